This design comes from an exercise in tuning for small area on the open sky130 flow, not from production work. Where RTL was checked, it was by simulation tests only, not by an equivalence proof against the original. Order is by start time. A run may have started before the one above it ended, and the first run may already hold edits. The series may have gaps, and a smaller design here may also do less where the tests do not look. For runs 2 to 5, only the layout was checked, not whether the RTL still works. In runs 9 to 21 the design's own scripts or RTL, not TritonCTS, make the clock network. The clock input has no modelled driver; a real chip could not lean on it and would need a root buffer or a full tree. Power and IR drop assume default switching activity.

===== flow/run.sh =====
#!/bin/bash
# synth_recipe.tcl (not shown) runs the flow's synth.tcl, then flattens the netlist and writes it again
# the make line also repeats each setting of config.mk as NAME=value (left out here)
make -C /OpenROAD-flow-scripts/flow DESIGN_CONFIG=/design/flow/config.mk WORK_HOME=/design/flow/orfs CLKGATE_MAP_FILE= SYNTH_SCRIPT=/design/flow/synth_recipe.tcl finish

===== flow/config.mk =====
export PLATFORM = sky130hd
export DESIGN_NAME = processor
export DESIGN_NICKNAME = processor
export VERILOG_FILES = /design/flow/design.v
export SDC_FILE = /design/flow/constraint.sdc
export NUM_CORES = 4
export LEC_CHECK = 0
export CAP_MARGIN = 20
export CORE_MARGIN = 2
export CORE_UTILIZATION = 40
export SLEW_MARGIN = 20

===== flow/constraint.sdc =====
create_clock -name core_clock -period 9.0 [get_ports {clock}]
set_input_delay 1.8000 -clock core_clock [delete_from_list [all_inputs] [get_ports {clock}]]
set_output_delay 1.8000 -clock core_clock [all_outputs]
set_load 0.01 [all_outputs]

===== flow/design.v =====
`timescale 1ns/1ps
module processor #(
    parameter logic [31:0] RESET_PC = '0
) (
    input  logic        clock,
    input  logic        rst_n,
    output logic [31:0] address_imem,
    input  logic [31:0] q_imem,
    output logic [31:0] address_dmem,
    output logic [31:0] data,
    output logic        wren,
    input  logic [31:0] q_dmem,
    output logic        ctrl_write_enable,
    output logic [4:0]  ctrl_write_reg,
    output logic [4:0]  ctrl_read_reg_a,
    output logic [4:0]  ctrl_read_reg_b,
    output logic [31:0] data_write_reg,
    input  logic [31:0] data_read_reg_a,
    input  logic [31:0] data_read_reg_b
);
    logic [4:0]  cnt;
    logic [31:0] pc;
    logic [31:0] r;
    logic [3:0]  prev;
    logic        carry;
    logic        pcarry;
    logic        neq;
    logic        m_add;
    logic        m_jmp;
    logic        m_jal;
    logic        pending;
    logic       in_p;
    logic       in_init;
    logic       in_prime;
    logic       first_a;
    logic       last_a;
    logic       first_p;
    logic       last_p;
    logic [2:0] c;
    assign c        = cnt[2:0];
    assign in_p     = cnt[4];
    assign in_init  = cnt[4] & cnt[3];
    assign in_prime = ~cnt[4] & ~cnt[3];              
    assign first_a  = (cnt == 5'd8);
    assign last_a   = (cnt == 5'd15);
    assign first_p  = (cnt == 5'd16);
    assign last_p   = cnt[4] & (c == 3'd7);
    logic [31:0] insn;
    logic [2:0]  o;
    logic        is_lw, is_r, is_j, is_bne, is_jal, is_jr, is_addi, is_blt, is_sw;
    logic [2:0]  aop;
    logic        is_sh, is_sra, is_sll;
    logic        use_imm;
    logic        binv;
    logic        cin0;
    logic [4:0]  rd;
    assign insn    = q_imem;
    assign o       = insn[29:27];
    assign is_lw   = insn[30];
    assign is_r    = ~insn[30] & (o == 3'd0);
    assign is_j    = (o == 3'd1);
    assign is_bne  = (o == 3'd2);
    assign is_jal  = (o == 3'd3);
    assign is_jr   = (o == 3'd4);
    assign is_addi = (o == 3'd5);
    assign is_blt  = (o == 3'd6);
    assign is_sw   = (o == 3'd7);
    assign aop     = insn[4:2];
    assign is_sh   = is_r & aop[2];
    assign is_sra  = is_sh & aop[0];
    assign is_sll  = is_sh & ~aop[0];
    assign use_imm = is_addi | is_sw | is_lw;
    assign cin0    = is_r & (aop[1:0] == 2'd1);        
    assign binv    = cin0 | is_blt;                      
    assign rd      = insn[26:22];
    assign ctrl_read_reg_a = insn[21:17];
    assign ctrl_read_reg_b = (o == 3'd0) ? insn[16:12] : insn[26:22];
    logic [1:0]  q_r;
    logic [2:0]  q_q;
    logic [4:0]  e7;
    logic [4:0]  gi;
    logic [3:0]  a_grp;
    logic [3:0]  cur;
    logic [1:0]  t;
    logic [7:0]  w;
    logic [3:0]  a_bits;
    assign q_r = insn[8:7];
    assign q_q = insn[11:9];
    always_comb begin
        if (is_sll) begin
            e7 = ((q_r == 2'd0) ? (5'd0 - {2'b0, q_q}) : ~{2'b0, q_q}) - 5'd7;
        end else if (is_sra) begin
            e7 = {2'b0, q_q} - 5'd7;
        end else begin
            e7 = -5'd7;
        end
    end
    assign gi    = {1'b0, cnt[3:0]} + e7;
    assign a_grp = data_read_reg_a[{gi[2:0], 2'b00} +: 4];
    always_comb begin
        if (gi[4]) begin
            cur = 4'd0;
        end else if (gi[3]) begin
            cur = {4{data_read_reg_a[31]}};
        end else begin
            cur = a_grp;
        end
    end
    always_comb begin
        if (is_sll) begin
            t = 2'd0 - q_r;
        end else if (is_sra) begin
            t = q_r;
        end else begin
            t = 2'd0;
        end
    end
    assign w      = {cur, prev};
    assign a_bits = w[t +: 4];
    logic [31:0] immt;
    logic [3:0]  immt_grp;
    logic [3:0]  b_grp;
    logic [3:0]  b_bits;
    logic [3:0]  bx;
    logic        ci;
    logic [4:0]  s5;
    logic [3:0]  sum;
    logic        co;
    logic        ne_now;
    logic        lt_now;
    logic        taken;
    assign immt     = (is_j | is_jal) ? {5'd0, insn[26:0]} : {{15{insn[16]}}, insn[16:0]};
    assign immt_grp = immt[{c, 2'b00} +: 4];
    assign b_grp    = data_read_reg_b[{c, 2'b00} +: 4];
    assign b_bits   = use_imm ? immt_grp : b_grp;
    assign bx       = b_bits ^ {4{binv}};
    assign ci       = first_a ? cin0 : carry;
    assign s5       = {1'b0, a_bits} + {1'b0, bx} + {4'd0, ci};
    assign sum      = s5[3:0];
    assign co       = s5[4];
    assign ne_now   = |(a_bits ^ b_bits);
    assign lt_now   = a_bits[3] ^ b_bits[3] ^ co;        
    assign taken    = (is_bne & (neq | ne_now)) | (is_blt & lt_now);
    logic [4:0] p5;
    logic [3:0] pc_in;
    logic [3:0] r_in;
    assign p5 = {1'b0, pc[3:0]} + {1'b0, (m_add ? r[3:0] : 4'd0)} + {4'd0, (first_p | pcarry)};
    always_comb begin
        if (in_init) begin
            pc_in = RESET_PC[{c, 2'b00} +: 4];
        end else if (m_jmp) begin
            pc_in = r[3:0];
        end else begin
            pc_in = p5[3:0];
        end
    end
    always_comb begin
        if (in_p) begin
            r_in = p5[3:0];                          
        end else if (is_jr) begin
            r_in = b_grp;
        end else if (is_j | is_jal | is_bne | is_blt) begin
            r_in = immt_grp;
        end else if (is_sh) begin
            r_in = a_bits;
        end else if (is_r & aop[1]) begin
            r_in = aop[0] ? (a_bits | b_bits) : (a_bits & b_bits);
        end else begin
            r_in = sum;
        end
    end
    always_ff @(posedge clock or negedge rst_n) begin
        if (!rst_n) begin
            cnt <= 5'd24;
        end else if (last_p) begin
            cnt <= (m_jal & ~in_init) ? 5'd6 : 5'd7;
        end else begin
            cnt <= cnt + 5'd1;
        end
    end
    always_ff @(posedge clock) begin
        r       <= {r_in, r[31:4]};
        prev    <= cur;
        carry   <= co;
        pcarry  <= p5[4];
        neq     <= (~first_a & neq) | ne_now;
        pending <= last_p & ~in_init & m_jal;
        if (last_a) begin
            m_add <= taken;
            m_jmp <= is_j | is_jal | is_jr;
            m_jal <= is_jal;
        end
        if (in_p) begin
            pc <= {pc_in, pc[31:4]};
        end
    end
    assign address_imem      = pc;
    assign address_dmem      = r;
    assign data              = data_read_reg_b;
    assign wren              = first_p & is_sw;
    assign ctrl_write_enable = (first_p & (is_r | is_addi | is_lw) & (rd != 5'd0)) |
                               (in_prime & pending);
    assign ctrl_write_reg    = rd | {5{pending}};
    assign data_write_reg    = (is_lw & ~pending) ? q_dmem : r;
endmodule

==> results of run 1 <==
## power by group
group	switching, uW	internal [uW]	total [uW]
sequential	66.9	457	524
clock	154	247	401
combinational	315	388	703
total	536	1090	1630
## state kept, by name (all words and copies together), names as in the netlist
signal,flops
pc,32
r,32
cnt,5
prev,4
carry,1
m_add,1
m_jal,1
m_jmp,1
neq,1
pcarry,1
pending,1
## stage by stage
stage               util (%)  area (um2)  instances
global placement        60.3        7890        875
finish                  62.8        8220        891
global route            62.8        8220        891
detailed placement      60.3        7890        875
CTS                     62.8        8210        891
floorplan                  -        5300        482
## Yosys cell counts, drive strengths merged, types with 2 or more instances
library cell,n,area share (%)
nor2b,7,0.83
nor3,3,0.28
or4,2,0.28
or2,8,0.94
mux2,47,10
o221ai,2,0.33
nand3,3,0.28
mux2i,26,4.9
dfstp,2,0.99
inv,19,1.3
ha,26,6.1
fa,5,1.9
nand2b,9,1.1
xnor2,10,1.7
nand4,2,0.24
nor4,2,0.52
and2,6,0.71
a21oi,27,2.6
nor4b,3,0.50
clkbuf,11,0.78
a32oi,2,0.33
edfxtp,35,20
o2111ai,2,0.33
a221oi,4,0.66
buf,48,6.6
a21o,7,0.99
o21a,7,0.99
and3,3,0.35
mux4,18,7.8
dfrtp,3,1.4
nor2,27,1.9
nand2,25,1.8
dfxtp,40,15
xor2,7,1.2
o21ai,14,1.3
and4,2,0.33
## final cells by class
class | instances | area [um2] | share of cell area, %
clock inverter | 7 | 103 | 1.25
multi-input combinational | 323 | 2860 | 34.8
sequential | 80 | 1980 | 24.1
inverter | 20 | 75.1 | 0.913
timing repair buffer | 276 | 2760 | 33.5
clock buffer | 9 | 225 | 2.74
tap | 176 | 220 | 2.68
## metal layers
metal	part of all wire [%]	up-vias	GRT usage, %
met4	1.3	0	6.77
li1	-	2191	-
met1	40	2212	28.2
met5	0	-	0
met3	7.2	17	4.65
met2	51	220	43.2
## cells by family after synthesis
group,after synthesis,synth area share (%)
compound gates,79,9.81
fa+ha+maj,31,8.02
mux,91,22.7
flops,80,37.3
simple gates,105,10.5
xor+xnor,17,2.81
buf+inv,79,8.82
## final timing paths
kind                                  startpoint               end  cells after the start  slack (ns)
worst max-delay path                   q_imem[9]     r[31]$_DFF_P_                     23        1.29
worst min-delay path               r[25]$_DFF_P_     r[21]$_DFF_P_                      0        0.37
worst max register to register  cnt[0]$_DFF_PN0_     r[31]$_DFF_P_                     16        4.15
worst min register to register     r[25]$_DFF_P_     r[21]$_DFF_P_                      0        0.37
max in group asynchronous                  rst_n  cnt[3]$_DFF_PN1_                      1        7.06
min in group asynchronous                  rst_n  cnt[2]$_DFF_PN0_                      1        1.68
## worst register-to-register path: stages (launching register included)
cell and delay, ns:
dfrtp_1 0.38, ha_1 0.20, inv_1 0.06, fa_1 0.97, mux2i_1 0.20, mux4_2 0.52
o21a_1 0.23, or4_1 0.50, o211ai_2 0.17, ha_1 0.30, nor2b_1 0.13, o21a_1 0.18
or3_1 0.31, a31oi_1 0.19, a21oi_1 0.09, o21ai_0 0.24, a21oi_2 0.07
==> results.txt, run 1 <==
# TYPE chip_impl_metric gauge
chip_impl_metric{name="clock_sink_count",unit=""} 80
chip_impl_metric{name="cellLeakagePower",unit="uW"} 0.00323
chip_impl_metric{name="ys_seq_area_share",unit="%"} 37.3
chip_impl_metric{name="cts_repair_resize_count",unit=""} 0
chip_impl_metric{name="port_buffers",unit=""} 273
chip_impl_metric{name="final_max_slew_viol_count",unit=""} 0
chip_impl_metric{name="postSynthAreaPerCell",unit="um2"} 11.0
chip_impl_metric{name="routed-via-count",unit=""} 4640
chip_impl_metric{name="finalPower",unit="uW"} 1630
chip_impl_metric{name="whs",unit="ns"} 0.367
chip_impl_info{name="synth_top_flop_cell",value="dfxtp_1"} 1
chip_impl_info{name="grt_setup_unrepaired",value="no"} 1
chip_impl_metric{name="die_x",unit="um"} 119
chip_impl_metric{name="synth_nets",unit=""} 643
chip_impl_metric{name="timing.final.crit_period",unit="ns"} 7.71
chip_impl_metric{name="final_nets",unit=""} 871
chip_impl_info{name="cts-root-buf",value="clkbuf_16"} 1
chip_impl_metric{name="place_ws",unit="ns"} 1.01
chip_impl_metric{name="final.fill_count",unit=""} 1068
chip_impl_metric{name="floorplan.die_area",unit="um2"} 14200
chip_impl_metric{name="netlist-cell-type-count",unit=""} 63
chip_impl_metric{name="syn_inst",unit=""} 482
chip_impl_metric{name="cts_made_buffers",unit=""} 9
chip_impl_metric{name="synthesis.yosys.warnings",unit=""} 1
chip_impl_metric{name="timing.final.hold_violations",unit=""} 0
chip_impl_info{name="crit_slowest_cell",value="fa_1"} 1
chip_impl_metric{name="placement_rows",unit=""} 42
chip_impl_metric{name="clock_insertion_delay_worst_skew",unit="ns"} 0.34
chip_impl_metric{name="timing.slew.headroom",unit="%"} 31.5
chip_impl_info{name="path_cells",value="clkdlybuf4s50_1, inv_1, ha_1, nand2_1, o21ai_0, ha_1, mux2_2, and3_1, inv_1, fa_1, mux2i_1, mux4_2, o21a_1, or4_1, o211ai_2, ha_1, nor2b_1, o21a_1, or3_1, a31oi_1, a21oi_1, o21ai_0, a21oi_2"} 1
chip_impl_info{name="run_status",value="finished clean"} 1
chip_impl_metric{name="power.density",unit="nW/um2"} 198
chip_impl_metric{name="synth-edff-count",unit=""} 35
chip_impl_metric{name="grt_pass1_wl",unit="mm"} 26.0
chip_impl_metric{name="worst-endpoint-required",unit="ns"} 9.22
chip_impl_metric{name="routedWlPerCell",unit="um"} 19.0
chip_impl_metric{name="max_clock_freq",unit="GHz"} 0.130
chip_impl_metric{name="via_per_inst",unit=""} 5.21
chip_impl_info{name="critPathCaptureType",value="flip-flop"} 1
chip_impl_info{name="mostFrequentLayoutCell",value="clkdlybuf4s50_1"} 1
chip_impl_info{name="cts_tree",value="built"} 1
chip_impl_metric{name="hpwl",unit="mm"} 13.9
chip_impl_info{name="path_class",value="in -> reg"} 1
chip_impl_metric{name="place_congestion",unit=""} 0.850
chip_impl_metric{name="grt_overflow",unit=""} 0
chip_impl_metric{name="finalCritPeriodShare",unit="%"} 85.7
chip_impl_metric{name="finalClockSkew",unit="ns"} 0.00652
chip_impl_metric{name="global_route_usage_over_all_layers",unit="%"} 23.7
chip_impl_metric{name="initial_core_utilization",unit="%"} 40.5
chip_impl_info{name="cpLargestDelayFamily",value="adder cells"} 1
chip_impl_metric{name="antenna_cells",unit=""} 0
chip_impl_metric{name="synth_area",unit="um2"} 5300
chip_impl_info{name="most-common-layout-cells",value="clkdlybuf4s50_1 (273), mux2_2 (46), dfxtp_1 (40)"} 1
chip_impl_metric{name="ys_seq_elements",unit=""} 80
chip_impl_metric{name="tightestPinTransition",unit="ns"} 1.03
chip_impl_metric{name="drt-pass1-iter-count",unit=""} 4
chip_impl_metric{name="path_max_fanout",unit=""} 14
chip_impl_metric{name="post-cts-setup-buffers",unit=""} 0
chip_impl_metric{name="cts-hold-fix-buffers",unit=""} 0
chip_impl_metric{name="area_delta_synth_final",unit="%"} 55.0
chip_impl_metric{name="vdd_ir_drop_max",unit="mV"} 0.0932
chip_impl_metric{name="antenna_found_initial",unit=""} 0
chip_impl_metric{name="timing.final.ws_setup",unit="ns"} 1.29
chip_impl_metric{name="detail_route.wirelength",unit="mm"} 16.9
chip_impl_metric{name="cts_buffer_depth",unit=""} 2
chip_impl_metric{name="via_count_of_the_first_global_routing_pass",unit=""} 4641
chip_impl_metric{name="grt_start_max_net_pins",unit=""} 51
chip_impl_metric{name="final_layout_size_suffix_gt1_share",unit="%"} 13.1
chip_impl_metric{name="fin_setup_tns",unit="ns"} 0
chip_impl_info{name="crit_top_cell",value="ha_1"} 1
chip_impl_metric{name="io_pins",unit=""} 275
chip_impl_metric{name="path_buf_inv",unit=""} 3
chip_impl_metric{name="iteration_0_drc_count_of_the_detailed_router",unit=""} 279
chip_impl_metric{name="crit_path_max_incr_delay",unit="ns"} 0.99
chip_impl_metric{name="cts.clk_slew.worst_paths",unit="ns"} 0.06
chip_impl_metric{name="synthArstFlopShare",unit="%"} 6.25
chip_impl_metric{name="cts_h_tree_lvls",unit=""} 3
chip_impl_metric{name="drtAntennaViolNets",unit=""} 0
chip_impl_metric{name="count_of_endpoints_failing_setup_in_the_final_report",unit=""} 0
chip_impl_info{name="worst_setup_path_start_kind",value="input port"} 1
chip_impl_metric{name="cp.arrival",unit="ns"} 7.93
chip_impl_metric{name="drv_cap",unit=""} 0
chip_impl_metric{name="die_ht",unit="um"} 119
chip_impl_info{name="worst_hold_check_path_type",value="reg -> reg"} 1
chip_impl_metric{name="detail_route.drc_violations",unit=""} 0
chip_impl_metric{name="core_area",unit="um2"} 13100
==> run 2: changes to the inputs <==
--- a/flow/design.v
+++ b/flow/design.v
@@ -76,26 +76,42 @@
     assign ctrl_read_reg_a = insn[21:17];
     assign ctrl_read_reg_b = (o == 3'd0) ? insn[16:12] : insn[26:22];
-    logic [1:0]  q_r;
-    logic [2:0]  q_q;
-    logic [4:0]  e7;
+    logic [2:0]  sh_q;
+    logic [1:0]  sh_r;
+    logic [2:0]  qx;
+    logic        g_cin;
+    logic [4:0]  c_eff;
+    logic [4:0]  g_add;
+    logic [5:0]  gk;
     logic [4:0]  gi;
     logic [3:0]  a_grp;
     logic [3:0]  cur;
-    logic [1:0]  t;
+    logic [1:0]  u;
     logic [7:0]  w;
     logic [3:0]  a_bits;
-    assign q_r = insn[8:7];
-    assign q_q = insn[11:9];
-    always_comb begin
-        if (is_sll) begin
-            e7 = ((q_r == 2'd0) ? (5'd0 - {2'b0, q_q}) : ~{2'b0, q_q}) - 5'd7;
-        end else if (is_sra) begin
-            e7 = {2'b0, q_q} - 5'd7;
-        end else begin
-            e7 = -5'd7;
-        end
-    end
-    assign gi    = {1'b0, cnt[3:0]} + e7;
-    assign a_grp = data_read_reg_a[{gi[2:0], 2'b00} +: 4];
+    assign sh_q  = insn[11:9] & {3{is_sh}};
+    assign sh_r  = insn[8:7];
+    assign qx    = sh_q ^ {3{is_sll}};
+    assign g_cin = is_sll | (is_sra & (sh_r != 2'd0));
+    assign c_eff = {{2{~cnt[3]}}, cnt[2:0]};
+    assign g_add = {{2{is_sll}}, qx};
+    always_comb begin
+        gk[0] = g_cin;
+        for (int i = 0; i < 5; i++) begin
+            gi[i]     = c_eff[i] ^ g_add[i] ^ gk[i];
+            gk[i + 1] = (c_eff[i] & g_add[i]) | (gk[i] & (c_eff[i] ^ g_add[i]));
+        end
+    end
+    always_comb begin
+        case (gi[2:0])
+            3'd0: a_grp = data_read_reg_a[3:0];
+            3'd1: a_grp = data_read_reg_a[7:4];
+            3'd2: a_grp = data_read_reg_a[11:8];
+            3'd3: a_grp = data_read_reg_a[15:12];
+            3'd4: a_grp = data_read_reg_a[19:16];
+            3'd5: a_grp = data_read_reg_a[23:20];
+            3'd6: a_grp = data_read_reg_a[27:24];
+            default: a_grp = data_read_reg_a[31:28];
+        endcase
+    end
     always_comb begin
         if (gi[4]) begin
@@ -109,20 +125,27 @@
     always_comb begin
         if (is_sll) begin
-            t = 2'd0 - q_r;
+            u = sh_r;
         end else if (is_sra) begin
-            t = q_r;
-        end else begin
-            t = 2'd0;
-        end
-    end
-    assign w      = {cur, prev};
-    assign a_bits = w[t +: 4];
-    logic [31:0] immt;
+            u = {sh_r[1] ^ sh_r[0], sh_r[0]};
+        end else begin
+            u = 2'd0;
+        end
+    end
+    assign w = {cur, prev};
+    always_comb begin
+        case (u)
+            2'd0: a_bits = w[7:4];
+            2'd1: a_bits = w[6:3];
+            2'd2: a_bits = w[5:2];
+            default: a_bits = w[4:1];
+        endcase
+    end
+    logic        sx;
+    logic        tg;
     logic [3:0]  immt_grp;
     logic [3:0]  b_grp;
     logic [3:0]  b_bits;
     logic [3:0]  bx;
-    logic        ci;
-    logic [4:0]  s5;
+    logic [4:0]  k;
     logic [3:0]  sum;
     logic        co;
@@ -130,32 +153,77 @@
     logic        lt_now;
     logic        taken;
-    assign immt     = (is_j | is_jal) ? {5'd0, insn[26:0]} : {{15{insn[16]}}, insn[16:0]};
-    assign immt_grp = immt[{c, 2'b00} +: 4];
-    assign b_grp    = data_read_reg_b[{c, 2'b00} +: 4];
-    assign b_bits   = use_imm ? immt_grp : b_grp;
-    assign bx       = b_bits ^ {4{binv}};
-    assign ci       = first_a ? cin0 : carry;
-    assign s5       = {1'b0, a_bits} + {1'b0, bx} + {4'd0, ci};
-    assign sum      = s5[3:0];
-    assign co       = s5[4];
-    assign ne_now   = |(a_bits ^ b_bits);
-    assign lt_now   = a_bits[3] ^ b_bits[3] ^ co;        
-    assign taken    = (is_bne & (neq | ne_now)) | (is_blt & lt_now);
-    logic [4:0] p5;
+    assign sx = insn[16];
+    assign tg = is_j | is_jal;
+    always_comb begin
+        case (c)
+            3'd0: immt_grp = insn[3:0];
+            3'd1: immt_grp = insn[7:4];
+            3'd2: immt_grp = insn[11:8];
+            3'd3: immt_grp = insn[15:12];
+            3'd4: immt_grp = tg ? insn[19:16] : {{3{sx}}, insn[16]};
+            3'd5: immt_grp = tg ? insn[23:20] : {4{sx}};
+            3'd6: immt_grp = tg ? {1'b0, insn[26:24]} : {4{sx}};
+            default: immt_grp = tg ? 4'd0 : {4{sx}};
+        endcase
+    end
+    always_comb begin
+        case (c)
+            3'd0: b_grp = data_read_reg_b[3:0];
+            3'd1: b_grp = data_read_reg_b[7:4];
+            3'd2: b_grp = data_read_reg_b[11:8];
+            3'd3: b_grp = data_read_reg_b[15:12];
+            3'd4: b_grp = data_read_reg_b[19:16];
+            3'd5: b_grp = data_read_reg_b[23:20];
+            3'd6: b_grp = data_read_reg_b[27:24];
+            default: b_grp = data_read_reg_b[31:28];
+        endcase
+    end
+    assign b_bits = use_imm ? immt_grp : b_grp;
+    assign bx     = b_bits ^ {4{binv}};
+    always_comb begin
+        k[0] = first_a ? cin0 : carry;
+        for (int i = 0; i < 4; i++) begin
+            sum[i]   = a_bits[i] ^ bx[i] ^ k[i];
+            k[i + 1] = (a_bits[i] & bx[i]) | (k[i] & (a_bits[i] ^ bx[i]));
+        end
+    end
+    assign co     = k[4];
+    assign ne_now = |(a_bits ^ b_bits);
+    assign lt_now = a_bits[3] ^ b_bits[3] ^ co;         
+    assign taken  = (is_bne & (neq | ne_now)) | (is_blt & lt_now);
+    logic [3:0] py;
+    logic [4:0] pk;
+    logic [3:0] psum;
     logic [3:0] pc_in;
     logic [3:0] r_in;
-    assign p5 = {1'b0, pc[3:0]} + {1'b0, (m_add ? r[3:0] : 4'd0)} + {4'd0, (first_p | pcarry)};
+    assign py = r[3:0] & {4{m_add}};
+    always_comb begin
+        pk[0] = first_p | pcarry;
+        for (int i = 0; i < 4; i++) begin
+            psum[i]   = pc[i] ^ py[i] ^ pk[i];
+            pk[i + 1] = (pc[i] & py[i]) | (pk[i] & (pc[i] ^ py[i]));
+        end
+    end
     always_comb begin
         if (in_init) begin
-            pc_in = RESET_PC[{c, 2'b00} +: 4];
+            case (c)
+                3'd0: pc_in = RESET_PC[3:0];
+                3'd1: pc_in = RESET_PC[7:4];
+                3'd2: pc_in = RESET_PC[11:8];
+                3'd3: pc_in = RESET_PC[15:12];
+                3'd4: pc_in = RESET_PC[19:16];
+                3'd5: pc_in = RESET_PC[23:20];
+                3'd6: pc_in = RESET_PC[27:24];
+                default: pc_in = RESET_PC[31:28];
+            endcase
         end else if (m_jmp) begin
             pc_in = r[3:0];
         end else begin
-            pc_in = p5[3:0];
+            pc_in = psum;
         end
     end
     always_comb begin
         if (in_p) begin
-            r_in = p5[3:0];                          
+            r_in = psum;                             
         end else if (is_jr) begin
             r_in = b_grp;
@@ -183,5 +251,5 @@
         prev    <= cur;
         carry   <= co;
-        pcarry  <= p5[4];
+        pcarry  <= pk[4];
         neq     <= (~first_a & neq) | ne_now;
         pending <= last_p & ~in_init & m_jal;
==> flow/flow/run.sh (new file) <==
#!/bin/bash
# The standard layout, with every port buffered by the smallest buffer
# (buf_1) instead of the cell buffer_ports picks by default.
set -euo pipefail
export BUFFER_PORTS_ARGS="-buffer_cell sky130_fd_sc_hd__buf_1"
bash standard.sh > standard.log 2>&1
==> flow/standard.sh (new file) <==
#!/bin/bash
# synth_recipe.tcl (not shown) runs the flow's synth.tcl, then flattens the netlist and writes it again
# the make line also repeats each setting of config.mk as NAME=value (left out here)
make -C /OpenROAD-flow-scripts/flow DESIGN_CONFIG=/design/flow/config.mk WORK_HOME=/design/flow/orfs CLKGATE_MAP_FILE= SYNTH_SCRIPT=/design/flow/synth_recipe.tcl "${@:-finish}"
--- a/flow/config.mk
+++ b/flow/config.mk
@@ -9,3 +9,4 @@
 export CORE_MARGIN = 2
 export CORE_UTILIZATION = 40
+export CTS_BUF_LIST = sky130_fd_sc_hd__clkbuf_8
 export SLEW_MARGIN = 20
removed: flow/run.sh
==> run 2 against run 1 <==
Net effect:
- cell count up 3.7%
- first-iteration DRC count up 46%
- register-to-register slack worse by 0.67 ns
- worst hold slack worse by 0.0019 ns
- die area down 1.7%
- largest power group unchanged
==> results.txt, run 2 <==
# TYPE chip_impl_metric gauge
chip_impl_info{name="crit_slowest_cell",value="fa_1"} 1
chip_impl_metric{name="synthArstFlopShare",unit="%"} 6.33
chip_impl_info{name="yosysTopAreaCell",value="edfxtp_1"} 1
chip_impl_metric{name="drv_cap",unit=""} 0
chip_impl_metric{name="floorplan.die_area",unit="um2"} 14000
chip_impl_metric{name="vdd_ir_drop_max",unit="mV"} 0.0914
chip_impl_metric{name="hpwl",unit="mm"} 12.3
chip_impl_info{name="path_class",value="in -> reg"} 1
chip_impl_metric{name="via_per_inst",unit=""} 5.24
chip_impl_metric{name="grt_start_max_net_pins",unit=""} 50
chip_impl_metric{name="path_buf_inv",unit=""} 4
chip_impl_metric{name="detail_route.wirelength",unit="mm"} 15.3
chip_impl_metric{name="reg2reg_depth",unit=""} 20
chip_impl_metric{name="initial_core_utilization",unit="%"} 41.1
chip_impl_info{name="run_status",value="finished clean"} 1
chip_impl_info{name="mostFrequentLayoutCell",value="buf_1"} 1
chip_impl_info{name="reg.largest.list",value="pc: 32 flops, r: 32 flops, cnt: 5 flops"} 1
chip_impl_metric{name="cts-hold-fix-buffers",unit=""} 0
chip_impl_metric{name="cts_buffer_depth",unit=""} 2
chip_impl_metric{name="ys_seq_elements",unit=""} 79
chip_impl_metric{name="drt-pass1-iter-count",unit=""} 6
chip_impl_info{name="path_cells",value="buf_1, nor2b_1, nand2_1, a21oi_1, fa_1, inv_1, fa_1, fa_1, mux2i_1, nor3_1, o32ai_1, or2_1, a21oi_1, o21a_1, fa_1, inv_1, fa_1, fa_1, inv_1, fa_1, mux2i_1, o221ai_1, nand2_1, o21ai_1"} 1
chip_impl_metric{name="power.density",unit="nW/um2"} 219
chip_impl_metric{name="ys_seq_area_share",unit="%"} 37.6
chip_impl_metric{name="timing.slew.headroom",unit="%"} 32.3
chip_impl_info{name="cts-root-buf",value="clkbuf_8"} 1
chip_impl_info{name="grt_setup_unrepaired",value="no"} 1
chip_impl_metric{name="worst-endpoint-required",unit="ns"} 9.22
chip_impl_metric{name="synth_area",unit="um2"} 5210
chip_impl_info{name="synth_top_cells_by_area",value="edfxtp_1 (20%), dfxtp_1 (15%), mux2_2 (8.4%), buf_4 (5.3%), mux2i_1 (5.0%)"} 1
chip_impl_metric{name="finalCritPeriodShare",unit="%"} 83.1
chip_impl_metric{name="io_pins",unit=""} 275
chip_impl_metric{name="routedWlPerCell",unit="um"} 16.5
chip_impl_metric{name="port_buffers",unit=""} 273
chip_impl_metric{name="cp.arrival",unit="ns"} 7.70
chip_impl_metric{name="core_area",unit="um2"} 12700
chip_impl_info{name="synth_top_flop_cell",value="dfxtp_1"} 1
chip_impl_metric{name="synthesis.yosys.warnings",unit=""} 1
chip_impl_metric{name="post-cts-setup-buffers",unit=""} 0
chip_impl_metric{name="cellLeakagePower",unit="uW"} 0.00236
chip_impl_metric{name="antenna_cells",unit=""} 0
chip_impl_metric{name="place_congestion",unit=""} 0.928
chip_impl_metric{name="count_of_endpoints_failing_setup_in_the_final_report",unit=""} 0
chip_impl_metric{name="cts.clk_slew.worst_paths",unit="ns"} 0.08
chip_impl_metric{name="timing.final.crit_period",unit="ns"} 7.48
chip_impl_metric{name="die_ht",unit="um"} 118
chip_impl_metric{name="synth-edff-count",unit=""} 35
chip_impl_metric{name="drtAntennaViolNets",unit=""} 0
chip_impl_info{name="cts_tree",value="built"} 1
chip_impl_metric{name="iteration_0_drc_count_of_the_detailed_router",unit=""} 407
chip_impl_metric{name="final_max_slew_viol_count",unit=""} 0
chip_impl_info{name="synth_commonest_cells",value="nand2_1 (48), dfxtp_1 (39), mux2_2 (39), buf_4 (37), edfxtp_1 (35)"} 1
chip_impl_metric{name="fin_setup_tns",unit="ns"} 0
chip_impl_metric{name="clock_insertion_delay_worst_skew",unit="ns"} 0.34
chip_impl_info{name="synth_comb_area_leader",value="simple AND/OR/NAND/NOR gates"} 1
chip_impl_metric{name="antenna_found_initial",unit=""} 0
chip_impl_info{name="critPathCaptureType",value="flip-flop"} 1
chip_impl_metric{name="finalNonFillerCells",unit=""} 924
chip_impl_metric{name="via_count_of_the_first_global_routing_pass",unit=""} 4614
chip_impl_metric{name="path_max_fanout",unit=""} 17
chip_impl_metric{name="crit_path_max_incr_delay",unit="ns"} 0.93
chip_impl_metric{name="syn_inst",unit=""} 529
chip_impl_metric{name="detail_route.drc_violations",unit=""} 0
chip_impl_metric{name="synth_nets",unit=""} 687
chip_impl_metric{name="synth_simple_gate_area_share",unit="%"} 14.5
chip_impl_info{name="most-common-layout-cells",value="buf_1 (273), nand2_1 (48), mux2_2 (39), dfxtp_1 (39), edfxtp_1 (35)"} 1
chip_impl_metric{name="placement_rows",unit=""} 41
chip_impl_metric{name="tightestPinTransition",unit="ns"} 1.02
chip_impl_metric{name="grt_overflow",unit=""} 0
chip_impl_info{name="min_delay_worst_endpoint",value="r[5]$_DFF_P_"} 1
chip_impl_metric{name="postSynthAreaPerCell",unit="um2"} 9.85
chip_impl_metric{name="clock_sink_count",unit=""} 79
chip_impl_metric{name="worst-r2r-setup-slack",unit="ns"} 3.48
chip_impl_metric{name="max_clock_freq",unit="GHz"} 0.134
chip_impl_metric{name="synthXorXnorAreaFrac",unit="%"} 2.02
chip_impl_metric{name="synthMuxAreaShare",unit="%"} 13.4
chip_impl_metric{name="synth-compound-area-share",unit="%"} 14.3
chip_impl_info{name="worst_hold_check_path_type",value="reg -> reg"} 1
chip_impl_info{name="timing.rr.end",value="r[31]$_DFF_P_"} 1
chip_impl_metric{name="final_layout_size_suffix_gt1_share",unit="%"} 9.97
chip_impl_info{name="min_from",value="r[9]$_DFF_P_"} 1
chip_impl_metric{name="area_delta_synth_final",unit="%"} 20.4
chip_impl_info{name="synthMostInstantiatedCell",value="nand2_1"} 1
chip_impl_info{name="cpLargestDelayFamily",value="adder cells"} 1
chip_impl_metric{name="cts_repair_resize_count",unit=""} 0
chip_impl_info{name="worst_r2r_startpoint",value="cnt[0]$_DFF_PN0_"} 1
chip_impl_metric{name="final_nets",unit=""} 905
chip_impl_metric{name="netlist-cell-type-count",unit=""} 62
chip_impl_metric{name="final.fill_count",unit=""} 1284
chip_impl_metric{name="grt_pass1_wl",unit="mm"} 24.2
chip_impl_metric{name="worstHoldPathCells",unit=""} 0
chip_impl_info{name="crit_top_cell",value="fa_1"} 1
chip_impl_metric{name="timing.final.hold_violations",unit=""} 0
chip_impl_metric{name="synthDominantCellAreaShare",unit="%"} 20.2
chip_impl_metric{name="number_of_placed_cells_counting_well_taps",unit=""} 908
chip_impl_metric{name="routed-via-count",unit=""} 4843
chip_impl_metric{name="cts_h_tree_lvls",unit=""} 3
chip_impl_metric{name="finalClockSkew",unit="ns"} 0.0109
chip_impl_info{name="worst_setup_path_start_kind",value="input port"} 1
chip_impl_metric{name="global_route_usage_over_all_layers",unit="%"} 21.5
chip_impl_metric{name="cts_made_buffers",unit=""} 9
chip_impl_metric{name="die_x",unit="um"} 118
chip_impl_metric{name="whs",unit="ns"} 0.366
chip_impl_metric{name="post_synth_fa_ha_maj_area_fraction",unit="%"} 8.31
-- run 2: report_power, final --
group	total, uW	internal, uW	switching [uW]
clock network	284	158	127
logic	560	230	330
registers	529	454	74.8
total	1370	842	531
-- run 2: metrics by stage --
stage	setup WS (ns)	util [%]	total power [uW]	cell area, um2
final	1.52	49.5	1370	6270
after global routing	1.13	49.5	1470	6270
after CTS	1.58	49.5	1380	6270
after detailed placement	1.19	47.8	1090	6050
after global placement	1.34	47.8	1080	6050
after floorplan	1.82	-	905	5210
-- run 2: final cells by class --
class | count | area (um2) | area share (%)
clock buffers | 9 | 124 | 1.97
clock inverters | 7 | 97.6 | 1.56
inverters | 25 | 93.8 | 1.50
multi-input cells | 356 | 2740 | 43.6
flip-flops and latches | 79 | 1960 | 31.2
well taps | 172 | 215 | 3.43
repair buffers | 276 | 1050 | 16.7
-- run 2: how the worst max path moves through the flow --
stage / start / to / slack [ns] / cells after the start
6_report: q_imem[30] / r[31]$_DFF_P_ / 1.52 / 24
3_5_place_dp: q_imem[30] / r[31]$_DFF_P_ / 1.19 / 24
5_1_grt: q_imem[30] / r[30]$_DFF_P_ / 1.13 / 22
2_1_floorplan: q_imem[28] / r[31]$_DFF_P_ / 1.82 / 27
3_3_place_gp: q_imem[30] / r[30]$_DFF_P_ / 1.34 / 22
4_1_cts: q_imem[30] / r[31]$_DFF_P_ / 1.58 / 24
-- run 2: routing by layer --
metal  wire (um)  GRT usage (%)  share of wire, %  vias to the layer above
li1            -              -                 -                     2308
met5           0              0                 0                        -
met1        6780           29.5                44                     2368
met2        7560           35.3                50                      149
met3         774           3.92               5.1                       18
met4         144           4.44              0.94                        0
-- run 2: worst register-to-register path, delay by kind of cell, from the launching register on --
kind                     cells  cell delay, ns
buffers and inverters        3            0.20
AO/OA/AOI/OAI                5            0.76
flip-flops                   1            0.52
adder cells (fa/ha/maj)      7            3.06
AND/OR/NAND/NOR              3            0.54
multiplexers                 2            0.33
-- run 2: cell families after synthesis --
group	count (synthesis)
DFF	79
muxes	65
and+or+nand+nor	148
AOI/OAI and AO/OA	103
xor gates and xnor gates	12
buffers and inverters	94
adders and majority gates	28
==> run 3: changes to the inputs <==
==> flow/flow/run.sh (replaced) <==
#!/bin/bash
set -euo pipefail
export BUFFER_PORTS_ARGS="-buffer_cell sky130_fd_sc_hd__buf_1"
export CTS_ARGS="-sink_clustering_enable -repair_clock_nets -dont_use_dummy_load -buf_list sky130_fd_sc_hd__clkbuf_8"
bash standard.sh > standard.log 2>&1
--- a/flow/config.mk
+++ b/flow/config.mk
@@ -9,4 +9,3 @@
 export CORE_MARGIN = 2
 export CORE_UTILIZATION = 40
-export CTS_BUF_LIST = sky130_fd_sc_hd__clkbuf_8
 export SLEW_MARGIN = 20
==> run 3 against run 2 <==
Net effect:
- maximum frequency is 0.45% lower
- clock-buffer cell count unchanged
- sequential cell count unchanged
- die area stayed put
- first-iteration DRC count decreased by 9.8%
- sequential share of layout area up 0.49 points
- sequential power about the same
- still clean on timing, DRC and antenna
==> results.txt, run 3 <==
# TYPE chip_impl_metric gauge
chip_impl_metric{name="grt_overflow",unit=""} 0
chip_impl_metric{name="final_max_slew_viol_count",unit=""} 0
chip_impl_metric{name="final.fill_count",unit=""} 1297
chip_impl_info{name="path_class",value="in -> reg"} 1
chip_impl_metric{name="syn_inst",unit=""} 529
chip_impl_metric{name="core_area",unit="um2"} 12700
chip_impl_metric{name="power.density",unit="nW/um2"} 208
chip_impl_info{name="mostFrequentLayoutCell",value="buf_1"} 1
chip_impl_metric{name="die_ht",unit="um"} 118
chip_impl_metric{name="cts_buffer_depth",unit=""} 2
chip_impl_metric{name="clock_insertion_delay_worst_skew",unit="ns"} 0.34
chip_impl_metric{name="final_nets",unit=""} 905
chip_impl_metric{name="whs",unit="ns"} 0.358
chip_impl_metric{name="cts_h_tree_lvls",unit=""} 3
chip_impl_metric{name="cts-hold-fix-buffers",unit=""} 0
chip_impl_metric{name="cts_made_buffers",unit=""} 9
chip_impl_metric{name="iteration_0_drc_count_of_the_detailed_router",unit=""} 367
chip_impl_metric{name="fin_setup_tns",unit="ns"} 0
chip_impl_metric{name="initial_core_utilization",unit="%"} 41.1
chip_impl_metric{name="switching_power",unit="uW"} 508
chip_impl_metric{name="count_of_endpoints_failing_setup_in_the_final_report",unit=""} 0
chip_impl_metric{name="synthDominantCellAreaShare",unit="%"} 20.2
chip_impl_metric{name="routed-via-count",unit=""} 4787
chip_impl_metric{name="synthArstFlopShare",unit="%"} 6.33
chip_impl_metric{name="cts_repair_resize_count",unit=""} 0
chip_impl_metric{name="ys_seq_elements",unit=""} 79
chip_impl_metric{name="placement_rows",unit=""} 41
chip_impl_metric{name="footprint_of_the_multi_input_gates",unit="um2"} 2740
chip_impl_metric{name="via_per_inst",unit=""} 5.22
chip_impl_info{name="worst_hold_check_path_type",value="reg -> reg"} 1
chip_impl_info{name="run_status",value="finished clean"} 1
chip_impl_metric{name="seq_area",unit="um2"} 1960
chip_impl_metric{name="place_congestion",unit=""} 0.928
chip_impl_metric{name="routedWlPerCell",unit="um"} 16.5
chip_impl_metric{name="finish.utilization",unit="%"} 48.7
chip_impl_metric{name="grt_start_max_net_pins",unit=""} 50
chip_impl_metric{name="area_delta_synth_final",unit="%"} 18.5
chip_impl_metric{name="final_layout_size_suffix_gt1_share",unit="%"} 9.26
chip_impl_metric{name="internal_power",unit="uW"} 774
chip_impl_metric{name="cellLeakagePower",unit="uW"} 0.00231
chip_impl_metric{name="ys_seq_area_share",unit="%"} 37.6
chip_impl_metric{name="post-cts-setup-buffers",unit=""} 0
chip_impl_metric{name="synth-edff-count",unit=""} 35
chip_impl_metric{name="cp.arrival",unit="ns"} 7.72
chip_impl_info{name="most-common-layout-cells",value="buf_1 (273), nand2_1 (48), mux2_2 (39), dfxtp_1 (39), edfxtp_1 (35)"} 1
chip_impl_info{name="yosysTopAreaCell",value="edfxtp_1"} 1
chip_impl_metric{name="clock_power_share",unit="%"} 15.1
chip_impl_metric{name="netlist-cell-type-count",unit=""} 62
chip_impl_metric{name="timing.final.crit_period",unit="ns"} 7.52
chip_impl_metric{name="antenna_cells",unit=""} 0
chip_impl_metric{name="hpwl",unit="mm"} 12.3
chip_impl_info{name="synth_commonest_cells",value="nand2_1 (48), dfxtp_1 (39), mux2_2 (39), buf_4 (37), edfxtp_1 (35)"} 1
chip_impl_metric{name="cts.clk_slew.worst_paths",unit="ns"} 0.07
chip_impl_metric{name="drv_cap",unit=""} 0
chip_impl_metric{name="via_count_of_the_first_global_routing_pass",unit=""} 4615
chip_impl_info{name="synth_top_flop_cell",value="dfxtp_1"} 1
chip_impl_metric{name="path_max_fanout",unit=""} 17
chip_impl_metric{name="tightestPinTransition",unit="ns"} 1.02
chip_impl_metric{name="die_x",unit="um"} 118
chip_impl_info{name="synthMostInstantiatedCell",value="nand2_1"} 1
chip_impl_metric{name="finalClockSkew",unit="ns"} 0.0345
chip_impl_info{name="cts_tree",value="built"} 1
chip_impl_metric{name="vdd_ir_drop_max",unit="mV"} 0.0629
chip_impl_metric{name="synth_nets",unit=""} 687
chip_impl_info{name="cts-root-buf",value="clkbuf_8"} 1
chip_impl_metric{name="timing.final.hold_violations",unit=""} 0
chip_impl_metric{name="clock_sink_count",unit=""} 79
chip_impl_info{name="grt_setup_unrepaired",value="no"} 1
chip_impl_metric{name="antenna_found_initial",unit=""} 0
chip_impl_metric{name="postSynthAreaPerCell",unit="um2"} 9.85
chip_impl_metric{name="swShare",unit="%"} 39.6
chip_impl_metric{name="timing.slew.headroom",unit="%"} 31.9
chip_impl_metric{name="detail_route.drc_violations",unit=""} 0
chip_impl_info{name="synth_top_cells_by_area",value="edfxtp_1 (20%), dfxtp_1 (15%), mux2_2 (8.4%), buf_4 (5.3%), mux2i_1 (5.0%)"} 1
chip_impl_metric{name="detail_route.wirelength",unit="mm"} 15.2
chip_impl_metric{name="worst-endpoint-required",unit="ns"} 9.20
chip_impl_metric{name="synth_area",unit="um2"} 5210
chip_impl_metric{name="place_ws",unit="ns"} 1.19
chip_impl_metric{name="synthesis.yosys.warnings",unit=""} 1
chip_impl_info{name="worst_setup_path_start_kind",value="input port"} 1
chip_impl_metric{name="grt_pass1_wl",unit="mm"} 24.1
chip_impl_metric{name="io_pins",unit=""} 275
chip_impl_metric{name="drtAntennaViolNets",unit=""} 0
chip_impl_metric{name="floorplan.die_area",unit="um2"} 14000
chip_impl_metric{name="timing.final.ws_setup",unit="ns"} 1.48
chip_impl_metric{name="global_route_usage_over_all_layers",unit="%"} 21.4
chip_impl_info{name="reg.largest.list",value="pc: 32 flops, r: 32 flops, cnt: 5 flops"} 1
chip_impl_metric{name="port_buffers",unit=""} 273
chip_impl_info{name="critPathCaptureType",value="flip-flop"} 1
chip_impl_metric{name="comb_power_share",unit="%"} 43.7
chip_impl_metric{name="finalCritPeriodShare",unit="%"} 83.5
chip_impl_metric{name="finalPower",unit="uW"} 1280
chip_impl_metric{name="drt-pass1-iter-count",unit=""} 5
chip_impl_metric{name="p_seq_share",unit="%"} 41.2
chip_impl_metric{name="max_clock_freq",unit="GHz"} 0.133
run 3: cell types whose count changed in the layout (fill, tap and decap cells not counted), sizes merged:
cell / previous run / this run
bufinv: 2 / 0
inv: 26 / 24
clkinv: 4 / 1
run 3: cell type report:
cell class,count,area share [%]
inverters,25,1.52
clock buffers,9,2.01
repair buffers,276,17.0
flip-flops and latches,79,31.7
multi-input cells,356,44.3
well taps,172,3.49
run 3: final timing paths:
check                                      start  slack, ns  cells past startpoint          endpoint
min in group asynchronous                  rst_n       1.28                      1  cnt[1]$_DFF_PN0_
worst min register to register      r[9]$_DFF_P_       0.36                      0      r[5]$_DFF_P_
worst min-delay path                r[9]$_DFF_P_       0.36                      0      r[5]$_DFF_P_
max in group asynchronous                  rst_n       7.43                      1  cnt[3]$_DFF_PN1_
worst max-delay path                  q_imem[30]       1.48                     24     r[31]$_DFF_P_
worst max register to register  cnt[0]$_DFF_PN0_       3.47                     20     r[31]$_DFF_P_
run 3: critical path: stages:
cell and delay, ns:
buf_1 0.16, nor2b_1 0.38, nand2_1 0.29, a21oi_1 0.24, fa_1 0.20, inv_1 0.05
fa_1 0.41, fa_1 0.94, nand2_1 0.11, o221ai_1 0.22, o32ai_1 0.17, or2_1 0.25
a21oi_1 0.19, o21a_1 0.19, fa_1 0.18, inv_1 0.06, fa_1 0.46, fa_1 0.43
inv_1 0.09, fa_1 0.42, mux2i_1 0.18, o221ai_1 0.12, nand2_1 0.12, o21ai_1 0.08
run 3: power groups by stage:
| stage | clock network, uW | registers, uW | logic (uW) |
|---|---|---|---|
| after floorplan | 0 | 528 | 377 |
| after global placement | 0 | 534 | 549 |
| after detailed placement | 0 | 536 | 558 |
| after CTS | 202 | 529 | 561 |
| after global routing | 216 | 540 | 624 |
| final | 194 | 528 | 560 |
run 3: kinds of logic after synthesis:
kind of cell	count (synthesis)	synth area share, %
mux	65	13.4
buf+inv	94	9.87
xor+xnor	12	2.02
flops	79	37.6
simple gates	148	14.5
compound gates	103	14.3
fa+ha+maj	28	8.31
run 3: stage by stage:
stage / cells / area, um2
2_1_floorplan: 529 / 5210
3_3_place_gp: 908 / 6050
3_5_place_dp: 908 / 6050
4_1_cts: 917 / 6170
5_1_grt: 917 / 6170
6_report: 917 / 6170
run 3: layer usage:
| metal | up-vias | part of all wire, % | GRT usage, % |
|---|---|---|---|
| met3 | 21 | 5.2 | 3.97 |
| met5 | - | 0 | 0 |
| met4 | 0 | 1.2 | 4.44 |
| met1 | 2316 | 44 | 29.3 |
| li1 | 2298 | - | - |
| met2 | 152 | 49 | 35.2 |
==> run 4: changes to the inputs <==
--- a/flow/config.mk
+++ b/flow/config.mk
@@ -6,4 +6,5 @@
 export NUM_CORES = 4
 export LEC_CHECK = 0
+export ABC_AREA = 1
 export CAP_MARGIN = 20
 export CORE_MARGIN = 2
==> run 4 against run 3 <==
Net effect:
- maximum frequency is 4.4% higher
- worst hold slack worse by 0.00065 ns
- setup slack better by 0.31 ns
- critical path type unchanged
==> results.txt, run 4 <==
# TYPE chip_impl_metric gauge
chip_impl_metric{name="internal_power",unit="uW"} 758
chip_impl_metric{name="path_max_fanout",unit=""} 12
chip_impl_metric{name="number_of_placed_cells_counting_well_taps",unit=""} 1027
chip_impl_metric{name="hpwl",unit="mm"} 12.3
chip_impl_metric{name="finalClockSkew",unit="ns"} 0.0273
chip_impl_metric{name="drt-pass1-iter-count",unit=""} 4
chip_impl_metric{name="comb_power_share",unit="%"} 45.9
chip_impl_metric{name="detail_route.wirelength.met1",unit="mm"} 6.93
chip_impl_info{name="synthMostInstantiatedCell",value="nand2_1"} 1
chip_impl_metric{name="drv_cap",unit=""} 0
chip_impl_metric{name="die_ht",unit="um"} 118
chip_impl_metric{name="vdd_ir_drop_max",unit="mV"} 0.118
chip_impl_metric{name="finalNonFillerCells",unit=""} 1036
chip_impl_metric{name="synthArstFlopShare",unit="%"} 6.33
chip_impl_metric{name="antenna_cells",unit=""} 0
chip_impl_info{name="critPathCaptureType",value="flip-flop"} 1
chip_impl_metric{name="power.density",unit="nW/um2"} 207
chip_impl_info{name="cts-root-buf",value="clkbuf_8"} 1
chip_impl_metric{name="timing.final.hold_violations",unit=""} 0
chip_impl_metric{name="cts_buffer_depth",unit=""} 2
chip_impl_metric{name="seq_area",unit="um2"} 1960
chip_impl_metric{name="final_nets",unit=""} 1024
chip_impl_metric{name="switching_power",unit="uW"} 531
chip_impl_metric{name="tightestPinTransition",unit="ns"} 0.611
chip_impl_info{name="synth_top_flop_cell",value="dfxtp_1"} 1
chip_impl_info{name="yosysTopAreaCell",value="edfxtp_1"} 1
chip_impl_metric{name="cp.arrival",unit="ns"} 7.42
chip_impl_metric{name="fin_setup_tns",unit="ns"} 0
chip_impl_metric{name="ys_seq_elements",unit=""} 79
chip_impl_metric{name="grt_pass1_wl",unit="mm"} 23.9
chip_impl_metric{name="clock_insertion_delay_worst_skew",unit="ns"} 0.35
chip_impl_metric{name="final_max_slew_viol_count",unit=""} 0
chip_impl_metric{name="synthDominantCellAreaShare",unit="%"} 20.3
chip_impl_info{name="synth_commonest_cells",value="nand2_1 (123), inv_1 (85), nor2_1 (52), dfxtp_1 (39), buf_4 (37)"} 1
chip_impl_metric{name="synthesis.yosys.warnings",unit=""} 1
chip_impl_metric{name="global_route_usage_over_all_layers",unit="%"} 21.5
chip_impl_info{name="grt_setup_unrepaired",value="no"} 1
chip_impl_metric{name="cts_repair_resize_count",unit=""} 0
chip_impl_metric{name="finalCritPeriodShare",unit="%"} 80.0
chip_impl_metric{name="crit_path_max_incr_delay",unit="ns"} 0.79
chip_impl_metric{name="place_congestion",unit=""} 0.923
chip_impl_metric{name="area_delta_synth_final",unit="%"} 20.3
chip_impl_info{name="reg.largest.list",value="pc: 32 flops, r: 32 flops, cnt: 5 flops"} 1
chip_impl_metric{name="final.fill_count",unit=""} 1322
chip_impl_metric{name="cts-hold-fix-buffers",unit=""} 0
chip_impl_info{name="most-common-layout-cells",value="buf_1 (273), nand2_1 (123), inv_1 (85)"} 1
chip_impl_metric{name="timing.slew.headroom",unit="%"} 59.1
chip_impl_metric{name="die_x",unit="um"} 118
chip_impl_info{name="path_class",value="in -> reg"} 1
chip_impl_metric{name="routedWlPerCell",unit="um"} 14.3
chip_impl_metric{name="count_of_endpoints_failing_setup_in_the_final_report",unit=""} 0
chip_impl_metric{name="post-cts-setup-buffers",unit=""} 0
chip_impl_metric{name="detail_route.wirelength",unit="mm"} 14.9
chip_impl_metric{name="synth_area",unit="um2"} 5170
chip_impl_metric{name="placement_rows",unit=""} 41
chip_impl_metric{name="routed-via-count",unit=""} 4979
chip_impl_metric{name="cts_made_buffers",unit=""} 9
chip_impl_metric{name="clock_power_share",unit="%"} 15.0
chip_impl_metric{name="p_seq_share",unit="%"} 39.2
chip_impl_metric{name="postSynthAreaPerCell",unit="um2"} 8.23
chip_impl_metric{name="cts_h_tree_lvls",unit=""} 3
chip_impl_info{name="worst_setup_path_start_kind",value="input port"} 1
chip_impl_metric{name="max_clock_freq",unit="GHz"} 0.139
chip_impl_metric{name="iteration_0_drc_count_of_the_detailed_router",unit=""} 341
chip_impl_metric{name="drtAntennaViolNets",unit=""} 0
chip_impl_metric{name="cellLeakagePower",unit="uW"} 0.00266
chip_impl_metric{name="footprint_of_the_multi_input_gates",unit="um2"} 2540
chip_impl_metric{name="initial_core_utilization",unit="%"} 41.0
chip_impl_metric{name="worst-endpoint-required",unit="ns"} 9.22
chip_impl_metric{name="core_area",unit="um2"} 12600
chip_impl_metric{name="netlist-cell-type-count",unit=""} 45
chip_impl_info{name="synth_top_cells_by_area",value="edfxtp_1 (20%), dfxtp_1 (15%), nand2_1 (8.9%), mux2_2 (7.2%), inv_1 (6.2%)"} 1
chip_impl_info{name="run_status",value="finished clean"} 1
chip_impl_metric{name="antenna_found_initial",unit=""} 0
chip_impl_metric{name="ys_seq_area_share",unit="%"} 37.9
chip_impl_metric{name="timing.final.ws_setup",unit="ns"} 1.80
chip_impl_metric{name="grt_start_max_net_pins",unit=""} 44
chip_impl_metric{name="synth_nets",unit=""} 787
chip_impl_info{name="worst_hold_check_path_type",value="reg -> reg"} 1
chip_impl_metric{name="via_count_of_the_first_global_routing_pass",unit=""} 4745
chip_impl_info{name="crit_top_cell",value="nand2_1"} 1
chip_impl_info{name="mostFrequentLayoutCell",value="buf_1"} 1
chip_impl_metric{name="cts.clk_slew.worst_paths",unit="ns"} 0.06
chip_impl_metric{name="floorplan.die_area",unit="um2"} 13900
chip_impl_metric{name="synth-edff-count",unit=""} 35
chip_impl_metric{name="dr_wl_met2",unit="mm"} 6.80
chip_impl_metric{name="final_layout_size_suffix_gt1_share",unit="%"} 9.26
chip_impl_info{name="cts_tree",value="built"} 1
chip_impl_metric{name="swShare",unit="%"} 41.2
chip_impl_info{name="highest-signal-layer",value="met4"} 1
chip_impl_metric{name="syn_inst",unit=""} 629
chip_impl_metric{name="io_pins",unit=""} 275
chip_impl_metric{name="clock_sink_count",unit=""} 79
chip_impl_metric{name="timing.final.crit_period",unit="ns"} 7.20
chip_impl_metric{name="place_ws",unit="ns"} 1.47
chip_impl_metric{name="port_buffers",unit=""} 273
chip_impl_metric{name="grt_overflow",unit=""} 0
chip_impl_metric{name="detail_route.drc_violations",unit=""} 0
chip_impl_metric{name="via_per_inst",unit=""} 4.81
chip_impl_info{name="crit_slowest_cell",value="fa_1"} 1
chip_impl_metric{name="met3_length",unit="um"} 880
run 4: final timing paths:
kind                                   from          endpoint  slack [ns]  cells after the start
setup / recovery                 q_imem[27]     r[31]$_DFF_P_        1.80                     31
hold / removal                r[23]$_DFF_P_     r[19]$_DFF_P_        0.36                      0
setup reg to reg           cnt[0]$_DFF_PN0_     r[31]$_DFF_P_        3.50                     27
hold reg to reg               r[23]$_DFF_P_     r[19]$_DFF_P_        0.36                      0
max in group asynchronous             rst_n  cnt[4]$_DFF_PN1_        7.40                      1
min in group asynchronous             rst_n  cnt[1]$_DFF_PN0_        1.31                      1
run 4: final cells by class:
class                      count  area share [%]
inverter                      91            5.49
sequential                    79            31.5
timing repair buffer         275            16.7
multi-input combinational    410            40.9
tap                          172            3.46
clock buffer                   9            1.99
run 4: through the flow:
step                      area, um2  util [%]  power (uW)  hold WS [ns]
final                          6220      49.3        1290         0.357
after global routing           6220      49.3        1410         0.364
after CTS                      6220      49.3        1300         0.361
after detailed placement       6100      48.3        1100         0.354
after global placement         6100      48.3        1100         0.354
after floorplan                5170         -         915         0.390
run 4: per-layer routing:
| metal | track usage [%] | vias up |
|---|---|---|
| li1 | - | 2498 |
| met1 | 29.9 | 2297 |
| met2 | 33.7 | 163 |
| met3 | 4.80 | 21 |
| met4 | 5.87 | 0 |
| met5 | 0 | - |
run 4: cells by family after synthesis:
group / after synthesis / share of synthesized area, %
AOI/OAI and AO/OA: 83 / 9.67
xor gates and xnor gates: 7 / 1.19
adders and majority gates: 28 / 8.37
buffers and inverters: 140 / 13.0
DFF: 79 / 37.9
muxes: 33 / 7.18
and+or+nand+nor: 259 / 22.7
run 4: power groups by stage:
stage,logic (uW),clock network (uW),registers (uW)
4_1_cts,594,204,505
2_1_floorplan,387,0,528
3_5_place_dp,591,0,512
6_report,591,193,505
5_1_grt,682,215,514
3_3_place_gp,590,0,512
run 4: worst max-delay path, delay by kind of cell:
| kind | cells | cell delay, ns |
|---|---|---|
| AOI/OAI and AO/OA | 2 | 0.32 |
| and+or+nand+nor | 16 | 1.75 |
| buffers and inverters | 6 | 0.67 |
| adders and majority gates | 7 | 2.87 |
==> run 5: changes to the inputs <==
==> flow/flow/run.sh (replaced) <==
#!/bin/bash
# The standard layout (standard.sh) with three changes:
#  - synthesis maps with an area-oriented ABC script (abc_area.script here,
#    used with ABC_AREA 1 from config.mk) instead of ORFS's own;
#  - every port is buffered by the smallest buffer (buf_1);
#  - clock tree synthesis uses clkbuf_8 and adds no dummy loads.
# Each tool's output is in orfs/logs; make's own output is in standard.log.
set -euo pipefail
here=$(pwd)
rm -rf "$here/scripts_custom"
cp -r "$FLOW_HOME/scripts" "$here/scripts_custom"
cp "$here/flow/abc_area.script" "$here/scripts_custom/abc_area.script"
export BUFFER_PORTS_ARGS="-buffer_cell sky130_fd_sc_hd__buf_1"
export CTS_ARGS="-sink_clustering_enable -repair_clock_nets -dont_use_dummy_load -buf_list sky130_fd_sc_hd__clkbuf_8"
bash standard.sh SCRIPTS_DIR="$here/scripts_custom" finish > standard.log 2>&1
==> flow/flow/abc_area.script (new file) <==
strash
&get -n
&deepsyn -T 30
&put
dch
amap
topo
==> run 5 against run 4 <==
Net effect:
- total power shrank 4.5%
- die area decreased by 13%
- clock skew increased by 0.0043 ns
- cell count shrank 18%
- combinational power is 12% lower
- area after synthesis fell by 13%
- worst hold slack improved by 0.00060 ns
- sequential share of layout area up 3.8 points
- critical endpoint unchanged
==> results.txt, run 5 <==
# TYPE chip_impl_metric gauge
chip_impl_info{name="run_status",value="finished clean"} 1
chip_impl_metric{name="clock_sink_count",unit=""} 79
chip_impl_info{name="most-common-layout-cells",value="buf_1 (273), clkinv_1 (68), nor2_1 (43)"} 1
chip_impl_metric{name="grt_overflow",unit=""} 0
chip_impl_metric{name="grt_pass1_wl",unit="mm"} 21.4
chip_impl_info{name="cts_tree",value="built"} 1
chip_impl_info{name="synthMostInstantiatedCell",value="clkinv_1"} 1
chip_impl_metric{name="cts_h_tree_lvls",unit=""} 3
chip_impl_metric{name="post-cts-setup-buffers",unit=""} 0
chip_impl_metric{name="floorplan.die_area",unit="um2"} 12100
chip_impl_metric{name="cts_repair_resize_count",unit=""} 0
chip_impl_metric{name="synth_nets",unit=""} 617
chip_impl_metric{name="netlist-cell-type-count",unit=""} 42
chip_impl_metric{name="final_max_slew_viol_count",unit=""} 0
chip_impl_metric{name="global_route_usage_over_all_layers",unit="%"} 23.5
chip_impl_metric{name="finalCritPeriodShare",unit="%"} 87.3
chip_impl_metric{name="fin_setup_tns",unit="ns"} 0
chip_impl_metric{name="cellLeakagePower",unit="uW"} 0.00191
chip_impl_metric{name="worst-endpoint-required",unit="ns"} 9.18
chip_impl_info{name="crit_top_cell",value="clkinv_1"} 1
chip_impl_metric{name="place_congestion",unit=""} 0.973
chip_impl_info{name="synth_commonest_cells",value="clkinv_1 (68), nor2_1 (44), dfxtp_1 (39), buf_4 (37), edfxtp_1 (35)"} 1
chip_impl_metric{name="syn_inst",unit=""} 459
chip_impl_metric{name="core_area",unit="um2"} 10900
chip_impl_metric{name="antenna_cells",unit=""} 0
chip_impl_metric{name="clock_insertion_delay_worst_skew",unit="ns"} 0.34
chip_impl_metric{name="timing.final.hold_violations",unit=""} 0
chip_impl_metric{name="initial_core_utilization",unit="%"} 41.2
chip_impl_metric{name="count_of_endpoints_failing_setup_in_the_final_report",unit=""} 0
chip_impl_metric{name="cts-hold-fix-buffers",unit=""} 0
chip_impl_info{name="path_class",value="in -> reg"} 1
chip_impl_metric{name="synthArstFlopShare",unit="%"} 6.33
chip_impl_metric{name="finalNonFillerCells",unit=""} 848
chip_impl_metric{name="number_of_placed_cells_counting_well_taps",unit=""} 839
chip_impl_info{name="crit_slowest_cell",value="fa_1"} 1
chip_impl_metric{name="routed-via-count",unit=""} 4582
chip_impl_metric{name="worst-r2r-setup-slack",unit="ns"} 3.33
chip_impl_metric{name="path_max_fanout",unit=""} 8
chip_impl_metric{name="detail_route.drc_violations",unit=""} 0
chip_impl_metric{name="vdd_ir_drop_max",unit="mV"} 0.125
chip_impl_info{name="critPathCaptureType",value="flip-flop"} 1
chip_impl_metric{name="cp.arrival",unit="ns"} 8.04
chip_impl_metric{name="hpwl",unit="mm"} 12.4
chip_impl_metric{name="antenna_found_initial",unit=""} 0
chip_impl_metric{name="final_layout_size_suffix_gt1_share",unit="%"} 2.26
chip_impl_metric{name="die_x",unit="um"} 110
chip_impl_metric{name="timing.slew.headroom",unit="%"} 21.5
chip_impl_metric{name="timing.final.crit_period",unit="ns"} 7.86
chip_impl_info{name="worst_hold_check_path_type",value="reg -> reg"} 1
chip_impl_metric{name="path_buf_inv",unit=""} 9
chip_impl_info{name="worst_setup_path_start_kind",value="input port"} 1
chip_impl_metric{name="routedWlPerCell",unit="um"} 17.6
chip_impl_metric{name="via_count_of_the_first_global_routing_pass",unit=""} 4145
chip_impl_metric{name="crit_path_max_incr_delay",unit="ns"} 0.58
chip_impl_info{name="reg.largest.list",value="pc: 32 flops, r: 32 flops, cnt: 5 flops"} 1
chip_impl_metric{name="iteration_0_drc_count_of_the_detailed_router",unit=""} 372
chip_impl_metric{name="finalClockSkew",unit="ns"} 0.0316
chip_impl_metric{name="drtAntennaViolNets",unit=""} 0
chip_impl_metric{name="postLayoutCellArea",unit="um2"} 5560
chip_impl_metric{name="cts_made_buffers",unit=""} 9
chip_impl_metric{name="io_pins",unit=""} 275
chip_impl_metric{name="synth-edff-count",unit=""} 35
chip_impl_info{name="yosysTopAreaCell",value="edfxtp_1"} 1
chip_impl_metric{name="placement_rows",unit=""} 38
chip_impl_metric{name="synthDominantCellAreaShare",unit="%"} 23.5
chip_impl_metric{name="ys_seq_elements",unit=""} 79
chip_impl_metric{name="whs",unit="ns"} 0.358
chip_impl_metric{name="drt-pass1-iter-count",unit=""} 6
chip_impl_metric{name="area_delta_synth_final",unit="%"} 24.1
chip_impl_metric{name="post_dp_cell_area",unit="um2"} 5440
chip_impl_metric{name="drv_cap",unit=""} 0
chip_impl_metric{name="synth_area",unit="um2"} 4480
chip_impl_metric{name="cts_buffer_depth",unit=""} 2
chip_impl_metric{name="synthesis.yosys.warnings",unit=""} 1
chip_impl_metric{name="ys_seq_area_share",unit="%"} 43.7
chip_impl_metric{name="grt_start_max_net_pins",unit=""} 38
chip_impl_info{name="cts-root-buf",value="clkbuf_8"} 1
chip_impl_metric{name="port_buffers",unit=""} 273
chip_impl_metric{name="via_per_inst",unit=""} 5.40
chip_impl_metric{name="die_ht",unit="um"} 110
chip_impl_metric{name="place_ws",unit="ns"} 0.831
chip_impl_metric{name="power.density",unit="nW/um2"} 221
chip_impl_metric{name="detail_route.wirelength",unit="mm"} 14.9
chip_impl_metric{name="final.fill_count",unit=""} 1082
chip_impl_metric{name="postSynthAreaPerCell",unit="um2"} 9.76
chip_impl_metric{name="timing.final.ws_setup",unit="ns"} 1.14
chip_impl_info{name="grt_setup_unrepaired",value="no"} 1
chip_impl_metric{name="cts.clk_slew.worst_paths",unit="ns"} 0.09
chip_impl_metric{name="tightestPinTransition",unit="ns"} 1.15
chip_impl_metric{name="final_nets",unit=""} 868
chip_impl_info{name="synth_top_flop_cell",value="dfxtp_1"} 1
chip_impl_info{name="cpLargestDelayFamily",value="adder cells"} 1
chip_impl_info{name="mostFrequentLayoutCell",value="buf_1"} 1
chip_impl_info{name="synth_top_cells_by_area",value="edfxtp_1 (23%), dfxtp_1 (17%), o22a_1 (6.6%), buf_4 (6.2%), clkinv_1 (5.7%)"} 1
chip_impl_metric{name="max_clock_freq",unit="GHz"} 0.127
## run 5: path summary, 6_finish.rpt
check / cells after the start / from / endpoint
max in group asynchronous: 1 / rst_n / cnt[3]$_DFF_PN1_
worst max-delay path: 30 / q_imem[28] / r[31]$_DFF_P_
min in group asynchronous: 1 / rst_n / cnt[2]$_DFF_PN0_
worst min register to register: 0 / r[6]$_DFF_P_ / r[2]$_DFF_P_
worst max register to register: 18 / cnt[0]$_DFF_PN0_ / r[31]$_DFF_P_
worst min-delay path: 0 / r[6]$_DFF_P_ / r[2]$_DFF_P_
## run 5: worst reg2reg max path, cell delays in order (launching register included)
cell       delay [ns]
dfrtp_1          0.51
clkinv_1         0.17
ha_1             0.30
nand2_1          0.19
clkinv_1         0.28
a22o_1           0.31
a2111oi_0        0.96
o22ai_1          0.32
o22ai_1          0.29
fa_1             0.21
clkinv_1         0.09
fa_1             0.45
fa_1             0.43
clkinv_1         0.06
fa_1             0.40
o211ai_1         0.21
a2111oi_0        0.10
o21ai_0          0.12
o21ai_0          0.14
## run 5: stage by stage
step	total power, uW	util [%]
finish	1230	51.1
floorplan	851	-
detailed placement	1040	49.9
global route	1330	51.1
CTS	1240	51.1
global placement	1040	49.9
## run 5: power by group
part | total, uW | internal, uW | switching, uW
registers | 517 | 454 | 62.9
logic | 520 | 198 | 322
clock network | 194 | 89.3 | 104
total | 1230 | 741 | 489
## run 5: layout make-up
| class | instances | area, um2 | area share, % |
|---|---|---|---|
| Clock buffer | 9 | 124 | 2.23 |
| Timing Repair Buffer | 277 | 1050 | 19.0 |
| Sequential cell | 79 | 1960 | 35.2 |
| Inverter | 68 | 255 | 4.59 |
| Multi-Input combinational cell | 275 | 1990 | 35.8 |
| Tap cell | 140 | 175 | 3.15 |
## run 5: layer usage
metal	wire, um	GRT usage (%)	vias to the layer above
met5	0	0	-
met4	67	5.70	0
met3	908	3.73	4
met2	7120	35.8	195
met1	6810	34.6	2214
li1	-	-	2169
## run 5: kinds of logic (layout without fill, tap and decap cells)
logic type / Yosys count / after routing / share of synthesized area [%]
AND/OR/NAND/NOR: 102 / 102 / 10.4
adder cells (fa/ha/maj): 28 / 28 / 9.66
buffers and inverters: 105 / 354 / 11.9
AO/OA/AOI/OAI: 145 / 145 / 24.3
flip-flops: 79 / 79 / 43.7
==> run 6: changes to the inputs <==
--- a/flow/design.v
+++ b/flow/design.v
@@ -24,6 +24,6 @@
     logic [3:0]  prev;
     logic        carry;
-    logic        pcarry;
     logic        neq;
+    logic [1:0]  mode;
     logic        m_add;
     logic        m_jmp;
@@ -46,4 +46,8 @@
     assign first_p  = (cnt == 5'd16);
     assign last_p   = cnt[4] & (c == 3'd7);
+    assign pending  = (cnt == 5'd6);                  
+    assign m_add = neq;
+    assign m_jmp = mode[1];
+    assign m_jal = mode[0];
     logic [31:0] insn;
     logic [2:0]  o;
@@ -199,5 +203,5 @@
     assign py = r[3:0] & {4{m_add}};
     always_comb begin
-        pk[0] = first_p | pcarry;
+        pk[0] = first_p | carry;
         for (int i = 0; i < 4; i++) begin
             psum[i]   = pc[i] ^ py[i] ^ pk[i];
@@ -250,12 +254,10 @@
         r       <= {r_in, r[31:4]};
         prev    <= cur;
-        carry   <= co;
-        pcarry  <= pk[4];
-        neq     <= (~first_a & neq) | ne_now;
-        pending <= last_p & ~in_init & m_jal;
+        carry   <= in_p ? pk[4] : co;
         if (last_a) begin
-            m_add <= taken;
-            m_jmp <= is_j | is_jal | is_jr;
-            m_jal <= is_jal;
+            neq  <= taken;
+            mode <= {is_j | is_jal | is_jr, is_jal};
+        end else if (!in_p) begin
+            neq  <= (~first_a & neq) | ne_now;
         end
         if (in_p) begin
==> run 6 against run 5 <==
Net effect:
- worst hold slack improved by 0.0016 ns
- combinational power is 6.2% higher
- largest power group unchanged
- critical path type unchanged
- clock power barely moved
- largest cell class unchanged
==> results.txt, run 6 <==
# TYPE chip_impl_metric gauge
chip_impl_info{name="run_status",value="finished clean"} 1
chip_impl_metric{name="hpwl",unit="mm"} 13.0
chip_impl_info{name="most-common-layout-cells",value="buf_1 (273), clkinv_1 (76), dfxtp_1 (36)"} 1
chip_impl_metric{name="synth_nets",unit=""} 625
chip_impl_metric{name="core_area",unit="um2"} 10800
chip_impl_info{name="yosysTopAreaCell",value="edfxtp_1"} 1
chip_impl_metric{name="area_delta_synth_final",unit="%"} 24.0
chip_impl_metric{name="cts_buffer_depth",unit=""} 2
chip_impl_metric{name="reg2reg_depth",unit=""} 22
chip_impl_metric{name="final_max_slew_viol_count",unit=""} 0
chip_impl_metric{name="die_ht",unit="um"} 110
chip_impl_metric{name="placement_rows",unit=""} 38
chip_impl_metric{name="via_per_inst",unit=""} 5.50
chip_impl_metric{name="max_clock_freq",unit="GHz"} 0.125
chip_impl_metric{name="synthesis.yosys.warnings",unit=""} 1
chip_impl_metric{name="count_of_endpoints_failing_setup_in_the_final_report",unit=""} 0
chip_impl_metric{name="clock_sink_count",unit=""} 76
chip_impl_info{name="cts_tree",value="built"} 1
chip_impl_metric{name="tightestPinTransition",unit="ns"} 0.919
chip_impl_metric{name="cts_repair_resize_count",unit=""} 0
chip_impl_metric{name="drv_cap",unit=""} 0
chip_impl_metric{name="crit_path_max_incr_delay",unit="ns"} 0.61
chip_impl_metric{name="detail_route.wirelength",unit="mm"} 15.8
chip_impl_info{name="critPathCaptureType",value="flip-flop"} 1
chip_impl_info{name="cts-root-buf",value="clkbuf_8"} 1
chip_impl_metric{name="power.density",unit="nW/um2"} 228
chip_impl_metric{name="grt_start_max_net_pins",unit=""} 42
chip_impl_info{name="reg.largest.list",value="pc: 32 flops, r: 32 flops, cnt: 5 flops"} 1
chip_impl_metric{name="finalCritPeriodShare",unit="%"} 88.9
chip_impl_metric{name="synth-edff-count",unit=""} 35
chip_impl_metric{name="timing.final.hold_violations",unit=""} 0
chip_impl_metric{name="cellLeakagePower",unit="uW"} 0.00194
chip_impl_metric{name="synth_area",unit="um2"} 4460
chip_impl_metric{name="routed-via-count",unit=""} 4700
chip_impl_metric{name="clock_insertion_delay_worst_skew",unit="ns"} 0.35
chip_impl_metric{name="timing.slew.headroom",unit="%"} 38.1
chip_impl_metric{name="syn_inst",unit=""} 467
chip_impl_info{name="grt_setup_unrepaired",value="no"} 1
chip_impl_metric{name="cts_h_tree_lvls",unit=""} 3
chip_impl_metric{name="worst-r2r-setup-slack",unit="ns"} 3.57
chip_impl_metric{name="grt_util_met2",unit="%"} 48.7
chip_impl_info{name="worst_setup_path_start_kind",value="input port"} 1
chip_impl_metric{name="postSynthAreaPerCell",unit="um2"} 9.56
chip_impl_info{name="worst_hold_check_path_type",value="reg -> reg"} 1
chip_impl_metric{name="floorplan.die_area",unit="um2"} 12000
chip_impl_metric{name="final_nets",unit=""} 875
chip_impl_metric{name="io_pins",unit=""} 275
chip_impl_metric{name="cts_made_buffers",unit=""} 9
chip_impl_metric{name="fin_setup_tns",unit="ns"} 0
chip_impl_info{name="synthMostInstantiatedCell",value="clkinv_1"} 1
chip_impl_metric{name="routedWlPerCell",unit="um"} 18.5
chip_impl_metric{name="via_count_of_the_first_global_routing_pass",unit=""} 4409
chip_impl_metric{name="drt-pass1-iter-count",unit=""} 5
chip_impl_metric{name="die_x",unit="um"} 110
chip_impl_metric{name="worst-endpoint-required",unit="ns"} 9.26
chip_impl_metric{name="port_buffers",unit=""} 273
chip_impl_info{name="synth_commonest_cells",value="clkinv_1 (76), buf_4 (37), dfxtp_1 (36), edfxtp_1 (35), nor2_1 (34)"} 1
chip_impl_info{name="crit_slowest_cell",value="fa_1"} 1
chip_impl_metric{name="finalClockSkew",unit="ns"} 0.0247
chip_impl_metric{name="met3_usage",unit="%"} 4.39
chip_impl_metric{name="cts.clk_slew.worst_paths",unit="ns"} 0.06
chip_impl_metric{name="antenna_found_initial",unit=""} 0
chip_impl_info{name="synth_top_flop_cell",value="dfxtp_1"} 1
chip_impl_info{name="min_from",value="r[24]$_DFF_P_"} 1
chip_impl_metric{name="synthDominantCellAreaShare",unit="%"} 23.5
chip_impl_metric{name="ys_seq_area_share",unit="%"} 42.6
chip_impl_metric{name="post-cts-setup-buffers",unit=""} 0
chip_impl_metric{name="grt_overflow",unit=""} 0
chip_impl_info{name="timing.rr.end",value="r[31]$_DFF_P_"} 1
chip_impl_metric{name="cp.arrival",unit="ns"} 8.26
chip_impl_metric{name="netlist-cell-type-count",unit=""} 41
chip_impl_info{name="min_delay_worst_endpoint",value="r[20]$_DFF_P_"} 1
chip_impl_metric{name="synthArstFlopShare",unit="%"} 6.58
chip_impl_metric{name="initial_core_utilization",unit="%"} 41.2
chip_impl_metric{name="cts-hold-fix-buffers",unit=""} 0
chip_impl_metric{name="ys_seq_elements",unit=""} 76
chip_impl_metric{name="worstHoldPathCells",unit=""} 0
chip_impl_metric{name="global_route_usage_over_all_layers",unit="%"} 25.7
chip_impl_metric{name="final_layout_size_suffix_gt1_share",unit="%"} 2.10
chip_impl_metric{name="vdd_ir_drop_max",unit="mV"} 0.0927
chip_impl_info{name="path_class",value="in -> reg"} 1
chip_impl_info{name="global_route.peak_usage_layer",value="met2"} 1
chip_impl_metric{name="drtAntennaViolNets",unit=""} 0
chip_impl_metric{name="timing.final.crit_period",unit="ns"} 8.00
chip_impl_metric{name="whs",unit="ns"} 0.359
chip_impl_info{name="synth_top_cells_by_area",value="edfxtp_1 (24%), dfxtp_1 (16%), clkinv_1 (6.4%), a22o_1 (6.3%), buf_4 (6.2%)"} 1
chip_impl_metric{name="grt_pass1_wl",unit="mm"} 23.1
chip_impl_metric{name="antenna_cells",unit=""} 0
chip_impl_metric{name="path_max_fanout",unit=""} 7
chip_impl_info{name="mostFrequentLayoutCell",value="buf_1"} 1
chip_impl_metric{name="iteration_0_drc_count_of_the_detailed_router",unit=""} 246
chip_impl_metric{name="grt.met1_usage",unit="%"} 28.3
chip_impl_metric{name="detail_route.drc_violations",unit=""} 0
chip_impl_info{name="worst_r2r_startpoint",value="cnt[0]$_DFF_PN0_"} 1
chip_impl_metric{name="place_congestion",unit=""} 0.982
[run 6: power by group]
part	switching [uW]	internal, uW	total [uW]
sequential	67.8	448	516
clock	107	89.2	196
combinational	346	206	552
[run 6: worst max path at each step]
stage / from / end / slack, ns
2_1_floorplan: q_imem[27] / neq$_DFFE_PP_ / 1.40
3_3_place_gp: q_imem[28] / neq$_DFFE_PP_ / 0.88
3_5_place_dp: q_imem[28] / r[31]$_DFF_P_ / 0.64
4_1_cts: q_imem[28] / r[31]$_DFF_P_ / 0.98
5_1_grt: q_imem[28] / r[31]$_DFF_P_ / 0.25
6_report: q_imem[28] / r[31]$_DFF_P_ / 1.0
[run 6: critical path: cells and delay by family]
family          cells  cell delay (ns)
simple gates        6             1.09
buf+inv             9             1.07
fa+ha+maj           7             2.48
compound gates      9             1.81
[run 6: metrics by stage]
stage / cell area, um2 / std cells / setup WS (ns) / power (uW) / utilization (%)
after CTS: 5530 / 855 / 0.982 / 1270 / 51.1
final: 5530 / 855 / 0.995 / 1260 / 51.1
after floorplan: 4460 / 467 / 1.40 / 860 / -
after detailed placement: 5410 / 846 / 0.642 / 1070 / 49.9
after global routing: 5530 / 855 / 0.247 / 1360 / 51.1
after global placement: 5410 / 846 / 0.881 / 1060 / 49.9
[run 6: final cells by class]
class	count	area, um2
fillers	1070	5310
multi-input cells	278	2000
flip-flops and latches	76	1900
repair buffers	276	1050
inverters	76	285
well taps	140	175
clock buffers	9	124
[run 6: layer usage]
layer | routed length (um) | share of wire (%)
met1 | 5920 | 37
met2 | 8400 | 53
met3 | 1080 | 6.8
met4 | 423 | 2.7
met5 | 0 | 0
[run 6: kinds of logic after synthesis]
kind of cell	count (synthesis)	synth area share, %
compound gates	147	24.7
buf+inv	113	12.6
simple gates	103	10.4
flops	76	42.6
fa+ha+maj	28	9.70
==> run 7: changes to the inputs <==
--- a/flow/flow/run.sh
+++ b/flow/flow/run.sh
@@ -12,4 +12,4 @@
 cp "$here/flow/abc_area.script" "$here/scripts_custom/abc_area.script"
 export BUFFER_PORTS_ARGS="-buffer_cell sky130_fd_sc_hd__buf_1"
-export CTS_ARGS="-sink_clustering_enable -repair_clock_nets -dont_use_dummy_load -buf_list sky130_fd_sc_hd__clkbuf_8"
+export CTS_ARGS="-sink_clustering_enable -repair_clock_nets -dont_use_dummy_load -buf_list {sky130_fd_sc_hd__clkbuf_4 sky130_fd_sc_hd__clkbuf_8}"
 bash standard.sh SCRIPTS_DIR="$here/scripts_custom" finish > standard.log 2>&1
==> run 7 against run 6 <==
Net effect:
- non-clock buffer count did not move
- clock power barely moved
- maximum frequency did not move
- worst hold slack did not move
- final area did not move
- clock-buffer cell count did not move
- sequential cell count did not move
- setup slack did not move
- global-route usage did not move
- register-to-register slack barely moved
- critical path depth did not move
- largest cell class unchanged
- largest power group unchanged
- highest routed layer unchanged
==> results.txt, run 7 <==
# TYPE chip_impl_metric gauge
chip_impl_info{name="run_status",value="finished clean"} 1
chip_impl_metric{name="finalCritPeriodShare",unit="%"} 88.9
chip_impl_metric{name="worst-r2r-setup-slack",unit="ns"} 3.57
chip_impl_metric{name="crit_path_max_incr_delay",unit="ns"} 0.61
chip_impl_metric{name="cts_made_buffers",unit=""} 9
chip_impl_metric{name="place_congestion",unit=""} 0.982
chip_impl_metric{name="vdd_ir_drop_max",unit="mV"} 0.0927
chip_impl_metric{name="final_max_slew_viol_count",unit=""} 0
chip_impl_metric{name="die_x",unit="um"} 110
chip_impl_metric{name="routed-via-count",unit=""} 4700
chip_impl_metric{name="routedWlPerCell",unit="um"} 18.5
chip_impl_metric{name="worst-endpoint-required",unit="ns"} 9.26
chip_impl_info{name="cts-root-buf",value="clkbuf_8"} 1
chip_impl_info{name="path_class",value="in -> reg"} 1
chip_impl_info{name="yosysTopAreaCell",value="edfxtp_1"} 1
chip_impl_info{name="grt_setup_unrepaired",value="no"} 1
chip_impl_info{name="worst_r2r_startpoint",value="cnt[0]$_DFF_PN0_"} 1
chip_impl_metric{name="area_delta_synth_final",unit="%"} 24.0
chip_impl_info{name="critPathLaunch",value="q_imem[28]"} 1
chip_impl_info{name="mostFrequentLayoutCell",value="buf_1"} 1
chip_impl_metric{name="timing.final.hold_violations",unit=""} 0
chip_impl_metric{name="grt_overflow",unit=""} 0
chip_impl_metric{name="synth_area",unit="um2"} 4460
chip_impl_metric{name="iteration_0_drc_count_of_the_detailed_router",unit=""} 246
chip_impl_metric{name="post-cts-setup-buffers",unit=""} 0
chip_impl_metric{name="via_per_inst",unit=""} 5.50
chip_impl_metric{name="clock_insertion_delay_worst_skew",unit="ns"} 0.35
chip_impl_metric{name="cp.arrival",unit="ns"} 8.26
chip_impl_info{name="synth_top_cells_by_area",value="edfxtp_1 (24%), dfxtp_1 (16%), clkinv_1 (6.4%), a22o_1 (6.3%), buf_4 (6.2%)"} 1
chip_impl_info{name="cpLargestDelayFamily",value="adder cells"} 1
chip_impl_metric{name="syn_inst",unit=""} 467
chip_impl_metric{name="drtAntennaViolNets",unit=""} 0
chip_impl_metric{name="hpwl",unit="mm"} 13.0
chip_impl_metric{name="clock_sink_count",unit=""} 76
chip_impl_metric{name="path_depth",unit=""} 31
chip_impl_metric{name="core_area",unit="um2"} 10800
chip_impl_metric{name="placement_rows",unit=""} 38
chip_impl_metric{name="initial_core_utilization",unit="%"} 41.2
chip_impl_metric{name="global_route_usage_over_all_layers",unit="%"} 25.7
chip_impl_info{name="timing.rr.end",value="r[31]$_DFF_P_"} 1
chip_impl_metric{name="grt_pass1_wl",unit="mm"} 23.1
chip_impl_metric{name="detail_route.drc_violations",unit=""} 0
chip_impl_metric{name="synthArstFlopShare",unit="%"} 6.58
chip_impl_metric{name="synthDominantCellAreaShare",unit="%"} 23.5
chip_impl_metric{name="timing.final.crit_period",unit="ns"} 8.00
chip_impl_info{name="synthMostInstantiatedCell",value="clkinv_1"} 1
chip_impl_metric{name="die_ht",unit="um"} 110
chip_impl_metric{name="cts_repair_resize_count",unit=""} 0
chip_impl_metric{name="floorplan.die_area",unit="um2"} 12000
chip_impl_metric{name="postSynthAreaPerCell",unit="um2"} 9.56
chip_impl_metric{name="antenna_cells",unit=""} 0
chip_impl_metric{name="synth-edff-count",unit=""} 35
chip_impl_metric{name="fin_setup_tns",unit="ns"} 0
chip_impl_info{name="crit_slowest_cell",value="fa_1"} 1
chip_impl_metric{name="finalClockSkew",unit="ns"} 0.0247
chip_impl_metric{name="finalPower",unit="uW"} 1260
chip_impl_metric{name="reg2reg_depth",unit=""} 22
chip_impl_metric{name="drv_cap",unit=""} 0
chip_impl_metric{name="synthesis.yosys.warnings",unit=""} 1
chip_impl_info{name="critPathCaptureType",value="flip-flop"} 1
chip_impl_metric{name="netlist-cell-type-count",unit=""} 41
chip_impl_metric{name="count_of_endpoints_failing_setup_in_the_final_report",unit=""} 0
chip_impl_metric{name="worstHoldPathCells",unit=""} 0
chip_impl_info{name="worstSetupEndpoint",value="r[31]$_DFF_P_"} 1
chip_impl_metric{name="antenna_found_initial",unit=""} 0
chip_impl_info{name="synth_top_flop_cell",value="dfxtp_1"} 1
chip_impl_metric{name="path_max_fanout",unit=""} 7
chip_impl_info{name="most-common-layout-cells",value="buf_1 (273), clkinv_1 (76), dfxtp_1 (36)"} 1
chip_impl_info{name="synth_commonest_cells",value="clkinv_1 (76), buf_4 (37), dfxtp_1 (36), edfxtp_1 (35), nor2_1 (34)"} 1
chip_impl_metric{name="via_count_of_the_first_global_routing_pass",unit=""} 4409
chip_impl_metric{name="detail_route.wirelength",unit="mm"} 15.8
chip_impl_metric{name="ys_seq_area_share",unit="%"} 42.6
chip_impl_info{name="worst_hold_check_path_type",value="reg -> reg"} 1
chip_impl_metric{name="io_pins",unit=""} 275
chip_impl_metric{name="grt_start_max_net_pins",unit=""} 42
chip_impl_metric{name="tightestPinTransition",unit="ns"} 0.919
chip_impl_info{name="worst_setup_path_start_kind",value="input port"} 1
chip_impl_info{name="cts_tree",value="built"} 1
chip_impl_metric{name="max_clock_freq",unit="GHz"} 0.125
chip_impl_metric{name="power.density",unit="nW/um2"} 228
chip_impl_metric{name="final_nets",unit=""} 875
chip_impl_metric{name="final_layout_size_suffix_gt1_share",unit="%"} 2.10
chip_impl_metric{name="cts_h_tree_lvls",unit=""} 3
chip_impl_metric{name="synth_nets",unit=""} 625
chip_impl_info{name="reg.largest.list",value="pc: 32 flops, r: 32 flops, cnt: 5 flops"} 1
chip_impl_metric{name="drt-pass1-iter-count",unit=""} 5
chip_impl_metric{name="path_buf_inv",unit=""} 9
chip_impl_metric{name="cts.clk_slew.worst_paths",unit="ns"} 0.06
chip_impl_metric{name="port_buffers",unit=""} 273
chip_impl_metric{name="cts_buffer_depth",unit=""} 2
chip_impl_metric{name="timing.slew.headroom",unit="%"} 38.1
chip_impl_metric{name="cts-hold-fix-buffers",unit=""} 0
chip_impl_metric{name="cellLeakagePower",unit="uW"} 0.00194
chip_impl_metric{name="ys_seq_elements",unit=""} 76
[run 7: cell counts after synthesis]
Identical to the previous run, type by type.
[run 7: worst min path at each step]
stage                             start             to  slack [ns]
after detailed placement  r[28]$_DFF_P_  r[24]$_DFF_P_        0.36
after global routing      r[24]$_DFF_P_  r[20]$_DFF_P_        0.37
after global placement    r[23]$_DFF_P_  r[19]$_DFF_P_        0.35
after CTS                 r[24]$_DFF_P_  r[20]$_DFF_P_        0.36
final                     r[24]$_DFF_P_  r[20]$_DFF_P_        0.36
after floorplan            r[4]$_DFF_P_   r[0]$_DFF_P_        0.39
[run 7: area by class of cell]
class                   count  area, um2
flip-flops and latches     76       1900
repair buffers            276       1050
inverters                  76        285
fillers                  1070       5310
multi-input cells         278       2000
clock buffers               9        124
well taps                 140        175
[run 7: logic make-up after synthesis]
kind of cell	after synthesis	synth area share (%)
AND/OR/NAND/NOR	103	10.4
flip-flops	76	42.6
buffers and inverters	113	12.6
adder cells (fa/ha/maj)	28	9.70
AO/OA/AOI/OAI	147	24.7
[run 7: metrics by stage]
step / worst slack, ns / hold WS, ns / utilization, % / instance area, um2 / instances
after floorplan: 1.40 / 0.393 / - / 4460 / 467
after global placement: 0.881 / 0.354 / 49.9 / 5410 / 846
after detailed placement: 0.642 / 0.358 / 49.9 / 5410 / 846
after CTS: 0.982 / 0.364 / 51.1 / 5530 / 855
after global routing: 0.247 / 0.368 / 51.1 / 5530 / 855
final: 0.995 / 0.359 / 51.1 / 5530 / 855
[run 7: routing by layer]
layer / GRT usage, % / vias to the layer above / wire length, um
li1: - / 2199 / -
met1: 28.3 / 2208 / 5920
met2: 48.7 / 261 / 8400
met3: 4.39 / 32 / 1080
met4: 10.1 / 0 / 423
met5: 0 / - / 0
[run 7: worst reg2reg max path: stages (launching register included)]
cell	delay [ns]
dfrtp_1	0.48
fa_1	0.22
clkinv_1	0.08
fa_1	0.41
fa_1	0.61
clkinv_1	0.15
nand2_1	0.23
o221a_1	0.22
o221ai_1	0.10
a31o_1	0.24
o21ai_0	0.20
o22ai_1	0.16
clkinv_1	0.11
fa_1	0.16
clkinv_1	0.08
fa_1	0.48
fa_1	0.44
clkinv_1	0.07
fa_1	0.17
nor2_1	0.05
a2111oi_0	0.42
o21ai_0	0.16
o21ai_0	0.09
[run 7: power breakdown]
group / internal [uW] / total (uW) / switching, uW
Clock: 89.2 / 196 / 107
Sequential: 448 / 516 / 67.8
Combinational: 206 / 552 / 346
Total: 743 / 1260 / 521
==> run 8: changes to the inputs <==
--- a/flow/design.v
+++ b/flow/design.v
@@ -56,4 +56,5 @@
     logic        is_sh, is_sra, is_sll;
     logic        use_imm;
+    logic        zero_a;
     logic        binv;
     logic        cin0;
@@ -74,6 +75,7 @@
     assign is_sra  = is_sh & aop[0];
     assign is_sll  = is_sh & ~aop[0];
-    assign use_imm = is_addi | is_sw | is_lw;
-    assign cin0    = is_r & (aop[1:0] == 2'd1);        
+    assign zero_a  = is_j | is_jal | is_jr;             
+    assign use_imm = is_addi | is_sw | is_lw | is_j | is_jal;
+    assign cin0    = (is_r & (aop == 3'd1)) | is_bne;    
     assign binv    = cin0 | is_blt;                      
     assign rd      = insn[26:22];
@@ -119,5 +121,5 @@
     end
     always_comb begin
-        if (gi[4]) begin
+        if (gi[4] | zero_a) begin
             cur = 4'd0;
         end else if (gi[3]) begin
@@ -183,5 +185,5 @@
         endcase
     end
-    assign b_bits = use_imm ? immt_grp : b_grp;
+    assign b_bits = is_sh ? 4'd0 : use_imm ? immt_grp : b_grp;    
     assign bx     = b_bits ^ {4{binv}};
     always_comb begin
@@ -193,5 +195,5 @@
     end
     assign co     = k[4];
-    assign ne_now = |(a_bits ^ b_bits);
+    assign ne_now = |sum;                               
     assign lt_now = a_bits[3] ^ b_bits[3] ^ co;         
     assign taken  = (is_bne & (neq | ne_now)) | (is_blt & lt_now);
@@ -230,10 +232,6 @@
         if (in_p) begin
             r_in = psum;                             
-        end else if (is_jr) begin
-            r_in = b_grp;
-        end else if (is_j | is_jal | is_bne | is_blt) begin
+        end else if (is_bne | is_blt) begin
             r_in = immt_grp;
-        end else if (is_sh) begin
-            r_in = a_bits;
         end else if (is_r & aop[1]) begin
             r_in = aop[0] ? (a_bits | b_bits) : (a_bits & b_bits);
--- a/flow/flow/run.sh
+++ b/flow/flow/run.sh
@@ -12,4 +12,4 @@
 cp "$here/flow/abc_area.script" "$here/scripts_custom/abc_area.script"
 export BUFFER_PORTS_ARGS="-buffer_cell sky130_fd_sc_hd__buf_1"
-export CTS_ARGS="-sink_clustering_enable -repair_clock_nets -dont_use_dummy_load -buf_list {sky130_fd_sc_hd__clkbuf_4 sky130_fd_sc_hd__clkbuf_8}"
+export CTS_ARGS="-sink_clustering_enable -repair_clock_nets -dont_use_dummy_load -buf_list sky130_fd_sc_hd__clkbuf_8"
 bash standard.sh SCRIPTS_DIR="$here/scripts_custom" finish > standard.log 2>&1
==> run 8 against run 7 <==
Net effect:
- still clean on timing, DRC and antenna
- first-iteration DRC count rose by 41%
- non-clock buffer count did not move
- sequential power rose by 5.8%
- critical endpoint is now neq$_DFFE_PP_
- highest routed layer unchanged
==> results.txt, run 8 <==
# TYPE chip_impl_metric gauge
chip_impl_info{name="run_status",value="finished clean"} 1
chip_impl_metric{name="power.density",unit="nW/um2"} 239
chip_impl_metric{name="netlist-cell-type-count",unit=""} 44
chip_impl_metric{name="via_count_of_the_first_global_routing_pass",unit=""} 4100
chip_impl_metric{name="synth_area",unit="um2"} 4360
chip_impl_metric{name="detail_route.wirelength",unit="mm"} 14.8
chip_impl_metric{name="drt-pass1-iter-count",unit=""} 5
chip_impl_metric{name="iteration_0_drc_count_of_the_detailed_router",unit=""} 346
chip_impl_metric{name="final_layout_size_suffix_gt1_share",unit="%"} 2.14
chip_impl_info{name="synth_commonest_cells",value="clkinv_1 (72), buf_4 (37), dfxtp_1 (36), edfxtp_1 (35), nor2_1 (34)"} 1
chip_impl_metric{name="grt_start_max_net_pins",unit=""} 41
chip_impl_metric{name="synthDominantCellAreaShare",unit="%"} 24.1
chip_impl_metric{name="drv_cap",unit=""} 0
chip_impl_metric{name="clock_sink_count",unit=""} 76
chip_impl_metric{name="final_nets",unit=""} 856
chip_impl_metric{name="cts.clk_slew.worst_paths",unit="ns"} 0.08
chip_impl_info{name="grt_setup_unrepaired",value="no"} 1
chip_impl_metric{name="finalClockSkew",unit="ns"} 0.0269
chip_impl_metric{name="fin_setup_tns",unit="ns"} 0
chip_impl_metric{name="whs",unit="ns"} 0.356
chip_impl_metric{name="grt_pass1_wl",unit="mm"} 20.9
chip_impl_metric{name="final_max_slew_viol_count",unit=""} 0
chip_impl_metric{name="post-cts-setup-buffers",unit=""} 0
chip_impl_metric{name="clock_insertion_delay_worst_skew",unit="ns"} 0.34
chip_impl_metric{name="timing.slew.headroom",unit="%"} 32.7
chip_impl_metric{name="cts_h_tree_lvls",unit=""} 3
chip_impl_metric{name="syn_inst",unit=""} 454
chip_impl_metric{name="floorplan.die_area",unit="um2"} 11700
chip_impl_info{name="worst_setup_path_start_kind",value="input port"} 1
chip_impl_metric{name="cts_buffer_depth",unit=""} 2
chip_impl_metric{name="synth_nets",unit=""} 606
chip_impl_info{name="worst_hold_check_path_type",value="reg -> reg"} 1
chip_impl_info{name="cts-root-buf",value="clkbuf_8"} 1
chip_impl_metric{name="count_of_endpoints_failing_setup_in_the_final_report",unit=""} 0
chip_impl_metric{name="io_pins",unit=""} 275
chip_impl_metric{name="detail_route.drc_violations",unit=""} 0
chip_impl_metric{name="ys_seq_elements",unit=""} 76
chip_impl_info{name="path_class",value="in -> reg"} 1
chip_impl_metric{name="synth-edff-count",unit=""} 35
chip_impl_metric{name="port_buffers",unit=""} 273
chip_impl_metric{name="placement_rows",unit=""} 38
chip_impl_metric{name="die_ht",unit="um"} 108
chip_impl_metric{name="grt_overflow",unit=""} 0
chip_impl_metric{name="drtAntennaViolNets",unit=""} 0
chip_impl_metric{name="vdd_ir_drop_max",unit="mV"} 0.112
chip_impl_info{name="reg.largest.list",value="pc: 32 flops, r: 32 flops, cnt: 5 flops"} 1
chip_impl_info{name="synthMostInstantiatedCell",value="clkinv_1"} 1
chip_impl_metric{name="tightestPinTransition",unit="ns"} 1.00
chip_impl_metric{name="initial_core_utilization",unit="%"} 40.5
chip_impl_metric{name="synthArstFlopShare",unit="%"} 6.58
chip_impl_metric{name="max_clock_freq",unit="GHz"} 0.124
chip_impl_metric{name="cts_made_buffers",unit=""} 9
chip_impl_info{name="cts_tree",value="built"} 1
chip_impl_info{name="mostFrequentLayoutCell",value="buf_1"} 1
chip_impl_metric{name="die_x",unit="um"} 108
chip_impl_metric{name="worst-endpoint-required",unit="ns"} 9.09
chip_impl_metric{name="cts-hold-fix-buffers",unit=""} 0
chip_impl_metric{name="global_route_usage_over_all_layers",unit="%"} 23.4
chip_impl_metric{name="timing.final.hold_violations",unit=""} 0
chip_impl_metric{name="place_congestion",unit=""} 0.868
chip_impl_metric{name="hpwl",unit="mm"} 12.0
chip_impl_info{name="most-common-layout-cells",value="buf_1 (273), clkinv_1 (72), dfxtp_1 (36)"} 1
chip_impl_metric{name="cts_repair_resize_count",unit=""} 0
chip_impl_metric{name="routed-via-count",unit=""} 4570
chip_impl_info{name="synth_top_flop_cell",value="dfxtp_1"} 1
chip_impl_metric{name="routedWlPerCell",unit="um"} 17.5
chip_impl_metric{name="cellLeakagePower",unit="uW"} 0.00185
chip_impl_info{name="synth_top_cells_by_area",value="edfxtp_1 (24%), dfxtp_1 (17%), o22a_1 (6.6%), buf_4 (6.4%), clkinv_1 (6.2%)"} 1
chip_impl_metric{name="via_per_inst",unit=""} 5.43
chip_impl_info{name="yosysTopAreaCell",value="edfxtp_1"} 1
chip_impl_metric{name="path_max_fanout",unit=""} 6
chip_impl_metric{name="synthesis.yosys.warnings",unit=""} 1
chip_impl_metric{name="antenna_found_initial",unit=""} 0
chip_impl_metric{name="timing.final.crit_period",unit="ns"} 8.05
chip_impl_metric{name="area_delta_synth_final",unit="%"} 24.6
chip_impl_metric{name="finalCritPeriodShare",unit="%"} 89.5
chip_impl_metric{name="cp.arrival",unit="ns"} 8.14
chip_impl_metric{name="antenna_cells",unit=""} 0
chip_impl_metric{name="core_area",unit="um2"} 10700
chip_impl_info{name="critPathCaptureType",value="flip-flop"} 1
chip_impl_metric{name="ys_seq_area_share",unit="%"} 43.6
chip_impl_metric{name="postSynthAreaPerCell",unit="um2"} 9.59
## run 8: cell types whose count changed in the layout (fill, tap and decap cells not counted), moves of 6 or more
cell | before | now
o22ai_1 | 24 | 14
a21oi_1 | 9 | 18
nand2_1 | 31 | 24
a22o_1 | 32 | 1
ha_1 | 17 | 11
o221ai_1 | 9 | 3
o22a_1 | 2 | 33
## run 8: power by group
part / switching, uW / internal (uW) / total [uW]
sequential: 81.5 / 464 / 546
clock: 107 / 89.3 / 196
combinational: 347 / 209 / 557
## run 8: final cells by class
cell class	count	area, um2
tap	140	175
inverter	72	270
clock buffer	9	124
fill	1099	5320
timing repair buffer	276	1050
multi-input combinational	269	1910
sequential	76	1900
## run 8: cell families after synthesis
kind of cell	after synthesis	synth area share, %
AOI/OAI and AO/OA	142	24.3
adders and majority gates	22	8.22
buffers and inverters	109	12.6
DFF	76	43.6
and+or+nand+nor	105	11.3
## run 8: critical path: stages
cell	delay (ns)
buf_1	0.16
nor3_1	0.23
nand3_1	0.29
nor2_1	0.30
nand2_1	0.09
o31ai_1	0.08
fa_1	0.23
clkinv_1	0.08
fa_1	0.42
fa_1	0.40
clkinv_1	0.06
ha_1	0.26
a2111oi_0	0.69
o21a_1	0.25
o22ai_1	0.09
a21oi_1	0.28
clkinv_1	0.13
fa_1	0.40
fa_1	0.46
fa_1	0.43
clkinv_1	0.07
fa_1	0.42
nand4b_1	0.19
o32a_1	0.34
## run 8: routing by layer
| metal | track usage (%) | up-vias | part of all wire [%] |
|---|---|---|---|
| met3 | 5.91 | 20 | 9.0 |
| met2 | 38.6 | 222 | 47 |
| li1 | - | 2148 | - |
| met5 | 0 | - | 0 |
| met1 | 30.8 | 2180 | 42 |
| met4 | 6.14 | 0 | 1.4 |
## run 8: metrics by stage
stage | power [uW] | utilization (%) | instance area (um2) | std cells | setup WS (ns)
2_1_floorplan | 888 | - | 4360 | 454 | 0.903
3_3_place_gp | 1100 | 49.3 | 5300 | 833 | 0.749
3_5_place_dp | 1110 | 49.3 | 5300 | 833 | 0.581
4_1_cts | 1310 | 50.5 | 5430 | 842 | 0.950
5_1_grt | 1390 | 50.5 | 5430 | 842 | 0.362
6_report | 1300 | 50.5 | 5430 | 842 | 0.946
## run 8: worst paths after layout
kind / start / end / slack [ns] / depth (start not counted)
max in group asynchronous: rst_n / cnt[4]$_DFF_PN1_ / 7.39 / 1
min in group asynchronous: rst_n / cnt[2]$_DFF_PN0_ / 1.32 / 1
worst min-delay path: r[24]$_DFF_P_ / r[20]$_DFF_P_ / 0.36 / 0
worst max register to register: cnt[0]$_DFF_PN0_ / neq$_DFFE_PP_ / 3.13 / 18
worst max-delay path: q_imem[29] / neq$_DFFE_PP_ / 0.95 / 24
worst min register to register: r[24]$_DFF_P_ / r[20]$_DFF_P_ / 0.36 / 0
==> run 9: changes to the inputs <==
==> flow/flow/run.sh (replaced) <==
#!/bin/bash
# The standard layout (standard.sh) with these changes:
#  - synthesis maps with an area-oriented ABC script (abc_area.script here,
#    used with ABC_AREA 1 from config.mk) instead of ORFS's own;
#  - every port is buffered by the smallest buffer (buf_1);
#  - after CTS, clock_tree.tcl replaces the clock tree by three clkbuf_16
#    fed by the clock port, each driving the flip-flops of a third of the core.
# Each tool's output is in orfs/logs; make's own output is in standard.log.
set -euo pipefail
here=$(pwd)
rm -rf "$here/scripts_custom"
cp -r "$FLOW_HOME/scripts" "$here/scripts_custom"
cp "$here/flow/abc_area.script" "$here/scripts_custom/abc_area.script"
export BUFFER_PORTS_ARGS="-buffer_cell sky130_fd_sc_hd__buf_1"
export CTS_ARGS="-sink_clustering_enable -repair_clock_nets -dont_use_dummy_load -buf_list sky130_fd_sc_hd__clkbuf_8"
export POST_CTS_TCL="$here/flow/clock_tree.tcl"
export FLOW_NCLK=3 FLOW_NY=1 FLOW_CLKBUF=sky130_fd_sc_hd__clkbuf_16
bash standard.sh SCRIPTS_DIR="$here/scripts_custom" finish > standard.log 2>&1
==> flow/flow/clock_tree.tcl (new file) <==
# Run after CTS (POST_CTS_TCL): replace the clock tree that CTS built by a
# single level of FLOW_NCLK x FLOW_NY buffers (FLOW_CLKBUF) fed straight
# from the clock port. The flip-flops are split into that grid by position
# and each buffer is placed at the centroid of the flip-flops it drives.
set nclk 2
if { [info exists ::env(FLOW_NCLK)] } { set nclk $::env(FLOW_NCLK) }
set db [ord::get_db]
set block [ord::get_db_block]
set clknet [$block findNet clock]
# walk the tree from the clock port: buffers/inverters are removed, flip-flop
# clock pins are collected
set tree_insts {}
set tree_nets {}
set sinks {}
set todo [list $clknet]
while { [llength $todo] > 0 } {
  set net [lindex $todo 0]
  set todo [lrange $todo 1 end]
  foreach it [$net getITerms] {
    if { ![$it isInputSignal] } { continue }
    set inst [$it getInst]
    set m [$inst getMaster]
    if { [$m isSequential] } {
      lappend sinks $it
    } else {
      lappend tree_insts $inst
      foreach ot [$inst getITerms] {
        if { [$ot isOutputSignal] && [$ot getNet] != "NULL" } {
          lappend tree_nets [$ot getNet]
          lappend todo [$ot getNet]
        }
      }
    }
  }
}
puts "mytree: removing [llength $tree_insts] tree cells, [llength $sinks] sinks"
foreach it $sinks { $it disconnect }
foreach inst $tree_insts { odb::dbInst_destroy $inst }
foreach net $tree_nets { odb::dbNet_destroy $net }
set items {}
foreach it $sinks {
  set bb [[$it getInst] getBBox]
  lappend items [list [expr {([$bb xMin] + [$bb xMax]) / 2}] [expr {([$bb yMin] + [$bb yMax]) / 2}] $it]
}
set nx $nclk; set ny 1
if { [info exists ::env(FLOW_NY)] } { set ny $::env(FLOW_NY) }
set bufcell sky130_fd_sc_hd__clkbuf_16
if { [info exists ::env(FLOW_CLKBUF)] } { set bufcell $::env(FLOW_CLKBUF) }
set master [$db findMaster $bufcell]
set items [lsort -integer -index 0 $items]
set n [llength $items]
set k 0
for {set ix 0} {$ix < $nx} {incr ix} {
  set col [lrange $items [expr {$ix * $n / $nx}] [expr {($ix + 1) * $n / $nx - 1}]]
  set col [lsort -integer -index 1 $col]
  set m [llength $col]
  for {set iy 0} {$iy < $ny} {incr iy} {
    set grp [lrange $col [expr {$iy * $m / $ny}] [expr {($iy + 1) * $m / $ny - 1}]]
    set inst [odb::dbInst_create $block $master "clkbuf_bench_$k"]
    set net [odb::dbNet_create $block "clknet_bench_$k"]
    $net setSigType CLOCK
    [$inst findITerm A] connect $clknet
    [$inst findITerm X] connect $net
    set sx 0; set sy 0
    foreach it $grp {
      set sx [expr {$sx + [lindex $it 0]}]
      set sy [expr {$sy + [lindex $it 1]}]
      [lindex $it 2] connect $net
    }
    set cnt [llength $grp]
    $inst setLocation [expr {$sx / $cnt}] [expr {$sy / $cnt}]
    $inst setPlacementStatus PLACED
    puts "mytree: clkbuf_bench_$k ($bufcell) drives $cnt flip-flops"
    incr k
  }
}
global_connect
detailed_placement
check_placement
estimate_parasitics -placement
set worst 0
foreach p [get_pins -hierarchical */CLK] { set s [get_property $p slew_max]; if {$s > $worst} {set worst $s} }
puts "mytree: worst clock-pin slew [format %.3f $worst] ns"
==> run 9 against run 8 <==
Net effect:
- global-route usage down 0.63 points
- die area unchanged
- via count decreased by 0.57%
- synthesized cell count stayed put
- cell count decreased by 0.71%
- worst hold slack better by 0.016 ns
- first-iteration DRC count grew 1.2%
- largest cell class unchanged
- clock skew shrank 0.015 ns
- area after synthesis stayed put
- critical path depth did not move
==> results.txt, run 9 <==
# TYPE chip_impl_metric gauge
chip_impl_info{name="min_delay_worst_endpoint",value="r[20]$_DFF_P_"} 1
chip_impl_info{name="timing.rr.end",value="neq$_DFFE_PP_"} 1
chip_impl_metric{name="tightestPinTransition",unit="ns"} 1.00
chip_impl_metric{name="final.fill_count",unit=""} 1104
chip_impl_info{name="reg.largest.list",value="pc: 32 flops, r: 32 flops, cnt: 5 flops"} 1
chip_impl_metric{name="placement_rows",unit=""} 38
chip_impl_metric{name="path_max_fanout",unit=""} 6
chip_impl_metric{name="final_layout_size_suffix_gt1_share",unit="%"} 1.29
chip_impl_info{name="worst_hold_check_path_type",value="reg -> reg"} 1
chip_impl_metric{name="cts.clk_slew.worst_paths",unit="ns"} 0.09
chip_impl_metric{name="syn_inst",unit=""} 454
chip_impl_metric{name="final_nets",unit=""} 850
chip_impl_info{name="synth_top_cells_by_area",value="edfxtp_1 (24%), dfxtp_1 (17%), o22a_1 (6.6%), buf_4 (6.4%), clkinv_1 (6.2%)"} 1
chip_impl_metric{name="floorplan.die_area",unit="um2"} 11700
chip_impl_metric{name="vdd_ir_drop_max",unit="mV"} 0.212
chip_impl_metric{name="final_max_slew_viol_count",unit=""} 0
chip_impl_metric{name="io_pins",unit=""} 275
chip_impl_metric{name="worst-r2r-setup-slack",unit="ns"} 3.09
chip_impl_info{name="most-common-layout-cells",value="buf_1 (273), clkinv_1 (72), dfxtp_1 (36)"} 1
chip_impl_metric{name="ys_seq_area_share",unit="%"} 43.6
chip_impl_metric{name="whs",unit="ns"} 0.372
chip_impl_metric{name="finalNonFillerCells",unit=""} 836
chip_impl_metric{name="finalCritPeriodShare",unit="%"} 91.6
chip_impl_metric{name="ys_seq_elements",unit=""} 76
chip_impl_metric{name="drv_cap",unit=""} 0
chip_impl_info{name="worst_r2r_startpoint",value="cnt[0]$_DFF_PN0_"} 1
chip_impl_metric{name="number_of_placed_cells_counting_well_taps",unit=""} 833
chip_impl_metric{name="timing.slew.headroom",unit="%"} 32.6
chip_impl_metric{name="drt-pass1-iter-count",unit=""} 5
chip_impl_metric{name="synthDominantCellAreaShare",unit="%"} 24.1
chip_impl_metric{name="count_of_endpoints_failing_setup_in_the_final_report",unit=""} 0
chip_impl_metric{name="post_dp_cell_area",unit="um2"} 5300
chip_impl_metric{name="grt_overflow",unit=""} 0
chip_impl_metric{name="timing.final.hold_violations",unit=""} 0
chip_impl_metric{name="hpwl",unit="mm"} 12.0
chip_impl_metric{name="max_clock_freq",unit="GHz"} 0.121
chip_impl_metric{name="detail_route.wirelength",unit="mm"} 14.7
chip_impl_metric{name="power.density",unit="nW/um2"} 232
chip_impl_metric{name="finalPower",unit="uW"} 1250
chip_impl_metric{name="synth_area",unit="um2"} 4360
chip_impl_metric{name="netlist-cell-type-count",unit=""} 44
chip_impl_info{name="worst_setup_path_start_kind",value="input port"} 1
chip_impl_metric{name="cellLeakagePower",unit="uW"} 0.00183
chip_impl_metric{name="core_area",unit="um2"} 10700
chip_impl_metric{name="drtAntennaViolNets",unit=""} 0
chip_impl_metric{name="initial_core_utilization",unit="%"} 40.5
chip_impl_metric{name="synth-edff-count",unit=""} 35
chip_impl_metric{name="synthesis.yosys.warnings",unit=""} 1
chip_impl_info{name="path_class",value="in -> reg"} 1
chip_impl_metric{name="finalClockSkew",unit="ns"} 0.0120
chip_impl_metric{name="port_buffers",unit=""} 273
chip_impl_metric{name="grt_pass1_wl",unit="mm"} 20.7
chip_impl_metric{name="worstHoldPathCells",unit=""} 0
chip_impl_metric{name="clock_insertion_delay_worst_skew",unit="ns"} 0.17
chip_impl_metric{name="global_route_usage_over_all_layers",unit="%"} 22.8
chip_impl_metric{name="detail_route.drc_violations",unit=""} 0
chip_impl_metric{name="synthArstFlopShare",unit="%"} 6.58
chip_impl_metric{name="grt_start_max_net_pins",unit=""} 41
chip_impl_metric{name="reg2reg_depth",unit=""} 18
chip_impl_info{name="min_from",value="r[24]$_DFF_P_"} 1
chip_impl_metric{name="clock_sink_count",unit=""} 76
chip_impl_metric{name="antenna_found_initial",unit=""} 0
chip_impl_metric{name="timing.final.crit_period",unit="ns"} 8.25
chip_impl_metric{name="worst-endpoint-required",unit="ns"} 8.91
chip_impl_metric{name="routedWlPerCell",unit="um"} 17.6
chip_impl_metric{name="via_count_of_the_first_global_routing_pass",unit=""} 4058
chip_impl_info{name="mostFrequentLayoutCell",value="buf_1"} 1
chip_impl_info{name="synth_top_flop_cell",value="dfxtp_1"} 1
chip_impl_info{name="synth_commonest_cells",value="clkinv_1 (72), buf_4 (37), dfxtp_1 (36), edfxtp_1 (35), nor2_1 (34)"} 1
chip_impl_metric{name="die_ht",unit="um"} 108
chip_impl_metric{name="fin_setup_tns",unit="ns"} 0
chip_impl_info{name="critPathCaptureType",value="flip-flop"} 1
chip_impl_metric{name="area_delta_synth_final",unit="%"} 23.5
chip_impl_metric{name="synth_nets",unit=""} 606
chip_impl_info{name="yosysTopAreaCell",value="edfxtp_1"} 1
chip_impl_metric{name="die_x",unit="um"} 108
chip_impl_info{name="grt_setup_unrepaired",value="no"} 1
chip_impl_metric{name="place_congestion",unit=""} 0.868
chip_impl_metric{name="postLayoutCellArea",unit="um2"} 5380
chip_impl_metric{name="routed-via-count",unit=""} 4544
chip_impl_metric{name="via_per_inst",unit=""} 5.44
chip_impl_info{name="run_status",value="finished clean"} 1
chip_impl_metric{name="iteration_0_drc_count_of_the_detailed_router",unit=""} 350
chip_impl_info{name="synthMostInstantiatedCell",value="clkinv_1"} 1
chip_impl_metric{name="antenna_cells",unit=""} 0
chip_impl_metric{name="cp.arrival",unit="ns"} 8.16
chip_impl_metric{name="postSynthAreaPerCell",unit="um2"} 9.59
run 9: cell counts after synthesis:
Identical to the previous run, type by type.
run 9: worst max path at each step:
stage / slack (ns) / end / from
finish: 0.75 / neq$_DFFE_PP_ / q_imem[29]
global route: 0.17 / neq$_DFFE_PP_ / q_imem[29]
detailed placement: 0.58 / neq$_DFFE_PP_ / q_imem[29]
global placement: 0.75 / neq$_DFFE_PP_ / q_imem[29]
floorplan: 0.90 / neq$_DFFE_PP_ / q_imem[27]
run 9: cell type report:
class	count	area (um2)	share of cell area, %
Buffer	3	75.1	1.40
Inverter	72	270	5.03
Multi-Input combinational cell	269	1910	35.5
Sequential cell	76	1900	35.3
Tap cell	140	175	3.26
Timing Repair Buffer	276	1050	19.5
run 9: cell families after synthesis:
| family | synth area share [%] |
|---|---|
| and+or+nand+nor | 11.3 |
| AOI/OAI and AO/OA | 24.3 |
| adders and majority gates | 8.22 |
| DFF | 43.6 |
| buffers and inverters | 12.6 |
run 9: power breakdown:
part	internal, uW	total [uW]	switching, uW	leakage, uW
clock network	61.4	147	85.4	0.0000370
logic	209	557	348	0.00110
registers	464	546	82.0	0.000692
total	734	1250	515	0.00183
run 9: worst max-delay path: stages:
cell       delay [ns]
buf_1            0.15
nor3_1           0.23
nand3_1          0.28
nor2_1           0.30
nand2_1          0.09
o31ai_1          0.08
fa_1             0.23
clkinv_1         0.08
fa_1             0.42
fa_1             0.40
clkinv_1         0.06
ha_1             0.26
a2111oi_0        0.69
o21a_1           0.25
o22ai_1          0.09
a21oi_1          0.29
clkinv_1         0.13
fa_1             0.40
fa_1             0.46
fa_1             0.43
clkinv_1         0.07
fa_1             0.42
nand4b_1         0.20
o32a_1           0.35
run 9: stage by stage:
stage                     worst slack [ns]  utilization (%)
after global placement               0.749             49.3
after global routing                 0.170             50.0
after floorplan                      0.903                -
after detailed placement             0.581             49.3
final                                0.753             50.0
run 9: metal layers:
layer / share of wire (%) / wire length (um) / GRT usage, %
met1: 43 / 6250 / 30.6
met2: 48 / 7040 / 38.7
met3: 8.5 / 1240 / 4.46
met4: 1.0 / 150 / 3.94
met5: 0 / 0 / 0
==> run 10: changes to the inputs <==
--- a/flow/design.v
+++ b/flow/design.v
@@ -162,5 +162,5 @@
     assign tg = is_j | is_jal;
     always_comb begin
-        case (c)
+        case (gi[2:0])
             3'd0: immt_grp = insn[3:0];
             3'd1: immt_grp = insn[7:4];
@@ -174,5 +174,5 @@
     end
     always_comb begin
-        case (c)
+        case (gi[2:0])
             3'd0: b_grp = data_read_reg_b[3:0];
             3'd1: b_grp = data_read_reg_b[7:4];
@@ -187,9 +187,17 @@
     assign b_bits = is_sh ? 4'd0 : use_imm ? immt_grp : b_grp;    
     assign bx     = b_bits ^ {4{binv}};
-    always_comb begin
-        k[0] = first_a ? cin0 : carry;
+    logic [3:0] xa;
+    logic [3:0] xb;
+    assign xa = in_p ? pc[3:0] : a_bits;
+    assign xb = in_p ? (r[3:0] & {4{m_add}}) : bx;
+    always_comb begin
+        if (in_p) begin
+            k[0] = first_p | carry;
+        end else begin
+            k[0] = first_a ? cin0 : carry;
+        end
         for (int i = 0; i < 4; i++) begin
-            sum[i]   = a_bits[i] ^ bx[i] ^ k[i];
-            k[i + 1] = (a_bits[i] & bx[i]) | (k[i] & (a_bits[i] ^ bx[i]));
+            sum[i]   = xa[i] ^ xb[i] ^ k[i];
+            k[i + 1] = (xa[i] & xb[i]) | (k[i] & (xa[i] ^ xb[i]));
         end
     end
@@ -198,17 +206,6 @@
     assign lt_now = a_bits[3] ^ b_bits[3] ^ co;         
     assign taken  = (is_bne & (neq | ne_now)) | (is_blt & lt_now);
-    logic [3:0] py;
-    logic [4:0] pk;
-    logic [3:0] psum;
     logic [3:0] pc_in;
     logic [3:0] r_in;
-    assign py = r[3:0] & {4{m_add}};
-    always_comb begin
-        pk[0] = first_p | carry;
-        for (int i = 0; i < 4; i++) begin
-            psum[i]   = pc[i] ^ py[i] ^ pk[i];
-            pk[i + 1] = (pc[i] & py[i]) | (pk[i] & (pc[i] ^ py[i]));
-        end
-    end
     always_comb begin
         if (in_init) begin
@@ -226,16 +223,14 @@
             pc_in = r[3:0];
         end else begin
-            pc_in = psum;
-        end
-    end
-    always_comb begin
-        if (in_p) begin
-            r_in = psum;                             
-        end else if (is_bne | is_blt) begin
+            pc_in = sum;
+        end
+    end
+    always_comb begin
+        if (~in_p & (is_bne | is_blt)) begin
             r_in = immt_grp;
-        end else if (is_r & aop[1]) begin
+        end else if (~in_p & is_r & aop[1]) begin
             r_in = aop[0] ? (a_bits | b_bits) : (a_bits & b_bits);
         end else begin
-            r_in = sum;
+            r_in = sum;                              
         end
     end
@@ -252,5 +247,5 @@
         r       <= {r_in, r[31:4]};
         prev    <= cur;
-        carry   <= in_p ? pk[4] : co;
+        carry   <= co;
         if (last_a) begin
             neq  <= taken;
==> run 10 against run 9 <==
Net effect:
- global-route usage fell by 0.13 points
- largest power group unchanged
- setup slack worse by 0.22 ns
- clock power shrank 3%
- synthesized cell count stayed put
- area after synthesis decreased by 2.3%
- critical path depth rose by 1
- sequential share of layout area grew 0.47 points
- final area shrank 1.3%
- combinational power barely moved
- total power rose by 0.32%
- maximum frequency down 2.5%
==> results.txt, run 10 <==
# TYPE chip_impl_metric gauge
chip_impl_metric{name="p_seq_share",unit="%"} 44.2
chip_impl_info{name="yosysTopAreaCell",value="edfxtp_1"} 1
chip_impl_metric{name="synth_nets",unit=""} 600
chip_impl_metric{name="grt_start_max_net_pins",unit=""} 49
chip_impl_info{name="critPathCaptureType",value="flip-flop"} 1
chip_impl_metric{name="vdd_ir_drop_max",unit="mV"} 0.166
chip_impl_metric{name="die_ht",unit="um"} 107
chip_impl_metric{name="ys_seq_elements",unit=""} 76
chip_impl_metric{name="count_of_endpoints_failing_setup_in_the_final_report",unit=""} 0
chip_impl_metric{name="comb_power_share",unit="%"} 44.5
chip_impl_info{name="reg.largest.list",value="pc: 32 flops, r: 32 flops, cnt: 5 flops"} 1
chip_impl_metric{name="io_pins",unit=""} 275
chip_impl_metric{name="swShare",unit="%"} 41.0
chip_impl_info{name="worst_hold_check_path_type",value="reg -> reg"} 1
chip_impl_metric{name="final_max_slew_viol_count",unit=""} 0
chip_impl_metric{name="detail_route.drc_violations",unit=""} 0
chip_impl_metric{name="synth-edff-count",unit=""} 35
chip_impl_metric{name="cp.arrival",unit="ns"} 8.38
chip_impl_metric{name="global_route_usage_over_all_layers",unit="%"} 22.7
chip_impl_metric{name="switching_power",unit="uW"} 514
chip_impl_metric{name="hpwl",unit="mm"} 10.9
chip_impl_metric{name="core_area",unit="um2"} 10300
chip_impl_metric{name="tightestPinTransition",unit="ns"} 1.04
chip_impl_metric{name="timing.slew.headroom",unit="%"} 30.1
chip_impl_metric{name="floorplan.die_area",unit="um2"} 11500
chip_impl_metric{name="antenna_found_initial",unit=""} 0
chip_impl_info{name="most-common-layout-cells",value="buf_1 (273), clkinv_1 (64), nor2_1 (39)"} 1
chip_impl_metric{name="placement_rows",unit=""} 37
chip_impl_metric{name="area_delta_synth_final",unit="%"} 24.7
chip_impl_metric{name="finalClockSkew",unit="ns"} 0.00756
chip_impl_metric{name="iteration_0_drc_count_of_the_detailed_router",unit=""} 284
chip_impl_metric{name="synth_area",unit="um2"} 4260
chip_impl_metric{name="detail_route.wirelength",unit="mm"} 13.5
chip_impl_info{name="grt_setup_unrepaired",value="no"} 1
chip_impl_metric{name="place_congestion",unit=""} 0.884
chip_impl_metric{name="final_layout_size_suffix_gt1_share",unit="%"} 2.00
chip_impl_info{name="path_class",value="in -> reg"} 1
chip_impl_metric{name="cts.clk_slew.worst_paths",unit="ns"} 0.09
chip_impl_metric{name="timing.final.crit_period",unit="ns"} 8.46
chip_impl_metric{name="postSynthAreaPerCell",unit="um2"} 9.38
chip_impl_metric{name="timing.final.hold_violations",unit=""} 0
chip_impl_metric{name="finalCritPeriodShare",unit="%"} 94.0
chip_impl_metric{name="routedWlPerCell",unit="um"} 16.1
chip_impl_metric{name="via_per_inst",unit=""} 5.28
chip_impl_metric{name="routed-via-count",unit=""} 4416
chip_impl_metric{name="drt-pass1-iter-count",unit=""} 5
chip_impl_metric{name="power.density",unit="nW/um2"} 236
chip_impl_info{name="run_status",value="finished clean"} 1
chip_impl_metric{name="drtAntennaViolNets",unit=""} 0
chip_impl_metric{name="via_count_of_the_first_global_routing_pass",unit=""} 4141
chip_impl_info{name="synth_top_cells_by_area",value="edfxtp_1 (25%), dfxtp_1 (17%), buf_4 (6.5%), a22o_1 (5.8%), clkinv_1 (5.6%)"} 1
chip_impl_metric{name="fin_setup_tns",unit="ns"} 0
chip_impl_info{name="worst_setup_path_start_kind",value="input port"} 1
chip_impl_metric{name="finalPower",unit="uW"} 1250
chip_impl_metric{name="synthesis.yosys.warnings",unit=""} 1
chip_impl_metric{name="cellLeakagePower",unit="uW"} 0.00176
chip_impl_metric{name="netlist-cell-type-count",unit=""} 44
chip_impl_metric{name="final_nets",unit=""} 848
chip_impl_metric{name="die_x",unit="um"} 107
chip_impl_metric{name="grt_pass1_wl",unit="mm"} 20.7
chip_impl_metric{name="initial_core_utilization",unit="%"} 41.2
chip_impl_metric{name="worst-endpoint-required",unit="ns"} 8.92
chip_impl_metric{name="whs",unit="ns"} 0.369
chip_impl_metric{name="syn_inst",unit=""} 454
chip_impl_metric{name="clock_sink_count",unit=""} 76
chip_impl_metric{name="clock_insertion_delay_worst_skew",unit="ns"} 0.16
chip_impl_metric{name="drv_cap",unit=""} 0
chip_impl_metric{name="synthDominantCellAreaShare",unit="%"} 24.7
chip_impl_metric{name="grt_overflow",unit=""} 0
chip_impl_metric{name="clock_power_share",unit="%"} 11.3
chip_impl_info{name="synth_commonest_cells",value="clkinv_1 (64), nor2_1 (41), buf_4 (37), dfxtp_1 (36), edfxtp_1 (35)"} 1
chip_impl_metric{name="internal_power",unit="uW"} 740
chip_impl_metric{name="port_buffers",unit=""} 273
chip_impl_metric{name="path_max_fanout",unit=""} 18
chip_impl_info{name="synthMostInstantiatedCell",value="clkinv_1"} 1
chip_impl_metric{name="ys_seq_area_share",unit="%"} 44.6
chip_impl_info{name="synth_top_flop_cell",value="dfxtp_1"} 1
chip_impl_metric{name="max_clock_freq",unit="GHz"} 0.118
chip_impl_info{name="mostFrequentLayoutCell",value="buf_1"} 1
chip_impl_metric{name="antenna_cells",unit=""} 0
chip_impl_metric{name="synthArstFlopShare",unit="%"} 6.58
-- run 10: cell families (layout without fill, tap and decap cells) --
logic type / Yosys count / in the layout / synth area share [%]
AO/OA/AOI/OAI: 145 / 145 / 24.7
adder cells (fa/ha/maj): 16 / 16 / 5.94
flip-flops: 76 / 76 / 44.6
AND/OR/NAND/NOR: 116 / 116 / 12.6
buffers and inverters: 101 / 347 / 12.2
-- run 10: final cells by class --
cell class | count | area, um2
fill | 1029 | 5020
buffer | 3 | 75.1
timing repair buffer | 280 | 1080
inverter | 64 | 240
sequential | 76 | 1900
multi-input combinational | 277 | 1850
tap | 136 | 170
-- run 10: worst max-delay path: stages --
cell	delay [ns]
buf_1	0.13
nor3_1	0.27
nand3_1	0.24
nor2_1	0.29
clkinv_1	0.16
o21ai_0	0.23
fa_1	0.21
clkinv_1	0.08
fa_1	0.43
fa_1	0.51
buf_4	0.22
clkinv_1	0.31
a2111oi_0	0.69
o32ai_1	0.28
clkinv_1	0.08
a222oi_1	0.11
fa_1	0.46
fa_1	0.46
fa_1	0.43
clkinv_1	0.06
fa_1	0.40
clkinv_1	0.09
and4_1	0.20
o221ai_1	0.11
o21a_1	0.13
-- run 10: power groups by stage --
stage | sequential (uW) | clock, uW | combinational, uW
detailed placement | 563 | 0 | 554
global placement | 560 | 0 | 554
global route | 568 | 156 | 621
finish | 554 | 142 | 558
floorplan | 574 | 0 | 309
-- run 10: per-stage QoR --
| stage | utilization (%) | cell area [um2] | setup slack [ns] | cells |
|---|---|---|---|---|
| 2_1_floorplan | - | 4260 | 0.732 | 454 |
| 3_3_place_gp | 50.6 | 5230 | 0.430 | 833 |
| 3_5_place_dp | 50.6 | 5230 | 0.290 | 833 |
| 5_1_grt | 51.4 | 5310 | 0.0151 | 836 |
| 6_report | 51.4 | 5310 | 0.538 | 836 |
-- run 10: routing by layer --
layer	up-vias	share of wire, %	GRT usage (%)
met5	-	0	0
met4	0	0.80	3.71
met3	9	6.8	4.07
met2	167	49	39.5
met1	2097	44	29.8
li1	2143	-	-
-- run 10: worst paths after layout --
check | start | to | slack [ns] | depth (start not counted)
max in group asynchronous | rst_n | cnt[3]$_DFF_PN1_ | 7.24 | 1
worst min register to register | r[8]$_DFF_P_ | r[4]$_DFF_P_ | 0.37 | 0
worst max-delay path | q_imem[27] | neq$_DFFE_PP_ | 0.54 | 25
min in group asynchronous | rst_n | cnt[0]$_DFF_PN0_ | 1.48 | 1
worst max register to register | cnt[0]$_DFF_PN0_ | neq$_DFFE_PP_ | 3.00 | 19
worst min-delay path | r[8]$_DFF_P_ | r[4]$_DFF_P_ | 0.37 | 0
==> run 11: changes to the inputs <==
--- a/flow/flow/run.sh
+++ b/flow/flow/run.sh
@@ -2,5 +2,6 @@
 # The standard layout (standard.sh) with these changes:
 #  - synthesis maps with an area-oriented ABC script (abc_area.script here,
-#    used with ABC_AREA 1 from config.mk) instead of ORFS's own;
+#    used with ABC_AREA 1 from config.mk) instead of ORFS's own, and leaves
+#    adders to ABC too (no ADDER_MAP_FILE, so no fa/ha cells are extracted);
 #  - every port is buffered by the smallest buffer (buf_1);
 #  - after CTS, clock_tree.tcl replaces the clock tree by three clkbuf_16
@@ -16,3 +17,3 @@
 export POST_CTS_TCL="$here/flow/clock_tree.tcl"
 export FLOW_NCLK=3 FLOW_NY=1 FLOW_CLKBUF=sky130_fd_sc_hd__clkbuf_16
-bash standard.sh SCRIPTS_DIR="$here/scripts_custom" finish > standard.log 2>&1
+bash standard.sh SCRIPTS_DIR="$here/scripts_custom" ADDER_MAP_FILE= finish > standard.log 2>&1
==> run 11 against run 10 <==
Net effect:
- critical path type unchanged
- maximum frequency rose by 3.7%
- first-iteration DRC count up 3.5%
- sequential cell count unchanged
- sequential power decreased by 7.4%
- setup slack better by 0.30 ns
- area after synthesis decreased by 4.8%
- total power down 9.9%
- clock skew about the same
- sequential share of layout area rose by 1.4 points
- die area down 4.6%
==> results.txt, run 11 <==
# TYPE chip_impl_metric gauge
chip_impl_info{name="run_status",value="finished clean"} 1
chip_impl_metric{name="via_per_inst",unit=""} 5.48
chip_impl_metric{name="tightestPinTransition",unit="ns"} 0.963
chip_impl_metric{name="synth_area",unit="um2"} 4050
chip_impl_metric{name="final.fill_count",unit=""} 1029
chip_impl_metric{name="finalClockSkew",unit="ns"} 0.00782
chip_impl_metric{name="timing.final.hold_violations",unit=""} 0
chip_impl_metric{name="fin_setup_tns",unit="ns"} 0
chip_impl_metric{name="netlist-cell-type-count",unit=""} 41
chip_impl_info{name="timing.rr.end",value="neq$_DFFE_PP_"} 1
chip_impl_metric{name="worst-endpoint-required",unit="ns"} 8.91
chip_impl_metric{name="iteration_0_drc_count_of_the_detailed_router",unit=""} 294
chip_impl_metric{name="crit_path_max_incr_delay",unit="ns"} 0.77
chip_impl_metric{name="final_layout_size_suffix_gt1_share",unit="%"} 2.16
chip_impl_metric{name="synth_nets",unit=""} 578
chip_impl_metric{name="hpwl",unit="mm"} 12.4
chip_impl_info{name="min_from",value="r[5]$_DFF_P_"} 1
chip_impl_metric{name="initial_core_utilization",unit="%"} 41.3
chip_impl_metric{name="cp.arrival",unit="ns"} 8.07
chip_impl_info{name="reg.largest.list",value="pc: 32 flops, r: 32 flops, cnt: 5 flops"} 1
chip_impl_metric{name="antenna_found_initial",unit=""} 1
chip_impl_metric{name="max_clock_freq",unit="GHz"} 0.123
chip_impl_info{name="synth_top_cells_by_area",value="edfxtp_1 (26%), dfxtp_1 (18%), a22o_1 (7.4%), buf_4 (6.9%), nor2_1 (6.0%)"} 1
chip_impl_metric{name="ys_seq_elements",unit=""} 76
chip_impl_metric{name="grt_pass1_wl",unit="mm"} 23.0
chip_impl_info{name="worst_setup_path_start_kind",value="input port"} 1
chip_impl_metric{name="power.density",unit="nW/um2"} 221
chip_impl_metric{name="port_buffers",unit=""} 273
chip_impl_info{name="worst_r2r_startpoint",value="cnt[0]$_DFF_PN0_"} 1
chip_impl_metric{name="via_count_of_the_first_global_routing_pass",unit=""} 4364
chip_impl_metric{name="synthArstFlopShare",unit="%"} 6.58
chip_impl_info{name="min_delay_worst_endpoint",value="r[1]$_DFF_P_"} 1
chip_impl_metric{name="finalCritPeriodShare",unit="%"} 90.7
chip_impl_metric{name="area_delta_synth_final",unit="%"} 26.2
chip_impl_metric{name="cts.clk_slew.worst_paths",unit="ns"} 0.10
chip_impl_metric{name="synthesis.yosys.warnings",unit=""} 1
chip_impl_metric{name="die_x",unit="um"} 105
chip_impl_metric{name="grt_overflow",unit=""} 0
chip_impl_metric{name="floorplan.die_area",unit="um2"} 10900
chip_impl_metric{name="routedWlPerCell",unit="um"} 18.3
chip_impl_metric{name="detail_route.wirelength",unit="mm"} 15.2
chip_impl_metric{name="clock_sink_count",unit=""} 76
chip_impl_metric{name="syn_inst",unit=""} 448
chip_impl_metric{name="final_max_slew_viol_count",unit=""} 0
chip_impl_info{name="synth_commonest_cells",value="nor2_1 (65), clkinv_1 (44), nand2_1 (39), buf_4 (37), dfxtp_1 (36)"} 1
chip_impl_metric{name="die_ht",unit="um"} 105
chip_impl_info{name="yosysTopAreaCell",value="edfxtp_1"} 1
chip_impl_metric{name="path_max_fanout",unit=""} 12
chip_impl_metric{name="placement_rows",unit=""} 36
chip_impl_metric{name="timing.final.crit_period",unit="ns"} 8.16
chip_impl_metric{name="timing.slew.headroom",unit="%"} 35.6
chip_impl_metric{name="vdd_ir_drop_max",unit="mV"} 0.209
chip_impl_metric{name="clock_insertion_delay_worst_skew",unit="ns"} 0.16
chip_impl_info{name="grt_setup_unrepaired",value="no"} 1
chip_impl_metric{name="synthDominantCellAreaShare",unit="%"} 25.9
chip_impl_info{name="worst_hold_check_path_type",value="reg -> reg"} 1
chip_impl_info{name="synthMostInstantiatedCell",value="nor2_1"} 1
chip_impl_metric{name="grt_start_max_net_pins",unit=""} 43
chip_impl_metric{name="reg2reg_depth",unit=""} 28
chip_impl_metric{name="routed-via-count",unit=""} 4545
chip_impl_metric{name="drtAntennaViolNets",unit=""} 0
chip_impl_info{name="critPathCaptureType",value="flip-flop"} 1
chip_impl_metric{name="finish.utilization",unit="%"} 52.1
chip_impl_metric{name="count_of_endpoints_failing_setup_in_the_final_report",unit=""} 0
chip_impl_metric{name="ys_seq_area_share",unit="%"} 46.9
chip_impl_metric{name="cellLeakagePower",unit="uW"} 0.00175
chip_impl_metric{name="drv_cap",unit=""} 0
chip_impl_metric{name="detail_route.drc_violations",unit=""} 0
chip_impl_metric{name="synth-edff-count",unit=""} 35
chip_impl_metric{name="worstHoldPathCells",unit=""} 0
chip_impl_metric{name="final_nets",unit=""} 828
chip_impl_info{name="synth_top_flop_cell",value="dfxtp_1"} 1
chip_impl_metric{name="whs",unit="ns"} 0.367
chip_impl_info{name="most-common-layout-cells",value="buf_1 (273), nor2_1 (64), clkinv_1 (44)"} 1
chip_impl_metric{name="drt-pass1-iter-count",unit=""} 5
chip_impl_metric{name="global_route_usage_over_all_layers",unit="%"} 26.5
chip_impl_metric{name="place_congestion",unit=""} 1.02
chip_impl_metric{name="core_area",unit="um2"} 9820
chip_impl_metric{name="postSynthAreaPerCell",unit="um2"} 9.04
chip_impl_info{name="mostFrequentLayoutCell",value="buf_1"} 1
chip_impl_metric{name="worst-r2r-setup-slack",unit="ns"} 3.21
chip_impl_info{name="path_class",value="in -> reg"} 1
chip_impl_info{name="crit_top_cell",value="nor2_1"} 1
chip_impl_info{name="crit_slowest_cell",value="nor2_1"} 1
chip_impl_metric{name="io_pins",unit=""} 275
==> run 11: changes by cell type after synthesis, sizes merged, moves of 8 or more <==
cell | before | now
nor2 | 41 | 65
nand2 | 27 | 39
a222oi | 4 | 12
clkinv | 64 | 44
ha | 9 | 0
a21oi | 9 | 20
o22ai | 20 | 9
==> run 11: layout make-up <==
type / count / area [um2] / area share [%]
Antenna cell: 1 / 2.50 / 0.0489
Buffer: 3 / 75.1 / 1.47
Inverter: 44 / 165 / 3.23
Multi-Input combinational cell: 291 / 1710 / 33.5
Sequential cell: 76 / 1900 / 37.2
Tap cell: 133 / 166 / 3.26
Timing Repair Buffer: 282 / 1090 / 21.4
==> run 11: how the worst max path moves through the flow <==
stage | start | endpoint | depth (start not counted)
floorplan | q_imem[27] | neq$_DFFE_PP_ | 31
global placement | q_imem[28] | neq$_DFFE_PP_ | 35
detailed placement | q_imem[28] | neq$_DFFE_PP_ | 35
global route | q_imem[27] | neq$_DFFE_PP_ | 35
finish | q_imem[28] | neq$_DFFE_PP_ | 35
==> run 11: kinds of logic after synthesis <==
kind of cell / share of synthesized area, %
compound gates: 28.4
simple gates: 13.8
buf+inv: 10.9
flops: 46.9
==> run 11: routing by layer <==
| layer | GRT usage (%) | vias up | part of all wire (%) |
|---|---|---|---|
| li1 | - | 2149 | - |
| met2 | 41.2 | 238 | 45 |
| met3 | 6.05 | 19 | 9.5 |
| met5 | 0 | - | 0.099 |
| met1 | 37.9 | 2137 | 44 |
| met4 | 5.71 | 2 | 1.2 |
==> run 11: where the power goes <==
part | internal [uW] | switching (uW)
clock network | 61.5 | 86.2
registers | 448 | 64.8
logic | 171 | 298
==> run 11: stage by stage <==
step	total power [uW]	instances	area [um2]	worst slack, ns
global placement	979	826	5030	1.08
global route	1200	829	5110	0.0341
detailed placement	982	826	5030	0.845
finish	1130	830	5110	0.837
floorplan	797	448	4050	1.85
==> run 11: worst max-delay path: cells and delay by family <==
family / cells / cell delay [ns]
AO/OA/AOI/OAI: 16 / 3.02
AND/OR/NAND/NOR: 14 / 2.34
buffers and inverters: 5 / 0.91
==> run 12: changes to the inputs <==
--- a/flow/config.mk
+++ b/flow/config.mk
@@ -7,6 +7,6 @@
 export LEC_CHECK = 0
 export ABC_AREA = 1
-export CAP_MARGIN = 20
+export CAP_MARGIN = 0
 export CORE_MARGIN = 2
 export CORE_UTILIZATION = 40
-export SLEW_MARGIN = 20
+export SLEW_MARGIN = 0
==> run 12 against run 11 <==
Net effect:
- still clean
- worst hold slack unchanged
- first-iteration DRC count unchanged
- register-to-register slack about the same
- synthesized cell count unchanged
- clock skew unchanged
- cell count unchanged
- combinational power about the same
- critical path type unchanged
==> results.txt, run 12 <==
# TYPE chip_impl_metric gauge
chip_impl_info{name="reg.largest.list",value="pc: 32 flops, r: 32 flops, cnt: 5 flops"} 1
chip_impl_metric{name="crit_path_max_incr_delay",unit="ns"} 0.77
chip_impl_metric{name="whs",unit="ns"} 0.367
chip_impl_metric{name="max_clock_freq",unit="GHz"} 0.123
chip_impl_metric{name="synth-edff-count",unit=""} 35
chip_impl_metric{name="drtAntennaViolNets",unit=""} 0
chip_impl_info{name="synth_top_cells_by_area",value="edfxtp_1 (26%), dfxtp_1 (18%), a22o_1 (7.4%), buf_4 (6.9%), nor2_1 (6.0%)"} 1
chip_impl_metric{name="synthDominantCellAreaShare",unit="%"} 25.9
chip_impl_metric{name="postSynthAreaPerCell",unit="um2"} 9.04
chip_impl_metric{name="timing.slew.headroom",unit="%"} 35.6
chip_impl_info{name="crit_slowest_cell",value="nor2_1"} 1
chip_impl_metric{name="power.density",unit="nW/um2"} 221
chip_impl_metric{name="tightestPinTransition",unit="ns"} 0.963
chip_impl_metric{name="port_buffers",unit=""} 273
chip_impl_metric{name="syn_inst",unit=""} 448
chip_impl_metric{name="ys_seq_elements",unit=""} 76
chip_impl_metric{name="ys_seq_area_share",unit="%"} 46.9
chip_impl_metric{name="synth_nets",unit=""} 578
chip_impl_metric{name="hpwl",unit="mm"} 12.4
chip_impl_metric{name="drv_cap",unit=""} 0
chip_impl_metric{name="cp.arrival",unit="ns"} 8.07
chip_impl_metric{name="place_congestion",unit=""} 1.02
chip_impl_metric{name="routedWlPerCell",unit="um"} 18.3
chip_impl_metric{name="iteration_0_drc_count_of_the_detailed_router",unit=""} 294
chip_impl_metric{name="initial_core_utilization",unit="%"} 41.3
chip_impl_metric{name="drt-pass1-iter-count",unit=""} 5
chip_impl_metric{name="timing.final.ws_setup",unit="ns"} 0.837
chip_impl_metric{name="via_count_of_the_first_global_routing_pass",unit=""} 4364
chip_impl_info{name="crit_top_cell",value="nor2_1"} 1
chip_impl_info{name="path_class",value="in -> reg"} 1
chip_impl_metric{name="met3_length",unit="mm"} 1.44
chip_impl_metric{name="routed-via-count",unit=""} 4545
chip_impl_metric{name="count_of_endpoints_failing_setup_in_the_final_report",unit=""} 0
chip_impl_metric{name="dr_wl_met2",unit="mm"} 6.86
chip_impl_metric{name="clock_insertion_delay_worst_skew",unit="ns"} 0.16
chip_impl_metric{name="via_per_inst",unit=""} 5.48
chip_impl_info{name="mostFrequentLayoutCell",value="buf_1"} 1
chip_impl_metric{name="final_nets",unit=""} 828
chip_impl_info{name="cpLargestDelayFamily",value="compound AO/OA/AOI/OAI gates"} 1
chip_impl_info{name="synth_commonest_cells",value="nor2_1 (65), clkinv_1 (44), nand2_1 (39), buf_4 (37), dfxtp_1 (36)"} 1
chip_impl_metric{name="antenna_found_initial",unit=""} 1
chip_impl_metric{name="grt_start_max_net_pins",unit=""} 43
chip_impl_metric{name="netlist-cell-type-count",unit=""} 41
chip_impl_info{name="synthMostInstantiatedCell",value="nor2_1"} 1
chip_impl_metric{name="clock_sink_count",unit=""} 76
chip_impl_metric{name="grt_pass1_wl",unit="mm"} 23.0
chip_impl_metric{name="path_buf_inv",unit=""} 5
chip_impl_metric{name="synthesis.yosys.warnings",unit=""} 1
chip_impl_metric{name="die_ht",unit="um"} 105
chip_impl_metric{name="timing.final.hold_violations",unit=""} 0
chip_impl_metric{name="die_x",unit="um"} 105
chip_impl_metric{name="detail_route.wirelength.met1",unit="mm"} 6.65
chip_impl_info{name="synth_top_flop_cell",value="dfxtp_1"} 1
chip_impl_metric{name="place_ws",unit="ns"} 0.845
chip_impl_info{name="run_status",value="finished clean"} 1
chip_impl_metric{name="detail_route.drc_violations",unit=""} 0
chip_impl_metric{name="worst-endpoint-required",unit="ns"} 8.91
chip_impl_metric{name="synthArstFlopShare",unit="%"} 6.58
chip_impl_metric{name="placement_rows",unit=""} 36
chip_impl_metric{name="final_layout_size_suffix_gt1_share",unit="%"} 2.16
chip_impl_metric{name="floorplan.die_area",unit="um2"} 10900
chip_impl_metric{name="core_area",unit="um2"} 9820
chip_impl_info{name="critPathCaptureType",value="flip-flop"} 1
chip_impl_info{name="most-common-layout-cells",value="buf_1 (273), nor2_1 (64), clkinv_1 (44)"} 1
chip_impl_info{name="worst_setup_path_start_kind",value="input port"} 1
chip_impl_metric{name="io_pins",unit=""} 275
chip_impl_info{name="highest-signal-layer",value="met5"} 1
chip_impl_metric{name="vdd_ir_drop_max",unit="mV"} 0.209
chip_impl_info{name="yosysTopAreaCell",value="edfxtp_1"} 1
chip_impl_metric{name="global_route_usage_over_all_layers",unit="%"} 26.5
chip_impl_metric{name="finalClockSkew",unit="ns"} 0.00782
chip_impl_metric{name="synth_area",unit="um2"} 4050
chip_impl_metric{name="area_delta_synth_final",unit="%"} 26.2
chip_impl_info{name="grt_setup_unrepaired",value="no"} 1
chip_impl_info{name="min_from",value="r[5]$_DFF_P_"} 1
chip_impl_metric{name="finalCritPeriodShare",unit="%"} 90.7
chip_impl_info{name="critPathLaunch",value="q_imem[28]"} 1
chip_impl_info{name="worst_r2r_startpoint",value="cnt[0]$_DFF_PN0_"} 1
chip_impl_metric{name="path_max_fanout",unit=""} 12
chip_impl_metric{name="timing.final.crit_period",unit="ns"} 8.16
chip_impl_metric{name="cts.clk_slew.worst_paths",unit="ns"} 0.10
chip_impl_metric{name="final_max_slew_viol_count",unit=""} 0
chip_impl_metric{name="cellLeakagePower",unit="uW"} 0.00175
chip_impl_metric{name="grt_overflow",unit=""} 0
chip_impl_info{name="worst_hold_check_path_type",value="reg -> reg"} 1
chip_impl_metric{name="detail_route.wirelength",unit="mm"} 15.2
chip_impl_metric{name="fin_setup_tns",unit="ns"} 0
run 12: cell counts after synthesis:
No cell type changed its count.
run 12: worst reg2reg max path, delay by kind of cell (launching register included):
kind	cells	cell delay, ns
and+or+nand+nor	12	1.53
DFF	1	0.40
buffers and inverters	1	0.25
AOI/OAI and AO/OA	15	3.35
run 12: final timing paths:
kind,endpoint,slack (ns),cells past startpoint
setup / recovery,neq$_DFFE_PP_,0.84,35
hold reg to reg,r[1]$_DFF_P_,0.37,0
hold / removal,r[1]$_DFF_P_,0.37,0
setup reg to reg,neq$_DFFE_PP_,3.21,28
max in group asynchronous,cnt[3]$_DFF_PN1_,7.27,1
min in group asynchronous,cnt[0]$_DFF_PN0_,1.47,1
run 12: logic make-up (layout without fill, tap and decap cells):
kind of cell | count (synthesis) | in the layout | synth area share (%)
other | 0 | 1 | 0
buffers and inverters | 81 | 329 | 10.9
AO/OA/AOI/OAI | 158 | 158 | 28.4
flip-flops | 76 | 76 | 46.9
AND/OR/NAND/NOR | 133 | 133 | 13.8
run 12: power breakdown:
part | leakage (uW) | switching [uW] | total, uW | internal, uW
logic | 0.00103 | 298 | 469 | 171
clock network | 0.0000370 | 86.2 | 148 | 61.5
registers | 0.000687 | 64.8 | 513 | 448
run 12: final cells by class:
| cell class | instances | area (um2) |
|---|---|---|
| inverter | 44 | 165 |
| antenna | 1 | 2.50 |
| buffer | 3 | 75.1 |
| fill | 1029 | 4710 |
| multi-input combinational | 291 | 1710 |
| timing repair buffer | 282 | 1090 |
| sequential | 76 | 1900 |
| tap | 133 | 166 |
run 12: layer usage:
layer | up-vias | global-route usage, %
li1 | 2149 | -
met1 | 2137 | 37.9
met2 | 238 | 41.2
met3 | 19 | 6.05
met4 | 2 | 5.71
met5 | - | 0
run 12: per-stage QoR:
stage	total power (uW)	utilization, %	instance area, um2	std cells
global placement	979	51.3	5030	826
finish	1130	52.1	5110	830
global route	1200	52.0	5110	829
detailed placement	982	51.3	5030	826
floorplan	797	-	4050	448
==> run 13: changes to the inputs <==
--- a/flow/config.mk
+++ b/flow/config.mk
@@ -7,6 +7,7 @@
 export LEC_CHECK = 0
 export ABC_AREA = 1
-export CAP_MARGIN = 0
+export CAP_MARGIN = 20
 export CORE_MARGIN = 2
 export CORE_UTILIZATION = 40
-export SLEW_MARGIN = 0
+export GPL_TIMING_DRIVEN = 0
+export SLEW_MARGIN = 20
==> run 13 against run 12 <==
Net effect:
- sequential share of layout area is 1.8 points lower
- worst hold slack worse by 0.0077 ns
- area after synthesis stayed put
- core utilization is 2.6 points higher
- die area stayed put
- synthesized cell count stayed put
- critical path depth is 1 lower
- highest routed layer unchanged
- largest cell class unchanged
==> results.txt, run 13 <==
# TYPE chip_impl_metric gauge
chip_impl_metric{name="via_per_inst",unit=""} 5.49
chip_impl_info{name="synthMostInstantiatedCell",value="nor2_1"} 1
chip_impl_info{name="crit_top_cell",value="nor2_1"} 1
chip_impl_metric{name="place_ws",unit="ns"} 0.134
chip_impl_metric{name="ys_seq_elements",unit=""} 76
chip_impl_info{name="path_class",value="in -> reg"} 1
chip_impl_metric{name="worst-endpoint-required",unit="ns"} 8.91
chip_impl_metric{name="antenna_found_initial",unit=""} 4
chip_impl_metric{name="cts.clk_slew.worst_paths",unit="ns"} 0.10
chip_impl_metric{name="worst-r2r-setup-slack",unit="ns"} 3.33
chip_impl_info{name="crit_slowest_cell",value="nor2_1"} 1
chip_impl_metric{name="drtAntennaViolNets",unit=""} 0
chip_impl_metric{name="cellLeakagePower",unit="uW"} 0.00189
chip_impl_metric{name="floorplan.die_area",unit="um2"} 10900
chip_impl_metric{name="routedWlPerCell",unit="um"} 17.9
chip_impl_metric{name="via_count_of_the_first_global_routing_pass",unit=""} 4388
chip_impl_info{name="worst_hold_check_path_type",value="reg -> reg"} 1
chip_impl_metric{name="finalClockSkew",unit="ns"} 0.0149
chip_impl_metric{name="netlist-cell-type-count",unit=""} 41
chip_impl_info{name="reg.largest.list",value="pc: 32 flops, r: 32 flops, cnt: 5 flops"} 1
chip_impl_info{name="worst_setup_path_start_kind",value="input port"} 1
chip_impl_metric{name="detail_route.drc_violations",unit=""} 0
chip_impl_info{name="mostFrequentLayoutCell",value="buf_1"} 1
chip_impl_metric{name="fin_setup_tns",unit="ns"} 0
chip_impl_metric{name="grt_pass1_wl",unit="mm"} 23.1
chip_impl_metric{name="cp.arrival",unit="ns"} 8.12
chip_impl_metric{name="port_buffers",unit=""} 273
chip_impl_metric{name="final_layout_size_suffix_gt1_share",unit="%"} 6.90
chip_impl_metric{name="drt-pass1-iter-count",unit=""} 6
chip_impl_info{name="min_delay_worst_endpoint",value="r[11]$_DFF_P_"} 1
chip_impl_metric{name="count_of_endpoints_failing_setup_in_the_final_report",unit=""} 0
chip_impl_metric{name="finalCritPeriodShare",unit="%"} 91.2
chip_impl_metric{name="grt_util_met2",unit="%"} 41.3
chip_impl_metric{name="die_ht",unit="um"} 105
chip_impl_metric{name="path_max_fanout",unit=""} 12
chip_impl_metric{name="routed-via-count",unit=""} 4713
chip_impl_metric{name="finish.utilization",unit="%"} 54.7
chip_impl_metric{name="path_buf_inv",unit=""} 2
chip_impl_metric{name="final.fill_count",unit=""} 1014
chip_impl_metric{name="worstHoldPathCells",unit=""} 0
chip_impl_metric{name="timing.slew.headroom",unit="%"} 37.0
chip_impl_info{name="most-common-layout-cells",value="buf_1 (273), nor2_1 (60), clkinv_1 (44)"} 1
chip_impl_metric{name="timing.final.hold_violations",unit=""} 0
chip_impl_info{name="cpLargestDelayFamily",value="simple AND/OR/NAND/NOR gates"} 1
chip_impl_metric{name="timing.final.crit_period",unit="ns"} 8.21
chip_impl_metric{name="finalNonFillerCells",unit=""} 859
chip_impl_metric{name="detail_route.wirelength",unit="mm"} 15.4
chip_impl_metric{name="number_of_placed_cells_counting_well_taps",unit=""} 854
chip_impl_metric{name="place_congestion",unit=""} 0.983
chip_impl_metric{name="clock_sink_count",unit=""} 76
chip_impl_metric{name="power.density",unit="nW/um2"} 213
chip_impl_info{name="global_route.peak_usage_layer",value="met2"} 1
chip_impl_metric{name="synth_area",unit="um2"} 4050
chip_impl_metric{name="timing.final.ws_setup",unit="ns"} 0.788
chip_impl_metric{name="crit_path_max_incr_delay",unit="ns"} 0.77
chip_impl_info{name="min_from",value="r[15]$_DFF_P_"} 1
chip_impl_metric{name="global_route_usage_over_all_layers",unit="%"} 26.6
chip_impl_info{name="worst_r2r_startpoint",value="cnt[0]$_DFF_PN0_"} 1
chip_impl_metric{name="hpwl",unit="mm"} 12.5
chip_impl_metric{name="ys_seq_area_share",unit="%"} 46.9
chip_impl_info{name="synth_commonest_cells",value="nor2_1 (65), clkinv_1 (44), nand2_1 (39), buf_4 (37), dfxtp_1 (36)"} 1
chip_impl_metric{name="vdd_ir_drop_max",unit="mV"} 0.204
chip_impl_metric{name="max_clock_freq",unit="GHz"} 0.122
chip_impl_metric{name="area_delta_synth_final",unit="%"} 32.5
chip_impl_metric{name="syn_inst",unit=""} 448
chip_impl_metric{name="clock_insertion_delay_worst_skew",unit="ns"} 0.17
chip_impl_metric{name="finalPower",unit="uW"} 1140
chip_impl_metric{name="synthDominantCellAreaShare",unit="%"} 25.9
chip_impl_info{name="run_status",value="finished clean"} 1
chip_impl_metric{name="initial_core_utilization",unit="%"} 41.3
chip_impl_metric{name="core_area",unit="um2"} 9820
chip_impl_info{name="critPathCaptureType",value="flip-flop"} 1
chip_impl_metric{name="placement_rows",unit=""} 36
chip_impl_metric{name="grt_overflow",unit=""} 0
chip_impl_metric{name="grt_start_max_net_pins",unit=""} 43
chip_impl_metric{name="synthArstFlopShare",unit="%"} 6.58
chip_impl_metric{name="postSynthAreaPerCell",unit="um2"} 9.04
chip_impl_metric{name="reg2reg_depth",unit=""} 28
chip_impl_metric{name="grt.met1_usage",unit="%"} 35.0
chip_impl_info{name="synth_top_cells_by_area",value="edfxtp_1 (26%), dfxtp_1 (18%), a22o_1 (7.4%), buf_4 (6.9%), nor2_1 (6.0%)"} 1
chip_impl_metric{name="io_pins",unit=""} 275
chip_impl_info{name="timing.rr.end",value="neq$_DFFE_PP_"} 1
chip_impl_metric{name="synth-edff-count",unit=""} 35
chip_impl_metric{name="synthesis.yosys.warnings",unit=""} 1
chip_impl_metric{name="synth_nets",unit=""} 578
chip_impl_info{name="synth_top_flop_cell",value="dfxtp_1"} 1
chip_impl_metric{name="drv_cap",unit=""} 0
chip_impl_metric{name="die_x",unit="um"} 105
chip_impl_metric{name="iteration_0_drc_count_of_the_detailed_router",unit=""} 389
chip_impl_metric{name="final_max_slew_viol_count",unit=""} 0
chip_impl_metric{name="tightestPinTransition",unit="ns"} 0.942
chip_impl_info{name="yosysTopAreaCell",value="edfxtp_1"} 1
chip_impl_metric{name="final_nets",unit=""} 857
chip_impl_metric{name="met3_usage",unit="%"} 11.2
==> run 13: cell families (layout without fill, tap and decap cells) <==
| family | count (synthesis) | after routing | share of synthesized area, % |
|---|---|---|---|
| and+or+nand+nor | 133 | 133 | 13.8 |
| DFF | 76 | 76 | 46.9 |
| other | 0 | 1 | 0 |
| buffers and inverters | 81 | 358 | 10.9 |
| AOI/OAI and AO/OA | 158 | 158 | 28.4 |
==> run 13: layout make-up <==
class                   count  area [um2]  share of cell area, %
diodes                      1        2.50                 0.0466
plain buffers              40         353                   6.57
inverters                  44         165                   3.08
multi-input cells         291        1750                   32.6
flip-flops and latches     76        1900                   35.4
well taps                 133         166                   3.10
repair buffers            274        1030                   19.2
==> run 13: how the worst max path moves through the flow <==
stage / slack, ns / start / depth (start not counted) / end
final: 0.79 / q_imem[27] / 34 / neq$_DFFE_PP_
after global placement: -0.07 / q_imem[27] / 32 / neq$_DFFE_PP_
after floorplan: 1.85 / q_imem[27] / 31 / neq$_DFFE_PP_
after detailed placement: 0.13 / q_imem[27] / 32 / neq$_DFFE_PP_
after global routing: -0.002 / q_imem[27] / 35 / neq$_DFFE_PP_
==> run 13: routing by layer <==
metal / vias up / part of all wire [%]
li1: 2208 / -
met1: 2199 / 40
met2: 270 / 46
met3: 30 / 12
met4: 6 / 1.1
met5: - / 0.30
==> run 13: where the power goes <==
| part | internal, uW | switching (uW) | leakage (uW) |
|---|---|---|---|
| Combinational | 178 | 302 | 0.00117 |
| Clock | 61.4 | 84.6 | 0.0000370 |
| Sequential | 448 | 66.7 | 0.000687 |
==> run 13: stage by stage <==
step,area (um2),hold WS (ns)
detailed placement,5260,0.359
global route,5370,0.383
finish,5370,0.360
floorplan,4050,0.393
global placement,5240,0.358
==> run 14: changes to the inputs <==
--- a/flow/flow/run.sh
+++ b/flow/flow/run.sh
@@ -15,4 +15,5 @@
 export BUFFER_PORTS_ARGS="-buffer_cell sky130_fd_sc_hd__buf_1"
 export CTS_ARGS="-sink_clustering_enable -repair_clock_nets -dont_use_dummy_load -buf_list sky130_fd_sc_hd__clkbuf_8"
+export GPL_KEEP_OVERFLOW=0
 export POST_CTS_TCL="$here/flow/clock_tree.tcl"
 export FLOW_NCLK=3 FLOW_NY=1 FLOW_CLKBUF=sky130_fd_sc_hd__clkbuf_16
--- a/flow/config.mk
+++ b/flow/config.mk
@@ -10,4 +10,3 @@
 export CORE_MARGIN = 2
 export CORE_UTILIZATION = 40
-export GPL_TIMING_DRIVEN = 0
 export SLEW_MARGIN = 20
==> run 14 against run 13 <==
Net effect:
- critical path depth down 1
- sequential cell count unchanged
- highest routed layer unchanged
- die area unchanged
- worst hold slack better by 0.0066 ns
- routed wire length down 1.0%
- first-iteration DRC count up 6.2%
- clock power about the same
- synthesized cell count unchanged
==> results.txt, run 14 <==
# TYPE chip_impl_metric gauge
chip_impl_info{name="yosysTopAreaCell",value="edfxtp_1"} 1
chip_impl_metric{name="placement_rows",unit=""} 36
chip_impl_metric{name="floorplan.die_area",unit="um2"} 10900
chip_impl_metric{name="grt.met1_usage",unit="%"} 36.6
chip_impl_metric{name="netlist-cell-type-count",unit=""} 41
chip_impl_metric{name="synthArstFlopShare",unit="%"} 6.58
chip_impl_metric{name="initial_core_utilization",unit="%"} 41.3
chip_impl_metric{name="synth_nets",unit=""} 578
chip_impl_metric{name="crit_path_max_incr_delay",unit="ns"} 0.62
chip_impl_metric{name="drtAntennaViolNets",unit=""} 0
chip_impl_info{name="reg.largest.list",value="pc: 32 flops, r: 32 flops, cnt: 5 flops"} 1
chip_impl_metric{name="routed-via-count",unit=""} 4557
chip_impl_metric{name="via_per_inst",unit=""} 5.55
chip_impl_metric{name="grt_overflow",unit=""} 0
chip_impl_metric{name="clock_insertion_delay_worst_skew",unit="ns"} 0.16
chip_impl_metric{name="clock_sink_count",unit=""} 76
chip_impl_info{name="path_class",value="in -> reg"} 1
chip_impl_metric{name="detail_route.drc_violations",unit=""} 0
chip_impl_info{name="mostFrequentLayoutCell",value="buf_1"} 1
chip_impl_metric{name="place_congestion",unit=""} 1.02
chip_impl_metric{name="max_clock_freq",unit="GHz"} 0.122
chip_impl_metric{name="global_route_usage_over_all_layers",unit="%"} 26.2
chip_impl_metric{name="cp.arrival",unit="ns"} 8.10
chip_impl_metric{name="io_pins",unit=""} 275
chip_impl_metric{name="synth_area",unit="um2"} 4050
chip_impl_metric{name="tightestPinTransition",unit="ns"} 0.879
chip_impl_metric{name="final_layout_size_suffix_gt1_share",unit="%"} 2.04
chip_impl_metric{name="synthesis.yosys.warnings",unit=""} 1
chip_impl_info{name="global_route.peak_usage_layer",value="met2"} 1
chip_impl_metric{name="worst-endpoint-required",unit="ns"} 8.91
chip_impl_metric{name="synth-compound-area-share",unit="%"} 28.4
chip_impl_metric{name="core_area",unit="um2"} 9820
chip_impl_metric{name="synthMuxAreaShare",unit="%"} 0
chip_impl_metric{name="postSynthAreaPerCell",unit="um2"} 9.04
chip_impl_metric{name="synthDominantCellAreaShare",unit="%"} 25.9
chip_impl_info{name="critPathCaptureType",value="flip-flop"} 1
chip_impl_metric{name="detail_route.wirelength",unit="mm"} 15.2
chip_impl_metric{name="path_max_fanout",unit=""} 12
chip_impl_info{name="synth_commonest_cells",value="nor2_1 (65), clkinv_1 (44), nand2_1 (39), buf_4 (37), dfxtp_1 (36)"} 1
chip_impl_metric{name="drv_cap",unit=""} 0
chip_impl_info{name="synth_top_flop_cell",value="dfxtp_1"} 1
chip_impl_metric{name="iteration_0_drc_count_of_the_detailed_router",unit=""} 413
chip_impl_metric{name="port_buffers",unit=""} 273
chip_impl_info{name="worst_setup_path_start_kind",value="input port"} 1
chip_impl_info{name="grt_setup_unrepaired",value="no"} 1
chip_impl_metric{name="cts.clk_slew.worst_paths",unit="ns"} 0.10
chip_impl_info{name="run_status",value="finished clean"} 1
chip_impl_metric{name="synth-edff-count",unit=""} 35
chip_impl_metric{name="ys_seq_area_share",unit="%"} 46.9
chip_impl_info{name="crit_slowest_cell",value="a2111oi_0"} 1
chip_impl_metric{name="synthXorXnorAreaFrac",unit="%"} 0
chip_impl_metric{name="finish.utilization",unit="%"} 51.8
chip_impl_info{name="crit_top_cell",value="nor2_1"} 1
chip_impl_info{name="worst_hold_check_path_type",value="reg -> reg"} 1
chip_impl_metric{name="cellLeakagePower",unit="uW"} 0.00171
chip_impl_info{name="synthMostInstantiatedCell",value="nor2_1"} 1
chip_impl_metric{name="fin_setup_tns",unit="ns"} 0
chip_impl_metric{name="drt-pass1-iter-count",unit=""} 6
chip_impl_metric{name="via_count_of_the_first_global_routing_pass",unit=""} 4271
chip_impl_metric{name="timing.slew.headroom",unit="%"} 41.4
chip_impl_metric{name="die_ht",unit="um"} 105
chip_impl_metric{name="timing.final.crit_period",unit="ns"} 8.19
chip_impl_metric{name="finalClockSkew",unit="ns"} 0.0101
chip_impl_metric{name="grt_pass1_wl",unit="mm"} 22.7
chip_impl_info{name="synth_top_cells_by_area",value="edfxtp_1 (26%), dfxtp_1 (18%), a22o_1 (7.4%), buf_4 (6.9%), nor2_1 (6.0%)"} 1
chip_impl_metric{name="path_buf_inv",unit=""} 3
chip_impl_info{name="most-common-layout-cells",value="buf_1 (273), nor2_1 (58), clkinv_1 (44)"} 1
chip_impl_info{name="synth_comb_area_leader",value="compound AO/OA/AOI/OAI gates"} 1
chip_impl_metric{name="area_delta_synth_final",unit="%"} 25.6
chip_impl_metric{name="synth_simple_gate_area_share",unit="%"} 13.8
chip_impl_metric{name="count_of_endpoints_failing_setup_in_the_final_report",unit=""} 0
chip_impl_info{name="cpLargestDelayFamily",value="compound AO/OA/AOI/OAI gates"} 1
chip_impl_metric{name="power.density",unit="nW/um2"} 222
chip_impl_metric{name="timing.final.hold_violations",unit=""} 0
chip_impl_metric{name="die_x",unit="um"} 105
chip_impl_metric{name="final_max_slew_viol_count",unit=""} 0
chip_impl_metric{name="antenna_found_initial",unit=""} 4
chip_impl_metric{name="met3_usage",unit="%"} 8.05
chip_impl_metric{name="finalCritPeriodShare",unit="%"} 91.0
chip_impl_metric{name="hpwl",unit="mm"} 12.2
chip_impl_metric{name="routedWlPerCell",unit="um"} 18.5
chip_impl_metric{name="vdd_ir_drop_max",unit="mV"} 0.196
chip_impl_metric{name="post_synth_fa_ha_maj_area_fraction",unit="%"} 0
chip_impl_metric{name="grt_start_max_net_pins",unit=""} 43
chip_impl_metric{name="final_nets",unit=""} 819
chip_impl_metric{name="ys_seq_elements",unit=""} 76
chip_impl_metric{name="syn_inst",unit=""} 448
chip_impl_metric{name="grt_util_met2",unit="%"} 40.9
## run 14: cell counts after synthesis
No cell type changed its count.
## run 14: final timing paths
path	from	endpoint	slack, ns	depth (start not counted)
worst max-delay path	q_imem[27]	neq$_DFFE_PP_	0.81	33
worst min-delay path	r[15]$_DFF_P_	r[11]$_DFF_P_	0.37	0
worst max register to register	cnt[0]$_DFF_PN0_	neq$_DFFE_PP_	3.37	28
worst min register to register	r[15]$_DFF_P_	r[11]$_DFF_P_	0.37	0
max in group asynchronous	rst_n	cnt[3]$_DFF_PN1_	7.26	1
min in group asynchronous	rst_n	cnt[1]$_DFF_PN0_	1.47	1
## run 14: per-layer routing
| metal | wire length, um | vias to the layer above |
|---|---|---|
| li1 | - | 2120 |
| met4 | 177 | 4 |
| met5 | 28 | - |
| met1 | 6340 | 2145 |
| met2 | 6850 | 265 |
| met3 | 1810 | 23 |
## run 14: cell families after synthesis
group / count (synthesis)
and+or+nand+nor: 133
buffers and inverters: 81
AOI/OAI and AO/OA: 158
DFF: 76
## run 14: power breakdown
group	switching, uW	internal, uW
Combinational	299	167
Clock	87.0	61.5
Sequential	64.9	448
## run 14: stage by stage
step | setup slack, ns | power, uW | std cells | area (um2) | hold slack, ns
5_1_grt | 0.113 | 1200 | 820 | 5080 | 0.383
3_3_place_gp | 0.0300 | 973 | 817 | 4960 | 0.358
3_5_place_dp | 0.255 | 976 | 817 | 4980 | 0.359
6_report | 0.808 | 1130 | 821 | 5090 | 0.366
2_1_floorplan | 1.85 | 797 | 448 | 4050 | 0.393
## run 14: worst reg2reg max path, delay by kind of cell, from the launching register on
| family | cells | cell delay (ns) |
|---|---|---|
| and+or+nand+nor | 14 | 1.84 |
| DFF | 1 | 0.42 |
| AOI/OAI and AO/OA | 13 | 2.85 |
| buffers and inverters | 1 | 0.25 |
## run 14: final cells by class
type,instances,area (um2)
fill,1045,4730
tap,133,166
timing repair buffer,273,1020
inverter,44,165
multi-input combinational,291,1750
buffer,3,75.1
antenna,1,2.50
sequential,76,1900
==> run 15: changes to the inputs <==
--- a/flow/design.v
+++ b/flow/design.v
@@ -42,9 +42,9 @@
     assign in_init  = cnt[4] & cnt[3];
     assign in_prime = ~cnt[4] & ~cnt[3];              
-    assign first_a  = (cnt == 5'd8);
-    assign last_a   = (cnt == 5'd15);
+    assign first_a  = cnt[3] & (c == 3'd0);           
+    assign last_a   = cnt[3] & (c == 3'd7);           
     assign first_p  = (cnt == 5'd16);
     assign last_p   = cnt[4] & (c == 3'd7);
-    assign pending  = (cnt == 5'd6);                  
+    assign pending  = in_prime & ~cnt[0];             
     assign m_add = neq;
     assign m_jmp = mode[1];
@@ -263,6 +263,6 @@
     assign wren              = first_p & is_sw;
     assign ctrl_write_enable = (first_p & (is_r | is_addi | is_lw) & (rd != 5'd0)) |
-                               (in_prime & pending);
+                               pending;
     assign ctrl_write_reg    = rd | {5{pending}};
-    assign data_write_reg    = (is_lw & ~pending) ? q_dmem : r;
+    assign data_write_reg    = (is_lw & cnt[4]) ? q_dmem : r;
 endmodule
--- a/flow/flow/run.sh
+++ b/flow/flow/run.sh
@@ -5,4 +5,6 @@
 #    adders to ABC too (no ADDER_MAP_FILE, so no fa/ha cells are extracted);
 #  - every port is buffered by the smallest buffer (buf_1);
+#  - timing-driven global placement keeps none of its trial resizing
+#    (GPL_KEEP_OVERFLOW 0), which otherwise leaves extra buffers;
 #  - after CTS, clock_tree.tcl replaces the clock tree by three clkbuf_16
 #    fed by the clock port, each driving the flip-flops of a third of the core.
==> run 15 against run 14 <==
Net effect:
- core utilization is 0.97 points higher
- critical path depth stayed put
- clock power hardly changed
- sequential share of layout area is 0.52 points lower
- worst hold slack hardly changed
- critical path type unchanged
- critical endpoint unchanged
==> results.txt, run 15 <==
# TYPE chip_impl_metric gauge
chip_impl_metric{name="tightestPinTransition",unit="ns"} 1.16
chip_impl_metric{name="synth_nets",unit=""} 571
chip_impl_metric{name="finalCritPeriodShare",unit="%"} 92.1
chip_impl_metric{name="timing.final.hold_violations",unit=""} 0
chip_impl_metric{name="detail_route.wirelength",unit="mm"} 14.4
chip_impl_metric{name="grt_pass1_wl",unit="mm"} 21.5
chip_impl_info{name="yosysTopAreaCell",value="edfxtp_1"} 1
chip_impl_metric{name="path_max_fanout",unit=""} 11
chip_impl_metric{name="clock_sink_count",unit=""} 76
chip_impl_metric{name="synthArstFlopShare",unit="%"} 6.58
chip_impl_info{name="run_status",value="finished clean"} 1
chip_impl_info{name="worst_setup_path_start_kind",value="input port"} 1
chip_impl_metric{name="final_layout_size_suffix_gt1_share",unit="%"} 3.34
chip_impl_metric{name="grt_overflow",unit=""} 0
chip_impl_metric{name="via_count_of_the_first_global_routing_pass",unit=""} 4238
chip_impl_metric{name="iteration_0_drc_count_of_the_detailed_router",unit=""} 329
chip_impl_metric{name="place_congestion",unit=""} 0.899
chip_impl_metric{name="routedWlPerCell",unit="um"} 17.5
chip_impl_metric{name="cellLeakagePower",unit="uW"} 0.00176
chip_impl_info{name="most-common-layout-cells",value="buf_1 (273), clkinv_1 (49), nor2_1 (46)"} 1
chip_impl_metric{name="clock_insertion_delay_worst_skew",unit="ns"} 0.16
chip_impl_metric{name="antenna_cells",unit=""} 0
chip_impl_info{name="critPathCaptureType",value="flip-flop"} 1
chip_impl_metric{name="hpwl",unit="mm"} 11.3
chip_impl_info{name="worst_hold_check_path_type",value="reg -> reg"} 1
chip_impl_metric{name="port_buffers",unit=""} 273
chip_impl_metric{name="worst-endpoint-required",unit="ns"} 9.00
chip_impl_info{name="crit_slowest_cell",value="nor3_4"} 1
chip_impl_metric{name="vdd_ir_drop_max",unit="mV"} 0.209
chip_impl_metric{name="drt-pass1-iter-count",unit=""} 5
chip_impl_info{name="synth_top_flop_cell",value="dfxtp_1"} 1
chip_impl_info{name="path_class",value="in -> reg"} 1
chip_impl_metric{name="drtAntennaViolNets",unit=""} 0
chip_impl_metric{name="synth_area",unit="um2"} 4030
chip_impl_info{name="grt_setup_unrepaired",value="no"} 1
chip_impl_metric{name="finalClockSkew",unit="ns"} 0.0102
chip_impl_metric{name="io_pins",unit=""} 275
chip_impl_info{name="crit_top_cell",value="nor2_1"} 1
chip_impl_metric{name="postSynthAreaPerCell",unit="um2"} 9.14
chip_impl_metric{name="die_x",unit="um"} 104
chip_impl_metric{name="syn_inst",unit=""} 441
chip_impl_metric{name="antenna_found_initial",unit=""} 0
chip_impl_info{name="reg.largest.list",value="pc: 32 flops, r: 32 flops, cnt: 5 flops"} 1
chip_impl_metric{name="reg2reg_depth",unit=""} 25
chip_impl_metric{name="grt_start_max_net_pins",unit=""} 46
chip_impl_metric{name="cts.clk_slew.worst_paths",unit="ns"} 0.10
chip_impl_metric{name="final_nets",unit=""} 820
chip_impl_metric{name="worstHoldPathCells",unit=""} 0
chip_impl_metric{name="ys_seq_elements",unit=""} 76
chip_impl_metric{name="power.density",unit="nW/um2"} 239
chip_impl_metric{name="ys_seq_area_share",unit="%"} 47.1
chip_impl_metric{name="count_of_endpoints_failing_setup_in_the_final_report",unit=""} 0
chip_impl_metric{name="global_route_usage_over_all_layers",unit="%"} 24.5
chip_impl_info{name="synth_top_cells_by_area",value="edfxtp_1 (26%), dfxtp_1 (18%), a22o_1 (7.6%), buf_4 (6.9%), clkinv_1 (4.6%)"} 1
chip_impl_metric{name="cp.arrival",unit="ns"} 8.30
chip_impl_metric{name="finalNonFillerCells",unit=""} 821
chip_impl_metric{name="timing.final.crit_period",unit="ns"} 8.29
chip_impl_metric{name="synth-edff-count",unit=""} 35
chip_impl_metric{name="detail_route.drc_violations",unit=""} 0
chip_impl_metric{name="floorplan.die_area",unit="um2"} 10900
chip_impl_metric{name="netlist-cell-type-count",unit=""} 39
chip_impl_metric{name="synthesis.yosys.warnings",unit=""} 1
chip_impl_metric{name="routed-via-count",unit=""} 4541
chip_impl_metric{name="die_ht",unit="um"} 104
chip_impl_metric{name="number_of_placed_cells_counting_well_taps",unit=""} 811
chip_impl_info{name="synth_commonest_cells",value="clkinv_1 (49), nor2_1 (49), nand2_1 (44), buf_4 (37), dfxtp_1 (36)"} 1
chip_impl_metric{name="placement_rows",unit=""} 36
chip_impl_metric{name="finalPower",unit="uW"} 1240
chip_impl_metric{name="final_max_slew_viol_count",unit=""} 0
chip_impl_metric{name="timing.slew.headroom",unit="%"} 22.1
chip_impl_metric{name="crit_path_max_incr_delay",unit="ns"} 0.54
chip_impl_metric{name="drv_cap",unit=""} 0
chip_impl_metric{name="initial_core_utilization",unit="%"} 41.2
chip_impl_metric{name="area_delta_synth_final",unit="%"} 28.0
chip_impl_metric{name="synthDominantCellAreaShare",unit="%"} 26.1
chip_impl_metric{name="via_per_inst",unit=""} 5.53
chip_impl_info{name="mostFrequentLayoutCell",value="buf_1"} 1
chip_impl_metric{name="core_area",unit="um2"} 9770
chip_impl_metric{name="max_clock_freq",unit="GHz"} 0.121
run 15: kinds of logic (layout without fill, tap and decap cells):
family,count (synthesis),in the layout,share of synthesized area (%)
buffers and inverters,86,333,11.5
DFF,76,76,47.1
AOI/OAI and AO/OA,156,156,28.6
and+or+nand+nor,123,123,12.9
run 15: power by group:
part | switching, uW | internal, uW | total, uW | leakage [uW]
logic | 352 | 205 | 557 | 0.00103
registers | 72.8 | 460 | 533 | 0.000687
clock network | 84.4 | 61.4 | 146 | 0.0000370
total | 509 | 726 | 1240 | 0.00176
run 15: through the flow:
step | hold WS (ns) | setup TNS (ns) | setup slack, ns | instance area (um2) | utilization (%)
final | 0.366 | 0 | 0.707 | 5160 | 52.8
after global placement | 0.353 | -0.0127 | -0.0127 | 4940 | 50.6
after global routing | 0.378 | 0 | 0.0307 | 5160 | 52.8
after detailed placement | 0.359 | 0 | 0.293 | 5000 | 51.2
after floorplan | 0.393 | 0 | 1.74 | 4030 | -
run 15: worst max-delay path: cells and delay by family:
kind            cells  cell delay (ns)
compound gates     15             2.91
buf+inv             4             0.97
simple gates       14             2.59
run 15: path summary, 6_finish.rpt:
path                                        from               end  slack (ns)
worst max-delay path                  q_imem[28]     neq$_DFFE_PP_        0.71
max in group asynchronous                  rst_n  cnt[4]$_DFF_PN1_        7.27
worst min register to register     r[11]$_DFF_P_      r[7]$_DFF_P_        0.37
worst min-delay path               r[11]$_DFF_P_      r[7]$_DFF_P_        0.37
worst max register to register  cnt[0]$_DFF_PN0_     neq$_DFFE_PP_        3.08
min in group asynchronous                  rst_n  cnt[0]$_DFF_PN0_        1.46
run 15: area by class of cell:
type                            instances  area, um2
Tap cell                              133        166
Buffer                                  3       75.1
Timing Repair Buffer                  281       1100
Sequential cell                        76       1900
Fill cell                             981       4620
Inverter                               49        184
Multi-Input combinational cell        279       1740
run 15: metal layers:
layer | vias up | track usage, % | share of wire [%]
met5 | - | 0 | 0
met4 | 0 | 4.34 | 1.2
met3 | 15 | 5.39 | 8.7
li1 | 2131 | - | -
met2 | 246 | 40.6 | 48
met1 | 2149 | 33.3 | 43
==> run 16: changes to the inputs <==
--- a/flow/config.mk
+++ b/flow/config.mk
@@ -9,4 +9,4 @@
 export CAP_MARGIN = 20
 export CORE_MARGIN = 2
-export CORE_UTILIZATION = 40
+export CORE_UTILIZATION = 50
 export SLEW_MARGIN = 20
==> run 16 against run 15 <==
Net effect:
- register-to-register slack lost 0.25 ns
- first-iteration DRC count grew 38%
- maximum frequency grew 0.37%
- setup slack improved by 0.030 ns
- sequential share of layout area is 0.83 points higher
- total power is 0.77% higher
- still clean on timing, DRC and antenna
- critical path type unchanged
- final area is 2.2% lower
- die area shrank 19%
- sequential cell count stayed put
==> results.txt, run 16 <==
# TYPE chip_impl_metric gauge
chip_impl_metric{name="postSynthAreaPerCell",unit="um2"} 9.14
chip_impl_metric{name="routedWlPerCell",unit="um"} 20.3
chip_impl_metric{name="place_congestion",unit=""} 0.971
chip_impl_metric{name="netlist-cell-type-count",unit=""} 39
chip_impl_metric{name="iteration_0_drc_count_of_the_detailed_router",unit=""} 455
chip_impl_metric{name="swShare",unit="%"} 42.3
chip_impl_metric{name="power.density",unit="nW/um2"} 247
chip_impl_metric{name="final_max_slew_viol_count",unit=""} 0
chip_impl_metric{name="tightestPinTransition",unit="ns"} 1.30
chip_impl_info{name="worst_setup_path_start_kind",value="input port"} 1
chip_impl_metric{name="floorplan.die_area",unit="um2"} 8800
chip_impl_metric{name="die_ht",unit="um"} 93.8
chip_impl_metric{name="global_route_usage_over_all_layers",unit="%"} 34.7
chip_impl_info{name="grt_setup_unrepaired",value="no"} 1
chip_impl_metric{name="whs",unit="ns"} 0.362
chip_impl_metric{name="cellLeakagePower",unit="uW"} 0.00171
chip_impl_metric{name="io_pins",unit=""} 275
chip_impl_metric{name="antenna_found_initial",unit=""} 1
chip_impl_metric{name="fin_setup_tns",unit="ns"} 0
chip_impl_metric{name="synthDominantCellAreaShare",unit="%"} 26.1
chip_impl_metric{name="ys_seq_area_share",unit="%"} 47.1
chip_impl_metric{name="clock_power_share",unit="%"} 11.4
chip_impl_info{name="most-common-layout-cells",value="buf_1 (273), clkinv_1 (49), nor2_1 (48)"} 1
chip_impl_metric{name="port_buffers",unit=""} 273
chip_impl_metric{name="detail_route.drc_violations",unit=""} 0
chip_impl_metric{name="core_area",unit="um2"} 7770
chip_impl_info{name="reg.largest.list",value="pc: 32 flops, r: 32 flops, cnt: 5 flops"} 1
chip_impl_metric{name="cts.clk_slew.worst_paths",unit="ns"} 0.10
chip_impl_info{name="path_class",value="in -> reg"} 1
chip_impl_metric{name="synth_nets",unit=""} 571
chip_impl_metric{name="ys_seq_elements",unit=""} 76
chip_impl_info{name="synth_commonest_cells",value="clkinv_1 (49), nor2_1 (49), nand2_1 (44), buf_4 (37), dfxtp_1 (36)"} 1
chip_impl_metric{name="max_clock_freq",unit="GHz"} 0.121
chip_impl_metric{name="cp.arrival",unit="ns"} 8.27
chip_impl_info{name="run_status",value="finished clean"} 1
chip_impl_metric{name="switching_power",unit="uW"} 526
chip_impl_info{name="worst_hold_check_path_type",value="reg -> reg"} 1
chip_impl_metric{name="clock_sink_count",unit=""} 76
chip_impl_metric{name="synth_area",unit="um2"} 4030
chip_impl_info{name="mostFrequentLayoutCell",value="buf_1"} 1
chip_impl_metric{name="finalCritPeriodShare",unit="%"} 91.8
chip_impl_metric{name="grt_pass1_wl",unit="mm"} 23.1
chip_impl_info{name="critPathCaptureType",value="flip-flop"} 1
chip_impl_metric{name="worst-endpoint-required",unit="ns"} 9.01
chip_impl_metric{name="grt_start_max_net_pins",unit=""} 46
chip_impl_metric{name="hpwl",unit="mm"} 13.2
chip_impl_metric{name="path_max_fanout",unit=""} 12
chip_impl_metric{name="grt_overflow",unit=""} 0
chip_impl_info{name="synth_top_cells_by_area",value="edfxtp_1 (26%), dfxtp_1 (18%), a22o_1 (7.6%), buf_4 (6.9%), clkinv_1 (4.6%)"} 1
chip_impl_metric{name="via_per_inst",unit=""} 5.94
chip_impl_metric{name="drtAntennaViolNets",unit=""} 0
chip_impl_metric{name="timing.slew.headroom",unit="%"} 12.3
chip_impl_metric{name="detail_route.wirelength",unit="mm"} 15.9
chip_impl_metric{name="area_delta_synth_final",unit="%"} 25.1
chip_impl_metric{name="final_nets",unit=""} 812
chip_impl_info{name="synth_top_flop_cell",value="dfxtp_1"} 1
chip_impl_metric{name="synthesis.yosys.warnings",unit=""} 1
chip_impl_metric{name="drv_cap",unit=""} 0
chip_impl_metric{name="placement_rows",unit=""} 32
chip_impl_metric{name="timing.final.hold_violations",unit=""} 0
chip_impl_metric{name="count_of_endpoints_failing_setup_in_the_final_report",unit=""} 0
chip_impl_metric{name="vdd_ir_drop_max",unit="mV"} 0.161
chip_impl_metric{name="initial_core_utilization",unit="%"} 51.9
chip_impl_metric{name="timing.final.crit_period",unit="ns"} 8.26
chip_impl_metric{name="p_seq_share",unit="%"} 43.3
chip_impl_metric{name="routed-via-count",unit=""} 4649
chip_impl_metric{name="die_x",unit="um"} 93.8
chip_impl_metric{name="via_count_of_the_first_global_routing_pass",unit=""} 4196
chip_impl_metric{name="clock_insertion_delay_worst_skew",unit="ns"} 0.16
chip_impl_metric{name="internal_power",unit="uW"} 718
chip_impl_info{name="yosysTopAreaCell",value="edfxtp_1"} 1
chip_impl_metric{name="comb_power_share",unit="%"} 45.3
chip_impl_metric{name="drt-pass1-iter-count",unit=""} 6
chip_impl_metric{name="finalClockSkew",unit="ns"} 0.0107
chip_impl_metric{name="final_layout_size_suffix_gt1_share",unit="%"} 1.91
chip_impl_metric{name="syn_inst",unit=""} 441
chip_impl_metric{name="synthArstFlopShare",unit="%"} 6.58
chip_impl_metric{name="synth-edff-count",unit=""} 35
-- run 16: cell counts after synthesis --
No cell type changed its count.
-- run 16: final timing paths --
check,start,end,slack [ns],cells past startpoint
setup / recovery,q_imem[28],neq$_DFFE_PP_,0.74,28
hold / removal,r[9]$_DFF_P_,r[5]$_DFF_P_,0.36,0
setup reg to reg,cnt[0]$_DFF_PN0_,neq$_DFFE_PP_,2.83,25
hold reg to reg,r[9]$_DFF_P_,r[5]$_DFF_P_,0.36,0
max in group asynchronous,rst_n,cnt[3]$_DFF_PN1_,7.24,1
min in group asynchronous,rst_n,cnt[1]$_DFF_PN0_,1.48,1
-- run 16: worst max-delay path, stage by stage --
cell and delay (ns):
buf_1 0.14, nor3_2 0.41, nand3_1 0.30, nor2_1 0.28
nor2_1 0.07, a21oi_1 0.20, nor2_1 0.06, a21oi_1 0.16
nand2_1 0.08, o21ai_0 0.13, nor2_1 0.08, a21oi_1 0.51
clkinv_1 0.47, nor3_4 0.56, a222oi_1 0.18, and4_1 0.30
o32ai_1 0.52, clkinv_1 0.14, a222oi_1 0.54, nand2_1 0.08
o21ai_0 0.16, o22ai_1 0.15, nor2_1 0.17, nor2_1 0.09
or3_1 0.30, a31oi_1 0.17, nor2_1 0.05, a41oi_1 0.14
-- run 16: cell type report --
| class | instances | area (um2) |
|---|---|---|
| well taps | 102 | 128 |
| flip-flops and latches | 76 | 1900 |
| plain buffers | 3 | 75.1 |
| repair buffers | 273 | 1020 |
| multi-input cells | 279 | 1730 |
| diodes | 1 | 2.50 |
| inverters | 49 | 184 |
| fillers | 737 | 2720 |
-- run 16: layer usage --
| metal | global-route usage [%] | part of all wire, % | vias up | routed length [um] |
|---|---|---|---|---|
| met4 | 8.09 | 2.3 | 0 | 368 |
| met2 | 59.5 | 50 | 257 | 7900 |
| li1 | - | - | 2122 | - |
| met3 | 4.82 | 8.1 | 26 | 1290 |
| met5 | 0 | 0 | - | 0 |
| met1 | 46.7 | 40 | 2244 | 6330 |
-- run 16: power groups by stage --
stage / sequential (uW) / clock, uW / combinational [uW]
after global routing: 549 / 154 / 611
after floorplan: 556 / 0 / 306
after global placement: 543 / 0 / 538
after detailed placement: 545 / 0 / 549
final: 539 / 142 / 564
-- run 16: metrics by stage --
step / area, um2 / total power (uW) / util (%) / instances / worst slack, ns
6_report: 5040 / 1240 / 64.9 / 783 / 0.737
5_1_grt: 5040 / 1310 / 64.9 / 783 / 0.0835
3_5_place_dp: 4940 / 1090 / 63.6 / 779 / 0.375
3_3_place_gp: 4910 / 1080 / 63.2 / 779 / 0.203
2_1_floorplan: 4030 / 862 / - / 441 / 1.74
-- run 16: kinds of logic after synthesis --
family                 count (synthesis)  share of synthesized area (%)
AND/OR/NAND/NOR                      123                           12.9
flip-flops                            76                           47.1
buffers and inverters                 86                           11.5
AO/OA/AOI/OAI                        156                           28.6
==> run 17: changes to the inputs <==
--- a/flow/flow/run.sh
+++ b/flow/flow/run.sh
@@ -5,6 +5,4 @@
 #    adders to ABC too (no ADDER_MAP_FILE, so no fa/ha cells are extracted);
 #  - every port is buffered by the smallest buffer (buf_1);
-#  - timing-driven global placement keeps none of its trial resizing
-#    (GPL_KEEP_OVERFLOW 0), which otherwise leaves extra buffers;
 #  - after CTS, clock_tree.tcl replaces the clock tree by three clkbuf_16
 #    fed by the clock port, each driving the flip-flops of a third of the core.
@@ -17,5 +15,4 @@
 export BUFFER_PORTS_ARGS="-buffer_cell sky130_fd_sc_hd__buf_1"
 export CTS_ARGS="-sink_clustering_enable -repair_clock_nets -dont_use_dummy_load -buf_list sky130_fd_sc_hd__clkbuf_8"
-export GPL_KEEP_OVERFLOW=0
 export POST_CTS_TCL="$here/flow/clock_tree.tcl"
 export FLOW_NCLK=3 FLOW_NY=1 FLOW_CLKBUF=sky130_fd_sc_hd__clkbuf_16
--- a/flow/config.mk
+++ b/flow/config.mk
@@ -9,4 +9,4 @@
 export CAP_MARGIN = 20
 export CORE_MARGIN = 2
-export CORE_UTILIZATION = 50
+export CORE_UTILIZATION = 40
 export SLEW_MARGIN = 20
==> run 17 against run 16 <==
Net effect:
- still clean on timing, DRC and antenna
- cell count rose by 4.9%
- combinational power fell by 4.3%
- core utilization fell by 13 points
- register-to-register slack improved by 0.48 ns
- setup slack improved by 0.31 ns
- critical path depth rose by 4
- clock skew barely moved
- critical endpoint unchanged
- largest cell class unchanged
- largest power group unchanged
- highest routed layer unchanged
==> results.txt, run 17 <==
# TYPE chip_impl_metric gauge
chip_impl_metric{name="cp.arrival",unit="ns"} 7.96
chip_impl_metric{name="grt_overflow",unit=""} 0
chip_impl_metric{name="routed-via-count",unit=""} 4440
chip_impl_metric{name="comb_power_share",unit="%"} 44.4
chip_impl_metric{name="number_of_placed_cells_counting_well_taps",unit=""} 818
chip_impl_metric{name="worst-endpoint-required",unit="ns"} 9.00
chip_impl_metric{name="final_layout_size_suffix_gt1_share",unit="%"} 2.03
chip_impl_metric{name="antenna_cells",unit=""} 0
chip_impl_info{name="worst_setup_path_start_kind",value="input port"} 1
chip_impl_metric{name="path_depth",unit=""} 32
chip_impl_metric{name="power.density",unit="nW/um2"} 240
chip_impl_info{name="grt_setup_unrepaired",value="no"} 1
chip_impl_metric{name="initial_core_utilization",unit="%"} 41.2
chip_impl_metric{name="synthDominantCellAreaShare",unit="%"} 26.1
chip_impl_metric{name="clock_insertion_delay_worst_skew",unit="ns"} 0.16
chip_impl_metric{name="dr_wl_met2",unit="mm"} 6.73
chip_impl_metric{name="routedWlPerCell",unit="um"} 17.3
chip_impl_metric{name="cts.clk_slew.worst_paths",unit="ns"} 0.09
chip_impl_metric{name="postSynthAreaPerCell",unit="um2"} 9.14
chip_impl_metric{name="internal_power",unit="uW"} 721
chip_impl_metric{name="finalCritPeriodShare",unit="%"} 88.4
chip_impl_metric{name="grt_pass1_wl",unit="mm"} 21.9
chip_impl_metric{name="finish.utilization",unit="%"} 52.0
chip_impl_info{name="synth_top_flop_cell",value="dfxtp_1"} 1
chip_impl_info{name="synth_top_cells_by_area",value="edfxtp_1 (26%), dfxtp_1 (18%), a22o_1 (7.6%), buf_4 (6.9%), clkinv_1 (4.6%)"} 1
chip_impl_metric{name="antenna_found_initial",unit=""} 0
chip_impl_metric{name="synth-edff-count",unit=""} 35
chip_impl_metric{name="clock_sink_count",unit=""} 76
chip_impl_metric{name="global_route_usage_over_all_layers",unit="%"} 25.0
chip_impl_info{name="highest-signal-layer",value="met4"} 1
chip_impl_metric{name="switching_power",unit="uW"} 496
chip_impl_metric{name="detail_route.wirelength.met1",unit="mm"} 6.02
chip_impl_info{name="most-common-layout-cells",value="buf_1 (273), clkinv_1 (49), nor2_1 (48)"} 1
chip_impl_info{name="path_class",value="in -> reg"} 1
chip_impl_info{name="crit_top_cell",value="nor2_1"} 1
chip_impl_metric{name="swShare",unit="%"} 40.8
chip_impl_metric{name="synthesis.yosys.warnings",unit=""} 1
chip_impl_info{name="reg.largest.list",value="pc: 32 flops, r: 32 flops, cnt: 5 flops"} 1
chip_impl_metric{name="fin_setup_tns",unit="ns"} 0
chip_impl_metric{name="netlist-cell-type-count",unit=""} 39
chip_impl_metric{name="die_ht",unit="um"} 104
chip_impl_metric{name="via_count_of_the_first_global_routing_pass",unit=""} 4269
chip_impl_metric{name="ys_seq_area_share",unit="%"} 47.1
chip_impl_metric{name="place_congestion",unit=""} 0.936
chip_impl_metric{name="max_clock_freq",unit="GHz"} 0.126
chip_impl_metric{name="synth_nets",unit=""} 571
chip_impl_info{name="critPathCaptureType",value="flip-flop"} 1
chip_impl_metric{name="path_max_fanout",unit=""} 10
chip_impl_metric{name="clock_power_share",unit="%"} 11.8
chip_impl_info{name="run_status",value="finished clean"} 1
chip_impl_metric{name="detail_route.wirelength",unit="mm"} 14.2
chip_impl_metric{name="final_nets",unit=""} 820
chip_impl_metric{name="hpwl",unit="mm"} 11.5
chip_impl_metric{name="synth_area",unit="um2"} 4030
chip_impl_info{name="mostFrequentLayoutCell",value="buf_1"} 1
chip_impl_metric{name="cellLeakagePower",unit="uW"} 0.00174
chip_impl_info{name="cpLargestDelayFamily",value="compound AO/OA/AOI/OAI gates"} 1
chip_impl_metric{name="placement_rows",unit=""} 36
chip_impl_info{name="crit_slowest_cell",value="nor2_1"} 1
chip_impl_metric{name="iteration_0_drc_count_of_the_detailed_router",unit=""} 441
chip_impl_metric{name="reg2reg_depth",unit=""} 27
chip_impl_metric{name="final_max_slew_viol_count",unit=""} 0
chip_impl_metric{name="worstHoldPathCells",unit=""} 0
chip_impl_metric{name="via_per_inst",unit=""} 5.41
chip_impl_metric{name="count_of_endpoints_failing_setup_in_the_final_report",unit=""} 0
chip_impl_metric{name="final.fill_count",unit=""} 982
chip_impl_metric{name="drv_cap",unit=""} 0
chip_impl_metric{name="floorplan.die_area",unit="um2"} 10900
chip_impl_metric{name="timing.final.crit_period",unit="ns"} 7.96
chip_impl_metric{name="finalClockSkew",unit="ns"} 0.0104
chip_impl_info{name="worst_hold_check_path_type",value="reg -> reg"} 1
chip_impl_metric{name="finalNonFillerCells",unit=""} 821
chip_impl_metric{name="port_buffers",unit=""} 273
chip_impl_metric{name="area_delta_synth_final",unit="%"} 26.1
chip_impl_info{name="synth_commonest_cells",value="clkinv_1 (49), nor2_1 (49), nand2_1 (44), buf_4 (37), dfxtp_1 (36)"} 1
chip_impl_metric{name="drt-pass1-iter-count",unit=""} 6
chip_impl_metric{name="die_x",unit="um"} 104
chip_impl_metric{name="crit_path_max_incr_delay",unit="ns"} 0.71
chip_impl_metric{name="io_pins",unit=""} 275
chip_impl_metric{name="detail_route.drc_violations",unit=""} 0
chip_impl_metric{name="ys_seq_elements",unit=""} 76
chip_impl_metric{name="drtAntennaViolNets",unit=""} 0
chip_impl_metric{name="timing.final.hold_violations",unit=""} 0
chip_impl_metric{name="core_area",unit="um2"} 9770
chip_impl_metric{name="vdd_ir_drop_max",unit="mV"} 0.166
chip_impl_metric{name="p_seq_share",unit="%"} 43.8
chip_impl_metric{name="synthArstFlopShare",unit="%"} 6.58
chip_impl_metric{name="syn_inst",unit=""} 441
chip_impl_metric{name="tightestPinTransition",unit="ns"} 0.957
chip_impl_metric{name="grt_start_max_net_pins",unit=""} 46
chip_impl_metric{name="timing.slew.headroom",unit="%"} 35.7
chip_impl_metric{name="met3_length",unit="mm"} 1.33
chip_impl_info{name="yosysTopAreaCell",value="edfxtp_1"} 1
chip_impl_metric{name="path_buf_inv",unit=""} 6
run 17: cell counts after synthesis:
Identical to the previous run, type by type.
run 17: cell type report:
class | instances | area (um2) | share of cell area, %
inverters | 49 | 184 | 3.62
plain buffers | 3 | 75.1 | 1.48
flip-flops and latches | 76 | 1900 | 37.4
multi-input cells | 279 | 1670 | 32.9
repair buffers | 281 | 1080 | 21.3
well taps | 133 | 166 | 3.27
run 17: metrics by stage:
stage | instance area (um2) | hold slack [ns] | power [uW] | setup slack [ns]
6_report | 5080 | 0.365 | 1220 | 1.04
5_1_grt | 5080 | 0.376 | 1300 | 0.440
3_5_place_dp | 5010 | 0.357 | 1070 | 1.04
3_3_place_gp | 5010 | 0.353 | 1070 | 1.19
2_1_floorplan | 4030 | 0.393 | 862 | 1.74
run 17: power groups by stage:
stage	registers [uW]	logic, uW	clock network, uW
after floorplan	556	306	0
after global placement	538	535	0
after detailed placement	540	535	0
after global routing	547	594	158
final	533	540	144
run 17: final timing paths:
path / start / to / slack (ns)
worst min-delay path: r[4]$_DFF_P_ / r[0]$_DFF_P_ / 0.37
worst min register to register: r[4]$_DFF_P_ / r[0]$_DFF_P_ / 0.37
worst max-delay path: q_imem[28] / neq$_DFFE_PP_ / 1.04
min in group asynchronous: rst_n / cnt[0]$_DFF_PN0_ / 1.46
max in group asynchronous: rst_n / cnt[3]$_DFF_PN1_ / 7.27
worst max register to register: cnt[0]$_DFF_PN0_ / neq$_DFFE_PP_ / 3.31
run 17: per-layer routing:
layer,up-vias,GRT usage [%]
met1,2068,34.4
met3,9,5.01
li1,2132,-
met2,231,41.6
met5,-,0
met4,0,3.86
run 17: worst reg2reg max path: cells and delay by family (launching register included):
kind,cells,cell delay [ns]
DFF,1,0.41
buffers and inverters,4,0.61
AOI/OAI and AO/OA,12,2.45
and+or+nand+nor,11,2.07
run 17: logic make-up after synthesis:
group / Yosys count / synth area share, %
buffers and inverters: 86 / 11.5
flip-flops: 76 / 47.1
AND/OR/NAND/NOR: 123 / 12.9
AO/OA/AOI/OAI: 156 / 28.6
==> run 18: changes to the inputs <==
==> flow/flow/abc_area.script (replaced) <==
strash
&get -n
&deepsyn -T 30
&put
strash
dch
amap
strash
dch
amap
strash
dch
amap
strash
dch
amap
topo
==> run 18 against run 17 <==
Net effect:
- still clean on timing, DRC and antenna
- sequential share of layout area grew 0.055 points
- routed wire length is 6.5% lower
- worst hold slack better by 0.0011 ns
- largest cell class unchanged
- largest power group unchanged
==> results.txt, run 18 <==
# TYPE chip_impl_metric gauge
chip_impl_info{name="run_status",value="finished clean"} 1
chip_impl_info{name="crit_slowest_cell",value="o21ai_0"} 1
chip_impl_metric{name="finalNonFillerCells",unit=""} 821
chip_impl_metric{name="finalCritPeriodShare",unit="%"} 86.2
chip_impl_info{name="worst_hold_check_path_type",value="reg -> reg"} 1
chip_impl_metric{name="ys_seq_area_share",unit="%"} 47.5
chip_impl_info{name="critPathCaptureType",value="flip-flop"} 1
chip_impl_metric{name="via_count_of_the_first_global_routing_pass",unit=""} 4107
chip_impl_metric{name="detail_route.drc_violations",unit=""} 0
chip_impl_metric{name="met3_usage",unit="%"} 3.26
chip_impl_metric{name="iteration_0_drc_count_of_the_detailed_router",unit=""} 307
chip_impl_metric{name="grt_overflow",unit=""} 0
chip_impl_metric{name="global_route_usage_over_all_layers",unit="%"} 22.9
chip_impl_metric{name="routedWlPerCell",unit="um"} 16.2
chip_impl_metric{name="grt_start_max_net_pins",unit=""} 45
chip_impl_metric{name="routed-via-count",unit=""} 4430
chip_impl_info{name="worst_setup_path_start_kind",value="input port"} 1
chip_impl_metric{name="detail_route.wirelength",unit="mm"} 13.3
chip_impl_metric{name="finish.utilization",unit="%"} 52.2
chip_impl_metric{name="syn_inst",unit=""} 438
chip_impl_metric{name="vdd_ir_drop_max",unit="mV"} 0.219
chip_impl_metric{name="synthDominantCellAreaShare",unit="%"} 26.3
chip_impl_metric{name="cp.arrival",unit="ns"} 7.77
chip_impl_metric{name="drt-pass1-iter-count",unit=""} 7
chip_impl_metric{name="grt_util_met2",unit="%"} 43.5
chip_impl_info{name="synthMostInstantiatedCell",value="clkinv_1"} 1
chip_impl_metric{name="antenna_cells",unit=""} 0
chip_impl_metric{name="clock_insertion_delay_worst_skew",unit="ns"} 0.16
chip_impl_metric{name="path_max_fanout",unit=""} 8
chip_impl_metric{name="finalClockSkew",unit="ns"} 0.00783
chip_impl_metric{name="via_per_inst",unit=""} 5.40
chip_impl_metric{name="place_congestion",unit=""} 0.937
chip_impl_info{name="min_delay_worst_endpoint",value="r[4]$_DFF_P_"} 1
chip_impl_metric{name="core_area",unit="um2"} 9730
chip_impl_metric{name="cellLeakagePower",unit="uW"} 0.00175
chip_impl_metric{name="postSynthAreaPerCell",unit="um2"} 9.14
chip_impl_metric{name="number_of_placed_cells_counting_well_taps",unit=""} 818
chip_impl_metric{name="crit_path_max_incr_delay",unit="ns"} 0.63
chip_impl_metric{name="timing.final.hold_violations",unit=""} 0
chip_impl_info{name="global_route.peak_usage_layer",value="met2"} 1
chip_impl_metric{name="final_nets",unit=""} 820
chip_impl_metric{name="synth_area",unit="um2"} 4000
chip_impl_metric{name="die_x",unit="um"} 104
chip_impl_metric{name="final_layout_size_suffix_gt1_share",unit="%"} 2.47
chip_impl_metric{name="max_clock_freq",unit="GHz"} 0.129
chip_impl_metric{name="synth-edff-count",unit=""} 35
chip_impl_metric{name="clock_sink_count",unit=""} 76
chip_impl_metric{name="grt.met1_usage",unit="%"} 27.4
chip_impl_info{name="path_class",value="in -> reg"} 1
chip_impl_info{name="reg.largest.list",value="pc: 32 flops, r: 32 flops, cnt: 5 flops"} 1
chip_impl_info{name="worst_r2r_startpoint",value="cnt[1]$_DFF_PN0_"} 1
chip_impl_metric{name="final_max_slew_viol_count",unit=""} 0
chip_impl_metric{name="floorplan.die_area",unit="um2"} 10800
chip_impl_metric{name="synthArstFlopShare",unit="%"} 6.58
chip_impl_metric{name="antenna_found_initial",unit=""} 0
chip_impl_metric{name="worst-r2r-setup-slack",unit="ns"} 3.49
chip_impl_metric{name="ys_seq_elements",unit=""} 76
chip_impl_metric{name="final.fill_count",unit=""} 960
chip_impl_metric{name="hpwl",unit="mm"} 10.8
chip_impl_metric{name="synthesis.yosys.warnings",unit=""} 1
chip_impl_metric{name="grt_pass1_wl",unit="mm"} 20.2
chip_impl_metric{name="initial_core_utilization",unit="%"} 41.1
chip_impl_metric{name="power.density",unit="nW/um2"} 242
chip_impl_metric{name="area_delta_synth_final",unit="%"} 26.8
chip_impl_info{name="mostFrequentLayoutCell",value="buf_1"} 1
chip_impl_info{name="timing.rr.end",value="neq$_DFFE_PP_"} 1
chip_impl_metric{name="worstHoldPathCells",unit=""} 0
chip_impl_metric{name="drtAntennaViolNets",unit=""} 0
chip_impl_metric{name="drv_cap",unit=""} 0
chip_impl_metric{name="io_pins",unit=""} 275
chip_impl_metric{name="synth_nets",unit=""} 568
chip_impl_metric{name="count_of_endpoints_failing_setup_in_the_final_report",unit=""} 0
chip_impl_metric{name="netlist-cell-type-count",unit=""} 39
chip_impl_info{name="grt_setup_unrepaired",value="no"} 1
chip_impl_info{name="synth_commonest_cells",value="clkinv_1 (51), nand2_1 (45), nor2_1 (42), buf_4 (37), dfxtp_1 (36)"} 1
chip_impl_metric{name="die_ht",unit="um"} 104
chip_impl_metric{name="timing.slew.headroom",unit="%"} 48.3
chip_impl_info{name="synth_top_cells_by_area",value="edfxtp_1 (26%), dfxtp_1 (18%), buf_4 (6.9%), a22o_1 (6.1%), clkinv_1 (4.8%)"} 1
chip_impl_metric{name="port_buffers",unit=""} 273
chip_impl_metric{name="cts.clk_slew.worst_paths",unit="ns"} 0.09
chip_impl_metric{name="placement_rows",unit=""} 36
chip_impl_info{name="synth_top_flop_cell",value="dfxtp_1"} 1
chip_impl_metric{name="fin_setup_tns",unit="ns"} 0
chip_impl_metric{name="timing.final.crit_period",unit="ns"} 7.76
chip_impl_info{name="yosysTopAreaCell",value="edfxtp_1"} 1
chip_impl_info{name="min_from",value="r[8]$_DFF_P_"} 1
chip_impl_metric{name="tightestPinTransition",unit="ns"} 0.768
chip_impl_info{name="most-common-layout-cells",value="buf_1 (273), clkinv_1 (51), nand2_1 (45)"} 1
chip_impl_metric{name="worst-endpoint-required",unit="ns"} 9.01
chip_impl_metric{name="reg2reg_depth",unit=""} 27
## run 18: cell count changes in the layout (fill, tap and decap cells not counted), sizes merged, moves of 4 or more
cell / previous run / this run
or2: 4 / 0
nand4: 0 / 4
a222oi: 14 / 19
nor2: 49 / 42
a2111oi: 6 / 1
a22o: 35 / 28
## run 18: worst max path at each step
stage | to | startpoint | slack, ns
floorplan | neq$_DFFE_PP_ | q_imem[28] | 1.59
finish | neq$_DFFE_PP_ | q_imem[29] | 1.24
global route | neq$_DFFE_PP_ | q_imem[27] | 0.55
detailed placement | neq$_DFFE_PP_ | q_imem[29] | 1.18
global placement | neq$_DFFE_PP_ | q_imem[29] | 1.29
## run 18: kinds of logic (layout without fill, tap and decap cells)
family | Yosys count | count (layout) | synth area share [%]
flip-flops | 76 | 76 | 47.5
buffers and inverters | 88 | 338 | 11.7
AO/OA/AOI/OAI | 159 | 159 | 28.9
AND/OR/NAND/NOR | 115 | 115 | 11.9
## run 18: critical path, delay by kind of cell
kind / cells / cell delay [ns]
compound gates: 15 / 2.85
buf+inv: 4 / 0.84
simple gates: 12 / 2.26
## run 18: stage by stage
| step | cell area [um2] | hold slack (ns) | worst slack (ns) | total power, uW |
|---|---|---|---|---|
| floorplan | 4000 | 0.393 | 1.59 | 865 |
| global placement | 5000 | 0.356 | 1.29 | 1080 |
| detailed placement | 5000 | 0.361 | 1.18 | 1080 |
| global route | 5070 | 0.376 | 0.553 | 1300 |
| finish | 5070 | 0.366 | 1.24 | 1230 |
## run 18: power breakdown
part           internal, uW  total [uW]  switching [uW]
Sequential              459         521            62.3
Clock                  61.2         142            80.6
Combinational           205         564             359
Total                   725        1230             502
## run 18: area by class of cell
cell class / count / area, um2 / area share [%]
buffer: 3 / 75.1 / 1.48
inverter: 51 / 191 / 3.77
multi-input combinational: 274 / 1640 / 32.2
sequential: 76 / 1900 / 37.4
tap: 133 / 166 / 3.28
timing repair buffer: 284 / 1110 / 21.8
## run 18: metal layers
metal	share of wire, %	wire, um
met4	0.99	132
met1	40	5360
met3	7.2	959
met5	0	0
met2	51	6820
==> run 19: changes to the inputs <==
--- a/flow/flow/run.sh
+++ b/flow/flow/run.sh
@@ -15,4 +15,5 @@
 export BUFFER_PORTS_ARGS="-buffer_cell sky130_fd_sc_hd__buf_1"
 export CTS_ARGS="-sink_clustering_enable -repair_clock_nets -dont_use_dummy_load -buf_list sky130_fd_sc_hd__clkbuf_8"
+export PRE_GLOBAL_PLACE_TCL="$here/flow/pre_gpl.tcl"
 export POST_CTS_TCL="$here/flow/clock_tree.tcl"
 export FLOW_NCLK=3 FLOW_NY=1 FLOW_CLKBUF=sky130_fd_sc_hd__clkbuf_16
==> flow/flow/pre_gpl.tcl (new file) <==
# Global placement runs without timing-driven mode; remove synthesis's
# buffers here as the timing-driven mode would have.
remove_buffers
--- a/flow/config.mk
+++ b/flow/config.mk
@@ -10,3 +10,4 @@
 export CORE_MARGIN = 2
 export CORE_UTILIZATION = 40
+export GPL_TIMING_DRIVEN = 0
 export SLEW_MARGIN = 20
==> run 19 against run 18 <==
Net effect:
- still clean
- die area stayed put
- register-to-register slack worse by 0.14 ns
- routed wire length grew 0.51%
- worst hold slack got worse by 0.0017 ns
- critical path depth is 1 lower
- cell count shrank 1.1%
- sequential cell count unchanged
- total power decreased by 0.22%
- critical endpoint unchanged
- largest power group unchanged
- highest routed layer unchanged
==> results.txt, run 19 <==
# TYPE chip_impl_metric gauge
chip_impl_metric{name="ys_seq_elements",unit=""} 76
chip_impl_metric{name="antenna_cells",unit=""} 0
chip_impl_metric{name="synth-edff-count",unit=""} 35
chip_impl_metric{name="ys_seq_area_share",unit="%"} 47.5
chip_impl_metric{name="drv_cap",unit=""} 0
chip_impl_metric{name="detail_route.drc_violations",unit=""} 0
chip_impl_info{name="crit_slowest_cell",value="nor3_2"} 1
chip_impl_metric{name="routedWlPerCell",unit="um"} 16.4
chip_impl_info{name="synthMostInstantiatedCell",value="clkinv_1"} 1
chip_impl_metric{name="area_delta_synth_final",unit="%"} 26.2
chip_impl_info{name="yosysTopAreaCell",value="edfxtp_1"} 1
chip_impl_metric{name="cellLeakagePower",unit="uW"} 0.00171
chip_impl_metric{name="core_area",unit="um2"} 9730
chip_impl_info{name="reg.largest.list",value="pc: 32 flops, r: 32 flops, cnt: 5 flops"} 1
chip_impl_metric{name="iteration_0_drc_count_of_the_detailed_router",unit=""} 375
chip_impl_metric{name="synth_area",unit="um2"} 4000
chip_impl_metric{name="timing.slew.headroom",unit="%"} 40.2
chip_impl_metric{name="cp.arrival",unit="ns"} 8.26
chip_impl_info{name="synth_top_cells_by_area",value="edfxtp_1 (26%), dfxtp_1 (18%), buf_4 (6.9%), a22o_1 (6.1%), clkinv_1 (4.8%)"} 1
chip_impl_metric{name="timing.final.hold_violations",unit=""} 0
chip_impl_metric{name="final_layout_size_suffix_gt1_share",unit="%"} 2.36
chip_impl_metric{name="cts.clk_slew.worst_paths",unit="ns"} 0.09
chip_impl_metric{name="global_route_usage_over_all_layers",unit="%"} 23.2
chip_impl_info{name="synth_commonest_cells",value="clkinv_1 (51), nand2_1 (45), nor2_1 (42), buf_4 (37), dfxtp_1 (36)"} 1
chip_impl_metric{name="worstHoldPathCells",unit=""} 0
chip_impl_metric{name="crit_path_max_incr_delay",unit="ns"} 0.71
chip_impl_metric{name="synth_nets",unit=""} 568
chip_impl_info{name="mostFrequentLayoutCell",value="buf_1"} 1
chip_impl_metric{name="synthesis.yosys.warnings",unit=""} 1
chip_impl_metric{name="tightestPinTransition",unit="ns"} 0.896
chip_impl_metric{name="hpwl",unit="mm"} 10.8
chip_impl_metric{name="via_per_inst",unit=""} 5.45
chip_impl_metric{name="postSynthAreaPerCell",unit="um2"} 9.14
chip_impl_info{name="most-common-layout-cells",value="buf_1 (273), clkinv_1 (51), nand2_1 (45)"} 1
chip_impl_metric{name="worst-endpoint-required",unit="ns"} 9.01
chip_impl_metric{name="worst-r2r-setup-slack",unit="ns"} 3.35
chip_impl_metric{name="via_count_of_the_first_global_routing_pass",unit=""} 4101
chip_impl_metric{name="place_ws",unit="ns"} -0.00676
chip_impl_info{name="min_delay_worst_endpoint",value="r[2]$_DFF_P_"} 1
chip_impl_metric{name="finalClockSkew",unit="ns"} 0.00639
chip_impl_metric{name="grt_overflow",unit=""} 0
chip_impl_metric{name="count_of_endpoints_failing_setup_in_the_final_report",unit=""} 0
chip_impl_info{name="worst_hold_check_path_type",value="reg -> reg"} 1
chip_impl_metric{name="vdd_ir_drop_max",unit="mV"} 0.198
chip_impl_info{name="critPathCaptureType",value="flip-flop"} 1
chip_impl_metric{name="finalCritPeriodShare",unit="%"} 91.7
chip_impl_info{name="timing.rr.end",value="neq$_DFFE_PP_"} 1
chip_impl_metric{name="detail_route.wirelength",unit="mm"} 13.3
chip_impl_info{name="min_from",value="r[6]$_DFF_P_"} 1
chip_impl_metric{name="finish.utilization",unit="%"} 51.9
chip_impl_metric{name="synthArstFlopShare",unit="%"} 6.58
chip_impl_metric{name="drt-pass1-iter-count",unit=""} 6
chip_impl_metric{name="port_buffers",unit=""} 273
chip_impl_info{name="run_status",value="finished clean"} 1
chip_impl_metric{name="netlist-cell-type-count",unit=""} 39
chip_impl_metric{name="clock_insertion_delay_worst_skew",unit="ns"} 0.16
chip_impl_metric{name="final_max_slew_viol_count",unit=""} 0
chip_impl_metric{name="final_nets",unit=""} 811
chip_impl_metric{name="timing.final.crit_period",unit="ns"} 8.25
chip_impl_metric{name="synthDominantCellAreaShare",unit="%"} 26.3
chip_impl_metric{name="power.density",unit="nW/um2"} 242
chip_impl_info{name="worst_r2r_startpoint",value="cnt[1]$_DFF_PN0_"} 1
chip_impl_metric{name="grt_pass1_wl",unit="mm"} 20.5
chip_impl_metric{name="die_x",unit="um"} 104
chip_impl_metric{name="timing.final.ws_setup",unit="ns"} 0.748
chip_impl_metric{name="antenna_found_initial",unit=""} 0
chip_impl_info{name="path_class",value="in -> reg"} 1
chip_impl_info{name="synth_top_flop_cell",value="dfxtp_1"} 1
chip_impl_metric{name="placement_rows",unit=""} 36
chip_impl_metric{name="path_max_fanout",unit=""} 12
chip_impl_metric{name="place_congestion",unit=""} 0.914
chip_impl_metric{name="routed-via-count",unit=""} 4426
chip_impl_info{name="worst_setup_path_start_kind",value="input port"} 1
chip_impl_metric{name="drtAntennaViolNets",unit=""} 0
chip_impl_metric{name="clock_sink_count",unit=""} 76
chip_impl_metric{name="grt_start_max_net_pins",unit=""} 46
chip_impl_metric{name="io_pins",unit=""} 275
chip_impl_metric{name="max_clock_freq",unit="GHz"} 0.121
chip_impl_metric{name="syn_inst",unit=""} 438
chip_impl_metric{name="die_ht",unit="um"} 104
chip_impl_metric{name="floorplan.die_area",unit="um2"} 10800
chip_impl_metric{name="reg2reg_depth",unit=""} 26
chip_impl_metric{name="initial_core_utilization",unit="%"} 41.1
run 19: metrics by stage:
| stage | area (um2) | TNS (ns) | cells | total power [uW] | hold slack, ns |
|---|---|---|---|---|---|
| after global routing | 5050 | -0.0145 | 812 | 1310 | 0.374 |
| after detailed placement | 4970 | -0.00676 | 809 | 1080 | 0.358 |
| after floorplan | 4000 | 0 | 438 | 865 | 0.393 |
| after global placement | 4910 | -0.547 | 807 | 1070 | 0.355 |
| final | 5050 | 0 | 812 | 1220 | 0.365 |
run 19: critical path: cells and delay by family:
| kind | cells | cell delay [ns] |
|---|---|---|
| AO/OA/AOI/OAI | 15 | 2.97 |
| AND/OR/NAND/NOR | 12 | 2.85 |
| buffers and inverters | 3 | 0.63 |
run 19: layer usage:
layer	GRT usage (%)	routed length, um	up-vias
met2	43.5	6850	241
met1	28.0	5370	2057
met5	0	0	-
met3	4.01	1010	8
met4	4.05	111	0
li1	-	-	2120
run 19: area by class of cell:
type,count,area (um2)
Multi-Input combinational cell,274,1680
Tap cell,133,166
Buffer,3,75.1
Sequential cell,76,1900
Inverter,51,191
Fill cell,972,4680
Timing Repair Buffer,275,1040
run 19: worst max-delay path by stage:
stage                           from             to  depth (start not counted)
after floorplan           q_imem[28]  neq$_DFFE_PP_                         30
after global routing      q_imem[27]  neq$_DFFE_PP_                         25
after detailed placement  q_imem[27]  neq$_DFFE_PP_                         30
after global placement    q_imem[29]  neq$_DFFE_PP_                         28
final                     q_imem[27]  neq$_DFFE_PP_                         30
run 19: cells by family after synthesis:
| group | after synthesis | synth area share [%] |
|---|---|---|
| AO/OA/AOI/OAI | 159 | 28.9 |
| buffers and inverters | 88 | 11.7 |
| flip-flops | 76 | 47.5 |
| AND/OR/NAND/NOR | 115 | 11.9 |
run 19: where the power goes:
group	total (uW)	switching, uW	internal [uW]
Combinational	551	351	200
Clock	142	80.6	61.2
Sequential	531	71.8	459
==> run 20: changes to the inputs <==
--- a/flow/config.mk
+++ b/flow/config.mk
@@ -9,5 +9,5 @@
 export CAP_MARGIN = 20
 export CORE_MARGIN = 2
-export CORE_UTILIZATION = 40
+export CORE_UTILIZATION = 55
 export GPL_TIMING_DRIVEN = 0
 export SLEW_MARGIN = 20
==> run 20 against run 19 <==
Net effect:
- clock skew increased by 0.0023 ns
- global-route usage grew 7.2 points
- register-to-register slack got worse by 0.17 ns
- synthesized cell count stayed put
- largest cell class unchanged
- clock power is essentially flat
- total power is essentially flat
- sequential share of layout area grew 0.43 points
- die area fell by 26%
- maximum frequency down 2.7%
- routed wire length is essentially flat
- critical path type unchanged
- combinational power about the same
- via count rose by 2.8%
==> results.txt, run 20 <==
# TYPE chip_impl_metric gauge
chip_impl_info{name="run_status",value="finished clean"} 1
chip_impl_metric{name="netlist-cell-type-count",unit=""} 39
chip_impl_info{name="worst_setup_path_start_kind",value="input port"} 1
chip_impl_metric{name="grt_overflow",unit=""} 0
chip_impl_info{name="reg.largest.list",value="pc: 32 flops, r: 32 flops, cnt: 5 flops"} 1
chip_impl_metric{name="floorplan.die_area",unit="um2"} 7970
chip_impl_info{name="synth_top_cells_by_area",value="edfxtp_1 (26%), dfxtp_1 (18%), buf_4 (6.9%), a22o_1 (6.1%), clkinv_1 (4.8%)"} 1
chip_impl_metric{name="drt-pass1-iter-count",unit=""} 6
chip_impl_metric{name="timing.slew.headroom",unit="%"} 40.9
chip_impl_info{name="crit_slowest_cell",value="o21ai_0"} 1
chip_impl_metric{name="timing.final.crit_period",unit="ns"} 8.48
chip_impl_metric{name="final_layout_size_suffix_gt1_share",unit="%"} 1.92
chip_impl_metric{name="hpwl",unit="mm"} 10.7
chip_impl_metric{name="crit_path_max_incr_delay",unit="ns"} 0.69
chip_impl_info{name="timing.rr.end",value="neq$_DFFE_PP_"} 1
chip_impl_metric{name="synth_area",unit="um2"} 4000
chip_impl_info{name="worst_r2r_startpoint",value="cnt[1]$_DFF_PN0_"} 1
chip_impl_metric{name="place_congestion",unit=""} 0.939
chip_impl_metric{name="iteration_0_drc_count_of_the_detailed_router",unit=""} 394
chip_impl_metric{name="die_ht",unit="um"} 89.3
chip_impl_metric{name="grt_start_max_net_pins",unit=""} 46
chip_impl_metric{name="reg2reg_depth",unit=""} 25
chip_impl_metric{name="final_nets",unit=""} 809
chip_impl_metric{name="ys_seq_elements",unit=""} 76
chip_impl_metric{name="number_of_placed_cells_counting_well_taps",unit=""} 773
chip_impl_metric{name="routedWlPerCell",unit="um"} 17.2
chip_impl_metric{name="area_delta_synth_final",unit="%"} 24.8
chip_impl_info{name="most-common-layout-cells",value="buf_1 (273), clkinv_1 (51), nand2_1 (45)"} 1
chip_impl_metric{name="drv_cap",unit=""} 0
chip_impl_metric{name="synth-edff-count",unit=""} 35
chip_impl_metric{name="io_pins",unit=""} 275
chip_impl_metric{name="finalNonFillerCells",unit=""} 777
chip_impl_metric{name="path_max_fanout",unit=""} 10
chip_impl_metric{name="finalCritPeriodShare",unit="%"} 94.2
chip_impl_metric{name="final.fill_count",unit=""} 592
chip_impl_metric{name="timing.final.hold_violations",unit=""} 0
chip_impl_info{name="worstSetupEndpoint",value="neq$_DFFE_PP_"} 1
chip_impl_metric{name="port_buffers",unit=""} 273
chip_impl_info{name="crit_top_cell",value="nor2_1"} 1
chip_impl_metric{name="via_count_of_the_first_global_routing_pass",unit=""} 3913
chip_impl_info{name="worst_hold_check_path_type",value="reg -> reg"} 1
chip_impl_metric{name="grt_pass1_wl",unit="mm"} 18.5
chip_impl_metric{name="placement_rows",unit=""} 31
chip_impl_metric{name="postSynthAreaPerCell",unit="um2"} 9.14
chip_impl_metric{name="worst-r2r-setup-slack",unit="ns"} 3.18
chip_impl_metric{name="global_route_usage_over_all_layers",unit="%"} 30.4
chip_impl_metric{name="routed-via-count",unit=""} 4548
chip_impl_metric{name="drtAntennaViolNets",unit=""} 0
chip_impl_metric{name="count_of_endpoints_failing_setup_in_the_final_report",unit=""} 0
chip_impl_info{name="critPathLaunch",value="q_imem[27]"} 1
chip_impl_metric{name="synth_nets",unit=""} 568
chip_impl_metric{name="clock_insertion_delay_worst_skew",unit="ns"} 0.16
chip_impl_metric{name="clock_sink_count",unit=""} 76
chip_impl_metric{name="cts.clk_slew.worst_paths",unit="ns"} 0.09
chip_impl_metric{name="initial_core_utilization",unit="%"} 56.1
chip_impl_metric{name="via_per_inst",unit=""} 5.85
chip_impl_metric{name="detail_route.drc_violations",unit=""} 0
chip_impl_info{name="grt_setup_unrepaired",value="no"} 1
chip_impl_metric{name="synthDominantCellAreaShare",unit="%"} 26.3
chip_impl_metric{name="syn_inst",unit=""} 438
chip_impl_metric{name="whs",unit="ns"} 0.372
chip_impl_info{name="synth_commonest_cells",value="clkinv_1 (51), nand2_1 (45), nor2_1 (42), buf_4 (37), dfxtp_1 (36)"} 1
chip_impl_metric{name="ys_seq_area_share",unit="%"} 47.5
chip_impl_info{name="yosysTopAreaCell",value="edfxtp_1"} 1
chip_impl_metric{name="antenna_found_initial",unit=""} 0
chip_impl_metric{name="final_max_slew_viol_count",unit=""} 0
chip_impl_metric{name="finalClockSkew",unit="ns"} 0.00867
chip_impl_info{name="synthMostInstantiatedCell",value="clkinv_1"} 1
chip_impl_metric{name="cp.arrival",unit="ns"} 8.49
chip_impl_metric{name="tightestPinTransition",unit="ns"} 0.878
chip_impl_metric{name="synthesis.yosys.warnings",unit=""} 1
chip_impl_metric{name="vdd_ir_drop_max",unit="mV"} 0.262
chip_impl_info{name="critPathCaptureType",value="flip-flop"} 1
chip_impl_metric{name="cellLeakagePower",unit="uW"} 0.00170
chip_impl_metric{name="die_x",unit="um"} 89.3
chip_impl_metric{name="detail_route.wirelength",unit="mm"} 13.3
chip_impl_metric{name="worst-endpoint-required",unit="ns"} 9.01
chip_impl_metric{name="core_area",unit="um2"} 7140
chip_impl_info{name="mostFrequentLayoutCell",value="buf_1"} 1
chip_impl_info{name="path_class",value="in -> reg"} 1
chip_impl_info{name="synth_top_flop_cell",value="dfxtp_1"} 1
chip_impl_metric{name="power.density",unit="nW/um2"} 245
chip_impl_metric{name="synthArstFlopShare",unit="%"} 6.58
chip_impl_metric{name="max_clock_freq",unit="GHz"} 0.118
-- run 20: cell types whose count changed in the layout (fill, tap and decap cells not counted), sizes merged --
cell / delta
buf: -2
diode: +1
-- run 20: how the worst min path moves through the flow --
stage / from / to / cells after the start
after floorplan: r[4]$_DFF_P_ / r[0]$_DFF_P_ / 0
after global placement: r[20]$_DFF_P_ / r[16]$_DFF_P_ / 0
after detailed placement: r[22]$_DFF_P_ / r[18]$_DFF_P_ / 0
after global routing: r[16]$_DFF_P_ / r[12]$_DFF_P_ / 0
final: r[8]$_DFF_P_ / r[4]$_DFF_P_ / 0
-- run 20: cell type report --
cell class / instances / area, um2 / share of cell area (%)
multi-input cells: 274 / 1680 / 33.6
plain buffers: 3 / 75.1 / 1.50
inverters: 51 / 191 / 3.83
repair buffers: 273 / 1020 / 20.5
flip-flops and latches: 76 / 1900 / 38.0
well taps: 99 / 124 / 2.48
diodes: 1 / 2.50 / 0.0501
-- run 20: worst max-delay path, delay by kind of cell --
family,cells,cell delay [ns]
AO/OA/AOI/OAI,15,3.26
AND/OR/NAND/NOR,10,2.68
buffers and inverters,4,0.74
-- run 20: report_power, final --
group	internal, uW	total (uW)	switching (uW)
clock network	61.2	141	79.9
logic	198	552	354
registers	459	531	71.6
total	719	1220	506
-- run 20: through the flow --
step / worst slack, ns / utilization, % / setup TNS, ns / power, uW / cell area [um2]
finish: 0.518 / 70.0 / 0 / 1220 / 4990
global route: 0.145 / 69.9 / 0 / 1300 / 4990
detailed placement: 0.0139 / 68.8 / 0 / 1070 / 4910
global placement: -0.0581 / 68.3 / -0.0711 / 1060 / 4870
floorplan: 1.59 / - / 0 / 865 / 4000
-- run 20: per-layer routing --
| metal | share of wire, % | global-route usage [%] |
|---|---|---|
| met1 | 40 | 38.2 |
| met2 | 50 | 55.4 |
| met3 | 8.0 | 4.25 |
| met4 | 1.4 | 6.51 |
| met5 | 0 | 0 |
-- run 20: kinds of logic after synthesis --
logic type,Yosys count,synth area share (%)
flip-flops,76,47.5
buffers and inverters,88,11.7
AND/OR/NAND/NOR,115,11.9
AO/OA/AOI/OAI,159,28.9
==> run 21: changes to the inputs <==
--- a/flow/config.mk
+++ b/flow/config.mk
@@ -7,7 +7,7 @@
 export LEC_CHECK = 0
 export ABC_AREA = 1
-export CAP_MARGIN = 20
+export CAP_MARGIN = 0
 export CORE_MARGIN = 2
-export CORE_UTILIZATION = 55
+export CORE_UTILIZATION = 40
 export GPL_TIMING_DRIVEN = 0
-export SLEW_MARGIN = 20
+export SLEW_MARGIN = 0
==> run 21 against run 20 <==
Net effect:
- via count down 2.3%
- largest cell class unchanged
- total power up 0.20%
- largest power group unchanged
- core utilization decreased by 18 points
- critical path type unchanged
==> results.txt, run 21 <==
# TYPE chip_impl_metric gauge
chip_impl_metric{name="core_area",unit="um2"} 9730
chip_impl_metric{name="cellLeakagePower",unit="uW"} 0.00172
chip_impl_metric{name="synthArstFlopShare",unit="%"} 6.58
chip_impl_metric{name="via_per_inst",unit=""} 5.47
chip_impl_metric{name="clock_sink_count",unit=""} 76
chip_impl_info{name="worst_r2r_startpoint",value="cnt[1]$_DFF_PN0_"} 1
chip_impl_metric{name="drtAntennaViolNets",unit=""} 0
chip_impl_metric{name="clock_insertion_delay_worst_skew",unit="ns"} 0.16
chip_impl_metric{name="ys_seq_area_share",unit="%"} 47.5
chip_impl_metric{name="iteration_0_drc_count_of_the_detailed_router",unit=""} 418
chip_impl_metric{name="synthDominantCellAreaShare",unit="%"} 26.3
chip_impl_metric{name="synth_area",unit="um2"} 4000
chip_impl_metric{name="synthesis.yosys.warnings",unit=""} 1
chip_impl_metric{name="die_x",unit="um"} 104
chip_impl_metric{name="finalCritPeriodShare",unit="%"} 91.3
chip_impl_metric{name="timing.final.hold_violations",unit=""} 0
chip_impl_metric{name="postLayoutCellArea",unit="um2"} 5070
chip_impl_info{name="path_class",value="in -> reg"} 1
chip_impl_metric{name="post_dp_cell_area",unit="um2"} 4950
chip_impl_metric{name="grt_pass1_wl",unit="mm"} 20.5
chip_impl_metric{name="detail_route.wirelength",unit="mm"} 13.3
chip_impl_metric{name="drv_cap",unit=""} 0
chip_impl_metric{name="area_delta_synth_final",unit="%"} 26.7
chip_impl_metric{name="count_of_endpoints_failing_setup_in_the_final_report",unit=""} 0
chip_impl_metric{name="global_route_usage_over_all_layers",unit="%"} 23.2
chip_impl_metric{name="grt_overflow",unit=""} 0
chip_impl_info{name="crit_top_cell",value="nor2_1"} 1
chip_impl_info{name="most-common-layout-cells",value="buf_1 (273), clkinv_1 (51), nand2_1 (45)"} 1
chip_impl_info{name="mostFrequentLayoutCell",value="buf_1"} 1
chip_impl_info{name="global_route.peak_usage_layer",value="met2"} 1
chip_impl_metric{name="synth-edff-count",unit=""} 35
chip_impl_metric{name="finalPower",unit="uW"} 1230
chip_impl_info{name="critPathCaptureType",value="flip-flop"} 1
chip_impl_metric{name="synth_nets",unit=""} 568
chip_impl_metric{name="die_ht",unit="um"} 104
chip_impl_metric{name="routed-via-count",unit=""} 4443
chip_impl_metric{name="path_buf_inv",unit=""} 3
chip_impl_metric{name="worst-r2r-setup-slack",unit="ns"} 3.32
chip_impl_metric{name="final_nets",unit=""} 811
chip_impl_metric{name="hpwl",unit="mm"} 10.8
chip_impl_info{name="yosysTopAreaCell",value="edfxtp_1"} 1
chip_impl_metric{name="timing.slew.headroom",unit="%"} 39.9
chip_impl_metric{name="io_pins",unit=""} 275
chip_impl_metric{name="antenna_cells",unit=""} 0
chip_impl_metric{name="floorplan.die_area",unit="um2"} 10800
chip_impl_metric{name="initial_core_utilization",unit="%"} 41.1
chip_impl_metric{name="path_max_fanout",unit=""} 10
chip_impl_metric{name="grt_util_met2",unit="%"} 43.5
chip_impl_metric{name="detail_route.drc_violations",unit=""} 0
chip_impl_info{name="critPathLaunch",value="q_imem[27]"} 1
chip_impl_metric{name="finish.utilization",unit="%"} 52.1
chip_impl_metric{name="via_count_of_the_first_global_routing_pass",unit=""} 4098
chip_impl_metric{name="port_buffers",unit=""} 273
chip_impl_metric{name="power.density",unit="nW/um2"} 242
chip_impl_info{name="synth_top_flop_cell",value="dfxtp_1"} 1
chip_impl_info{name="cpLargestDelayFamily",value="compound AO/OA/AOI/OAI gates"} 1
chip_impl_metric{name="final_layout_size_suffix_gt1_share",unit="%"} 2.06
chip_impl_metric{name="finalClockSkew",unit="ns"} 0.00600
chip_impl_metric{name="final.fill_count",unit=""} 973
chip_impl_info{name="run_status",value="finished clean"} 1
chip_impl_metric{name="crit_path_max_incr_delay",unit="ns"} 0.70
chip_impl_metric{name="fin_setup_tns",unit="ns"} 0
chip_impl_metric{name="tightestPinTransition",unit="ns"} 0.901
chip_impl_info{name="reg.largest.list",value="pc: 32 flops, r: 32 flops, cnt: 5 flops"} 1
chip_impl_metric{name="worst-endpoint-required",unit="ns"} 9.00
chip_impl_info{name="synth_commonest_cells",value="clkinv_1 (51), nand2_1 (45), nor2_1 (42), buf_4 (37), dfxtp_1 (36)"} 1
chip_impl_info{name="min_from",value="r[12]$_DFF_P_"} 1
chip_impl_metric{name="vdd_ir_drop_max",unit="mV"} 0.225
chip_impl_metric{name="grt_start_max_net_pins",unit=""} 46
chip_impl_metric{name="worstHoldPathCells",unit=""} 0
chip_impl_metric{name="netlist-cell-type-count",unit=""} 39
chip_impl_info{name="grt_setup_unrepaired",value="no"} 1
chip_impl_metric{name="met3_usage",unit="%"} 3.45
chip_impl_metric{name="max_clock_freq",unit="GHz"} 0.122
chip_impl_metric{name="postSynthAreaPerCell",unit="um2"} 9.14
chip_impl_metric{name="whs",unit="ns"} 0.372
chip_impl_info{name="synth_top_cells_by_area",value="edfxtp_1 (26%), dfxtp_1 (18%), buf_4 (6.9%), a22o_1 (6.1%), clkinv_1 (4.8%)"} 1
chip_impl_metric{name="ys_seq_elements",unit=""} 76
chip_impl_metric{name="cp.arrival",unit="ns"} 8.22
chip_impl_info{name="timing.rr.end",value="neq$_DFFE_PP_"} 1
chip_impl_metric{name="cts.clk_slew.worst_paths",unit="ns"} 0.09
chip_impl_metric{name="drt-pass1-iter-count",unit=""} 5
chip_impl_info{name="worst_hold_check_path_type",value="reg -> reg"} 1
chip_impl_info{name="min_delay_worst_endpoint",value="r[8]$_DFF_P_"} 1
chip_impl_metric{name="routedWlPerCell",unit="um"} 16.4
chip_impl_info{name="synthMostInstantiatedCell",value="clkinv_1"} 1
chip_impl_metric{name="place_congestion",unit=""} 0.914
chip_impl_metric{name="antenna_found_initial",unit=""} 0
chip_impl_info{name="crit_slowest_cell",value="nor2_1"} 1
chip_impl_metric{name="grt.met1_usage",unit="%"} 28.6
chip_impl_metric{name="final_max_slew_viol_count",unit=""} 0
chip_impl_metric{name="reg2reg_depth",unit=""} 26
chip_impl_info{name="worst_setup_path_start_kind",value="input port"} 1
chip_impl_metric{name="placement_rows",unit=""} 36
chip_impl_metric{name="syn_inst",unit=""} 438
chip_impl_metric{name="timing.final.crit_period",unit="ns"} 8.22
==> run 21: changes by cell type in the layout (fill, tap and decap cells not counted), sizes merged <==
cell	previous run	this run
buf	273	275
diode	1	0
==> run 21: area by class of cell <==
cell class	instances	area, um2	area share, %
multi-input cells	274	1680	33.1
inverters	51	191	3.78
well taps	133	166	3.28
repair buffers	275	1060	20.9
flip-flops and latches	76	1900	37.5
plain buffers	3	75.1	1.48
==> run 21: per-layer routing <==
layer  vias to the layer above  share of wire [%]
met2                       237                 52
li1                       2126                  -
met4                         0               0.95
met5                         -                  0
met1                      2070                 40
met3                        10                7.1
==> run 21: how the worst max path moves through the flow <==
stage,endpoint,slack [ns],cells past startpoint
after floorplan,neq$_DFFE_PP_,1.59,30
after global placement,neq$_DFFE_PP_,-0.20,28
after detailed placement,neq$_DFFE_PP_,-0.27,30
after global routing,neq$_DFFE_PP_,0.05,30
final,neq$_DFFE_PP_,0.78,30
==> run 21: stage by stage <==
step,instances,setup slack [ns]
6_report,812,0.784
5_1_grt,812,0.0506
3_3_place_gp,807,-0.200
3_5_place_dp,808,-0.273
2_1_floorplan,438,1.59
==> run 21: cells by family (layout without fill, tap and decap cells) <==
group / count (synthesis) / after routing / synth area share, %
buf+inv: 88 / 329 / 11.7
simple gates: 115 / 115 / 11.9
flops: 76 / 76 / 47.5
compound gates: 159 / 159 / 28.9
==> run 21: power breakdown <==
part	leakage (uW)	switching, uW	internal [uW]	total [uW]
sequential	0.000687	73.3	459	532
combinational	0.000993	351	201	553
clock	0.0000370	80.0	61.2	141

[port drivers added, routing unchanged]
No port has a modelled driver above. Below, the same layouts with a new extraction and two added sets of constraints.
Step 1: set_driving_cell puts a clkbuf_16 on clock and a buf_2 on each other input, an assumption about the parent block.
Step 2 moves the port delays by t, midway between the first and last clock arrival at a register: inputs arrive t later, outputs are due t later. That takes back most of the time a late clock gives input paths.
a / b / c = ideal ports / drivers / drivers and shift; a / b = the first two.
run	shift t [ns]	slack for setup (ns)	hold WS [ns]	latest minus earliest clock arrival (ns)
run 1	0.378	1.288 / 1.305 / 0.927	0.367 / 0.367 / 0.367	0.008 / 0.007
run 2	0.374	1.517 / 1.513 / 1.139	0.366 / 0.366 / 0.366	0.012 / 0.012
run 3	0.363	1.483 / 1.478 / 1.115	0.358 / 0.358 / 0.358	0.035 / 0.034
run 4	0.369	1.797 / 1.800 / 1.431	0.357 / 0.357 / 0.357	0.028 / 0.028
run 5	0.358	1.140 / 1.122 / 0.764	0.358 / 0.358 / 0.358	0.032 / 0.032
run 6	0.371	0.995 / 0.994 / 0.622	0.359 / 0.359 / 0.359	0.025 / 0.025
run 7	0.371	0.995 / 0.994 / 0.622	0.359 / 0.359 / 0.359	0.025 / 0.025
run 8	0.367	0.946 / 0.936 / 0.569	0.356 / 0.356 / 0.356	0.028 / 0.028
run 9	0.225	0.753 / 0.776 / 0.551	0.372 / 0.372 / 0.372	0.012 / 0.012
run 10	0.220	0.538 / 0.561 / 0.342	0.369 / 0.369 / 0.369	0.007 / 0.007
run 11	0.224	0.837 / 0.873 / 0.649	0.367 / 0.368 / 0.368	0.008 / 0.008
run 12	0.224	0.837 / 0.873 / 0.649	0.367 / 0.368 / 0.368	0.008 / 0.008
run 13	0.225	0.788 / 0.833 / 0.609	0.360 / 0.360 / 0.360	0.015 / 0.015
run 14	0.227	0.808 / 0.827 / 0.601	0.366 / 0.366 / 0.366	0.011 / 0.011
run 15	0.220	0.707 / 0.743 / 0.524	0.366 / 0.366 / 0.366	0.011 / 0.011
run 16	0.220	0.737 / 0.772 / 0.552	0.362 / 0.362 / 0.362	0.011 / 0.010
run 17	0.218	1.045 / 1.074 / 0.856	0.365 / 0.365 / 0.365	0.010 / 0.010
run 18	0.218	1.243 / 1.274 / 1.056	0.366 / 0.366 / 0.366	0.009 / 0.008
run 19	0.217	0.748 / 0.781 / 0.564	0.365 / 0.365 / 0.365	0.007 / 0.007
run 20	0.219	0.518 / 0.551 / 0.332	0.372 / 0.372 / 0.372	0.008 / 0.008
run 21	0.218	0.784 / 0.817 / 0.599	0.372 / 0.372 / 0.372	0.008 / 0.008
After both steps setup and hold are still met in every run listed. The setup slack of run 2, which loses most, moves by -0.004 ns with the drivers and by -0.378 ns with both steps.
